This is an optimization exercise on Yosys and OpenROAD, whose aim is small area, a short achievable clock period and few clock cycles per item, not a production implementation. At most, simulation tests tie the RTL to the original design; equivalence was not proved. The runs stand in the order in which they began. Some may have run side by side, so a run need not build on the results above it, and the first need not be the original design. Not every run is shown, and edits may drop behaviour that the tests do not exercise. The RTL of run 3 was laid out without a check of its function. No activity file was given, so power comes from the tool's default toggle rates.

[flow/config.mk]
export PLATFORM = sky130hd
export DESIGN_NAME = alu_md_unit
export DESIGN_NICKNAME = alu_md_unit
export VERILOG_FILES = /design/flow/design.v
export SDC_FILE = /design/flow/constraint.sdc
export NUM_CORES = 4
export LEC_CHECK = 0
export CAP_MARGIN = 20
export CORE_MARGIN = 2
export CORE_UTILIZATION = 40
export SLEW_MARGIN = 20
[flow/run.sh]
#!/bin/bash
# synth_recipe.tcl (not shown) runs the flow's synth.tcl, then flattens the netlist and writes it again
# the make line also repeats each setting of config.mk as NAME=value (left out here)
make -C /OpenROAD-flow-scripts/flow DESIGN_CONFIG=/design/flow/config.mk WORK_HOME=/design/flow/orfs CLKGATE_MAP_FILE= SYNTH_SCRIPT=/design/flow/synth_recipe.tcl finish
[flow/constraint.sdc]
create_clock -name core_clock -period 7.0 [get_ports {clk}]
set_input_delay 1.4000 -clock core_clock [delete_from_list [all_inputs] [get_ports {clk}]]
set_output_delay 1.4000 -clock core_clock [all_outputs]
set_load 0.01 [all_outputs]
[flow/design.v]
module alu_md_unit #(
    parameter int XLEN     = 32,
    parameter bit ENABLE_M = 1'b1
) (
    input  logic            clk,
    input  logic            rst,
    input  logic            in_valid,
    output logic            in_ready,
    input  logic            Branch,
    input  logic            ALUAdd,
    input  logic            ALUOp,
    input  logic [6:0]      funct7,
    input  logic [2:0]      funct3,
    input  logic [XLEN-1:0] op_a,
    input  logic [XLEN-1:0] op_b,
    output logic            out_valid,
    input  logic            out_ready,
    output logic [XLEN-1:0] result,
    output logic            out_illegal,
    output logic            zero
);
    localparam int SW = $clog2(XLEN);
    localparam logic [4:0] OP_ADD = 5'd0, OP_SUB = 5'd1, OP_SLL = 5'd2, OP_SLT = 5'd3,
                           OP_SLTU = 5'd4, OP_XOR = 5'd5, OP_SRL = 5'd6, OP_SRA = 5'd7,
                           OP_OR = 5'd8, OP_AND = 5'd9, OP_MUL = 5'd10, OP_MULH = 5'd11,
                           OP_MULHSU = 5'd12, OP_MULHU = 5'd13, OP_DIV = 5'd14,
                           OP_DIVU = 5'd15, OP_REM = 5'd16, OP_REMU = 5'd17, OP_ILL = 5'd18;
    localparam logic [1:0] S_IDLE = 2'd0, S_ITER = 2'd1, S_FIX = 2'd2;
    logic [4:0] bop;
    logic [1:0] state, state_nx;
    logic [4:0] op, mop;
    logic is_m, is_div, m_is_div, accept;
    logic sgn_a, sgn_b, neg_a, neg_b, b_zero;
    logic [XLEN-1:0] mag_a, mag_b, a_raw, x, base_res, fix_res;
    logic [XLEN-1:0] quo, rem;
    logic [2*XLEN-1:0] acc, mc, prod;
    logic [XLEN:0] rs, diff;
    logic [SW-1:0] shamt, count;
    always_comb begin
        case (funct3)
            3'b000:  bop = OP_ADD;
            3'b001:  bop = OP_SLL;
            3'b010:  bop = OP_SLT;
            3'b011:  bop = OP_SLTU;
            3'b100:  bop = OP_XOR;
            3'b101:  bop = funct7[5] ? OP_SRA : OP_SRL;
            3'b110:  bop = OP_OR;
            default: bop = OP_AND;
        endcase
    end
    always_comb begin
        op = OP_ILL;
        if (ALUAdd) op = OP_ADD;
        else if (Branch) op = OP_SUB;
        else if (ALUOp) op = bop;
        else if (funct7 == 7'b0000000) op = (funct3 == 3'b101) ? OP_SRL : bop;
        else if (funct7 == 7'b0100000) begin
            if (funct3 == 3'b000) op = OP_SUB;
            else if (funct3 == 3'b101) op = OP_SRA;
        end else if (funct7 == 7'b0000001 && ENABLE_M) begin
            case (funct3)
                3'b000:  op = OP_MUL;
                3'b001:  op = OP_MULH;
                3'b010:  op = OP_MULHSU;
                3'b011:  op = OP_MULHU;
                3'b100:  op = OP_DIV;
                3'b101:  op = OP_DIVU;
                3'b110:  op = OP_REM;
                default: op = OP_REMU;
            endcase
        end
    end
    assign is_div = (op == OP_DIV || op == OP_DIVU || op == OP_REM || op == OP_REMU);
    assign is_m   = is_div || (op == OP_MUL || op == OP_MULH || op == OP_MULHSU || op == OP_MULHU);
    assign sgn_a  = op_a[XLEN-1] && (op == OP_MUL || op == OP_MULH || op == OP_MULHSU || op == OP_DIV || op == OP_REM);
    assign sgn_b  = op_b[XLEN-1] && (op == OP_MUL || op == OP_MULH || op == OP_DIV || op == OP_REM);
    assign mag_a  = sgn_a ? -op_a : op_a;
    assign mag_b  = sgn_b ? -op_b : op_b;
    assign shamt  = op_b[SW-1:0];
    assign accept = in_valid && in_ready;
    always_comb begin
        base_res = '0;
        case (op)
            OP_ADD:  base_res = op_a + op_b;
            OP_SUB:  base_res = op_a - op_b;
            OP_SLL:  base_res = op_a << shamt;
            OP_SLT:  base_res = {{(XLEN-1){1'b0}}, $signed(op_a) < $signed(op_b)};
            OP_SLTU: base_res = {{(XLEN-1){1'b0}}, op_a < op_b};
            OP_XOR:  base_res = op_a ^ op_b;
            OP_SRL:  base_res = op_a >> shamt;
            OP_SRA:  base_res = $unsigned($signed(op_a) >>> shamt);
            OP_OR:   base_res = op_a | op_b;
            OP_AND:  base_res = op_a & op_b;
            default: base_res = '0;
        endcase
    end
    assign m_is_div = (mop == OP_DIV || mop == OP_DIVU || mop == OP_REM || mop == OP_REMU);
    assign rs       = {acc[XLEN-1:0], x[XLEN-1]};
    assign diff     = rs - {1'b0, mc[XLEN-1:0]};
    always_ff @(posedge clk or posedge rst) begin
        if (rst) begin
            mop    <= OP_ADD;
            neg_a  <= 1'b0;
            neg_b  <= 1'b0;
            b_zero <= 1'b0;
            a_raw  <= '0;
            acc    <= '0;
            mc     <= '0;
            x      <= '0;
            count  <= '0;
        end else if (accept && is_m) begin
            mop    <= op;
            neg_a  <= sgn_a;
            neg_b  <= sgn_b;
            b_zero <= (op_b == '0);
            a_raw  <= op_a;
            acc    <= '0;
            count  <= '0;
            if (is_div) begin
                x  <= mag_a;
                mc <= {{XLEN{1'b0}}, mag_b};
            end else begin
                x  <= mag_b;
                mc <= {{XLEN{1'b0}}, mag_a};
            end
        end else if (state == S_ITER) begin
            count <= count + 1'b1;
            if (m_is_div) begin
                if (!diff[XLEN]) begin
                    acc <= {{XLEN{1'b0}}, diff[XLEN-1:0]};
                    x   <= {x[XLEN-2:0], 1'b1};
                end else begin
                    acc <= {{(XLEN-1){1'b0}}, rs};
                    x   <= {x[XLEN-2:0], 1'b0};
                end
            end else begin
                if (x[0]) acc <= acc + mc;
                mc <= mc << 1;
                x  <= x >> 1;
            end
        end
    end
    always_comb begin
        prod = (neg_a ^ neg_b) ? -acc : acc;
        quo  = b_zero ? '1 : ((neg_a ^ neg_b) ? -x : x);
        rem  = b_zero ? a_raw : (neg_a ? -acc[XLEN-1:0] : acc[XLEN-1:0]);
        case (mop)
            OP_MUL:                       fix_res = prod[XLEN-1:0];
            OP_MULH, OP_MULHSU, OP_MULHU: fix_res = prod[2*XLEN-1:XLEN];
            OP_DIV, OP_DIVU:              fix_res = quo;
            OP_REM, OP_REMU:              fix_res = rem;
            default:                      fix_res = '0;
        endcase
    end
    always_ff @(posedge clk or posedge rst) begin
        if (rst) state <= S_IDLE;
        else state <= state_nx;
    end
    always_comb begin
        state_nx = state;
        unique case (state)
            S_IDLE: if (accept && is_m) state_nx = S_ITER;
            S_ITER: if (count == (XLEN-1)) state_nx = S_FIX;
            S_FIX:  state_nx = S_IDLE;
            default: state_nx = S_IDLE;
        endcase
    end
    always_comb begin
        in_ready = (state == S_IDLE) && (!out_valid || out_ready);
    end
    always_ff @(posedge clk or posedge rst) begin
        if (rst) begin
            out_valid   <= 1'b0;
            result      <= '0;
            out_illegal <= 1'b0;
            zero        <= 1'b1;
        end else if (accept && !is_m) begin
            out_valid   <= 1'b1;
            result      <= base_res;
            out_illegal <= (op == OP_ILL);
            zero        <= (base_res == '0);
        end else if (state == S_FIX) begin
            out_valid   <= 1'b1;
            result      <= fix_res;
            out_illegal <= 1'b0;
            zero        <= (fix_res == '0);
        end else if (out_ready) begin
            out_valid   <= 1'b0;
        end
    end
endmodule
==> flow_metrics.py, run 1 <==
metrics = {
    "sta": {
        "finalCritPeriodShare_pct": 87.55,
        "rsz0062_at_grt": "no",
        "tightest_slew_ns": 1.100,
        "period_needed_ns": 6.129,
        "relSlewSlack_pct": 26.08,
        "finClkSkew_ns": 0.03138,
        "fmax_ghz": 0.1632,
        "drv_slew": 0,
        "hold_viol": 0,
        "finalSetupViolCount": 0,
        "setup_tns_ns": 0,
    },
    "routing": {
        "drc": 0,
        "drtPass1Iterations": 7,
        "via_per_inst": 6.476,
        "ant_nets": 0,
        "avgRoutedWirePerCell_um": 27.91,
        "wl_um": 143400,
        "drt-initial-drc-count": 4357,
        "vias": 33270,
    },
    "layout": {
        "mostFrequentLayoutCell": "nand2_1",
        "utilization_pct": 44.84,
        "layout-drive-gt1-share_pct": 8.630,
        "seqCellArea_sq_mm": 0.006058,
        "fin_area_sq_mm": 0.03394,
        "multi_input_area_sq_mm": 0.02266,
        "antenna_cells": 0,
        "layout_common_cells": "616 x nand2_1, 363 x o21ai_0, 355 x a21oi_1, 270 x nor2_1, 240 x dfrtp_1",
        "fillerInstances": 7708,
        "area_growth_pct": 11.24,
        "nets": 4419,
    },
    "clocking": {
        "cts_max_path_buffers": 3,
        "path_clk_slew_ns": 0.07,
        "cts-root-buf": "clkbuf_16",
        "insertion_delay_ns": 0.65,
        "ctsResizeCount": 0,
        "numClockSinks": 242,
        "htree_levels": 1,
        "cts_tree": "done",
        "cts.hold.buffers_added": 0,
        "postCtsSetupBuffers": 0,
        "cts_made_buffers": 31,
    },
    "min_path": {
        "hold_start": "a_raw[29]",
        "worst_hold_path_type": "register to register",
        "hold_depth": 2,
    },
    "worst_setup_path": {
        "cp_top_family": "compound AO/OA/AOI/OAI gates",
        "setup.worst_path.end_class": "register",
        "path_buf_inv": 6,
        "r2r_start": "x[31]",
        "crit_chain": "inv_1 -> ha_1 -> inv_1 -> fa_1 -> a21oi_1 -> o21ai_0 -> a2111oi_0 -> buf_4 -> or4_1 -> a31oi_1 -> a21oi_1 -> o21ai_0 -> o41ai_1 -> buf_4 -> o21ai_0 -> a31o_2 -> a21o_1 -> a21o_1 -> ha_1 -> clkinv_1 -> buf_4 -> o31a_1 -> o21ai_0",
        "setup.worst_path.start": "x[31]",
        "cp.required_ns": 7.54,
        "startpoint_type": "register",
        "crit_slowest_cell": "a2111oi_0",
        "crit_cells": 23,
        "cp_max_fo": 8,
        "arrival_ns": 6.67,
        "timing.critical_path.mode_cell": "o21ai_0",
        "crit_type": "register to register",
        "rr_worst_depth": 23,
        "slowest_delay_ns": 0.52,
    },
    "floorplan": {
        "die_area_sq_mm": 0.07851,
        "coreArea_sq_mm": 0.07570,
        "ios": 117,
        "initial_core_util_pct": 40.31,
        "fp.dieW_um": 280.2,
        "row_count": 101,
        "die_h_um": 280.2,
    },
    "power_and_ir_drop": {
        "power_per_cell_area_mw_per_mm2": 357.5,
        "leakage_nw": 14.15,
        "ir_drop_mv": 0.2556,
    },
    "run_status": {
        "status": "finished clean",
    },
    "global_routing": {
        "grt_overflow": 0,
        "grt_max_degree": 132,
        "antenna_found_initial": 0,
        "grt_pass1_vias": 30530,
        "grt_pass1_wl_um": 207200,
        "grt_usage_pct": 35.29,
    },
    "synthesis": {
        "synth_area_sq_mm": 0.03051,
        "synth_edf_count": 0,
        "ys_ff_latch": 242,
        "seq_area_frac_synth_pct": 19.85,
        "ys_async_sr_fraction_pct": 100.0,
        "synth_nets": 4443,
        "synth-main-ff-cell": "dfrtp_1",
        "synth_cell_types": 108,
        "synth.yosys.warnings": 1,
        "syn-instance-count": 4159,
        "avgSynthCellArea_sq_um": 7.337,
    },
    "place": {
        "port_buffers": 116,
        "dpl.hpwl_um": 112300,
        "place_area_sq_mm": 0.03283,
        "place.gp.congestion": 1.093,
    },
    "job": {
        "drv_cap": 0,
    },
}
## tightest hold or removal path: cells and delay by family (launching register included)
kind	cells	cell delay [ns]
AOI/OAI and AO/OA	1	0.06
DFF	1	0.34
and+or+nand+nor	1	0.05
## path summary, 6_finish.rpt
check / endpoint / slack [ns]
worst max-delay path: acc[27] / 0.87
min in group asynchronous: acc[52] / 1.07
worst min-delay path: a_raw[29] / 0.48
max in group asynchronous: a_raw[0] / 4.81
worst min register to register: a_raw[29] / 0.48
worst max register to register: acc[27] / 0.87
## state kept, by name (all words and copies together) (netlist names)
name,flops
zero,1
neg_a,1
result,32
neg_b,1
mc,64
out_valid,1
count,5
mop,5
a_raw,32
acc,64
state,2
x,32
out_illegal,1
b_zero,1
## per-layer routing
metal	vias up	global-route usage [%]	wire (um)	share of wire [%]
li1	15030	-	-	-
met1	15970	46.64	58140	41
met2	1877	54.42	61980	43
met3	403	5.454	13240	9.2
met4	0	20.73	10030	7.0
met5	-	0	0	0
## cells by family (layout without fill, tap and decap cells)
logic type	count (synthesis)	in the layout	share of synthesized area (%)
XOR/XNOR	291	291	8.352
flip-flops	242	242	19.85
adder cells (fa/ha/maj)	203	203	8.422
AO/OA/AOI/OAI	1353	1353	28.21
multiplexers	158	158	6.962
AND/OR/NAND/NOR	1429	1429	21.88
buffers and inverters	483	484	6.315
## cells in the mapped netlist, types with 26 or more instances
master / count / area share (%)
nand2_1: 619 / 7.6
o31ai_1: 58 / 1.4
o21ai_0: 363 / 6.0
nor3_1: 80 / 1.3
xnor2_1: 179 / 5.1
o21bai_1: 29 / 0.71
o211ai_1: 44 / 1.1
o221ai_1: 26 / 0.75
mux4_2: 41 / 3.0
a211oi_1: 66 / 1.6
nand3_1: 169 / 2.8
a21o_1: 61 / 1.5
buf_1: 30 / 0.37
nor2_1: 273 / 3.4
nand4_1: 32 / 0.66
mux2i_1: 93 / 3.1
ha_1: 199 / 8.2
buf_2: 45 / 0.74
inv_1: 169 / 2.1
a31oi_1: 29 / 0.59
nand2b_1: 33 / 0.68
nor2b_1: 26 / 0.53
clkbuf_1: 221 / 2.7
o21a_1: 26 / 0.64
and3_1: 26 / 0.53
a21oi_1: 356 / 5.8
dfrtp_1: 241 / 20
xor2_1: 112 / 3.2
o21ai_1: 42 / 0.69
## final cells by class
type,instances,area share (%)
multi-input combinational,3434,66.77
sequential,242,17.85
timing repair buffer,252,6.583
tap,978,3.605
clock buffer,32,2.326
inverter,174,1.935
clock inverter,26,0.9363
## stage by stage
stage / hold WS (ns) / setup slack [ns] / std cells / power, W
2_1_floorplan: 0.4413 / 1.319 / 4159 / 0.007783
3_3_place_gp: 0.4526 / 0.6653 / 5079 / 0.01010
3_5_place_dp: 0.4701 / 0.6887 / 5079 / 0.01015
4_1_cts: 0.4839 / 0.9032 / 5137 / 0.01198
5_1_grt: 0.5082 / 0.4699 / 5138 / 0.01295
6_report: 0.4814 / 0.8712 / 5138 / 0.01214
## where the power goes
part           switching (W)  total (W)  internal [W]
clock network       0.000767    0.00179       0.00102
registers            0.00101    0.00298       0.00197
logic                0.00441    0.00737       0.00295
total                0.00619     0.0121       0.00595
Testbench counts, summed over its fixed seeds: cycles 76,532, ops 9,600.
==> run 2: changes to the inputs <==
==> flow/design.v (replaced) <==
module alu_md_unit #(
    parameter int XLEN     = 32,
    parameter bit ENABLE_M = 1'b1
) (
    input  logic            clk,
    input  logic            rst,
    input  logic            in_valid,
    output logic            in_ready,
    input  logic            Branch,
    input  logic            ALUAdd,
    input  logic            ALUOp,
    input  logic [6:0]      funct7,
    input  logic [2:0]      funct3,
    input  logic [XLEN-1:0] op_a,
    input  logic [XLEN-1:0] op_b,
    output logic            out_valid,
    input  logic            out_ready,
    output logic [XLEN-1:0] result,
    output logic            out_illegal,
    output logic            zero
);
    localparam logic [3:0] B_ADD = 4'd0, B_SUB = 4'd1, B_SLL = 4'd2, B_SLT = 4'd3,
                           B_SLTU = 4'd4, B_XOR = 4'd5, B_SRL = 4'd6, B_SRA = 4'd7,
                           B_OR = 4'd8, B_AND = 4'd9, B_ILL = 4'd10;
    localparam logic [2:0] S_IDLE = 3'd0, S_MITER = 3'd1, S_CORR = 3'd2, S_DITER = 3'd3,
                           S_FIN = 3'd4;
    logic [3:0] bop_f3, dbop;
    logic       dm;
    always_comb begin
        case (funct3)
            3'b000:  bop_f3 = B_ADD;
            3'b001:  bop_f3 = B_SLL;
            3'b010:  bop_f3 = B_SLT;
            3'b011:  bop_f3 = B_SLTU;
            3'b100:  bop_f3 = B_XOR;
            3'b101:  bop_f3 = (ALUOp && funct7[5]) ? B_SRA : B_SRL;
            3'b110:  bop_f3 = B_OR;
            default: bop_f3 = B_AND;
        endcase
        dm   = 1'b0;
        dbop = B_ILL;
        if (ALUAdd) dbop = B_ADD;
        else if (Branch) dbop = B_SUB;
        else if (ALUOp || funct7 == 7'b0000000) dbop = bop_f3;
        else if (funct7 == 7'b0100000) begin
            if (funct3 == 3'b000) dbop = B_SUB;
            else if (funct3 == 3'b101) dbop = B_SRA;
        end else if (funct7 == 7'b0000001 && ENABLE_M) dm = 1'b1;
    end
    logic        v1;               
    logic [2:0]  st;
    logic        m;                
    logic [3:0]  bop;              
    logic [2:0]  f3;               
    logic [31:0] A, B;
    logic        bx;               
    logic [32:0] acc;
    logic        sa, sb, pa, pb;   
    logic        qprev, corr, bz;
    logic [4:0]  cnt;
    logic [3:0]  s2;               
    logic is_div;
    assign is_div = f3[2];
    logic        mul_sa, mul_sb;
    logic [31:0] za_in, zb_in;
    logic [5:0]  lza, lzb;
    assign mul_sa = (f3[1:0] != 2'b11);             
    assign mul_sb = (f3[1] == 1'b0);                
    assign za_in  = A ^ {32{!is_div && mul_sa && A[31]}};
    assign zb_in  = B ^ {32{!is_div && mul_sb && B[31]}};
    always_comb begin
        lza = 6'd32;
        for (int i = 0; i < 32; i++) if (za_in[i]) lza = 6'(31 - i);
        lzb = 6'd32;
        for (int i = 0; i < 32; i++) if (zb_in[i]) lzb = 6'(31 - i);
    end
    logic [5:0] dd;
    logic       dneg, bzero;
    assign dd    = lzb - lza;
    assign dneg  = lzb < lza;
    assign bzero = lzb[5];
    logic       swp;
    logic [5:0] zq;
    logic [4:0] nd;                
    logic       q_signed, mc_signed;
    assign swp       = lzb > lza;
    assign zq        = swp ? lzb : lza;
    assign nd        = (zq == 6'd0) ? 5'd16 : 5'(6'(6'd34 - zq) >> 1);
    assign q_signed  = swp ? mul_sb : mul_sa;
    assign mc_signed = swp ? mul_sa : mul_sb;
    logic phase_s0, ph_nega, ph_negb, ph_mul_s0, ph_div_s0, in_miter, in_diter, in_corr, in_fin;
    assign phase_s0  = v1 && m && st == S_IDLE;
    assign ph_nega   = phase_s0 && is_div && pa;
    assign ph_negb   = phase_s0 && is_div && !pa && pb;
    assign ph_div_s0 = phase_s0 && is_div && !pa && !pb;
    assign ph_mul_s0 = phase_s0 && !is_div;
    assign in_miter  = st == S_MITER;
    assign in_diter  = st == S_DITER;
    assign in_corr   = st == S_CORR;
    assign in_fin    = st == S_FIN;
    logic [2:0] bd;
    logic       pp_zero, pp_two, pp_neg;
    assign bd      = {A[1], A[0], qprev};
    assign pp_zero = (bd == 3'b000) || (bd == 3'b111);
    assign pp_two  = (bd == 3'b011) || (bd == 3'b100);
    assign pp_neg  = bd[2];
    logic [34:0] ax, ay, sum;
    logic        cin;
    logic        fin_rem, fin_inv;
    assign fin_rem = f3[1];
    assign fin_inv = fin_rem ? sa : ((sa ^ sb) && !bz);
    always_comb begin
        ax  = '0;
        ay  = '0;
        cin = 1'b0;
        if (in_miter) begin
            ax  = {{2{acc[32]}}, acc};
            ay  = pp_zero ? 35'd0 : (pp_two ? {bx, bx, B, 1'b0} : {{3{bx}}, B});
            ay  = ay ^ {35{pp_neg && !pp_zero}};
            cin = pp_neg && !pp_zero;
        end else if (in_corr) begin
            ax  = {{2{acc[32]}}, acc};
            ay  = {{3{bx}}, B};
        end else if (in_diter) begin
            ax  = {2'b00, acc};
            ay  = ~{3'b000, B};
            cin = 1'b1;
        end else if (in_fin) begin
            ax  = {3'b000, fin_rem ? acc[31:0] : A} ^ {35{fin_inv}};
            cin = fin_inv;
        end else if (ph_nega) begin
            ax  = ~{3'b000, A};
            cin = 1'b1;
        end else if (ph_negb) begin
            ay  = ~{3'b000, B};
            cin = 1'b1;
        end else begin
            ax  = {{3{bop == B_SLT && A[31]}}, A};
            ay  = {{3{bx}}, B};
            if (bop != B_ADD) begin
                ay  = ~ay;
                cin = 1'b1;
            end
        end
    end
    assign sum = ax + ay + {34'd0, cin};
    logic [31:0] sh_h, sh_l, sh_out;
    logic [4:0]  sh_n;
    logic [63:0] sh_cat;
    always_comb begin
        sh_h = '0;
        sh_l = A;
        sh_n = B[4:0];
        if (in_fin) begin
            sh_n = {s2, 1'b0};
            if (f3[1:0] == 2'b00) begin
                sh_h = acc[31:0];
                sh_l = A;
            end else begin
                sh_h = {32{acc[32]}};
                sh_l = acc[31:0];
            end
        end else if (ph_div_s0) begin
            sh_h = {1'b0, B[31:1]};
            sh_l = {B[0], 31'd0};
            sh_n = ~dd[4:0];
        end else if (bop == B_SLL) begin
            sh_h = {1'b0, A[31:1]};
            sh_l = {A[0], 31'd0};
            sh_n = ~B[4:0];
        end else if (bop == B_SRA) begin
            sh_h = {32{A[31]}};
        end
    end
    assign sh_cat = {sh_h, sh_l} >> sh_n;
    assign sh_out = sh_cat[31:0];
    logic [31:0] res;
    logic        done, out_free, fire, accept;
    always_comb begin
        res = '0;
        if (m) begin
            res = is_div ? sum[31:0] : sh_out;
        end else begin
            case (bop)
                B_ADD, B_SUB:        res = sum[31:0];
                B_SLT, B_SLTU:       res = {31'd0, sum[34]};
                B_XOR:               res = A ^ B;
                B_OR:                res = A | B;
                B_AND:               res = A & B;
                B_SLL, B_SRL, B_SRA: res = sh_out;
                default:             res = '0;
            endcase
        end
    end
    assign done     = v1 && (m ? in_fin : 1'b1);
    assign out_free = !out_valid || out_ready;
    assign fire     = done && out_free;
    assign in_ready = !v1 || fire;
    assign accept   = in_valid && in_ready;
    always_ff @(posedge clk or posedge rst) begin
        if (rst) begin
            v1 <= 1'b0;
            st <= S_IDLE;
            out_valid <= 1'b0;
        end else begin
            if (accept) v1 <= 1'b1;
            else if (fire) v1 <= 1'b0;
            if (fire) out_valid <= 1'b1;
            else if (out_ready) out_valid <= 1'b0;
            if (fire) st <= S_IDLE;
            else if (ph_mul_s0) st <= S_MITER;
            else if (ph_div_s0) st <= (bzero || dneg) ? S_FIN : S_DITER;
            else if (in_miter && cnt == 5'd0) st <= corr ? S_CORR : S_FIN;
            else if (in_corr) st <= S_FIN;
            else if (in_diter && cnt == 5'd0) st <= S_FIN;
        end
    end
    always_ff @(posedge clk) begin
        if (accept) begin
            A     <= op_a;
            B     <= op_b;
            m     <= dm;
            bop   <= dbop;
            f3    <= funct3;
            bx    <= (dbop == B_SLT) && !dm && op_b[31];
            sa    <= dm && funct3[2] && !funct3[0] && op_a[31];
            sb    <= dm && funct3[2] && !funct3[0] && op_b[31];
            pa    <= dm && funct3[2] && !funct3[0] && op_a[31];
            pb    <= dm && funct3[2] && !funct3[0] && op_b[31];
        end else if (ph_nega) begin
            A  <= sum[31:0];
            pa <= 1'b0;
        end else if (ph_negb) begin
            B  <= sum[31:0];
            pb <= 1'b0;
        end else if (ph_div_s0) begin
            acc <= {1'b0, A};
            A   <= bzero ? '1 : '0;
            B   <= sh_out;
            cnt <= dd[4:0];
            bz  <= bzero;
        end else if (ph_mul_s0) begin
            acc   <= '0;
            qprev <= 1'b0;
            if (swp) begin
                A  <= B;
                B  <= A;
                bx <= mul_sa && A[31];
                corr <= !mul_sb && B[31];
            end else begin
                bx <= mul_sb && B[31];
                corr <= !mul_sa && A[31];
            end
            cnt <= 5'(nd - 5'd1);
            s2  <= 4'(5'd16 - nd);
        end else if (in_miter) begin
            acc   <= sum[34:2];
            A     <= {sum[1:0], A[31:2]};
            qprev <= A[1];
            cnt   <= cnt - 5'd1;
        end else if (in_corr) begin
            acc <= sum[32:0];
        end else if (in_diter) begin
            if (!sum[34]) acc <= sum[32:0];
            A   <= {A[30:0], !sum[34]};
            B   <= {1'b0, B[31:1]};
            cnt <= cnt - 5'd1;
        end
    end
    always_ff @(posedge clk) begin
        if (fire) begin
            result      <= res;
            out_illegal <= !m && (bop == B_ILL);
        end
    end
    assign zero = (result == '0);
endmodule
==> flow_metrics.py, run 2 <==
metrics = {
    "clocking": {
        "numClockSinks": 160,
        "postCtsSetupBuffers": 0,
        "cts-root-buf": "clkbuf_16",
        "cts_made_buffers": 17,
        "cts.hold.buffers_added": 0,
        "ctsResizeCount": 0,
        "cts_max_path_buffers": 2,
        "path_clk_slew_ns": 0.08,
        "cts_tree": "done",
        "htree_levels": 4,
        "insertion_delay_ns": 0.52,
    },
    "global_routing": {
        "grt_overflow": 0,
        "grt_usage_pct": 44.46,
        "grt_pass1_wl_um": 190300,
        "antenna_found_initial": 3,
        "grt_pass1_vias": 25360,
        "grt_max_degree": 67,
    },
    "synthesis": {
        "synth_nets": 3173,
        "synth_area_sq_mm": 0.02270,
        "ys_ff_latch": 160,
        "netlist_top_cells_count": "340 x a21oi_1, 246 x clkbuf_1, 238 x nand2_1",
        "syn-instance-count": 2982,
        "netlist_top_cells_area": "edfxtp_1 21%, a21oi_1 7.5%, mux2i_1 6.5%, ha_1 5.9%, o21ai_0 4.7%",
        "synth_edf_count": 155,
        "synth.yosys.warnings": 1,
        "seq_area_frac_synth_pct": 21.06,
        "ys_async_sr_fraction_pct": 3.125,
        "yosys.area.top_type": "edfxtp_1",
        "synth_top_area_share_pct": 20.51,
        "synth_cell_types": 99,
        "synth-main-ff-cell": "edfxtp_1",
        "avgSynthCellArea_sq_um": 7.611,
        "synth_most_common_cell": "a21oi_1",
    },
    "layout": {
        "mostFrequentLayoutCell": "a21oi_1",
        "fillerInstances": 5646,
        "layout_common_cells": "335 x a21oi_1, 241 x buf_4, 236 x nand2_1, 225 x nor2_1, 210 x o21ai_0",
        "layout-drive-gt1-share_pct": 13.46,
        "nets": 3239,
        "area_growth_pct": 15.62,
        "top_register": "acc",
        "multi_input_area_sq_mm": 0.01650,
        "finalNonFillerCells": 3819,
        "utilization_pct": 46.63,
        "seqCellArea_sq_mm": 0.004780,
        "largest_register_ffs": 33,
    },
    "routing": {
        "wl_um": 134500,
        "ant_nets": 0,
        "drt-initial-drc-count": 4928,
        "avgRoutedWirePerCell_um": 35.23,
        "via_per_inst": 7.290,
        "wl_met3_um": 17080,
        "drtPass1Iterations": 10,
        "wl_met2_um": 54580,
        "top_layer": "met5",
        "vias": 27840,
        "wl_met1_um": 52280,
        "drc": 0,
    },
    "job": {
        "drv_cap": 0,
    },
    "sta": {
        "period_needed_ns": 6.882,
        "finalCritPeriodShare_pct": 98.32,
        "setup_tns_ns": 0,
        "finClkSkew_ns": 0.01952,
        "rsz0062_at_grt": "no",
        "hold_viol": 0,
        "fmax_ghz": 0.1453,
        "drv_slew": 0,
        "tightest_slew_ns": 1.216,
        "relSlewSlack_pct": 18.41,
        "finalSetupViolCount": 0,
    },
    "place": {
        "placed_cells": 3785,
        "dpl.hpwl_um": 102700,
        "port_buffers": 116,
        "place.gp.congestion": 1.108,
    },
    "run_status": {
        "status": "finished clean",
    },
    "floorplan": {
        "die_area_sq_mm": 0.05866,
        "initial_core_util_pct": 40.33,
        "row_count": 87,
        "fp.dieW_um": 242.2,
        "ios": 117,
        "die_h_um": 242.2,
        "coreArea_sq_mm": 0.05628,
    },
    "min_path": {
        "worst_hold_path_type": "register to register",
    },
    "worst_setup_path": {
        "cp.required_ns": 7.38,
        "setup.worst_path.end_class": "register",
        "arrival_ns": 7.27,
        "cp_max_fo": 20,
        "r2r_slack_ns": 0.12,
        "startpoint_type": "register",
        "crit_type": "register to register",
    },
}
-- run 2: through the flow --
stage               instance area (sq um)  setup WS [ns]  hold slack (ns)
floorplan                           22700         0.2655           0.4906
global placement                    25650         0.2306           0.5248
detailed placement                  25650         0.2382           0.5238
CTS                                 26210         0.2121           0.5423
global route                        26240        0.01204           0.5652
finish                              26240         0.1176           0.5410
-- run 2: worst paths after layout --
| path | from | to | cells past startpoint |
|---|---|---|---|
| worst max-delay path | f3[2] | result[22] | 20 |
| worst min-delay path | out_valid | out_valid | 2 |
| worst max register to register | f3[2] | result[22] | 20 |
| worst min register to register | out_valid | out_valid | 2 |
| max in group asynchronous | rst | st[1] | 2 |
| min in group asynchronous | rst | out_valid | 2 |
-- run 2: worst max-delay path: stages (launching register included) --
cell and delay [ns]:
edfxtp_1 0.57, a21oi_2 0.17, buf_4 0.19, nand2_1 0.35, nor3_1 0.30, a21oi_1 0.10
o41ai_1 0.80, buf_4 0.24, inv_1 0.08, fa_1 0.44, xor2_1 0.31, nand4_1 0.43
o211a_1 0.38, nor2_2 0.16, buf_12 0.19, buf_4 0.27, mux4_2 0.33, mux2i_1 0.62
o21ai_0 0.27, o21ai_0 0.36, buf_4 0.17
-- run 2: cell type report --
| class | count | area share, % |
|---|---|---|
| Inverter | 104 | 1.492 |
| Tap cell | 756 | 3.605 |
| Sequential cell | 160 | 18.21 |
| Timing Repair Buffer | 362 | 11.70 |
| Multi-Input combinational cell | 2403 | 62.86 |
| Antenna cell | 2 | 0.01907 |
| Clock inverter | 15 | 0.4863 |
| Clock buffer | 17 | 1.621 |
-- run 2: cells by family after synthesis --
| family | synth area share (%) |
|---|---|
| xor+xnor | 3.892 |
| flops | 21.06 |
| simple gates | 17.39 |
| fa+ha+maj | 6.208 |
| compound gates | 35.29 |
| mux | 8.815 |
| buf+inv | 7.343 |
-- run 2: per-layer routing --
layer / track usage (%) / vias up
met2: 64.48 / 2366
met5: 0.2451 / -
met4: 27.67 / 4
li1: - / 11610
met1: 58.74 / 13300
met3: 11.50 / 563
Testbench counts for the RTL of run 2, summed over its fixed seeds: cycles 27,876, ops 9,600.
Power of run 2 is not shown: default switching activity piles up to over one toggle a cycle in this logic, so the estimate is an artifact.
==> run 3: changes to the inputs <==
--- a/flow/design.v
+++ b/flow/design.v
@@ -54,26 +54,47 @@
     logic [2:0]  f3;               
     logic [31:0] A, B;
     logic        bx;               
-    logic [32:0] acc;
+    logic [32:0] acc;              
+    logic        ill;
     logic        sa, sb, pa, pb;   
     logic        qprev, corr, bz;
     logic [4:0]  cnt;
     logic [3:0]  s2;               
     logic is_div;
     assign is_div = f3[2];
+    function automatic logic [5:0] lzc32(input logic [31:0] x);
+        logic [15:0] v1g, c1g;
+        logic [7:0]  v2g;
+        logic [15:0] c2g;
+        logic [3:0]  v3g;
+        logic [11:0] c3g;
+        logic [1:0]  v4g;
+        logic [7:0]  c4g;
+        for (int i = 0; i < 16; i++) begin
+            v1g[i] = x[2*i+1] | x[2*i];
+            c1g[i] = !x[2*i+1];
+        end
+        for (int i = 0; i < 8; i++) begin
+            v2g[i] = v1g[2*i+1] | v1g[2*i];
+            c2g[2*i+:2] = v1g[2*i+1] ? {1'b0, c1g[2*i+1]} : {1'b1, c1g[2*i]};
+        end
+        for (int i = 0; i < 4; i++) begin
+            v3g[i] = v2g[2*i+1] | v2g[2*i];
+            c3g[3*i+:3] = v2g[2*i+1] ? {1'b0, c2g[4*i+2+:2]} : {1'b1, c2g[4*i+:2]};
+        end
+        for (int i = 0; i < 2; i++) begin
+            v4g[i] = v3g[2*i+1] | v3g[2*i];
+            c4g[4*i+:4] = v3g[2*i+1] ? {1'b0, c3g[6*i+3+:3]} : {1'b1, c3g[6*i+:3]};
+        end
+        if (!(v4g[1] | v4g[0])) lzc32 = 6'd32;
+        else lzc32 = v4g[1] ? {2'b00, c4g[7:4]} : {2'b01, c4g[3:0]};
+    endfunction
     logic        mul_sa, mul_sb;
-    logic [31:0] za_in, zb_in;
     logic [5:0]  lza, lzb;
     assign mul_sa = (f3[1:0] != 2'b11);             
     assign mul_sb = (f3[1] == 1'b0);                
-    assign za_in  = A ^ {32{!is_div && mul_sa && A[31]}};
-    assign zb_in  = B ^ {32{!is_div && mul_sb && B[31]}};
-    always_comb begin
-        lza = 6'd32;
-        for (int i = 0; i < 32; i++) if (za_in[i]) lza = 6'(31 - i);
-        lzb = 6'd32;
-        for (int i = 0; i < 32; i++) if (zb_in[i]) lzb = 6'(31 - i);
-    end
+    assign lza    = lzc32(A ^ {32{!is_div && mul_sa && A[31]}});
+    assign lzb    = lzc32(B ^ {32{!is_div && mul_sb && B[31]}});
     logic [5:0] dd;
     logic       dneg, bzero;
     assign dd    = lzb - lza;
@@ -82,18 +103,17 @@
     logic       swp;
     logic [5:0] zq;
     logic [4:0] nd;                
-    logic       q_signed, mc_signed;
-    assign swp       = lzb > lza;
-    assign zq        = swp ? lzb : lza;
-    assign nd        = (zq == 6'd0) ? 5'd16 : 5'(6'(6'd34 - zq) >> 1);
-    assign q_signed  = swp ? mul_sb : mul_sa;
-    assign mc_signed = swp ? mul_sa : mul_sb;
+    assign swp = lzb > lza;
+    assign zq  = swp ? lzb : lza;
+    assign nd  = (zq == 6'd0) ? 5'd16 : 5'(6'(6'd34 - zq) >> 1);
+    logic out_free;
     logic phase_s0, ph_nega, ph_negb, ph_mul_s0, ph_div_s0, in_miter, in_diter, in_corr, in_fin;
+    assign out_free  = !out_valid || out_ready;
     assign phase_s0  = v1 && m && st == S_IDLE;
     assign ph_nega   = phase_s0 && is_div && pa;
     assign ph_negb   = phase_s0 && is_div && !pa && pb;
-    assign ph_div_s0 = phase_s0 && is_div && !pa && !pb;
-    assign ph_mul_s0 = phase_s0 && !is_div;
+    assign ph_div_s0 = phase_s0 && is_div && !pa && !pb && out_free;
+    assign ph_mul_s0 = phase_s0 && !is_div && out_free;
     assign in_miter  = st == S_MITER;
     assign in_diter  = st == S_DITER;
     assign in_corr   = st == S_CORR;
@@ -108,7 +128,7 @@
     logic        cin;
     logic        fin_rem, fin_inv;
     assign fin_rem = f3[1];
-    assign fin_inv = fin_rem ? sa : ((sa ^ sb) && !bz);
+    assign fin_inv = fin_rem ? sa : ((sa ^ sb) || bz);
     always_comb begin
         ax  = '0;
         ay  = '0;
@@ -122,18 +142,20 @@
             ax  = {{2{acc[32]}}, acc};
             ay  = {{3{bx}}, B};
         end else if (in_diter) begin
-            ax  = {2'b00, acc};
+            ax  = {3'b000, A};
             ay  = ~{3'b000, B};
             cin = 1'b1;
         end else if (in_fin) begin
-            ax  = {3'b000, fin_rem ? acc[31:0] : A} ^ {35{fin_inv}};
-            cin = fin_inv;
+            ax  = {3'b000, fin_rem ? A : acc[31:0]} ^ {35{fin_inv}};
+            cin = fin_inv && !(bz && !fin_rem);
         end else if (ph_nega) begin
             ax  = ~{3'b000, A};
             cin = 1'b1;
         end else if (ph_negb) begin
             ay  = ~{3'b000, B};
             cin = 1'b1;
+        end else if (phase_s0) begin
+            ay  = {3'b000, B};
         end else begin
             ax  = {{3{bop == B_SLT && A[31]}}, A};
             ay  = {{3{bx}}, B};
@@ -160,10 +182,14 @@
                 sh_h = {32{acc[32]}};
                 sh_l = acc[31:0];
             end
-        end else if (ph_div_s0) begin
-            sh_h = {1'b0, B[31:1]};
-            sh_l = {B[0], 31'd0};
-            sh_n = ~dd[4:0];
+        end else if (phase_s0) begin
+            if (is_div) begin
+                sh_h = {1'b0, B[31:1]};
+                sh_l = {B[0], 31'd0};
+                sh_n = ~dd[4:0];
+            end else begin
+                sh_n = 5'd0;
+            end
         end else if (bop == B_SLL) begin
             sh_h = {1'b0, A[31:1]};
             sh_l = {A[0], 31'd0};
@@ -175,11 +201,12 @@
     assign sh_cat = {sh_h, sh_l} >> sh_n;
     assign sh_out = sh_cat[31:0];
     logic [31:0] res;
-    logic        done, out_free, fire, accept;
+    logic        done, fire, accept;
     always_comb begin
         res = '0;
         if (m) begin
-            res = is_div ? sum[31:0] : sh_out;
+            if (in_fin) res = is_div ? sum[31:0] : sh_out;
+            else if (in_corr) res = sum[31:0];
         end else begin
             case (bop)
                 B_ADD, B_SUB:        res = sum[31:0];
@@ -193,7 +220,6 @@
         end
     end
     assign done     = v1 && (m ? in_fin : 1'b1);
-    assign out_free = !out_valid || out_ready;
     assign fire     = done && out_free;
     assign in_ready = !v1 || fire;
     assign accept   = in_valid && in_ready;
@@ -234,44 +260,39 @@
             B  <= sum[31:0];
             pb <= 1'b0;
         end else if (ph_div_s0) begin
-            acc <= {1'b0, A};
-            A   <= bzero ? '1 : '0;
             B   <= sh_out;
             cnt <= dd[4:0];
             bz  <= bzero;
         end else if (ph_mul_s0) begin
-            acc   <= '0;
             qprev <= 1'b0;
             if (swp) begin
-                A  <= B;
-                B  <= A;
-                bx <= mul_sa && A[31];
+                A    <= sum[31:0];
+                B    <= sh_out;
+                bx   <= mul_sa && A[31];
                 corr <= !mul_sb && B[31];
             end else begin
-                bx <= mul_sb && B[31];
+                bx   <= mul_sb && B[31];
                 corr <= !mul_sa && A[31];
             end
             cnt <= 5'(nd - 5'd1);
             s2  <= 4'(5'd16 - nd);
         end else if (in_miter) begin
-            acc   <= sum[34:2];
             A     <= {sum[1:0], A[31:2]};
             qprev <= A[1];
             cnt   <= cnt - 5'd1;
-        end else if (in_corr) begin
-            acc <= sum[32:0];
         end else if (in_diter) begin
-            if (!sum[34]) acc <= sum[32:0];
-            A   <= {A[30:0], !sum[34]};
+            if (!sum[34]) A <= sum[31:0];
             B   <= {1'b0, B[31:1]};
             cnt <= cnt - 5'd1;
         end
     end
     always_ff @(posedge clk) begin
-        if (fire) begin
-            result      <= res;
-            out_illegal <= !m && (bop == B_ILL);
-        end
-    end
-    assign zero = (result == '0);
+        if (in_miter) acc <= sum[34:2];
+        else if (in_diter) acc <= {acc[31:0], !sum[34]};
+        else if (fire || ph_mul_s0 || ph_div_s0 || in_corr) acc <= {in_corr && sum[32], res};
+        if (fire) ill <= !m && (bop == B_ILL);
+    end
+    assign result      = acc[31:0];
+    assign out_illegal = ill;
+    assign zero        = (acc[31:0] == '0);
 endmodule
--- a/flow/config.mk
+++ b/flow/config.mk
@@ -5,7 +5,9 @@
 export SDC_FILE = /design/flow/constraint.sdc
 export NUM_CORES = 4
 export LEC_CHECK = 0
+export ABC_CLOCK_PERIOD_IN_PS = 4000
 export CAP_MARGIN = 20
 export CORE_MARGIN = 2
 export CORE_UTILIZATION = 40
+export SETUP_SLACK_MARGIN = 3
 export SLEW_MARGIN = 20
==> flow_metrics.py, run 3 <==
metrics = {
    "layout": {
        "layout_common_cells": "351 x buf_4, 305 x nand2_1, 212 x nor2_1, 162 x a21oi_1, 137 x o21ai_0",
        "layout-drive-gt1-share_pct": 29.67,
        "largest_register_ffs": 33,
        "area_growth_pct": 39.50,
        "fillerInstances": 4800,
        "seqCellArea_sq_mm": 0.003827,
        "top_register": "acc",
        "mostFrequentLayoutCell": "buf_4",
        "finalNonFillerCells": 3860,
        "top_regs": "acc x33, A x32, B x32",
        "nets": 3344,
        "multi_input_area_sq_mm": 0.01857,
    },
    "global_routing": {
        "grt_use_met2_pct": 72.01,
        "grt_max_degree": 59,
        "busiest_layer": "met2",
        "gr-usage-met1_pct": 61.22,
        "antenna_found_initial": 9,
        "grt_overflow": 0,
        "grt_pass1_wl_um": 208400,
        "grt_pass1_vias": 27260,
        "use_met3_pct": 27.36,
        "grt_usage_pct": 52.76,
    },
    "min_path": {
        "hold_depth": 2,
        "hold_start": "corr",
        "worstHoldEndpoint": "st[1]",
        "worst_hold_path_type": "register to register",
    },
    "job": {
        "drv_cap": 0,
    },
    "worst_setup_path": {
        "slowest_delay_ns": 0.67,
        "r2r-end": "B[30]",
        "crit_slowest_cell": "or4_4",
        "cp_max_fo": 4,
        "crit_chain": "or4_4 -> mux2_4 -> a211o_1 -> a311oi_2 -> nor2_1 -> a21oi_2 -> ha_4 -> fa_2 -> nand2_2 -> nor3_4 -> a221oi_4 -> buf_6 -> buf_6 -> buf_12 -> buf_6 -> buf_6 -> mux2i_4 -> mux4_2 -> mux2i_2 -> a222oi_1 -> nand2_1",
        "timing.critical_path.mode_cell": "buf_6",
        "crit_type": "register to register",
        "r2r_start": "B[26]",
        "rr_worst_depth": 21,
        "setup.worst_path.end_class": "register",
        "arrival_ns": 5.98,
        "r2r_slack_ns": 1.25,
        "cp.required_ns": 7.23,
        "startpoint_type": "register",
    },
    "clocking": {
        "cts_tree": "done",
        "path_clk_slew_ns": 0.10,
        "numClockSinks": 128,
        "cts_made_buffers": 17,
        "insertion_delay_ns": 0.52,
        "cts_max_path_buffers": 2,
        "htree_levels": 4,
        "cts-root-buf": "clkbuf_16",
    },
    "synthesis": {
        "synth_most_common_cell": "nand2_1",
        "yosys.area.top_type": "edfxtp_1",
        "synth_edf_count": 123,
        "synth_area_sq_mm": 0.02128,
        "synth_top_area_share_pct": 17.36,
        "synth_nets": 3062,
        "synth_cell_types": 97,
        "synth.yosys.warnings": 1,
        "ys_ff_latch": 128,
        "seq_area_frac_synth_pct": 17.94,
        "syn-instance-count": 2871,
        "ys_async_sr_fraction_pct": 3.906,
        "synth-main-ff-cell": "edfxtp_1",
        "netlist_top_cells_area": "edfxtp_1 17%, ha_1 6.3%, nand2_1 5.8%, mux2i_1 5.5%, a21oi_1 4.8%",
        "avgSynthCellArea_sq_um": 7.413,
        "netlist_top_cells_count": "327 x nand2_1, 244 x nor2_1, 236 x clkbuf_1",
    },
    "sta": {
        "setup_tns_ns": 0,
        "rsz0062_at_grt": "yes",
        "drv_slew": 0,
        "period_needed_ns": 5.746,
        "fmax_ghz": 0.1740,
        "finalSetupViolCount": 0,
        "relSlewSlack_pct": 8.585,
        "hold_ws_ns": 0.5733,
        "finClkSkew_ns": 0.04337,
        "finalCritPeriodShare_pct": 82.09,
        "hold_viol": 0,
        "tightest_slew_ns": 1.354,
    },
    "routing": {
        "wl_um": 152400,
        "drtPass1Iterations": 12,
        "drt-initial-drc-count": 5414,
        "ant_nets": 0,
        "avgRoutedWirePerCell_um": 39.49,
        "via_per_inst": 7.609,
        "vias": 29370,
        "drc": 0,
    },
    "place": {
        "port_buffers": 116,
        "place.gp.congestion": 1.107,
        "placed_cells": 3569,
        "dpl.hpwl_um": 105000,
    },
    "floorplan": {
        "coreArea_sq_mm": 0.05255,
        "row_count": 84,
        "fp.dieW_um": 234.7,
        "die_area_sq_mm": 0.05507,
        "initial_core_util_pct": 40.50,
        "ios": 117,
        "die_h_um": 234.7,
    },
    "run_status": {
        "status": "finished clean",
    },
}
==> run 3: repair_timing <==
item | CTS | global route
gates cloned | 15 | 2
setup buffers | 174 | 60
gates resized for setup | 409 | 158
endpoints found under the setup margin | 211 | 208
pin swaps | 116 | 93
hold buffers | 0 | 0
==> run 3: critical path: cells and delay by family (launching register included) <==
| family | cells | cell delay [ns] |
|---|---|---|
| buffers and inverters | 5 | 0.60 |
| AND/OR/NAND/NOR | 5 | 1.03 |
| flip-flops | 1 | 0.57 |
| AO/OA/AOI/OAI | 5 | 1.44 |
| multiplexers | 4 | 1.14 |
| adder cells (fa/ha/maj) | 2 | 0.66 |
==> run 3: final cells by class <==
| class | instances | share of cell area (%) |
|---|---|---|
| diodes | 7 | 0.05900 |
| clock buffers | 17 | 1.433 |
| clock inverters | 14 | 0.6111 |
| inverters | 97 | 1.281 |
| multi-input cells | 2334 | 62.54 |
| flip-flops and latches | 128 | 12.89 |
| well taps | 688 | 2.900 |
| repair buffers | 575 | 18.28 |
==> run 3: how the worst max path moves through the flow <==
| stage | start | slack, ns | to | depth (start not counted) |
|---|---|---|---|---|
| 2_1_floorplan | st[2] | 1.78 | A[0] | 24 |
| 3_3_place_gp | f3[2] | 0.38 | acc[0] | 17 |
| 3_5_place_dp | f3[2] | 0.35 | acc[0] | 18 |
| 4_1_cts | B[26] | 1.50 | acc[4] | 21 |
| 5_1_grt | B[26] | 1.29 | B[2] | 23 |
| 6_report | B[26] | 1.25 | B[30] | 21 |
==> run 3: through the flow <==
stage	instance area (sq um)	setup WS (ns)	util [%]
after floorplan	21870	1.783	-
after global placement	24160	0.3772	45.97
after detailed placement	24160	0.3539	45.97
after CTS	28410	1.504	54.07
after global routing	29670	1.294	56.46
final	29690	1.254	56.49
==> run 3: cells by family after synthesis <==
| family | count (synthesis) | share of synthesized area, % |
|---|---|---|
| AO/OA/AOI/OAI | 1063 | 34.82 |
| XOR/XNOR | 148 | 6.091 |
| adder cells (fa/ha/maj) | 111 | 6.620 |
| buffers and inverters | 415 | 8.013 |
| flip-flops | 128 | 17.94 |
| multiplexers | 152 | 7.937 |
| AND/OR/NAND/NOR | 854 | 18.57 |
==> run 3: layer usage <==
metal	up-vias	part of all wire, %
met3	952	16
met2	2917	38
met4	15	11
met1	13980	34
met5	-	0.20
li1	11500	-
Power of run 3 is left out for the same reason.
==> run 4: changes to the inputs <==
==> flow/design.v (replaced) <==
module alu_md_unit #(
    parameter int XLEN     = 32,
    parameter bit ENABLE_M = 1'b1
) (
    input  logic            clk,
    input  logic            rst,
    input  logic            in_valid,
    output logic            in_ready,
    input  logic            Branch,
    input  logic            ALUAdd,
    input  logic            ALUOp,
    input  logic [6:0]      funct7,
    input  logic [2:0]      funct3,
    input  logic [XLEN-1:0] op_a,
    input  logic [XLEN-1:0] op_b,
    output logic            out_valid,
    input  logic            out_ready,
    output logic [XLEN-1:0] result,
    output logic            out_illegal,
    output logic            zero
);
    logic d_add, d_sub, d_slt, d_sltu, d_xor, d_or, d_and, d_sll, d_srl, d_sra, d_ill, dm;
    always_comb begin
        logic base, sra;
        d_add = 1'b0; d_sub = 1'b0; d_slt = 1'b0; d_sltu = 1'b0; d_xor = 1'b0; d_or = 1'b0;
        d_and = 1'b0; d_sll = 1'b0; d_srl = 1'b0; d_sra = 1'b0; d_ill = 1'b0; dm = 1'b0;
        base = 1'b0;
        sra  = 1'b0;
        if (ALUAdd) d_add = 1'b1;
        else if (Branch) d_sub = 1'b1;
        else if (ALUOp) begin
            base = 1'b1;
            sra  = funct7[5];
        end else if (funct7 == 7'b0000000) base = 1'b1;
        else if (funct7 == 7'b0100000) begin
            if (funct3 == 3'b000) d_sub = 1'b1;
            else if (funct3 == 3'b101) d_sra = 1'b1;
            else d_ill = 1'b1;
        end else if (funct7 == 7'b0000001 && ENABLE_M) dm = 1'b1;
        else d_ill = 1'b1;
        if (base) begin
            case (funct3)
                3'd0: d_add  = 1'b1;
                3'd1: d_sll  = 1'b1;
                3'd2: d_slt  = 1'b1;
                3'd3: d_sltu = 1'b1;
                3'd4: d_xor  = 1'b1;
                3'd5: if (sra) d_sra = 1'b1; else d_srl = 1'b1;
                3'd6: d_or   = 1'b1;
                default: d_and = 1'b1;
            endcase
        end
    end
    logic d_div, d_rem, d_sdiv, d_bz, d_finv, d_fcin;
    assign d_div  = dm && funct3[2];
    assign d_rem  = funct3[2] && funct3[1];
    assign d_sdiv = dm && funct3[2] && !funct3[0];
    assign d_bz   = (op_b == 32'd0);
    assign d_finv = d_rem ? (d_sdiv && op_a[31]) : ((d_sdiv && (op_a[31] ^ op_b[31])) || d_bz);
    assign d_fcin = d_rem ? (d_sdiv && op_a[31]) : ((d_sdiv && (op_a[31] ^ op_b[31])) && !d_bz);
    function automatic logic [5:0] lzc32(input logic [31:0] x);
        logic [15:0] v1g, c1g;
        logic [7:0]  v2g;
        logic [15:0] c2g;
        logic [3:0]  v3g;
        logic [11:0] c3g;
        logic [1:0]  v4g;
        logic [7:0]  c4g;
        for (int i = 0; i < 16; i++) begin
            v1g[i] = x[2*i+1] | x[2*i];
            c1g[i] = !x[2*i+1];
        end
        for (int i = 0; i < 8; i++) begin
            v2g[i] = v1g[2*i+1] | v1g[2*i];
            c2g[2*i+:2] = v1g[2*i+1] ? {1'b0, c1g[2*i+1]} : {1'b1, c1g[2*i]};
        end
        for (int i = 0; i < 4; i++) begin
            v3g[i] = v2g[2*i+1] | v2g[2*i];
            c3g[3*i+:3] = v2g[2*i+1] ? {1'b0, c2g[4*i+2+:2]} : {1'b1, c2g[4*i+:2]};
        end
        for (int i = 0; i < 2; i++) begin
            v4g[i] = v3g[2*i+1] | v3g[2*i];
            c4g[4*i+:4] = v3g[2*i+1] ? {1'b0, c3g[6*i+3+:3]} : {1'b1, c3g[6*i+:3]};
        end
        if (!(v4g[1] | v4g[0])) lzc32 = 6'd32;
        else lzc32 = v4g[1] ? {2'b00, c4g[7:4]} : {2'b01, c4g[3:0]};
    endfunction
    logic        in_fa, in_fb, in_pa, in_pb;
    logic [31:0] in_xa, in_xb;
    logic [5:0]  in_la, in_lb;
    assign in_fa = op_a[31] && !(funct3[0] && (funct3[1] || funct3[2]));
    assign in_fb = op_b[31] && (funct3[2] ? !funct3[0] : !funct3[1]);
    assign in_xa = op_a ^ {32{in_fa}};
    assign in_xb = op_b ^ {32{in_fb}};
    assign in_la = lzc32({in_xa[30:0], 1'b1});
    assign in_lb = lzc32({in_xb[30:0], 1'b1});
    assign in_pa = in_fa && (((~op_a) >> 1) & op_a) == 32'd0;
    assign in_pb = in_fb && (((~op_b) >> 1) & op_b) == 32'd0;
    logic        v1;               
    logic        s_nega, s_negb, s_mul0, s_div0, s_miter, s_corr, s_daln, s_diter, s_corrd,
                 s_fin;
    logic        m;                
    logic        o_sum, o_slt, o_slts, o_xor, o_or, o_and, o_sh, o_sll, o_sra, o_ill;
    logic        is_div, is_rem, mul_lo;
    logic        fin_inv, fin_cin;
    logic [31:0] A, B;
    logic        bx;               
    logic [32:0] acc;              
    logic        ill;
    logic        sb;               
    logic        rs;               
    logic        pz, p2, pn;       
    logic        corr, bz;
    logic [4:0]  cnt;
    logic [3:0]  s2;               
    logic        fa, fb, ta, tb, pa, pb;
    logic [4:0]  la, lb;
    logic        c_xacc, c_xa, c_xq, c_xinv, c_xrs, c_yb, c_y2, c_yinv, c_cin;
    logic [5:0] ka, kb;
    logic       swp, t_sel;
    logic [4:0] z_sel;
    logic [1:0] q_lo;
    assign ka    = ta ? 6'd0 : {1'b1, la};
    assign kb    = tb ? 6'd0 : {1'b1, lb};
    assign swp   = kb > ka;
    assign t_sel = swp ? tb : ta;
    assign z_sel = swp ? lb : la;
    assign q_lo  = swp ? B[1:0] : A[1:0];
    logic [5:0] kda, kdb, dd;
    logic       dneg;
    assign kda  = ta ? 6'h3f : ({1'b0, la} - {5'd0, pa});
    assign kdb  = tb ? 6'h3f : ({1'b0, lb} - {5'd0, pb});
    assign dd   = kdb - kda;
    assign dneg = dd[5];
    logic [34:0] ax, ay, sum;
    logic [35:0] sum_c;
    always_comb begin
        ax = ({35{c_xacc}} & {{2{acc[32]}}, acc})
           | ({35{c_xa}}   & {{3{c_xrs || (o_slts && A[31])}}, A})
           | ({35{c_xq}}   & {3'b000, acc[31:0]});
        ax = ax ^ {35{c_xinv}};
        ay = ({35{c_yb && !c_y2}} & {{3{bx}}, B})
           | ({35{c_y2}}          & {bx, bx, B, 1'b0});
        ay = ay ^ {35{c_yinv}};
    end
    assign sum_c = {ax, 1'b1} + {ay, c_cin};
    assign sum   = sum_c[35:1];
    logic [31:0] sh_h, sh_l, sh_out;
    logic [4:0]  sh_n;
    logic [63:0] sh_cat;
    logic        h_acc, fill;
    assign h_acc = s_fin && mul_lo;                         
    assign fill  = (o_sra && A[31]) || (s_fin && acc[32]);
    always_comb begin
        sh_h = ({32{h_acc}}  & acc[31:0])
             | ({32{o_sll}}  & {1'b0, A[31:1]})
             | ({32{s_daln}} & {1'b0, B[31:1]})
             | ({32{fill && !h_acc}});
        sh_l = ({32{(!m && !o_sll) || s_mul0 || h_acc}} & A)
             | ({32{s_fin && !mul_lo}}                 & acc[31:0])
             | {(o_sll && A[0]) || (s_daln && B[0]), 31'd0};
        sh_n = ({5{!m && !o_sll}} & B[4:0])
             | ({5{o_sll}}        & ~B[4:0])
             | ({5{s_fin}}        & {s2, 1'b0})
             | ({5{s_daln}}       & ~cnt);
    end
    assign sh_cat = {sh_h, sh_l} >> sh_n;
    assign sh_out = sh_cat[31:0];
    logic [31:0] res;
    logic        r_sum, r_sh;
    assign r_sum = o_sum || (s_fin && is_div) || s_corr;
    assign r_sh  = o_sh || (s_fin && !is_div);
    assign res = ({32{r_sum}} & sum[31:0])
               | ({32{r_sh}}  & sh_out)
               | {31'd0, o_slt && sum[34]}
               | ({32{o_xor}} & (A ^ B))
               | ({32{o_or}}  & (A | B))
               | ({32{o_and}} & (A & B));
    logic out_free, done, fire, accept, mul0_go, div0_go, miter_last, diter_last, rneg;
    assign out_free   = !out_valid || out_ready;
    assign done       = v1 && (!m || s_fin);
    assign fire       = done && out_free;
    assign in_ready   = !v1 || fire;
    assign accept     = in_valid && in_ready;
    assign mul0_go    = s_mul0 && out_free;
    assign div0_go    = s_div0 && out_free;
    assign miter_last = s_miter && cnt == 5'd0;
    assign diter_last = s_diter && cnt == 5'd0;
    assign rneg       = sum[32];
    logic n_nega, n_negb, n_mul0, n_div0, n_miter, n_corr, n_daln, n_diter, n_corrd, n_fin;
    logic n_pz, n_p2, n_pn, n_rs;
    always_comb begin
        if (accept) begin
            n_nega = d_sdiv && op_a[31];
            n_negb = d_sdiv && !op_a[31] && op_b[31];
            n_mul0 = dm && !funct3[2];
            n_div0 = d_div && !(d_sdiv && (op_a[31] || op_b[31]));
        end else begin
            n_nega = 1'b0;
            n_negb = s_nega && sb;
            n_mul0 = s_mul0 && !out_free;
            n_div0 = (s_nega && !sb) || s_negb || (s_div0 && !out_free);
        end
        n_miter = mul0_go || (s_miter && !miter_last);
        n_corr  = miter_last && corr;
        n_daln  = div0_go && !bz && !dneg;
        n_diter = s_daln || (s_diter && !diter_last);
        n_corrd = diter_last && is_rem && rneg;
        n_fin   = (miter_last && !corr) || s_corr || (div0_go && (bz || dneg)) ||
                  (diter_last && !(is_rem && rneg)) || s_corrd || (s_fin && !fire);
        if (mul0_go) begin
            n_pz = (q_lo == 2'b00);
            n_p2 = (q_lo == 2'b10);
            n_pn = q_lo[1];
        end else begin
            n_pz = (A[3:1] == 3'b000) || (A[3:1] == 3'b111);
            n_p2 = (A[3:1] == 3'b011) || (A[3:1] == 3'b100);
            n_pn = A[3] && !(A[3:1] == 3'b111);
        end
        n_rs = s_diter && rneg;
    end
    logic n_base, n_rem, n_finv, n_fcin;
    logic n_xacc, n_xa, n_xq, n_xinv, n_xrs, n_yb, n_y2, n_yinv, n_cin;
    assign n_base = accept && !dm;
    assign n_rem  = accept ? d_rem : is_rem;
    assign n_finv = accept ? d_finv : fin_inv;
    assign n_fcin = accept ? d_fcin : fin_cin;
    assign n_xacc = n_miter || n_corr;
    assign n_xa   = n_base || n_diter || n_corrd || n_nega || (n_fin && n_rem);
    assign n_xq   = n_fin && !n_rem;
    assign n_xinv = n_nega || (n_fin && n_finv);
    assign n_xrs  = (n_diter || n_corrd) && n_rs;
    assign n_yb   = n_base || (n_miter && !n_pz) || n_corr || n_diter || n_corrd || n_negb ||
                    n_mul0;
    assign n_y2   = n_miter && n_p2;
    assign n_yinv = (n_miter && n_pn) || (n_diter && !n_rs) || n_negb ||
                    (n_base && (d_sub || d_slt || d_sltu));
    assign n_cin  = n_yinv || n_nega || (n_fin && n_fcin);
    always_ff @(posedge clk or posedge rst) begin
        if (rst) begin
            v1        <= 1'b0;
            out_valid <= 1'b0;
            s_nega    <= 1'b0;
            s_negb    <= 1'b0;
            s_mul0    <= 1'b0;
            s_div0    <= 1'b0;
            s_miter   <= 1'b0;
            s_corr    <= 1'b0;
            s_daln    <= 1'b0;
            s_diter   <= 1'b0;
            s_corrd   <= 1'b0;
            s_fin     <= 1'b0;
        end else begin
            if (accept) v1 <= 1'b1;
            else if (fire) v1 <= 1'b0;
            if (fire) out_valid <= 1'b1;
            else if (out_ready) out_valid <= 1'b0;
            s_nega  <= n_nega;
            s_negb  <= n_negb;
            s_mul0  <= n_mul0;
            s_div0  <= n_div0;
            s_miter <= n_miter;
            s_corr  <= n_corr;
            s_daln  <= n_daln;
            s_diter <= n_diter;
            s_corrd <= n_corrd;
            s_fin   <= n_fin;
        end
    end
    always_ff @(posedge clk) begin
        if (accept || (v1 && m)) begin
            c_xacc <= n_xacc;
            c_xa   <= n_xa;
            c_xq   <= n_xq;
            c_xinv <= n_xinv;
            c_xrs  <= n_xrs;
            c_yb   <= n_yb;
            c_y2   <= n_y2;
            c_yinv <= n_yinv;
            c_cin  <= n_cin;
        end
    end
    always_ff @(posedge clk) begin
        if (accept) begin
            A       <= op_a;
            B       <= op_b;
            m       <= dm;
            is_div  <= funct3[2];
            is_rem  <= d_rem;
            mul_lo  <= funct3 == 3'b000;
            fin_inv <= d_finv;
            fin_cin <= d_fcin;
            bz      <= d_bz;
            fa      <= in_fa;
            fb      <= in_fb;
            ta      <= in_xa[31];
            tb      <= in_xb[31];
            la      <= in_la[4:0];
            lb      <= in_lb[4:0];
            pa      <= in_pa;
            pb      <= in_pb;
            o_sum   <= d_add || d_sub;
            o_slt   <= d_slt || d_sltu;
            o_slts  <= d_slt;
            o_xor   <= d_xor;
            o_or    <= d_or;
            o_and   <= d_and;
            o_sh    <= d_sll || d_srl || d_sra;
            o_sll   <= d_sll;
            o_sra   <= d_sra;
            o_ill   <= d_ill;
            bx      <= d_slt && op_b[31];
            sb      <= d_sdiv && op_b[31];
        end else if (s_nega) begin
            A  <= sum[31:0];
        end else if (s_negb) begin
            B  <= sum[31:0];
        end else if (div0_go) begin
            cnt <= dd[4:0];
            rs  <= 1'b0;
        end else if (s_daln) begin
            B   <= sh_out;
        end else if (mul0_go) begin
            if (swp) begin
                A  <= sum[31:0];
                B  <= sh_out;
                bx <= fa;
            end else begin
                bx <= fb;
            end
            corr <= t_sel;
            cnt  <= t_sel ? 5'd15 : {1'b0, ~z_sel[4:1]};
            s2   <= t_sel ? 4'd0 : z_sel[4:1];
            pz   <= n_pz;
            p2   <= n_p2;
            pn   <= n_pn;
        end else if (s_miter) begin
            A   <= {sum[1:0], A[31:2]};
            pz  <= n_pz;
            p2  <= n_p2;
            pn  <= n_pn;
            cnt <= cnt - 5'd1;
        end else if (s_diter) begin
            A   <= sum[31:0];
            rs  <= rneg;
            if (cnt != 5'd0) B <= {1'b0, B[31:1]};
            cnt <= cnt - 5'd1;
        end else if (s_corrd) begin
            A   <= sum[31:0];
            rs  <= 1'b0;
        end
    end
    always_ff @(posedge clk) begin
        if (s_miter) acc <= sum[34:2];
        else if (s_diter) acc <= {acc[31:0], !rneg};
        else if (fire || mul0_go || div0_go || s_corr) acc <= {s_corr && sum[32], res};
        if (fire) ill <= o_ill;
    end
    assign result      = acc[31:0];
    assign out_illegal = ill;
    assign zero        = (acc[31:0] == '0);
endmodule
--- a/flow/config.mk
+++ b/flow/config.mk
@@ -5,9 +5,8 @@
 export SDC_FILE = /design/flow/constraint.sdc
 export NUM_CORES = 4
 export LEC_CHECK = 0
-export ABC_CLOCK_PERIOD_IN_PS = 4000
 export CAP_MARGIN = 20
 export CORE_MARGIN = 2
 export CORE_UTILIZATION = 40
-export SETUP_SLACK_MARGIN = 3
+export SETUP_SLACK_MARGIN = 3.5
 export SLEW_MARGIN = 20
==> flow_metrics.py, run 4 <==
metrics = {
    "min_path": {
        "worstHoldEndpoint": "ill",
        "hold_start": "o_ill",
        "worst_hold_path_type": "register to register",
        "hold_depth": 0,
    },
    "worst_setup_path": {
        "crit_chain": "buf_12 -> nor2b_4 -> buf_12 -> buf_4 -> buf_4 -> a22oi_2 -> xnor2_1 -> ha_2 -> nor4_2 -> a21oi_2 -> nand4b_1 -> nand4_1 -> a31o_4 -> or3_4 -> and2_4 -> a311oi_4 -> o211ai_1",
        "arrival_ns": 4.26,
        "slowest_delay_ns": 0.44,
        "cp_max_fo": 6,
        "rr_worst_depth": 17,
        "r2r_slack_ns": 2.94,
        "r2r_start": "c_y2",
        "crit_slowest_cell": "edfxtp_1",
        "r2r-end": "c_xa",
        "setup.worst_path.end_class": "register",
        "cp.required_ns": 7.20,
        "startpoint_type": "register",
        "crit_type": "register to register",
    },
    "place": {
        "port_buffers": 116,
        "placed_cells": 3147,
        "dpl.hpwl_um": 74790,
        "place.gp.congestion": 1.043,
    },
    "sta": {
        "finClkSkew_ns": 0.01934,
        "relSlewSlack_pct": 34.02,
        "setup_tns_ns": 0,
        "fmax_ghz": 0.2461,
        "period_needed_ns": 4.063,
        "hold_ws_ns": 0.4343,
        "drv_slew": 0,
        "tightest_slew_ns": 0.9860,
        "finalSetupViolCount": 0,
        "rsz0062_at_grt": "yes",
        "finalCritPeriodShare_pct": 58.05,
        "hold_viol": 0,
    },
    "layout": {
        "finalNonFillerCells": 3399,
        "top_regs": "acc x33, A x32, B x32",
        "nets": 2911,
        "utilization_pct": 51.91,
        "layout-drive-gt1-share_pct": 23.45,
        "top_register": "acc",
        "layout_common_cells": "239 x nand2_1, 212 x nor2_1, 211 x buf_4, 149 x edfxtp_1, 139 x a21oi_1",
        "fillerInstances": 4728,
        "largest_register_ffs": 33,
        "mostFrequentLayoutCell": "nand2_1",
        "seqCellArea_sq_mm": 0.004841,
        "area_growth_pct": 29.13,
        "multi_input_area_sq_mm": 0.01558,
    },
    "synthesis": {
        "yosys.area.top_type": "edfxtp_1",
        "synth.yosys.warnings": 1,
        "synth-main-ff-cell": "edfxtp_1",
        "synth_most_common_cell": "nand2_1",
        "synth_area_sq_mm": 0.02005,
        "ys_ff_latch": 164,
        "syn-instance-count": 2543,
        "synth_cell_types": 95,
        "avgSynthCellArea_sq_um": 7.883,
        "seq_area_frac_synth_pct": 24.12,
        "synth_top_area_share_pct": 22.32,
        "ys_async_sr_fraction_pct": 7.317,
        "synth_nets": 2742,
        "netlist_top_cells_area": "edfxtp_1 22%, ha_1 7.2%, mux2i_1 7.0%, nand2_1 4.8%, a21oi_1 4.3%",
        "synth_edf_count": 149,
        "netlist_top_cells_count": "258 x nand2_1, 223 x nor2_1, 173 x a21oi_1",
    },
    "clocking": {
        "numClockSinks": 164,
        "insertion_delay_ns": 0.47,
        "cts_max_path_buffers": 2,
        "cts-root-buf": "clkbuf_16",
        "path_clk_slew_ns": 0.08,
        "htree_levels": 4,
        "cts_made_buffers": 17,
        "cts_tree": "done",
        "cts.hold.buffers_added": 0,
    },
    "floorplan": {
        "row_count": 82,
        "fp.dieW_um": 227.9,
        "ios": 117,
        "die_area_sq_mm": 0.05192,
        "initial_core_util_pct": 40.20,
        "die_h_um": 227.9,
        "coreArea_sq_mm": 0.04986,
    },
    "run_status": {
        "status": "finished clean",
    },
    "routing": {
        "vias": 23600,
        "drt-initial-drc-count": 3831,
        "via_per_inst": 6.944,
        "wl_um": 105600,
        "ant_nets": 0,
        "drtPass1Iterations": 12,
        "avgRoutedWirePerCell_um": 31.08,
        "drc": 0,
    },
    "global_routing": {
        "grt_overflow": 0,
        "antenna_found_initial": 3,
        "grt_pass1_wl_um": 149800,
        "grt_usage_pct": 38.60,
        "grt_pass1_vias": 21780,
        "grt_max_degree": 58,
    },
    "job": {
        "drv_cap": 0,
    },
}
## run 4: worst max path at each step
stage	start	end	slack [ns]	depth (start not counted)
final	c_y2	c_xa	2.94	17
after global routing	c_y2	B[24]	2.85	19
after CTS	c_y2	c_xa	3.04	16
after detailed placement	funct3[2]	la[1]	1.27	10
after global placement	funct3[2]	la[1]	1.36	10
after floorplan	c_xinv	c_xa	3.45	14
## run 4: repair_timing
item / 4_1_cts / 5_1_grt
cloned: 7 / 1
pin swaps: 93 / 81
setup endpoints to repair: 167 / 136
setup buffers: 140 / 70
resized for setup: 297 / 170
## run 4: critical path: cells and delay by family, from the launching register on
family / cells / cell delay, ns
DFF: 1 / 0.44
buffers and inverters: 4 / 0.54
xor gates and xnor gates: 1 / 0.15
AOI/OAI and AO/OA: 5 / 0.90
adders and majority gates: 1 / 0.23
and+or+nand+nor: 6 / 1.53
## run 4: layer usage
metal  part of all wire, %  global-route usage (%)  vias up
li1                      -                       -     9917
met1                    38                   51.22    11350
met2                    42                   57.77     1945
met3                    13                   9.063      385
met4                   7.0                   21.43        2
met5                 0.010                       0        -
## run 4: cell type report
cell class,count,share of cell area [%]
diodes,2,0.01933
clock buffers,17,1.643
clock inverters,15,0.8217
inverters,122,1.895
multi-input cells,2027,60.18
flip-flops and latches,164,18.70
well taps,672,3.248
repair buffers,378,13.42
repair inverters,2,0.06284
## run 4: kinds of logic after synthesis
family	synth area share (%)
AND/OR/NAND/NOR	17.76
adder cells (fa/ha/maj)	7.440
XOR/XNOR	4.850
AO/OA/AOI/OAI	29.24
buffers and inverters	8.189
flip-flops	24.12
multiplexers	8.408
## run 4: metrics by stage
stage | cell area (sq um) | setup slack (ns)
after detailed placement | 21450 | 1.273
after global placement | 21450 | 1.358
after floorplan | 20260 | 3.453
final | 25880 | 2.937
after CTS | 24620 | 3.041
after global routing | 25880 | 2.850
Testbench counts for the RTL of run 4, summed over its fixed seeds: cycles 28,528, ops 9,600.
Power of run 4 is not shown: the default activity estimate is doubtful for this run.
==> run 5: changes to the inputs <==
--- a/flow/config.mk
+++ b/flow/config.mk
@@ -8,5 +8,5 @@
 export CAP_MARGIN = 20
 export CORE_MARGIN = 2
 export CORE_UTILIZATION = 40
-export SETUP_SLACK_MARGIN = 3.5
+export SETUP_SLACK_MARGIN = 3.0
 export SLEW_MARGIN = 20
==> flow_metrics.py, run 5 <==
metrics = {
    "synthesis": {
        "netlist_top_cells_count": "258 x nand2_1, 223 x nor2_1, 173 x a21oi_1",
        "ys_async_sr_fraction_pct": 7.317,
        "synth_most_common_cell": "nand2_1",
        "yosys.area_share.simple_pct": 17.76,
        "yosys.area.top_type": "edfxtp_1",
        "synth-main-ff-cell": "edfxtp_1",
        "synth_cell_types": 95,
        "synth_compound_area_share_pct": 29.24,
        "syn-instance-count": 2543,
        "synth_fa_ha_area_share_pct": 7.440,
        "avgSynthCellArea_sq_um": 7.883,
        "ys_ff_latch": 164,
        "synth_edf_count": 149,
        "synthXorXnorAreaFrac_pct": 4.850,
        "seq_area_frac_synth_pct": 24.12,
        "synth_comb_area_leader": "compound AO/OA/AOI/OAI gates",
        "synth_mux_area_share_pct": 8.408,
        "synth.yosys.warnings": 1,
        "netlist_top_cells_area": "edfxtp_1 22%, ha_1 7.2%, mux2i_1 7.0%, nand2_1 4.8%, a21oi_1 4.3%",
        "synth_top_area_share_pct": 22.32,
        "synth_area_sq_mm": 0.02005,
        "synth_nets": 2742,
    },
    "layout": {
        "top_register": "acc",
        "largest_register_ffs": 33,
        "area_growth_pct": 17.13,
        "top_regs": "acc x33, A x32, B x32",
        "layout-drive-gt1-share_pct": 13.58,
        "nets": 2785,
        "finalNonFillerCells": 3273,
        "fillerInstances": 4958,
        "mostFrequentLayoutCell": "nand2_1",
        "layout_common_cells": "250 x nand2_1, 221 x nor2_1, 159 x a21oi_1, 151 x o21ai_0, 149 x edfxtp_1",
    },
    "global_routing": {
        "grt_pass1_wl_um": 147300,
        "grt_pass1_vias": 21070,
        "grt_overflow": 0,
        "grt_usage_pct": 38.21,
        "antenna_found_initial": 0,
        "grt_max_degree": 67,
    },
    "run_status": {
        "status": "finished clean",
    },
    "worst_setup_path": {
        "setup.worst_path.start": "s_fin",
        "setup.worst_path.end_class": "register",
        "r2r_start": "s_fin",
        "r2r-end": "B[29]",
        "cp_max_fo": 31,
        "cp.required_ns": 7.19,
        "endpoint": "B[29]",
        "r2r_slack_ns": 2.93,
        "crit_type": "register to register",
        "rr_worst_depth": 10,
        "arrival_ns": 4.26,
        "startpoint_type": "register",
    },
    "place": {
        "place.gp.congestion": 1.086,
        "pre_cts_slack_ns": 1.313,
        "dpl.hpwl_um": 75180,
        "port_buffers": 116,
        "placed_cells": 3154,
    },
    "sta": {
        "tightest_slew_ns": 1.011,
        "rsz0062_at_grt": "yes",
        "finalSetupViolCount": 0,
        "finalCritPeriodShare_pct": 58.17,
        "fmax_ghz": 0.2456,
        "finClkSkew_ns": 0.02279,
        "period_needed_ns": 4.072,
        "setup_tns_ns": 0,
        "drv_slew": 0,
        "setup_ws_ns": 2.928,
        "hold_viol": 0,
        "relSlewSlack_pct": 32.33,
    },
    "clocking": {
        "cts.hold.buffers_added": 0,
        "cts_tree": "done",
        "htree_levels": 4,
        "numClockSinks": 164,
        "cts-root-buf": "clkbuf_16",
        "cts_made_buffers": 17,
        "insertion_delay_ns": 0.48,
        "path_clk_slew_ns": 0.08,
        "cts_max_path_buffers": 2,
    },
    "floorplan": {
        "coreArea_sq_mm": 0.04986,
        "ios": 117,
        "initial_core_util_pct": 40.20,
        "row_count": 82,
        "die_h_um": 227.9,
        "fp.dieW_um": 227.9,
        "die_area_sq_mm": 0.05192,
    },
    "job": {
        "drv_cap": 0,
    },
    "min_path": {
        "hold_start": "o_ill",
        "worst_hold_path_type": "register to register",
    },
    "routing": {
        "via_per_inst": 6.953,
        "wl_um": 104100,
        "vias": 22760,
        "drc": 0,
        "ant_nets": 0,
        "avgRoutedWirePerCell_um": 31.82,
        "drt-initial-drc-count": 3922,
        "drtPass1Iterations": 10,
    },
}
run 5: cell counts after synthesis:
Identical to the previous run, type by type.
run 5: layer usage:
layer  GRT usage [%]  wire length [um]  vias up
li1                -                 -     9665
met1           50.32             39550    10920
met2           56.84             43590     1784
met3           9.325             13240      388
met4           22.32              7687        2
met5               0                63        -
run 5: final cells by class:
type | instances | area, sq um | share of cell area (%)
multi-input cells | 2030 | 14450 | 61.53
clock inverters | 15 | 157.7 | 0.6715
flip-flops and latches | 164 | 4837 | 20.60
repair buffers | 250 | 2288 | 9.747
diodes | 2 | 5.005 | 0.02132
repair inverters | 1 | 5.005 | 0.02132
clock buffers | 17 | 425.4 | 1.812
well taps | 672 | 840.8 | 3.581
inverters | 122 | 471.7 | 2.009
run 5: worst min path at each step:
stage | end | slack [ns] | depth (start not counted)
final | ill | 0.44 | 0
after global routing | ill | 0.45 | 0
after CTS | ill | 0.45 | 0
after detailed placement | ill | 0.43 | 0
after global placement | ill | 0.40 | 0
after floorplan | ill | 0.40 | 0
run 5: critical path, stage by stage, from the launching register on:
cell and delay [ns]:
dfrtp_2 0.56, and2_1 0.23, buf_4 0.26, a222oi_1 0.72, mux2i_1 0.27, mux2i_1 0.32
nand2_1 0.09, nand2_1 0.09, a31oi_1 0.16, a222oi_1 0.86, o221ai_1 0.20
run 5: stage by stage:
step,utilization (%),instance area [sq um],hold slack (ns)
global placement,42.85,21370,0.4003
global route,47.08,23470,0.4530
detailed placement,42.91,21400,0.4278
floorplan,-,20060,0.4003
CTS,45.41,22640,0.4470
finish,47.09,23480,0.4406
run 5: logic make-up (layout without fill, tap and decap cells):
family          Yosys count  in the layout
compound gates          857            859
other cells               0              2
fa+ha+maj               118            118
flops                   164            164
xor+xnor                111            111
simple gates            774            778
buf+inv                 355            405
mux                     164            164
run 5: what timing repair did:
item / in CTS / in global routing
endpoints found under the setup margin: 105 / 75
gates resized for setup: 83 / 108
setup buffers: 31 / 45
endpoints found under the hold margin: 0 / 0
cloned: 7 / 2
pin swaps: 18 / 49
Power of run 5 is not shown: the default activity estimate is doubtful for this run.
==> run 6: changes to the inputs <==
--- a/flow/design.v
+++ b/flow/design.v
@@ -178,13 +178,20 @@
                | ({32{o_and}} & (A & B));
     logic out_free, done, fire, accept, mul0_go, div0_go, miter_last, diter_last, rneg;
     assign out_free   = !out_valid || out_ready;
-    assign done       = v1 && (!m || s_fin);
+    logic q_direct;
+    assign q_direct   = !is_rem && !fin_inv;
+    assign done       = v1 && (!m || s_fin || (diter_last && q_direct));
     assign fire       = done && out_free;
     assign in_ready   = !v1 || fire;
     assign accept     = in_valid && in_ready;
     assign mul0_go    = s_mul0 && out_free;
     assign div0_go    = s_div0 && out_free;
     assign miter_last = s_miter && cnt == 5'd0;
+    logic       m0step, m0last;
+    logic [4:0] cnt_init;
+    assign cnt_init = t_sel ? 5'd15 : {1'b0, ~z_sel[4:1]};
+    assign m0step   = mul0_go && !swp;
+    assign m0last   = m0step && cnt_init == 5'd0;
     assign diter_last = s_diter && cnt == 5'd0;
     assign rneg       = sum[32];
     logic n_nega, n_negb, n_mul0, n_div0, n_miter, n_corr, n_daln, n_diter, n_corrd, n_fin;
@@ -201,14 +208,14 @@
             n_mul0 = s_mul0 && !out_free;
             n_div0 = (s_nega && !sb) || s_negb || (s_div0 && !out_free);
         end
-        n_miter = mul0_go || (s_miter && !miter_last);
+        n_miter = (mul0_go && !m0last) || (s_miter && !miter_last);
         n_corr  = miter_last && corr;
         n_daln  = div0_go && !bz && !dneg;
         n_diter = s_daln || (s_diter && !diter_last);
         n_corrd = diter_last && is_rem && rneg;
-        n_fin   = (miter_last && !corr) || s_corr || (div0_go && (bz || dneg)) ||
-                  (diter_last && !(is_rem && rneg)) || s_corrd || (s_fin && !fire);
-        if (mul0_go) begin
+        n_fin   = (miter_last && !corr) || m0last || s_corr || (div0_go && (bz || dneg)) ||
+                  (diter_last && !(is_rem && rneg) && !q_direct) || s_corrd || (s_fin && !fire);
+        if (mul0_go && swp) begin
             n_pz = (q_lo == 2'b00);
             n_p2 = (q_lo == 2'b10);
             n_pn = q_lo[1];
@@ -230,10 +237,12 @@
     assign n_xq   = n_fin && !n_rem;
     assign n_xinv = n_nega || (n_fin && n_finv);
     assign n_xrs  = (n_diter || n_corrd) && n_rs;
+    logic [1:0] a01;
+    assign a01    = accept ? op_a[1:0] : A[1:0];
     assign n_yb   = n_base || (n_miter && !n_pz) || n_corr || n_diter || n_corrd || n_negb ||
-                    n_mul0;
-    assign n_y2   = n_miter && n_p2;
-    assign n_yinv = (n_miter && n_pn) || (n_diter && !n_rs) || n_negb ||
+                    (n_mul0 && a01 != 2'b00);
+    assign n_y2   = (n_miter && n_p2) || (n_mul0 && a01 == 2'b10);
+    assign n_yinv = (n_miter && n_pn) || (n_mul0 && a01[1]) || (n_diter && !n_rs) || n_negb ||
                     (n_base && (d_sub || d_slt || d_sltu));
     assign n_cin  = n_yinv || n_nega || (n_fin && n_fcin);
     always_ff @(posedge clk or posedge rst) begin
@@ -309,7 +318,7 @@
             o_sll   <= d_sll;
             o_sra   <= d_sra;
             o_ill   <= d_ill;
-            bx      <= d_slt && op_b[31];
+            bx      <= (d_slt && op_b[31]) || (dm && !funct3[2] && in_fb);
             sb      <= d_sdiv && op_b[31];
         end else if (s_nega) begin
             A  <= sum[31:0];
@@ -322,14 +331,15 @@
             B   <= sh_out;
         end else if (mul0_go) begin
             if (swp) begin
-                A  <= sum[31:0];
-                B  <= sh_out;
-                bx <= fa;
+                A   <= B;
+                B   <= sh_out;
+                bx  <= fa;
+                cnt <= cnt_init;
             end else begin
-                bx <= fb;
+                A   <= {sum[1:0], A[31:2]};
+                cnt <= cnt_init - 5'd1;
             end
             corr <= t_sel;
-            cnt  <= t_sel ? 5'd15 : {1'b0, ~z_sel[4:1]};
             s2   <= t_sel ? 4'd0 : z_sel[4:1];
             pz   <= n_pz;
             p2   <= n_p2;
@@ -351,7 +361,7 @@
         end
     end
     always_ff @(posedge clk) begin
-        if (s_miter) acc <= sum[34:2];
+        if (s_miter || m0step) acc <= sum[34:2];
         else if (s_diter) acc <= {acc[31:0], !rneg};
         else if (fire || mul0_go || div0_go || s_corr) acc <= {s_corr && sum[32], res};
         if (fire) ill <= o_ill;
==> flow_metrics.py, run 6 <==
metrics = {
    "run_status": {
        "status": "finished clean",
    },
    "sta": {
        "setup_ws_ns": 2.778,
        "finClkSkew_ns": 0.009341,
        "drv_slew": 0,
        "setup_tns_ns": 0,
        "fmax_ghz": 0.2369,
        "finalCritPeriodShare_pct": 60.31,
        "relSlewSlack_pct": 24.39,
        "finalSetupViolCount": 0,
        "tightest_slew_ns": 1.134,
        "rsz0062_at_grt": "yes",
        "hold_viol": 0,
        "period_needed_ns": 4.222,
    },
    "global_routing": {
        "grt_overflow": 0,
        "grt_pass1_vias": 22050,
        "grt_max_degree": 63,
        "grt_usage_pct": 38.82,
        "antenna_found_initial": 2,
        "grt_pass1_wl_um": 152000,
    },
    "clocking": {
        "cts-root-buf": "clkbuf_16",
        "cts.hold.buffers_added": 0,
        "htree_levels": 4,
        "cts_max_path_buffers": 2,
        "insertion_delay_ns": 0.47,
        "cts_tree": "done",
        "cts_made_buffers": 17,
        "path_clk_slew_ns": 0.07,
        "numClockSinks": 163,
    },
    "synthesis": {
        "synth_top_area_share_pct": 21.95,
        "netlist_top_cells_area": "edfxtp_1 22%, ha_1 7.2%, nand2_1 4.5%, a22oi_1 4.5%, o21ai_0 4.3%",
        "seq_area_frac_synth_pct": 23.73,
        "synth_nets": 2797,
        "syn-instance-count": 2597,
        "synth.yosys.warnings": 1,
        "yosys.area.top_type": "edfxtp_1",
        "avgSynthCellArea_sq_um": 7.798,
        "synth_most_common_cell": "nand2_1",
        "ys_async_sr_fraction_pct": 7.362,
        "synth_area_sq_mm": 0.02025,
        "synth-main-ff-cell": "edfxtp_1",
        "netlist_top_cells_count": "244 x nand2_1, 211 x nor2_1, 174 x o21ai_0",
        "synth_cell_types": 98,
        "synth_edf_count": 148,
        "ys_ff_latch": 163,
    },
    "min_path": {
        "worst_hold_path_type": "register to register",
        "worstHoldEndpoint": "ill",
        "hold_start": "o_ill",
        "hold_depth": 0,
    },
    "floorplan": {
        "fp.dieW_um": 229.0,
        "die_area_sq_mm": 0.05244,
        "ios": 117,
        "coreArea_sq_mm": 0.05007,
        "die_h_um": 229.0,
        "row_count": 82,
        "initial_core_util_pct": 40.45,
    },
    "worst_setup_path": {
        "cp_max_fo": 6,
        "cp.required_ns": 7.23,
        "r2r_start": "c_y2",
        "rr_worst_depth": 17,
        "arrival_ns": 4.45,
        "setup.worst_path.end_class": "register",
        "crit_type": "register to register",
        "r2r-end": "acc[31]",
        "r2r_slack_ns": 2.78,
        "startpoint_type": "register",
    },
    "power_and_ir_drop": {
        "p_total_w": 0.007109,
        "power_per_cell_area_mw_per_mm2": 294.3,
        "leakage_nw": 9.138,
        "ir_drop_mv": 0.2186,
    },
    "layout": {
        "area_growth_pct": 19.30,
        "fin_area_sq_mm": 0.02416,
        "largest_register_ffs": 33,
        "layout-drive-gt1-share_pct": 14.17,
        "top_register": "acc",
        "fillerInstances": 4915,
        "layout_common_cells": "240 x nand2_1, 205 x nor2_1, 154 x o21ai_0, 153 x a21oi_1, 148 x edfxtp_1",
        "top_regs": "acc x33, A x32, B x32",
        "mostFrequentLayoutCell": "nand2_1",
        "nets": 2855,
    },
    "place": {
        "port_buffers": 116,
        "dpl.hpwl_um": 77060,
        "place_area_sq_mm": 0.02166,
        "place.gp.congestion": 1.070,
        "pre_cts_slack_ns": 1.885,
    },
    "routing": {
        "vias": 23850,
        "avgRoutedWirePerCell_um": 31.77,
        "drc": 0,
        "drtPass1Iterations": 9,
        "wl_um": 106100,
        "ant_nets": 0,
        "drt-initial-drc-count": 3937,
        "via_per_inst": 7.137,
    },
    "job": {
        "drv_cap": 0,
    },
}
==> run 6: changes by cell type in the layout (fill, tap and decap cells not counted), moves of 13 or more <==
cell      delta
mux2i_1     -83
a22oi_1     +36
a221o_1     +27
nand3_1     +29
nand4_1     -14
nor2_1      -16
nand3b_1    +23
a21o_1      +13
==> run 6: layer usage <==
layer | vias up | GRT usage (%) | part of all wire [%] | wire length [um]
met3 | 425 | 10.72 | 13 | 13620
met2 | 1934 | 59.76 | 43 | 45810
met1 | 11480 | 49.13 | 37 | 39510
li1 | 10000 | - | - | -
met4 | 2 | 21.35 | 6.8 | 7165
met5 | - | 0 | 0.016 | 17
==> run 6: critical path, cell delays in order, from the launching register on <==
cell and delay (ns):
edfxtp_1 0.45, buf_12 0.16, nor2b_4 0.17, buf_8 0.16, buf_4 0.12, buf_6 0.11
a22oi_1 0.10, xnor2_1 0.23, ha_4 0.39, and4_2 0.31, nand3_1 0.10, a21o_1 0.23
a21o_1 0.22, a211oi_4 0.31, o221ai_4 0.21, o21ai_0 0.29, xnor2_1 0.15, a22o_1 0.26
==> run 6: what timing repair did <==
action,in CTS,in global routing
setup buffers,44,53
pin swaps,25,44
endpoints found under the setup margin,196,136
resized for setup,87,137
gates cloned,5,2
==> run 6: kinds of logic (layout without fill, tap and decap cells) <==
kind of cell	Yosys count	count (layout)	synth area share, %
compound gates	960	960	33.51
xor+xnor	108	108	4.671
fa+ha+maj	119	119	7.427
buf+inv	363	430	7.773
flops	163	163	23.73
mux	77	77	3.874
other cells	0	1	0
simple gates	807	811	19.02
==> run 6: per-stage QoR <==
stage / utilization, % / hold WS [ns] / cells
5_1_grt: 48.25 / 0.4465 / 3340
3_5_place_dp: 43.27 / 0.4178 / 3203
4_1_cts: 46.12 / 0.4346 / 3284
6_report: 48.25 / 0.4310 / 3341
3_3_place_gp: 43.26 / 0.4019 / 3203
2_1_floorplan: - / 0.4003 / 2597
==> run 6: area by class of cell <==
class                      instances  area, sq um  share of cell area (%)
inverter                         132        511.7                   2.118
clock inverter                    12        171.4                  0.7095
antenna                            1        2.502                 0.01036
timing repair buffer             265         2494                   10.32
timing repair inverter             1        7.507                 0.03108
multi-input combinational       2075        14880                   61.59
sequential                       163         4805                   19.89
clock buffer                      20        446.7                   1.849
tap                              672        840.8                   3.480
==> run 6: power breakdown <==
part,switching [W],total [W],internal [W]
Clock,0.000458,0.00104,0.000580
Sequential,0.000379,0.00166,0.00128
Combinational,0.00267,0.00441,0.00175
Total,0.00350,0.00711,0.00360
==> run 6: worst max path at each step <==
stage | slack (ns) | to | depth (start not counted) | from
2_1_floorplan | 3.01 | c_cin | 17 | c_y2
3_3_place_gp | 1.93 | la[1] | 11 | funct3[1]
3_5_place_dp | 1.88 | la[1] | 11 | funct3[1]
4_1_cts | 2.86 | c_cin | 17 | c_y2
5_1_grt | 2.72 | c_cin | 17 | c_y2
6_report | 2.78 | acc[31] | 17 | c_y2
Testbench counts for the RTL of run 6, summed over its fixed seeds: cycles 27,592, ops 9,600.
==> run 7: changes to the inputs <==
==> flow/design.v: back to that of run 4 <==
--- a/flow/config.mk
+++ b/flow/config.mk
@@ -5,6 +5,7 @@
 export SDC_FILE = /design/flow/constraint.sdc
 export NUM_CORES = 4
 export LEC_CHECK = 0
+export ABC_AREA = 1
 export CAP_MARGIN = 20
 export CORE_MARGIN = 2
 export CORE_UTILIZATION = 40
==> flow_metrics.py, run 7 <==
metrics = {
    "clocking": {
        "path_clk_slew_ns": 0.07,
        "cts.hold.buffers_added": 0,
        "htree_levels": 4,
        "numClockSinks": 164,
        "cts_max_path_buffers": 2,
        "cts-root-buf": "clkbuf_16",
        "cts_tree": "done",
        "cts_made_buffers": 17,
        "insertion_delay_ns": 0.47,
    },
    "worst_setup_path": {
        "cp_top_family": "simple AND/OR/NAND/NOR gates",
        "slowest_delay_ns": 0.56,
        "setup.worst_path.start": "acc[6]",
        "path_buf_inv": 1,
        "setup.worst_path.end_class": "output pin",
        "crit_chain": "nor4_1 -> nand4_1 -> nor2_1 -> clkdlybuf4s50_1",
        "crit_slowest_cell": "edfxtp_1",
        "rr_worst_depth": 15,
        "startpoint_type": "register",
        "r2r_start": "c_xacc",
        "crit_type": "register to output pin",
        "cp_max_fo": 5,
        "endpoint": "zero",
        "crit_cells": 4,
        "r2r-end": "c_xinv",
        "cp.required_ns": 5.60,
        "arrival_ns": 2.61,
        "r2r_slack_ns": 3.14,
    },
    "global_routing": {
        "grt_usage_pct": 37.73,
        "grt_overflow": 0,
        "grt_pass1_wl_um": 148200,
        "grt_max_degree": 68,
        "antenna_found_initial": 6,
        "grt_pass1_vias": 22340,
    },
    "sta": {
        "finalSetupViolCount": 0,
        "tightest_slew_ns": 1.113,
        "fmax_ghz": 0.2493,
        "setup_tns_ns": 0,
        "hold_viol": 0,
        "drv_slew": 0,
        "rsz0062_at_grt": "yes",
        "relSlewSlack_pct": 25.57,
        "period_needed_ns": 4.011,
        "finClkSkew_ns": 0.01535,
        "finalCritPeriodShare_pct": 57.31,
    },
    "synthesis": {
        "synth_nets": 3414,
        "avgSynthCellArea_sq_um": 6.356,
        "ys_ff_latch": 164,
        "yosys.area.top_type": "edfxtp_1",
        "netlist_top_cells_count": "724 x nand2_1, 577 x nand3_1, 343 x inv_1",
        "synth_top_area_share_pct": 21.90,
        "synth-main-ff-cell": "edfxtp_1",
        "synth_most_common_cell": "nand2_1",
        "netlist_top_cells_area": "edfxtp_1 22%, nand3_1 14%, nand2_1 13%, ha_1 7.1%, inv_1 6.3%",
        "synth_area_sq_mm": 0.02043,
        "seq_area_frac_synth_pct": 23.66,
        "ys_async_sr_fraction_pct": 7.317,
        "synth_cell_types": 60,
        "synth.yosys.warnings": 1,
        "synth_edf_count": 149,
        "syn-instance-count": 3215,
    },
    "layout": {
        "top_regs": "acc x33, A x32, B x32",
        "fillerInstances": 5425,
        "top_register": "acc",
        "mostFrequentLayoutCell": "nand2_1",
        "area_growth_pct": 10.90,
        "layout_common_cells": "718 x nand2_1, 576 x nand3_1, 341 x inv_1, 246 x o21ai_0, 196 x nor2_1",
        "utilization_pct": 45.07,
        "nets": 3402,
        "layout-drive-gt1-share_pct": 4.695,
        "largest_register_ffs": 33,
    },
    "floorplan": {
        "row_count": 82,
        "initial_core_util_pct": 40.64,
        "ios": 117,
        "die_area_sq_mm": 0.05291,
        "coreArea_sq_mm": 0.05027,
        "die_h_um": 230.0,
        "fp.dieW_um": 230.0,
    },
    "routing": {
        "drc": 0,
        "avgRoutedWirePerCell_um": 26.47,
        "wl_um": 103000,
        "drtPass1Iterations": 8,
        "ant_nets": 0,
        "drt-initial-drc-count": 3389,
        "via_per_inst": 6.222,
        "vias": 24200,
    },
    "min_path": {
        "worst_hold_path_type": "register to register",
    },
    "job": {
        "drv_cap": 0,
    },
    "place": {
        "dpl.hpwl_um": 80150,
        "place.gp.congestion": 1.043,
        "port_buffers": 116,
    },
    "run_status": {
        "status": "finished clean",
    },
}
==> run 7: how the worst min path moves through the flow <==
stage | start | endpoint | slack (ns) | cells past startpoint
finish | o_ill | ill | 0.43 | 0
global route | o_ill | ill | 0.45 | 0
CTS | o_ill | ill | 0.43 | 0
detailed placement | o_ill | ill | 0.41 | 0
global placement | o_ill | ill | 0.41 | 0
floorplan | o_ill | ill | 0.40 | 0
==> run 7: layout make-up <==
type / instances / area (sq um) / share of cell area (%)
Clock inverter: 11 / 88.84 / 0.3920
Tap cell: 672 / 840.8 / 3.710
Clock buffer: 21 / 483.0 / 2.131
Multi-Input combinational cell: 2505 / 13530 / 59.70
Sequential cell: 164 / 4837 / 21.35
Timing Repair Buffer: 159 / 1521 / 6.714
Inverter: 356 / 1355 / 5.980
Antenna cell: 2 / 5.005 / 0.02209
==> run 7: worst register-to-register path, delay by kind of cell (launching register included) <==
family / cells / cell delay (ns)
AND/OR/NAND/NOR: 7 / 1.06
AO/OA/AOI/OAI: 6 / 1.51
adder cells (fa/ha/maj): 1 / 0.37
XOR/XNOR: 1 / 0.20
flip-flops: 1 / 0.44
==> run 7: per-stage QoR <==
stage	worst slack, ns	cell area, sq um	instances	hold slack, ns
CTS	2.990	22470	3880	0.4273
global placement	1.441	21830	3846	0.4076
floorplan	3.062	20460	3215	0.4003
finish	2.989	22660	3890	0.4268
global route	2.919	22660	3888	0.4466
detailed placement	1.397	21830	3846	0.4149
==> run 7: kinds of logic (layout without fill, tap and decap cells) <==
logic type      count (synthesis)  count (layout)  share of synthesized area, %
simple gates                 1607            1610                         34.50
compound gates                684             684                         19.25
buf+inv                       549             547                         11.30
flops                         164             164                         23.66
fa+ha+maj                     118             118                         7.299
xor+xnor                       93              93                         3.986
other cells                     0               2                             0
==> run 7: what timing repair did <==
item / in CTS / in global routing
gates resized for setup: 17 / 19
setup buffers: 2 / 3
setup endpoints to repair: 139 / 45
pin swaps: 1 / 3
cloned: 0 / 3
hold endpoints to repair: 0 / 0
==> run 7: metal layers <==
layer,up-vias,GRT usage [%],part of all wire [%]
met2,1583,58.62,44
met5,-,0,0.013
met3,291,6.746,9.8
met1,11350,49.35,40
met4,2,21.23,6.3
li1,10980,-,-
Testbench counts for the RTL of run 7, summed over its fixed seeds: cycles 28,528, ops 9,600.
Power of run 7 is left out: the tool's default activity adds up to more than one toggle a clock period on the data nets, which glitch-free logic cannot reach.
==> run 8: changes to the inputs <==
==> flow/design.v: back to that of run 6 <==
--- a/flow/config.mk
+++ b/flow/config.mk
@@ -8,6 +8,7 @@
 export ABC_AREA = 1
 export CAP_MARGIN = 20
 export CORE_MARGIN = 2
-export CORE_UTILIZATION = 40
-export SETUP_SLACK_MARGIN = 3.0
+export CORE_UTILIZATION = 65
+export PLACE_DENSITY = 0.75
+export SETUP_SLACK_MARGIN = 3.6
 export SLEW_MARGIN = 20
==> flow_metrics.py, run 8 <==
metrics = {
    "run_status": {
        "status": "did not finish",
        "haltStage": "5_1_grt",
        "toolErrorMsg": "[ERROR GRT-0232] Routing congestion too high. Check the congestion heatmap in the GUI.",
    },
    "place": {
        "dpl.hpwl_um": 75630,
        "port_buffers": 116,
        "place.gp.congestion": 1.207,
        "placed_cells": 3798,
    },
    "clocking": {
        "htree_levels": 4,
        "cts.hold.buffers_added": 0,
        "cts-root-buf": "clkbuf_16",
        "cts_max_path_buffers": 2,
        "numClockSinks": 163,
        "cts_made_buffers": 17,
    },
    "synthesis": {
        "synth_cell_types": 60,
        "syn-instance-count": 3421,
        "synth_most_common_cell": "nand2_1",
        "synth_edf_count": 148,
        "netlist_top_cells_count": "902 x nand2_1, 591 x nand3_1, 330 x inv_1",
        "synth-main-ff-cell": "edfxtp_1",
        "synth_top_area_share_pct": 20.74,
        "avgSynthCellArea_sq_um": 6.264,
        "synth_nets": 3621,
        "seq_area_frac_synth_pct": 22.42,
        "synth_area_sq_mm": 0.02143,
        "synth.yosys.warnings": 1,
        "ys_async_sr_fraction_pct": 7.362,
        "ys_ff_latch": 163,
        "netlist_top_cells_area": "edfxtp_1 21%, nand2_1 16%, nand3_1 14%, ha_1 6.8%, inv_1 5.8%",
        "yosys.area.top_type": "edfxtp_1",
    },
    "floorplan": {
        "fp.dieW_um": 185.6,
        "ios": 117,
        "initial_core_util_pct": 65.86,
        "row_count": 66,
        "die_h_um": 185.6,
    },
    "sta": {
        "worstEndpointType": "register data pin",
        "crit_endpoint": "B[31]$_DFFE_PP_/D",
    },
    "global_routing": {
        "grt_usage_pct": 77.71,
        "grt_overflow": 93,
        "grt_max_degree": 76,
    },
}
## run 8: cell types whose count changed after synthesis, moves of 8 or more
cell      previous run  this run
o211ai_1            33        41
nand3_1            577       591
o22ai_1             89        81
a22oi_1              4        42
inv_2                8        16
buf_2               58        66
o21ai_0            248       203
a21oi_1            184       201
nand2_1            724       902
o221ai_1             4        16
inv_1              343       330
nor2_1             204       191
## run 8: routing by layer
metal	global-route usage, %	overflow
met2	90.99	51
met1	81.08	4
met5	34.96	1
met3	63.55	4
met4	72.98	33
## run 8: through the flow
step | instance area (sq um) | worst slack, ns
after detailed placement | 22370 | 2.107
after global placement | 22340 | 2.183
after CTS | 23890 | 3.533
after floorplan | 21480 | 3.557
## run 8: worst min path at each step
stage	startpoint	slack, ns	to
2_1_floorplan	o_ill	0.40	ill
3_3_place_gp	o_ill	0.40	ill
3_5_place_dp	o_ill	0.41	ill
4_1_cts	o_ill	0.42	ill
## run 8: repair_timing
item	in CTS
endpoints found under the hold margin	0
gates cloned	6
pin swaps	19
endpoints found under the setup margin	200
setup buffers	46
gates resized for setup	139
## run 8: logic make-up after synthesis
| group | synth area share (%) |
|---|---|
| DFF | 22.42 |
| adders and majority gates | 7.019 |
| AOI/OAI and AO/OA | 19.15 |
| and+or+nand+nor | 36.46 |
| xor gates and xnor gates | 3.638 |
| buffers and inverters | 11.32 |
Testbench counts for the RTL of run 8, summed over its fixed seeds: cycles 27,592, ops 9,600.
==> run 9: changes to the inputs <==
==> flow/design.v: back to that of run 4 <==
--- a/flow/config.mk
+++ b/flow/config.mk
@@ -8,7 +8,6 @@
 export ABC_AREA = 1
 export CAP_MARGIN = 20
 export CORE_MARGIN = 2
-export CORE_UTILIZATION = 65
-export PLACE_DENSITY = 0.75
-export SETUP_SLACK_MARGIN = 3.6
+export CORE_UTILIZATION = 50
+export SETUP_SLACK_MARGIN = 3.7
 export SLEW_MARGIN = 20
==> flow_metrics.py, run 9 <==
metrics = {
    "synthesis": {
        "synth.yosys.warnings": 1,
        "avgSynthCellArea_sq_um": 6.356,
        "ys_ff_latch": 164,
        "synth-main-ff-cell": "edfxtp_1",
        "netlist_top_cells_count": "724 x nand2_1, 577 x nand3_1, 343 x inv_1",
        "seq_area_frac_synth_pct": 23.66,
        "netlist_top_cells_area": "edfxtp_1 22%, nand3_1 14%, nand2_1 13%, ha_1 7.1%, inv_1 6.3%",
        "yosys.area.top_type": "edfxtp_1",
        "ys_async_sr_fraction_pct": 7.317,
        "synth_top_area_share_pct": 21.90,
        "synth_cell_types": 60,
        "synth_nets": 3414,
        "synth_edf_count": 149,
        "syn-instance-count": 3215,
        "synth_most_common_cell": "nand2_1",
        "synth_area_sq_mm": 0.02043,
    },
    "job": {
        "drv_cap": 0,
    },
    "worst_setup_path": {
        "cp.required_ns": 7.21,
        "arrival_ns": 3.61,
        "setup.worst_path.end_class": "register",
        "startpoint_type": "register",
        "cp_max_fo": 5,
        "crit_type": "register to register",
    },
    "routing": {
        "drc": 0,
        "ant_nets": 0,
        "via_per_inst": 6.591,
        "vias": 25470,
        "drtPass1Iterations": 7,
        "wl_um": 100700,
        "drt-initial-drc-count": 4305,
        "avgRoutedWirePerCell_um": 26.05,
    },
    "run_status": {
        "status": "finished clean",
    },
    "place": {
        "pre_cts_slack_ns": 2.116,
        "place.gp.congestion": 1.112,
        "port_buffers": 116,
        "dpl.hpwl_um": 73140,
    },
    "global_routing": {
        "grt_usage_pct": 45.91,
        "antenna_found_initial": 8,
        "grt_max_degree": 68,
        "grt_overflow": 0,
        "grt_pass1_wl_um": 144500,
        "grt_pass1_vias": 23300,
    },
    "sta": {
        "relSlewSlack_pct": 21.77,
        "period_needed_ns": 3.404,
        "setup_ws_ns": 3.596,
        "tightest_slew_ns": 1.172,
        "fmax_ghz": 0.2938,
        "finClkSkew_ns": 0.009487,
        "finalSetupViolCount": 0,
        "drv_slew": 0,
        "setup_tns_ns": 0,
        "finalCritPeriodShare_pct": 48.63,
        "hold_viol": 0,
        "rsz0062_at_grt": "yes",
    },
    "layout": {
        "seqCellArea_sq_mm": 0.004837,
        "top_register": "acc",
        "layout_common_cells": "671 x nand2_1, 559 x nand3_1, 333 x inv_1, 221 x o21ai_0, 170 x nor2_1",
        "layout-drive-gt1-share_pct": 13.58,
        "top_regs": "acc x33, A x32, B x32",
        "utilization_pct": 60.89,
        "fillerInstances": 3839,
        "multi_input_area_sq_mm": 0.01454,
        "area_growth_pct": 20.85,
        "nets": 3515,
        "largest_register_ffs": 33,
        "mostFrequentLayoutCell": "nand2_1",
    },
    "clocking": {
        "cts_max_path_buffers": 2,
        "cts_made_buffers": 17,
        "cts-root-buf": "clkbuf_16",
        "htree_levels": 4,
        "path_clk_slew_ns": 0.08,
        "insertion_delay_ns": 0.46,
        "cts_tree": "done",
        "numClockSinks": 164,
    },
    "floorplan": {
        "row_count": 74,
        "coreArea_sq_mm": 0.04055,
        "initial_core_util_pct": 50.39,
        "die_area_sq_mm": 0.04250,
        "ios": 117,
        "die_h_um": 206.2,
        "fp.dieW_um": 206.2,
    },
    "min_path": {
        "worst_hold_path_type": "register to register",
    },
}
## run 9: cell types whose count changed after synthesis, moves of 14 or more
cell     before  now
a21oi_1     201  184
a22oi_1      42    4
nand2_1     902  724
nand3_1     591  577
o21ai_0     203  248
## run 9: area by class of cell
cell class	count	share of cell area (%)
Multi-Input combinational cell	2506	58.89
Sequential cell	164	19.59
Timing Repair Buffer	267	10.54
Inverter	356	5.634
Tap cell	532	2.696
Clock buffer	17	1.723
Clock inverter	15	0.7499
Timing Repair inverter	4	0.1419
Antenna cell	3	0.03040
## run 9: worst paths after layout
check                        from        end  slack, ns  cells after the start
setup / recovery           acc[4]    acc[30]       3.60                     14
hold / removal              o_ill        ill       0.43                      0
setup reg to reg           acc[4]    acc[30]       3.60                     14
hold reg to reg             o_ill        ill       0.43                      0
max in group asynchronous     rst    s_diter       5.35                      2
min in group asynchronous     rst  out_valid       1.27                      2
## run 9: what timing repair did
item / in CTS / in global routing
gates resized for setup: 174 / 199
cloned: 10 / 2
setup endpoints to repair: 206 / 175
pin swaps: 43 / 73
hold buffers: 0 / 0
hold endpoints to repair: 0 / 0
setup buffers: 71 / 43
## run 9: through the flow
stage,hold slack (ns),cells,instance area (sq um)
floorplan,0.4003,3215,20490
global placement,0.4154,3703,21650
detailed placement,0.4204,3703,21650
CTS,0.4239,3816,23570
global route,0.4278,3861,24690
finish,0.4255,3864,24690
## run 9: metal layers
layer	up-vias	track usage, %	share of wire (%)
met5	-	0	0.042
met3	536	12.22	13
li1	11220	-	-
met2	2050	68.34	42
met4	6	34.92	9.4
met1	11660	56.61	35
## run 9: cell families after synthesis
family	Yosys count	share of synthesized area (%)
simple gates	1607	34.50
xor+xnor	93	3.986
buf+inv	549	11.30
compound gates	684	19.25
fa+ha+maj	118	7.299
flops	164	23.66
## run 9: worst max-delay path: stages, from the launching register on
cell	delay (ns)
edfxtp_1	0.53
inv_1	0.31
o22ai_1	0.16
xor2_1	0.18
ha_2	0.44
nand2_4	0.10
nor2_4	0.12
nand4_1	0.19
nor3_2	0.24
nand3_1	0.14
nand3_1	0.16
nand2_4	0.12
and2_4	0.19
nand2_1	0.18
nand2_1	0.08
Testbench counts for the RTL of run 9, summed over its fixed seeds: cycles 28,528, ops 9,600.
Power of run 9 is left out for the same reason.
==> run 10: changes to the inputs <==
--- a/flow/config.mk
+++ b/flow/config.mk
@@ -8,6 +8,7 @@
 export ABC_AREA = 1
 export CAP_MARGIN = 20
 export CORE_MARGIN = 2
-export CORE_UTILIZATION = 50
+export CORE_UTILIZATION = 55
+export PLACE_DENSITY = 0.65
 export SETUP_SLACK_MARGIN = 3.7
 export SLEW_MARGIN = 20
==> flow_metrics.py, run 10 <==
metrics = {
    "run_status": {
        "status": "finished clean",
    },
    "global_routing": {
        "gr-usage-met1_pct": 60.14,
        "busiest_layer": "met2",
        "grt_use_met2_pct": 72.32,
        "grt_usage_pct": 49.69,
        "grt_overflow": 0,
        "grt_pass1_vias": 24010,
        "grt_max_degree": 67,
        "use_met3_pct": 15.95,
        "grt_pass1_wl_um": 144900,
        "antenna_found_initial": 7,
    },
    "synthesis": {
        "syn-instance-count": 3215,
        "ys_ff_latch": 164,
        "seq_area_frac_synth_pct": 23.66,
        "yosys.area.top_type": "edfxtp_1",
        "ys_async_sr_fraction_pct": 7.317,
        "synth_edf_count": 149,
        "synth_top_area_share_pct": 21.90,
        "netlist_top_cells_count": "724 x nand2_1, 577 x nand3_1, 343 x inv_1",
        "synth_area_sq_mm": 0.02043,
        "synth_most_common_cell": "nand2_1",
        "avgSynthCellArea_sq_um": 6.356,
        "netlist_top_cells_area": "edfxtp_1 22%, nand3_1 14%, nand2_1 13%, ha_1 7.1%, inv_1 6.3%",
        "synth.yosys.warnings": 1,
        "synth_cell_types": 60,
        "synth_nets": 3414,
        "synth-main-ff-cell": "edfxtp_1",
    },
    "clocking": {
        "cts-root-buf": "clkbuf_16",
        "numClockSinks": 164,
        "cts_made_buffers": 17,
        "cts_tree": "done",
        "insertion_delay_ns": 0.46,
        "path_clk_slew_ns": 0.08,
        "cts_max_path_buffers": 2,
        "htree_levels": 4,
    },
    "worst_setup_path": {
        "slowest_delay_ns": 0.46,
        "startpoint_type": "register",
        "endpoint": "B[13]",
        "r2r_start": "acc[3]",
        "setup.worst_path.start": "acc[3]",
        "arrival_ns": 3.75,
        "crit_type": "register to register",
        "r2r_slack_ns": 3.45,
        "r2r-end": "B[13]",
        "cp_max_fo": 5,
        "timing.critical_path.mode_cell": "nand2_2",
        "crit_chain": "inv_1 -> o22ai_1 -> xor2_1 -> ha_1 -> buf_4 -> nand2_2 -> inv_1 -> nand2_2 -> nand2_4 -> nand2_1 -> nand2_2 -> nand2_2 -> nand2_4 -> or2_2 -> and2_4 -> nand2_1 -> o21ai_0 -> o21bai_1",
        "setup.worst_path.end_class": "register",
        "rr_worst_depth": 18,
        "crit_slowest_cell": "edfxtp_1",
        "cp.required_ns": 7.19,
    },
    "layout": {
        "nets": 3520,
        "area_growth_pct": 23.23,
        "top_register": "acc",
        "largest_register_ffs": 33,
        "layout-drive-gt1-share_pct": 15.96,
        "top_regs": "acc x33, A x32, B x32",
        "layout_common_cells": "652 x nand2_1, 557 x nand3_1, 323 x inv_1, 213 x o21ai_0, 159 x nor2_1",
        "mostFrequentLayoutCell": "nand2_1",
    },
    "place": {
        "port_buffers": 116,
        "dpl.hpwl_um": 71500,
        "place.gp.congestion": 1.073,
    },
    "floorplan": {
        "fp.dieW_um": 196.7,
        "ios": 117,
        "die_h_um": 196.7,
        "initial_core_util_pct": 55.81,
        "die_area_sq_mm": 0.03871,
        "coreArea_sq_mm": 0.03661,
        "row_count": 70,
    },
    "min_path": {
        "hold_depth": 0,
        "worst_hold_path_type": "register to register",
    },
    "job": {
        "drv_cap": 0,
    },
    "routing": {
        "drc": 0,
        "drt-initial-drc-count": 5174,
        "wl_um": 103100,
        "drtPass1Iterations": 10,
        "via_per_inst": 6.991,
        "avgRoutedWirePerCell_um": 27.07,
        "ant_nets": 0,
        "vias": 26640,
    },
    "sta": {
        "finClkSkew_ns": 0.01631,
        "setup_tns_ns": 0,
        "hold_viol": 0,
        "period_needed_ns": 3.553,
        "finalSetupViolCount": 0,
        "tightest_slew_ns": 1.240,
        "rsz0062_at_grt": "yes",
        "relSlewSlack_pct": 17.27,
        "fmax_ghz": 0.2815,
        "finalCritPeriodShare_pct": 50.75,
        "drv_slew": 0,
    },
}
## run 10: cell count changes in the layout (fill, tap and decap cells not counted), moves of 8 or more
| cell | previous run | this run |
|---|---|---|
| nand2_1 | 671 | 652 |
| a21oi_1 | 157 | 142 |
| nand2_2 | 37 | 50 |
| nor2_1 | 170 | 159 |
| buf_6 | 25 | 15 |
| inv_1 | 333 | 323 |
| nor2_4 | 19 | 28 |
| a21oi_2 | 23 | 31 |
| ha_1 | 103 | 95 |
| o21ai_0 | 221 | 213 |
## run 10: layer usage
metal / vias to the layer above / part of all wire, %
met1: 11900 / 33
met2: 2637 / 40
met4: 8 / 11
met3: 850 / 15
met5: - / 0.28
li1: 11250 / -
## run 10: timing repair
action / CTS / global route
hold buffers: 0 / 0
setup buffers: 55 / 63
cloned: 6 / 9
resized for setup: 152 / 344
pin swaps: 22 / 93
setup endpoints to repair: 205 / 187
## run 10: how the worst min path moves through the flow
stage | startpoint | to | slack [ns]
6_report | o_ill | ill | 0.44
5_1_grt | o_ill | ill | 0.45
4_1_cts | o_ill | ill | 0.43
3_5_place_dp | o_ill | ill | 0.42
3_3_place_gp | o_ill | ill | 0.41
2_1_floorplan | o_ill | ill | 0.40
## run 10: final cells by class
cell class,count,area [sq um]
fill,3041,11430
multi-input combinational,2506,14970
clock inverter,15,202.7
tap,468,585.6
sequential,164,4837
timing repair inverter,3,26.28
antenna,9,22.52
clock buffer,17,425.4
inverter,356,1400
timing repair buffer,273,2709
## run 10: cell families after synthesis
logic type | share of synthesized area (%)
compound gates | 19.25
buf+inv | 11.30
xor+xnor | 3.986
flops | 23.66
fa+ha+maj | 7.299
simple gates | 34.50
## run 10: stage by stage
| stage | cell area [sq um] | cells | utilization, % | setup WS, ns | hold slack, ns |
|---|---|---|---|---|---|
| after floorplan | 20490 | 3215 | - | 3.285 | 0.4003 |
| after global placement | 21570 | 3637 | 58.91 | 1.575 | 0.4050 |
| after detailed placement | 21570 | 3637 | 58.91 | 1.481 | 0.4219 |
| after CTS | 23180 | 3730 | 63.33 | 3.584 | 0.4301 |
| after global routing | 25160 | 3803 | 68.73 | 3.350 | 0.4524 |
| final | 25180 | 3811 | 68.78 | 3.447 | 0.4419 |
## run 10: critical path: cells and delay by family, from the launching register on
family | cells | cell delay [ns]
adders and majority gates | 1 | 0.37
and+or+nand+nor | 10 | 1.12
DFF | 1 | 0.46
AOI/OAI and AO/OA | 3 | 0.47
buffers and inverters | 3 | 0.67
xor gates and xnor gates | 1 | 0.20
Power of run 10 is left out for the same reason.
==> run 11: changes to the inputs <==
--- a/flow/config.mk
+++ b/flow/config.mk
@@ -8,7 +8,6 @@
 export ABC_AREA = 1
 export CAP_MARGIN = 20
 export CORE_MARGIN = 2
-export CORE_UTILIZATION = 55
-export PLACE_DENSITY = 0.65
-export SETUP_SLACK_MARGIN = 3.7
+export CORE_UTILIZATION = 50
+export SETUP_SLACK_MARGIN = 3.5
 export SLEW_MARGIN = 20
==> flow_metrics.py, run 11 <==
metrics = {
    "worst_setup_path": {
        "setup.worst_path.end_class": "register",
        "setup.worst_path.start": "c_xa",
        "endpoint": "acc[17]",
        "startpoint_type": "register",
        "r2r-end": "acc[17]",
        "r2r_slack_ns": 3.40,
        "cp.required_ns": 7.35,
        "arrival_ns": 3.95,
        "rr_worst_depth": 20,
        "crit_type": "register to register",
        "cp_max_fo": 7,
        "r2r_start": "c_xa",
    },
    "floorplan": {
        "initial_core_util_pct": 50.39,
        "die_h_um": 206.2,
        "fp.dieW_um": 206.2,
        "coreArea_sq_mm": 0.04055,
        "row_count": 74,
        "ios": 117,
        "die_area_sq_mm": 0.04250,
    },
    "layout": {
        "mostFrequentLayoutCell": "nand2_1",
        "top_register": "acc",
        "layout_common_cells": "673 x nand2_1, 567 x nand3_1, 331 x inv_1, 224 x o21ai_0, 170 x nor2_1",
        "area_growth_pct": 18.13,
        "finalNonFillerCells": 3822,
        "top_regs": "acc x33, A x32, B x32",
        "fillerInstances": 3839,
        "nets": 3474,
        "layout-drive-gt1-share_pct": 12.23,
        "largest_register_ffs": 33,
    },
    "routing": {
        "vias": 25520,
        "drt-initial-drc-count": 4545,
        "via_per_inst": 6.676,
        "ant_nets": 0,
        "drc": 0,
        "wl_um": 101700,
        "drtPass1Iterations": 7,
        "avgRoutedWirePerCell_um": 26.60,
    },
    "global_routing": {
        "antenna_found_initial": 5,
        "grt_pass1_vias": 23110,
        "grt_usage_pct": 46.08,
        "grt_max_degree": 67,
        "grt_overflow": 0,
        "grt_pass1_wl_um": 144900,
    },
    "synthesis": {
        "synth.yosys.warnings": 1,
        "ys_async_sr_fraction_pct": 7.317,
        "avgSynthCellArea_sq_um": 6.356,
        "synth-main-ff-cell": "edfxtp_1",
        "synth_nets": 3414,
        "synth_area_sq_mm": 0.02043,
        "ys_ff_latch": 164,
        "synth_most_common_cell": "nand2_1",
        "synth_edf_count": 149,
        "syn-instance-count": 3215,
        "synth_top_area_share_pct": 21.90,
        "yosys.area.top_type": "edfxtp_1",
        "seq_area_frac_synth_pct": 23.66,
        "netlist_top_cells_area": "edfxtp_1 22%, nand3_1 14%, nand2_1 13%, ha_1 7.1%, inv_1 6.3%",
        "synth_cell_types": 60,
        "netlist_top_cells_count": "724 x nand2_1, 577 x nand3_1, 343 x inv_1",
    },
    "clocking": {
        "insertion_delay_ns": 0.49,
        "cts.hold.buffers_added": 0,
        "cts_tree": "done",
        "cts_max_path_buffers": 2,
        "numClockSinks": 164,
        "htree_levels": 4,
        "cts_made_buffers": 17,
        "cts-root-buf": "clkbuf_16",
        "path_clk_slew_ns": 0.08,
    },
    "sta": {
        "relSlewSlack_pct": 21.25,
        "hold_ws_ns": 0.4359,
        "tightest_slew_ns": 1.180,
        "setup_tns_ns": 0,
        "finalCritPeriodShare_pct": 51.39,
        "rsz0062_at_grt": "yes",
        "drv_slew": 0,
        "finalSetupViolCount": 0,
        "hold_viol": 0,
        "fmax_ghz": 0.2780,
        "finClkSkew_ns": 0.02191,
        "period_needed_ns": 3.597,
    },
    "place": {
        "port_buffers": 116,
        "dpl.hpwl_um": 74700,
        "place.gp.congestion": 1.101,
        "placed_cells": 3701,
    },
    "min_path": {
        "worst_hold_path_type": "register to register",
    },
    "job": {
        "drv_cap": 0,
    },
    "run_status": {
        "status": "finished clean",
    },
}
-- run 11: cell types whose count changed in the layout (fill, tap and decap cells not counted), sizes merged, moves of 3 or more --
| cell | previous run | this run |
|---|---|---|
| buf | 151 | 110 |
| clkbuf | 29 | 22 |
| diode | 9 | 2 |
| inv | 357 | 354 |
-- run 11: metal layers --
layer / up-vias / global-route usage [%] / share of wire, %
met4: 4 / 32.88 / 8.9
met2: 2170 / 69.67 / 42
met1: 11630 / 57.64 / 36
li1: 11140 / - / -
met3: 573 / 10.88 / 13
met5: - / 0 / 0.025
-- run 11: final cells by class --
cell class                      count  area (sq um)  area share, %
Timing Repair Buffer              229          2221          9.201
Inverter                          356          1371          5.681
Antenna cell                        2         5.005        0.02073
Clock buffer                       18         429.2          1.778
Multi-Input combinational cell   2505         14450          59.85
Sequential cell                   164          4838          20.04
Clock inverter                     14         145.1         0.6013
Timing Repair inverter              2         16.27        0.06739
Tap cell                          532         665.6          2.758
-- run 11: worst min path at each step --
| stage | cells after the start | from | endpoint |
|---|---|---|---|
| 2_1_floorplan | 0 | o_ill | ill |
| 3_3_place_gp | 0 | o_ill | ill |
| 3_5_place_dp | 0 | o_ill | ill |
| 4_1_cts | 0 | o_ill | ill |
| 5_1_grt | 0 | o_ill | ill |
| 6_report | 0 | o_ill | ill |
-- run 11: logic make-up after synthesis --
family / share of synthesized area (%)
AOI/OAI and AO/OA: 19.25
xor gates and xnor gates: 3.986
adders and majority gates: 7.299
buffers and inverters: 11.30
DFF: 23.66
and+or+nand+nor: 34.50
-- run 11: timing repair --
item | 4_1_cts | 5_1_grt
pin swaps | 11 | 61
setup endpoints to repair | 193 | 171
setup buffers | 43 | 35
gates resized for setup | 73 | 243
hold endpoints to repair | 0 | 0
cloned | 4 | 5
-- run 11: critical path, cell delays in order, from the launching register on --
cell and delay [ns]:
edfxtp_1 0.46, clkinvlp_4 0.30, buf_12 0.24, o22ai_2 0.20
xor2_1 0.10, ha_1 0.41, nand2_2 0.13, nor2_4 0.16
inv_1 0.09, nor2_4 0.20, inv_1 0.09, nor2_1 0.09
nand2_1 0.12, nand3_2 0.13, xor2_2 0.29, nand2_1 0.09
nand2_1 0.08, inv_1 0.04, nand2_1 0.05, nand3_1 0.08
nand2_1 0.10
-- run 11: through the flow --
step,instance area [sq um],setup WS [ns],util [%]
final,24140,3.403,59.52
after global routing,24140,3.284,59.51
after CTS,22830,3.484,56.28
after detailed placement,21640,1.650,53.36
after global placement,21640,1.661,53.36
after floorplan,20490,3.285,-
Power of run 11 is left out for the same reason.
==> run 12: changes to the inputs <==
--- a/flow/design.v
+++ b/flow/design.v
@@ -147,7 +147,11 @@
     assign sum   = sum_c[35:1];
     logic [31:0] sh_h, sh_l, sh_out;
     logic [4:0]  sh_n;
-    logic [63:0] sh_cat;
+    logic [62:0] sh_t0;
+    logic [46:0] sh_t1;
+    logic [38:0] sh_t2;
+    logic [34:0] sh_t3;
+    logic [32:0] sh_t4;
     logic        h_acc, fill;
     assign h_acc = s_fin && mul_lo;                         
     assign fill  = (o_sra && A[31]) || (s_fin && acc[32]);
@@ -164,8 +168,12 @@
              | ({5{s_fin}}        & {s2, 1'b0})
              | ({5{s_daln}}       & ~cnt);
     end
-    assign sh_cat = {sh_h, sh_l} >> sh_n;
-    assign sh_out = sh_cat[31:0];
+    assign sh_t0  = {sh_h[30:0], sh_l};
+    assign sh_t1  = sh_n[4] ? sh_t0[62:16] : sh_t0[46:0];
+    assign sh_t2  = sh_n[3] ? sh_t1[46:8]  : sh_t1[38:0];
+    assign sh_t3  = sh_n[2] ? sh_t2[38:4]  : sh_t2[34:0];
+    assign sh_t4  = sh_n[1] ? sh_t3[34:2]  : sh_t3[32:0];
+    assign sh_out = sh_n[0] ? sh_t4[32:1]  : sh_t4[31:0];
     logic [31:0] res;
     logic        r_sum, r_sh;
     assign r_sum = o_sum || (s_fin && is_div) || s_corr;
--- a/flow/config.mk
+++ b/flow/config.mk
@@ -9,5 +9,5 @@
 export CAP_MARGIN = 20
 export CORE_MARGIN = 2
 export CORE_UTILIZATION = 50
-export SETUP_SLACK_MARGIN = 3.5
+export SETUP_SLACK_MARGIN = 3.7
 export SLEW_MARGIN = 20
==> flow_metrics.py, run 12 <==
metrics = {
    "run_status": {
        "status": "finished clean",
    },
    "routing": {
        "drc": 0,
        "vias": 24020,
        "avgRoutedWirePerCell_um": 26.00,
        "via_per_inst": 6.531,
        "wl_um": 95620,
        "ant_nets": 0,
        "drt-initial-drc-count": 3809,
        "drtPass1Iterations": 10,
    },
    "synthesis": {
        "synth_edf_count": 149,
        "seq_area_frac_synth_pct": 24.84,
        "avgSynthCellArea_sq_um": 6.406,
        "synth_most_common_cell": "nand2_1",
        "synth_top_area_share_pct": 22.99,
        "synth_area_sq_mm": 0.01946,
        "synth-main-ff-cell": "edfxtp_1",
        "synth_nets": 3237,
        "synth_cell_types": 55,
        "ys_async_sr_fraction_pct": 7.317,
        "ys_ff_latch": 164,
        "netlist_top_cells_count": "711 x nand2_1, 465 x nand3_1, 342 x inv_1",
        "netlist_top_cells_area": "edfxtp_1 23%, nand2_1 14%, nand3_1 12%, ha_1 7.5%, inv_1 6.6%",
        "yosys.area.top_type": "edfxtp_1",
        "synth.yosys.warnings": 1,
        "syn-instance-count": 3038,
    },
    "sta": {
        "relSlewSlack_pct": 41.30,
        "fmax_ghz": 0.2810,
        "finalCritPeriodShare_pct": 50.84,
        "period_needed_ns": 3.559,
        "rsz0062_at_grt": "yes",
        "finClkSkew_ns": 0.01397,
        "setup_tns_ns": 0,
        "hold_viol": 0,
        "drv_slew": 0,
        "finalSetupViolCount": 0,
        "tightest_slew_ns": 0.8796,
    },
    "place": {
        "placed_cells": 3525,
        "dpl.hpwl_um": 70020,
        "place.gp.congestion": 1.064,
        "place_area_sq_mm": 0.02069,
        "port_buffers": 116,
    },
    "global_routing": {
        "grt_usage_pct": 45.25,
        "grt_overflow": 0,
        "grt_pass1_wl_um": 137200,
        "grt_pass1_vias": 22040,
        "antenna_found_initial": 7,
        "grt_max_degree": 68,
    },
    "layout": {
        "fillerInstances": 3741,
        "largest_register_ffs": 33,
        "nets": 3342,
        "mostFrequentLayoutCell": "nand2_1",
        "area_growth_pct": 19.51,
        "top_regs": "acc x33, A x32, B x32",
        "top_register": "acc",
        "fin_area_sq_mm": 0.02326,
        "finalNonFillerCells": 3678,
        "layout-drive-gt1-share_pct": 12.01,
        "layout_common_cells": "668 x nand2_1, 454 x nand3_1, 335 x inv_1, 239 x o21ai_0, 179 x nor2_1",
    },
    "floorplan": {
        "initial_core_util_pct": 50.47,
        "fp.dieW_um": 201.3,
        "die_area_sq_mm": 0.04051,
        "coreArea_sq_mm": 0.03856,
        "row_count": 72,
        "ios": 117,
        "die_h_um": 201.3,
    },
    "clocking": {
        "htree_levels": 4,
        "cts-root-buf": "clkbuf_16",
        "cts_max_path_buffers": 2,
        "insertion_delay_ns": 0.47,
        "cts_tree": "done",
        "cts.hold.buffers_added": 0,
        "path_clk_slew_ns": 0.08,
        "numClockSinks": 164,
        "cts_made_buffers": 17,
    },
    "worst_setup_path": {
        "slowest_delay_ns": 0.42,
        "setup.worst_path.end_class": "register",
        "arrival_ns": 3.76,
        "crit_slowest_cell": "edfxtp_1",
        "startpoint_type": "register",
        "cp.required_ns": 7.20,
        "crit_type": "register to register",
        "crit_chain": "buf_4 -> nor2_4 -> buf_12 -> buf_4 -> o22ai_1 -> xor2_1 -> ha_1 -> buf_4 -> nand2_1 -> nor2_1 -> inv_1 -> nor2_2 -> nand4_1 -> nand2_1 -> nand2_1 -> and2_2 -> o21ai_0 -> o21ai_0",
        "cp_max_fo": 14,
    },
    "min_path": {
        "worst_hold_path_type": "register to register",
    },
    "job": {
        "drv_cap": 0,
    },
}
==> run 12: worst max-delay path: cells and delay by family, from the launching register on <==
kind	cells	cell delay [ns]
adders and majority gates	1	0.37
AOI/OAI and AO/OA	3	0.34
buffers and inverters	5	0.73
and+or+nand+nor	8	1.24
xor gates and xnor gates	1	0.18
DFF	1	0.42
==> run 12: worst paths after layout <==
path	cells past startpoint	slack, ns	endpoint	from
min reg2reg	0	0.43	ill	o_ill
max in group asynchronous	2	5.35	s_miter	rst
max reg2reg	18	3.44	A[27]	c_xacc
min in group asynchronous	2	1.26	out_valid	rst
min	0	0.43	ill	o_ill
max	18	3.44	A[27]	c_xacc
==> run 12: cell families (layout without fill, tap and decap cells) <==
| group | count (synthesis) | count (layout) | share of synthesized area (%) |
|---|---|---|---|
| AND/OR/NAND/NOR | 1485 | 1493 | 32.91 |
| AO/OA/AOI/OAI | 644 | 644 | 18.81 |
| buffers and inverters | 530 | 640 | 11.41 |
| other | 0 | 4 | 0 |
| flip-flops | 164 | 164 | 24.84 |
| XOR/XNOR | 97 | 97 | 4.366 |
| adder cells (fa/ha/maj) | 118 | 118 | 7.664 |
==> run 12: timing repair <==
item / CTS / global route
gates cloned: 9 / 1
pin swaps: 55 / 45
resized for setup: 157 / 111
setup buffers: 68 / 37
setup endpoints to repair: 229 / 177
==> run 12: per-layer routing <==
| metal | GRT usage, % | routed length [um] | up-vias |
|---|---|---|---|
| met3 | 13.27 | 13020 | 515 |
| met2 | 67.20 | 40150 | 2016 |
| li1 | - | - | 10540 |
| met4 | 34.43 | 8702 | 6 |
| met1 | 55.33 | 33700 | 10950 |
| met5 | 0 | 46 | - |
==> run 12: area by class of cell <==
| cell class | instances | area, sq um | area share [%] |
|---|---|---|---|
| Timing Repair Buffer | 250 | 2312 | 9.942 |
| Tap cell | 518 | 648.1 | 2.787 |
| Clock inverter | 15 | 190.2 | 0.8178 |
| Multi-Input combinational cell | 2352 | 13450 | 57.83 |
| Inverter | 356 | 1369 | 5.886 |
| Antenna cell | 4 | 10.01 | 0.04304 |
| Sequential cell | 164 | 4837 | 20.80 |
| Clock buffer | 17 | 425.4 | 1.829 |
| Timing Repair inverter | 2 | 16.27 | 0.06994 |
==> run 12: stage by stage <==
stage	worst slack [ns]	utilization (%)	hold WS [ns]
floorplan	3.330	-	0.4003
global placement	2.507	53.66	0.4032
detailed placement	2.418	53.66	0.4140
CTS	3.600	58.30	0.4297
global route	3.299	60.30	0.4580
finish	3.441	60.32	0.4348
Testbench counts for the RTL of run 12, summed over its fixed seeds: cycles 28,528, ops 9,600.
Power of run 12 is left out for the same reason.
==> run 13: changes to the inputs <==
--- a/flow/design.v
+++ b/flow/design.v
@@ -181,9 +181,8 @@
     assign res = ({32{r_sum}} & sum[31:0])
                | ({32{r_sh}}  & sh_out)
                | {31'd0, o_slt && sum[34]}
-               | ({32{o_xor}} & (A ^ B))
-               | ({32{o_or}}  & (A | B))
-               | ({32{o_and}} & (A & B));
+               | ({32{o_xor || o_or}} & (ax[31:0] ^ ay[31:0]))
+               | ({32{o_and || o_or}} & (ax[31:0] & ay[31:0]));
     logic out_free, done, fire, accept, mul0_go, div0_go, miter_last, diter_last, rneg;
     assign out_free   = !out_valid || out_ready;
     assign done       = v1 && (!m || s_fin);
==> flow_metrics.py, run 13 <==
metrics = {
    "run_status": {
        "status": "finished clean",
    },
    "layout": {
        "layout_common_cells": "585 x nand2_1, 445 x nand3_1, 296 x inv_1, 169 x o21ai_0, 169 x nor2_1",
        "fillerInstances": 3279,
        "finalNonFillerCells": 3455,
        "nets": 3104,
        "utilization_pct": 62.77,
        "top_regs": "acc x33, A x32, B x32",
        "layout-drive-gt1-share_pct": 17.54,
        "largest_register_ffs": 33,
        "mostFrequentLayoutCell": "nand2_1",
        "top_register": "acc",
        "area_growth_pct": 23.66,
    },
    "synthesis": {
        "syn-instance-count": 2864,
        "netlist_top_cells_area": "edfxtp_1 24%, nand2_1 13%, nand3_1 12%, inv_1 6.3%, o21ai_0 5.7%",
        "seq_area_frac_synth_pct": 26.02,
        "ys_ff_latch": 164,
        "yosys.area.top_type": "edfxtp_1",
        "synth_nets": 2999,
        "synth-main-ff-cell": "edfxtp_1",
        "synth_edf_count": 149,
        "synth_top_area_share_pct": 24.08,
        "netlist_top_cells_count": "642 x nand2_1, 460 x nand3_1, 311 x inv_1",
        "synth.yosys.warnings": 1,
        "avgSynthCellArea_sq_um": 6.488,
        "synth_area_sq_mm": 0.01858,
        "synth_most_common_cell": "nand2_1",
        "synth_cell_types": 66,
        "ys_async_sr_fraction_pct": 7.317,
    },
    "clocking": {
        "cts_made_buffers": 17,
        "cts_tree": "done",
        "insertion_delay_ns": 0.49,
        "numClockSinks": 164,
        "htree_levels": 4,
        "path_clk_slew_ns": 0.08,
        "cts_max_path_buffers": 2,
        "cts.hold.buffers_added": 0,
        "cts-root-buf": "clkbuf_16",
    },
    "floorplan": {
        "die_area_sq_mm": 0.03872,
        "initial_core_util_pct": 50.76,
        "fp.dieW_um": 196.8,
        "row_count": 70,
        "coreArea_sq_mm": 0.03661,
        "die_h_um": 196.8,
        "ios": 117,
    },
    "place": {
        "port_buffers": 116,
        "placed_cells": 3303,
        "dpl.hpwl_um": 69260,
        "pre_cts_slack_ns": 2.208,
        "place.gp.congestion": 1.017,
    },
    "sta": {
        "hold_viol": 0,
        "tightest_slew_ns": 1.235,
        "period_needed_ns": 3.420,
        "drv_slew": 0,
        "setup_tns_ns": 0,
        "relSlewSlack_pct": 17.57,
        "finClkSkew_ns": 0.02748,
        "fmax_ghz": 0.2924,
        "rsz0062_at_grt": "yes",
        "finalCritPeriodShare_pct": 48.86,
        "setup_ws_ns": 3.580,
        "finalSetupViolCount": 0,
    },
    "worst_setup_path": {
        "crit_slowest_cell": "nand3_1",
        "cp.required_ns": 7.22,
        "arrival_ns": 3.64,
        "cp_max_fo": 40,
        "crit_type": "register to register",
        "timing.critical_path.mode_cell": "nand3_1",
        "crit_chain": "buf_6 -> inv_2 -> nand2_2 -> nor2_1 -> nor2_2 -> buf_6 -> inv_4 -> nand3_1 -> nand3_1 -> nand3_1 -> nand3_1 -> a31oi_1 -> nor2_1",
        "setup.worst_path.end_class": "register",
        "startpoint_type": "register",
        "slowest_delay_ns": 0.40,
    },
    "global_routing": {
        "grt_usage_pct": 47.76,
        "antenna_found_initial": 7,
        "grt_overflow": 0,
        "grt_max_degree": 55,
        "grt_pass1_wl_um": 136600,
        "grt_pass1_vias": 21380,
    },
    "min_path": {
        "worst_hold_path_type": "register to register",
    },
    "routing": {
        "wl_um": 96660,
        "drtPass1Iterations": 14,
        "vias": 23730,
        "drt-initial-drc-count": 4240,
        "drc": 0,
        "avgRoutedWirePerCell_um": 27.98,
        "ant_nets": 0,
        "via_per_inst": 6.869,
    },
    "job": {
        "drv_cap": 0,
    },
}
==> run 13: area by class of cell <==
cell class / instances / area [sq um] / share of cell area [%]
repair inverters: 4 / 27.53 / 0.1198
multi-input cells: 2207 / 13230 / 57.57
clock buffers: 22 / 529.3 / 2.303
inverters: 331 / 1289 / 5.608
diodes: 5 / 12.51 / 0.05445
repair buffers: 244 / 2372 / 10.32
well taps: 468 / 585.6 / 2.548
clock inverters: 10 / 98.84 / 0.4301
flip-flops and latches: 164 / 4835 / 21.04
==> run 13: path summary, 6_finish.rpt <==
check                      slack [ns]  start  depth (start not counted)  endpoint
setup / recovery                 3.58  o_sll                         13   acc[11]
hold / removal                   0.42  o_ill                          0       ill
setup reg to reg                 3.58  o_sll                         13   acc[11]
hold reg to reg                  0.42  o_ill                          0       ill
max in group asynchronous        5.43    rst                          2   s_miter
min in group asynchronous        1.24    rst                          2    s_mul0
==> run 13: cells by family after synthesis <==
| group | count (synthesis) | synth area share, % |
|---|---|---|
| and+or+nand+nor | 1426 | 34.18 |
| xor gates and xnor gates | 94 | 4.430 |
| muxes | 1 | 0.06059 |
| adders and majority gates | 54 | 3.717 |
| buffers and inverters | 503 | 11.90 |
| DFF | 164 | 26.02 |
| AOI/OAI and AO/OA | 622 | 19.69 |
==> run 13: routing by layer <==
layer | track usage [%] | vias to the layer above | part of all wire [%]
met3 | 16.05 | 701 | 15
met4 | 36.98 | 6 | 11
met2 | 70.29 | 2201 | 41
li1 | - | 10080 | -
met1 | 57.38 | 10740 | 34
met5 | 0.2554 | - | 0.12
==> run 13: timing repair <==
action,4_1_cts,5_1_grt
gates cloned,10,7
resized for setup,140,296
setup buffers,49,47
pin swaps,26,71
endpoints found under the setup margin,229,176
==> run 13: critical path, delay by kind of cell, from the launching register on <==
family,cells,cell delay [ns]
buffers and inverters,4,1.02
DFF,1,0.35
AOI/OAI and AO/OA,1,0.32
and+or+nand+nor,8,1.41
==> run 13: stage by stage <==
stage	hold WS (ns)	area [sq um]
5_1_grt	0.4381	22970
3_5_place_dp	0.4057	19650
3_3_place_gp	0.4024	19650
2_1_floorplan	0.4003	18660
4_1_cts	0.4233	21260
6_report	0.4208	22980
Testbench counts for the RTL of run 13, summed over its fixed seeds: cycles 28,528, ops 9,600.
Power of run 13 is left out for the same reason.
==> run 14: changes to the inputs <==
--- a/flow/config.mk
+++ b/flow/config.mk
@@ -9,5 +9,5 @@
 export CAP_MARGIN = 20
 export CORE_MARGIN = 2
 export CORE_UTILIZATION = 50
-export SETUP_SLACK_MARGIN = 3.7
+export SETUP_SLACK_MARGIN = 3.6
 export SLEW_MARGIN = 20
==> flow_metrics.py, run 14 <==
metrics = {
    "run_status": {
        "status": "finished clean",
    },
    "synthesis": {
        "netlist_top_cells_area": "edfxtp_1 24%, nand2_1 13%, nand3_1 12%, inv_1 6.3%, o21ai_0 5.7%",
        "synth_compound_area_share_pct": 19.69,
        "synth_top_area_share_pct": 24.08,
        "synth_nets": 2999,
        "synth_mux_area_share_pct": 0.06060,
        "synth_fa_ha_area_share_pct": 3.717,
        "yosys.area.top_type": "edfxtp_1",
        "synthXorXnorAreaFrac_pct": 4.430,
        "avgSynthCellArea_sq_um": 6.488,
        "yosys.area_share.simple_pct": 34.18,
        "synth_area_sq_mm": 0.01858,
        "synth_comb_area_leader": "simple AND/OR/NAND/NOR gates",
        "syn-instance-count": 2864,
        "ys_async_sr_fraction_pct": 7.317,
        "synth-main-ff-cell": "edfxtp_1",
        "synth_most_common_cell": "nand2_1",
        "synth_cell_types": 66,
        "ys_ff_latch": 164,
        "netlist_top_cells_count": "642 x nand2_1, 460 x nand3_1, 311 x inv_1",
        "seq_area_frac_synth_pct": 26.02,
        "synth_edf_count": 149,
        "synth.yosys.warnings": 1,
    },
    "layout": {
        "nets": 3068,
        "layout_common_cells": "611 x nand2_1, 452 x nand3_1, 303 x inv_1, 181 x o21ai_0, 173 x nor2_1",
        "top_register": "acc",
        "top_regs": "acc x33, A x32, B x32",
        "finalNonFillerCells": 3424,
        "layout-drive-gt1-share_pct": 12.90,
        "fillerInstances": 3520,
        "utilization_pct": 59.58,
        "largest_register_ffs": 33,
        "mostFrequentLayoutCell": "nand2_1",
        "area_growth_pct": 17.37,
    },
    "min_path": {
        "hold_start": "o_ill",
        "worst_hold_path_type": "register to register",
        "worstHoldEndpoint": "ill",
        "hold_depth": 0,
    },
    "routing": {
        "wl_um": 100700,
        "avgRoutedWirePerCell_um": 29.41,
        "drt-initial-drc-count": 4211,
        "ant_nets": 0,
        "via_per_inst": 6.995,
        "drtPass1Iterations": 12,
        "drc": 0,
        "vias": 23950,
    },
    "worst_setup_path": {
        "crit_cells": 13,
        "crit_chain": "buf_6 -> nor2_4 -> buf_6 -> clkinvlp_4 -> o211ai_1 -> nand3_2 -> nand3_1 -> nand3_1 -> nand3_1 -> nand3_1 -> nand3_1 -> nand2_1 -> nand2_1",
        "path_buf_inv": 3,
        "r2r_start": "mul_lo",
        "setup.worst_path.end_class": "register",
        "startpoint_type": "register",
        "cp.required_ns": 7.34,
        "slowest_delay_ns": 0.60,
        "crit_slowest_cell": "o211ai_1",
        "arrival_ns": 3.91,
        "rr_worst_depth": 13,
        "cp_max_fo": 26,
        "timing.critical_path.mode_cell": "nand3_1",
        "r2r_slack_ns": 3.42,
        "r2r-end": "acc[0]",
        "cp_top_family": "simple AND/OR/NAND/NOR gates",
        "crit_type": "register to register",
    },
    "sta": {
        "drv_slew": 0,
        "setup_tns_ns": 0,
        "finClkSkew_ns": 0.01791,
        "finalCritPeriodShare_pct": 51.13,
        "fmax_ghz": 0.2794,
        "rsz0062_at_grt": "yes",
        "hold_viol": 0,
        "period_needed_ns": 3.579,
        "finalSetupViolCount": 0,
        "relSlewSlack_pct": 27.99,
        "tightest_slew_ns": 1.080,
    },
    "global_routing": {
        "grt_pass1_wl_um": 143300,
        "antenna_found_initial": 12,
        "grt_usage_pct": 50.43,
        "grt_max_degree": 70,
        "grt_pass1_vias": 22520,
        "grt_overflow": 0,
    },
    "clocking": {
        "path_clk_slew_ns": 0.08,
        "cts.hold.buffers_added": 0,
        "htree_levels": 4,
        "numClockSinks": 164,
        "cts_tree": "done",
        "insertion_delay_ns": 0.47,
        "cts_made_buffers": 17,
        "cts_max_path_buffers": 2,
        "cts-root-buf": "clkbuf_16",
    },
    "place": {
        "port_buffers": 116,
        "place.gp.congestion": 1.078,
        "dpl.hpwl_um": 72150,
        "placed_cells": 3308,
    },
    "floorplan": {
        "die_h_um": 196.8,
        "ios": 117,
        "fp.dieW_um": 196.8,
        "die_area_sq_mm": 0.03872,
        "row_count": 70,
        "initial_core_util_pct": 50.76,
        "coreArea_sq_mm": 0.03661,
    },
    "job": {
        "drv_cap": 0,
    },
}
run 14: cell types whose count changed in the layout (fill, tap and decap cells not counted), sizes merged:
cell	change
nand2	-2
nor2	-2
o221a	-1
buf	-28
diode	+5
clkbuf	-5
bufbuf	+1
clkinvlp	+1
run 14: what timing repair did:
action / CTS / global route
endpoints found under the setup margin: 189 / 134
cloned: 6 / 2
setup buffers: 44 / 22
resized for setup: 121 / 155
pin swaps: 22 / 36
run 14: layout make-up:
cell class / count / area (sq um) / area share, %
clock buffers: 19 / 432.9 / 1.985
flip-flops and latches: 164 / 4842 / 22.20
repair inverters: 2 / 15.01 / 0.06884
clock inverters: 13 / 118.9 / 0.5450
inverters: 331 / 1279 / 5.863
diodes: 10 / 25.02 / 0.1147
multi-input cells: 2202 / 12390 / 56.79
well taps: 468 / 585.6 / 2.685
repair buffers: 215 / 2127 / 9.752
run 14: worst max-delay path by stage:
stage                   start      end  slack, ns
finish                 mul_lo   acc[0]       3.42
global route           c_xacc  acc[31]       3.48
CTS                      c_y2   acc[0]       3.59
detailed placement  funct3[2]    lb[1]       2.45
global placement    out_ready    A[23]       2.54
floorplan           out_ready   acc[0]       3.62
run 14: logic make-up (layout without fill, tap and decap cells):
kind of cell / Yosys count / count (layout)
AND/OR/NAND/NOR: 1426 / 1430
other: 0 / 10
AO/OA/AOI/OAI: 622 / 623
buffers and inverters: 503 / 580
adder cells (fa/ha/maj): 54 / 54
XOR/XNOR: 94 / 94
multiplexers: 1 / 1
flip-flops: 164 / 164
run 14: per-stage QoR:
stage	instance area, sq um	hold slack [ns]	worst slack (ns)
2_1_floorplan	18620	0.4003	3.619
3_3_place_gp	19660	0.4213	2.541
3_5_place_dp	19660	0.4412	2.452
4_1_cts	20980	0.4446	3.588
5_1_grt	21790	0.4569	3.478
6_report	21810	0.4612	3.421
run 14: layer usage:
layer	GRT usage, %	wire length [um]	part of all wire (%)
met1	59.23	33190	33
met2	72.92	39910	40
met3	20.81	16840	17
met4	39.07	10670	11
met5	0	100	0.099
Power of run 14 is left out for the same reason.
==> run 15: changes to the inputs <==
--- a/flow/config.mk
+++ b/flow/config.mk
@@ -9,5 +9,5 @@
 export CAP_MARGIN = 20
 export CORE_MARGIN = 2
 export CORE_UTILIZATION = 50
-export SETUP_SLACK_MARGIN = 3.6
+export SETUP_SLACK_MARGIN = 3.8
 export SLEW_MARGIN = 20
==> flow_metrics.py, run 15 <==
metrics = {
    "synthesis": {
        "synth_edf_count": 149,
        "synth.yosys.warnings": 1,
        "seq_area_frac_synth_pct": 26.02,
        "ys_async_sr_fraction_pct": 7.317,
        "yosys.area.top_type": "edfxtp_1",
        "synth-main-ff-cell": "edfxtp_1",
        "synth_cell_types": 66,
        "syn-instance-count": 2864,
        "netlist_top_cells_area": "edfxtp_1 24%, nand2_1 13%, nand3_1 12%, inv_1 6.3%, o21ai_0 5.7%",
        "ys_ff_latch": 164,
        "synth_area_sq_mm": 0.01858,
        "synth_most_common_cell": "nand2_1",
        "synth_nets": 2999,
        "synth_top_area_share_pct": 24.08,
        "avgSynthCellArea_sq_um": 6.488,
        "netlist_top_cells_count": "642 x nand2_1, 460 x nand3_1, 311 x inv_1",
    },
    "floorplan": {
        "die_h_um": 196.8,
        "coreArea_sq_mm": 0.03661,
        "fp.dieW_um": 196.8,
        "initial_core_util_pct": 50.76,
        "ios": 117,
        "row_count": 70,
        "die_area_sq_mm": 0.03872,
    },
    "layout": {
        "layout_common_cells": "595 x nand2_1, 446 x nand3_1, 302 x inv_1, 174 x nor2_1, 172 x o21ai_0",
        "area_growth_pct": 21.40,
        "layout-drive-gt1-share_pct": 15.84,
        "largest_register_ffs": 33,
        "seqCellArea_sq_mm": 0.004835,
        "top_register": "acc",
        "mostFrequentLayoutCell": "nand2_1",
        "top_regs": "acc x33, A x32, B x32",
        "fillerInstances": 3378,
        "nets": 3102,
        "multi_input_area_sq_mm": 0.01281,
    },
    "routing": {
        "vias": 23770,
        "via_per_inst": 6.883,
        "drc": 0,
        "avgRoutedWirePerCell_um": 28.07,
        "ant_nets": 0,
        "drt-initial-drc-count": 4151,
        "drtPass1Iterations": 13,
        "wl_um": 96910,
    },
    "sta": {
        "setup_tns_ns": 0,
        "relSlewSlack_pct": 21.46,
        "finClkSkew_ns": 0.02904,
        "drv_slew": 0,
        "fmax_ghz": 0.2949,
        "tightest_slew_ns": 1.178,
        "rsz0062_at_grt": "yes",
        "finalSetupViolCount": 0,
        "period_needed_ns": 3.391,
        "hold_viol": 0,
        "finalCritPeriodShare_pct": 48.44,
    },
    "worst_setup_path": {
        "setup.worst_path.start": "s_fin",
        "rr_worst_depth": 15,
        "cp_max_fo": 32,
        "r2r-end": "acc[0]",
        "startpoint_type": "register",
        "setup.worst_path.end_class": "register",
        "arrival_ns": 3.74,
        "cp.required_ns": 7.35,
        "endpoint": "acc[0]",
        "crit_type": "register to register",
        "r2r_slack_ns": 3.61,
        "r2r_start": "s_fin",
    },
    "global_routing": {
        "antenna_found_initial": 6,
        "grt_usage_pct": 48.65,
        "grt_pass1_vias": 21710,
        "grt_pass1_wl_um": 138600,
        "grt_max_degree": 55,
        "grt_overflow": 0,
    },
    "place": {
        "place.gp.congestion": 1.017,
        "port_buffers": 116,
        "dpl.hpwl_um": 69260,
    },
    "min_path": {
        "hold_depth": 0,
        "worst_hold_path_type": "register to register",
    },
    "job": {
        "drv_cap": 0,
    },
    "clocking": {
        "cts_made_buffers": 17,
        "numClockSinks": 164,
        "cts_tree": "done",
        "cts-root-buf": "clkbuf_16",
        "htree_levels": 4,
        "cts_max_path_buffers": 2,
        "insertion_delay_ns": 0.50,
        "path_clk_slew_ns": 0.07,
    },
    "run_status": {
        "status": "finished clean",
    },
}
run 15: cell count changes in the layout (fill, tap and decap cells not counted), sizes merged:
cell	previous run	this run
buf	100	128
clkbuf	22	26
clkdlybuf4s15	1	0
clkdlybuf4s50	109	105
clkinv	8	7
clkinvlp	8	10
diode	10	5
dlygate4sd2	0	3
dlymetal6s2s	1	2
inv	330	329
nand2	654	655
nor2	214	216
run 15: per-layer routing:
metal	routed length, um	vias to the layer above	part of all wire (%)	track usage, %
met2	39280	2174	41	70.66
met1	33010	10850	34	58.06
met4	10000	4	10	38.35
li1	-	10070	-	-
met5	105	-	0.11	2.043
met3	14510	671	15	17.51
run 15: how the worst min path moves through the flow:
stage	from	endpoint	slack, ns
floorplan	o_ill	ill	0.40
CTS	o_ill	ill	0.42
global route	o_ill	ill	0.44
detailed placement	o_ill	ill	0.41
global placement	o_ill	ill	0.40
finish	o_ill	ill	0.42
run 15: what timing repair did:
item	4_1_cts	5_1_grt
pin swaps	45	32
gates cloned	11	3
hold buffers	0	0
gates resized for setup	223	148
endpoints found under the setup margin	230	186
setup buffers	72	27
run 15: per-stage QoR:
| step | utilization (%) | hold slack, ns | area, sq um | instances | setup slack (ns) |
|---|---|---|---|---|---|
| 6_report | 61.62 | 0.4206 | 22560 | 3453 | 3.609 |
| 2_1_floorplan | - | 0.4003 | 18660 | 2864 | 3.640 |
| 3_5_place_dp | 53.68 | 0.4057 | 19650 | 3303 | 2.208 |
| 3_3_place_gp | 53.68 | 0.4024 | 19650 | 3303 | 2.239 |
| 4_1_cts | 59.40 | 0.4233 | 21740 | 3418 | 3.682 |
| 5_1_grt | 61.60 | 0.4381 | 22550 | 3450 | 3.571 |
run 15: area by class of cell:
class | count | share of cell area, %
Multi-Input combinational cell | 2205 | 56.80
Sequential cell | 164 | 21.43
Timing Repair Buffer | 243 | 10.41
Inverter | 331 | 5.768
Tap cell | 468 | 2.596
Clock buffer | 22 | 2.346
Clock inverter | 10 | 0.4381
Timing Repair inverter | 5 | 0.1553
Antenna cell | 5 | 0.05546
run 15: critical path, stage by stage (launching register included):
cell and delay, ns:
dfrtp_1 0.34, clkbuf_8 0.33, inv_2 0.20, nor2_4 0.46, inv_1 0.32, o21ai_0 0.38
nand2_1 0.17, nand2_1 0.09, nand2_1 0.05, nand3_1 0.08, nand3_1 0.07, nand3_1 0.16
nand3_1 0.26, nand3_1 0.18, nand2_1 0.08, nand2_1 0.06
run 15: cells by family (layout without fill, tap and decap cells):
group,count (synthesis),count (layout),synth area share [%]
AOI/OAI and AO/OA,622,623,19.69
DFF,164,164,26.02
muxes,1,1,0.06059
xor gates and xnor gates,94,94,4.430
buffers and inverters,503,611,11.90
adders and majority gates,54,54,3.717
and+or+nand+nor,1426,1433,34.18
other,0,5,0
Power of run 15 is left out for the same reason.

port drivers added, routing unchanged:
How much do the figures lean on ideal ports? The routed layouts below were timed once more, with nothing changed but the port constraints. Step 1, drivers: a clkbuf_16 drives clk and a buf_2 each remaining input, both assumed. Step 2, shift: input delay + t, output delay - t, t = (earliest + latest rising clock arrival at the registers) / 2. This alone moves slack from input paths to output paths. Three values: ideal, step 1, step 2; two values: the first two.
| run | t, ns | slack for setup (ns) | clock arrival spread, ns | slew at the worst register clock pin (ns) | worst data-port slew with drivers (ns) |
|---|---|---|---|---|---|
| run 1 | 0.684 | 0.871 / 0.871 / 0.488 | 0.033 / 0.034 | 0.09 / 0.09 | 0.05 |
| run 2 | 0.562 | 0.118 / 0.118 / 0.118 | 0.019 / 0.019 | 0.09 / 0.09 | 0.08 |
| run 3 | 0.565 | 1.254 / 1.254 / 1.254 | 0.043 / 0.043 | 0.10 / 0.10 | 0.11 |
| run 4 | 0.512 | 2.937 / 2.937 / 2.800 | 0.019 / 0.019 | 0.08 / 0.08 | 0.04 |
| run 5 | 0.522 | 2.928 / 2.928 / 2.563 | 0.022 / 0.022 | 0.09 / 0.09 | 0.04 |
| run 6 | 0.521 | 2.778 / 2.778 / 2.556 | 0.009 / 0.010 | 0.07 / 0.07 | 0.05 |
| run 7 | 0.526 | 2.989 / 2.927 / 2.622 | 0.016 / 0.016 | 0.08 / 0.08 | 0.05 |
| run 9 | 0.510 | 3.596 / 3.587 / 3.232 | 0.010 / 0.009 | 0.08 / 0.08 | 0.04 |
| run 10 | 0.508 | 3.447 / 3.447 / 3.231 | 0.016 / 0.016 | 0.08 / 0.08 | 0.04 |
| run 11 | 0.539 | 3.403 / 3.403 / 3.103 | 0.022 / 0.022 | 0.09 / 0.09 | 0.04 |
| run 12 | 0.516 | 3.441 / 3.441 / 3.301 | 0.014 / 0.014 | 0.08 / 0.08 | 0.04 |
| run 13 | 0.537 | 3.580 / 3.580 / 3.148 | 0.027 / 0.028 | 0.10 / 0.10 | 0.04 |
| run 14 | 0.517 | 3.421 / 3.421 / 3.093 | 0.018 / 0.018 | 0.09 / 0.09 | 0.05 |
| run 15 | 0.540 | 3.609 / 3.609 / 3.305 | 0.030 / 0.029 | 0.10 / 0.10 | 0.04 |
After both steps every run listed still meets setup and hold. The setup slack of run 13, which loses most, moves by 0.000 ns with the drivers and by -0.432 ns with both steps.
